Background: an optimization exercise with open tools, aiming at a short achievable clock period and few clock cycles. Do not read the settings as production practice.
At most, simulation tests tie the RTL to the original design; equivalence was not proved.
Runs are listed by start time; runs that overlapped did not see each other's results, and the first one shown may already differ from the original design.
The series may have gaps, and a smaller design here may also do less where the tests do not look.
No functional check of the RTL was part of runs 1, 2, 4, 5, 8, 9 and 12 to 14.

--- flow/config.mk ---
export PLATFORM = sky130hd
export DESIGN_NAME = v33_exec_core
export DESIGN_NICKNAME = v33_exec_core
export VERILOG_FILES = /design/flow/design.v
export SDC_FILE = /design/flow/constraint.sdc
export NUM_CORES = 4
export LEC_CHECK = 0
export CAP_MARGIN = 20
export CORE_MARGIN = 2
export CORE_UTILIZATION = 40
export SLEW_MARGIN = 20
--- flow/constraint.sdc ---
create_clock -name core_clock -period 4.4 [get_ports {clk}]
set_input_delay 0.8800 -clock core_clock [delete_from_list [all_inputs] [get_ports {clk}]]
set_output_delay 0.8800 -clock core_clock [all_outputs]
set_load 0.01 [all_outputs]
--- flow/design.v ---
`default_nettype none
package v33_pkg;
    localparam int WORD_W = 16;
    localparam int BYTE_W = 8;
    typedef struct packed {
        logic s;
        logic z;
        logic ac;
        logic p;
        logic cy;
    } flags_t;
    localparam logic [BYTE_W-1:0] PSW_LOW_FIXED = 8'b0000_0010;
    typedef enum logic [2:0] {
        AW,
        CW,
        DW,
        BW,
        SP,
        BP,
        IX,
        IY
    } reg16_index_e;
    typedef enum logic [2:0] {
        AL,
        CL,
        DL,
        BL,
        AH,
        CH,
        DH,
        BH
    } reg8_index_e;
    typedef enum logic [2:0] {
        ALU_ADD,
        ALU_OR,
        ALU_ADC,
        ALU_SBB,
        ALU_AND,
        ALU_SUB,
        ALU_XOR,
        ALU_CMP
    } alu_op_e;
    typedef enum logic [2:0] {
        CLS_NOP,
        CLS_MOV_IMM,
        CLS_ALU,
        CLS_FLAG,
        CLS_CVT,
        CLS_PSW_AH,
        CLS_OUT
    } instr_class_e;
endpackage
`default_nettype wire
`timescale 1ns/1ps
`default_nettype none
import v33_pkg::*;
module prefetch_queue #(
    parameter int QUEUE_DEPTH = 8
) (
    input  logic                         clk,
    input  logic                         reset,
    input  logic [v33_pkg::BYTE_W-1:0]   code_byte,
    input  logic                         code_valid,
    output logic                         code_req,
    output logic [v33_pkg::BYTE_W-1:0]   q0,
    output logic [v33_pkg::BYTE_W-1:0]   q1,
    output logic [v33_pkg::BYTE_W-1:0]   q2,
    output logic [$clog2(QUEUE_DEPTH):0] q_len,
    input  logic                         pop,
    input  logic [1:0]                   pop_count
);
    localparam int PTR_W = $clog2(QUEUE_DEPTH);
    localparam logic [PTR_W:0] FULL = (PTR_W + 1)'(QUEUE_DEPTH);
    logic [BYTE_W-1:0] mem [QUEUE_DEPTH];
    logic [PTR_W-1:0] head;
    logic [PTR_W-1:0] tail;
    logic [PTR_W:0] count;
    logic [PTR_W:0] pop_n;
    logic push;
    assign code_req = count < FULL;
    assign push = code_valid && code_req;
    assign pop_n = pop ? (PTR_W + 1)'(pop_count) : '0;
    assign q0 = mem[head];
    assign q1 = mem[head + PTR_W'(1)];
    assign q2 = mem[head + PTR_W'(2)];
    assign q_len = count;
    always_ff @(posedge clk) begin
        if (push) begin
            mem[tail] <= code_byte;
        end
    end
    always_ff @(posedge clk) begin
        if (reset) begin
            head <= '0;
            tail <= '0;
            count <= '0;
        end else begin
            if (push) begin
                tail <= tail + PTR_W'(1);
            end
            if (pop) begin
                head <= head + PTR_W'(pop_count);
            end
            count <= count + (PTR_W + 1)'(push) - pop_n;  
        end
    end
endmodule
`default_nettype wire
`timescale 1ns/1ps
`default_nettype none
import v33_pkg::*;
module instruction_decoder #(
    parameter int QUEUE_DEPTH = 8
) (
    input  logic                         clk,
    input  logic                         reset,
    input  logic [v33_pkg::BYTE_W-1:0]   q0,
    input  logic [v33_pkg::BYTE_W-1:0]   q1,
    input  logic [v33_pkg::BYTE_W-1:0]   q2,
    input  logic [$clog2(QUEUE_DEPTH):0] q_len,
    output logic                         pop,
    output logic [1:0]                   pop_count,
    input  logic                         hold,
    output logic                         dec_valid,
    output v33_pkg::instr_class_e        cls,
    output v33_pkg::alu_op_e             alu_op,
    output logic                         wide,
    output logic [2:0]                   dst,
    output logic [2:0]                   src,
    output logic                         src_is_imm,
    output logic [v33_pkg::WORD_W-1:0]   imm,
    output logic [1:0]                   flag_op
);
    localparam int LEN_W = $clog2(QUEUE_DEPTH) + 1;
    v33_pkg::instr_class_e n_cls;
    logic [1:0] n_len;
    logic n_wide;
    logic [2:0] n_dst;
    logic [2:0] n_src;
    logic n_imm_src;
    logic ready;
    always_comb begin
        n_cls = CLS_NOP;
        n_len = 2'd1;
        n_wide = q0[0];
        n_dst = q1[2:0];
        n_src = q1[5:3];
        n_imm_src = 1'b0;
        casez (q0)
            8'b00???0??: begin
                n_len = 2'd2;
                if (q1[7:6] == 2'b11) begin
                    n_cls = CLS_ALU;  
                end
                if (q0[1]) begin  
                    n_dst = q1[5:3];
                    n_src = q1[2:0];
                end
            end
            8'b00???10?: begin
                n_cls = CLS_ALU;
                n_len = q0[0] ? 2'd3 : 2'd2;
                n_dst = 3'(AW);  
                n_imm_src = 1'b1;
            end
            8'b1011????: begin
                n_cls = CLS_MOV_IMM;
                n_wide = q0[3];
                n_len = q0[3] ? 2'd3 : 2'd2;
                n_dst = q0[2:0];
                n_imm_src = 1'b1;
            end
            8'hf5, 8'hf8, 8'hf9: begin
                n_cls = CLS_FLAG;
            end
            8'h98, 8'h99: begin
                n_cls = CLS_CVT;
                n_wide = 1'b1;
                n_dst = q0[0] ? DW : AW;  
            end
            8'h9f: begin
                n_cls = CLS_PSW_AH;
                n_wide = 1'b1;
                n_dst = AW;
            end
            8'he6, 8'he7: begin
                n_cls = CLS_OUT;
                n_len = 2'd2;
                n_imm_src = 1'b1;
            end
            8'hee, 8'hef: begin
                n_cls = CLS_OUT;
                n_src = DW;
            end
            default: begin
                n_cls = CLS_NOP;
            end
        endcase
    end
    assign ready = q_len >= LEN_W'(n_len);
    assign pop = ready && !hold;
    assign pop_count = n_len;
    always_ff @(posedge clk) begin
        if (reset) begin
            dec_valid <= 1'b0;
        end else if (!hold) begin
            dec_valid <= ready;
        end
    end
    always_ff @(posedge clk) begin
        if (pop) begin
            cls <= n_cls;
            alu_op <= v33_pkg::alu_op_e'(q0[5:3]);
            wide <= n_wide;
            dst <= n_dst;
            src <= n_src;
            src_is_imm <= n_imm_src;
            imm <= (n_len == 2'd3) ? {q2, q1} : {{(WORD_W - BYTE_W){1'b0}}, q1};
            flag_op <= {q0[3], q0[0]};
        end
    end
endmodule
`default_nettype wire
`timescale 1ns/1ps
`default_nettype none
import v33_pkg::*;
module operand_stage (
    input  logic                       clk,
    input  logic                       reset,
    input  logic                       dec_valid,
    input  v33_pkg::instr_class_e      cls,
    input  v33_pkg::alu_op_e           alu_op,
    input  logic                       wide,
    input  logic [2:0]                 dst,
    input  logic [2:0]                 src,
    input  logic                       src_is_imm,
    input  logic [v33_pkg::WORD_W-1:0] imm,
    input  logic [1:0]                 flag_op,
    output logic                       hold,
    output logic                       ex_valid,
    output v33_pkg::instr_class_e      ex_cls,
    output v33_pkg::alu_op_e           ex_alu_op,
    output logic                       ex_wide,
    output logic [2:0]                 ex_dst,
    output logic [1:0]                 ex_flag_op,
    output logic [v33_pkg::WORD_W-1:0] opa,
    output logic [v33_pkg::WORD_W-1:0] opb,
    output logic [v33_pkg::WORD_W-1:0] port,
    input  logic                       wb_en,
    input  logic                       wb_wide,
    input  logic [2:0]                 wb_dst,
    input  logic [v33_pkg::WORD_W-1:0] wb_data
);
    logic [WORD_W-1:0] regs [8];
    logic [2:0] rd_a;
    logic [2:0] rd_b;
    logic [2:0] ex_word;
    logic [2:0] wb_word;
    logic rd_a_en;
    logic rd_b_en;
    logic ex_writes;
    logic hit_ex;
    logic hit_wb;
    function automatic [2:0] word_of(input [2:0] idx, input w);
        word_of = w ? idx : {1'b0, idx[1:0]};
    endfunction
    function automatic [WORD_W-1:0] read_op(input [WORD_W-1:0] r, input [2:0] idx, input w);
        if (w) begin
            read_op = r;
        end else begin
            read_op = {{(WORD_W - BYTE_W){1'b0}}, idx[2] ? r[WORD_W-1:BYTE_W] : r[BYTE_W-1:0]};
        end
    endfunction
    assign rd_a = (cls == CLS_ALU) ? word_of(dst, wide) : 3'(AW);
    assign rd_a_en = cls == CLS_ALU || cls == CLS_CVT || cls == CLS_PSW_AH || cls == CLS_OUT;
    assign rd_b = word_of(src, wide);
    assign rd_b_en = !src_is_imm && (cls == CLS_ALU || cls == CLS_OUT);
    assign ex_word = word_of(ex_dst, ex_wide);
    assign wb_word = word_of(wb_dst, wb_wide);
    assign ex_writes = ex_valid && (ex_cls == CLS_MOV_IMM || ex_cls == CLS_CVT
        || ex_cls == CLS_PSW_AH || (ex_cls == CLS_ALU && ex_alu_op != ALU_CMP));
    assign hit_ex = ex_writes && ((rd_a_en && rd_a == ex_word) || (rd_b_en && rd_b == ex_word));
    assign hit_wb = wb_en && ((rd_a_en && rd_a == wb_word) || (rd_b_en && rd_b == wb_word));
    assign hold = dec_valid
        && (hit_ex || hit_wb || (cls == CLS_OUT && ex_valid && ex_cls == CLS_OUT));
    always_ff @(posedge clk) begin
        if (reset) begin
            for (int i = 0; i < 8; i++) begin
                regs[i] <= '0;
            end
        end else if (wb_en) begin
            if (wb_wide) begin
                regs[wb_dst] <= wb_data;
            end else if (wb_dst[2]) begin
                regs[wb_word][WORD_W-1:BYTE_W] <= wb_data[BYTE_W-1:0];
            end else begin
                regs[wb_word][BYTE_W-1:0] <= wb_data[BYTE_W-1:0];
            end
        end
    end
    always_ff @(posedge clk) begin
        if (reset) begin
            ex_valid <= 1'b0;
        end else begin
            ex_valid <= dec_valid && !hold;  
        end
    end
    always_ff @(posedge clk) begin
        ex_cls <= cls;
        ex_alu_op <= alu_op;
        ex_wide <= wide;
        ex_dst <= dst;
        ex_flag_op <= flag_op;
        opa <= (cls == CLS_ALU) ? read_op(regs[word_of(dst, wide)], dst, wide) : regs[AW];  
        opb <= src_is_imm ? imm : read_op(regs[word_of(src, wide)], src, wide);
        port <= src_is_imm ? imm : regs[DW];
    end
endmodule
`default_nettype wire
`timescale 1ns/1ps
`default_nettype none
import v33_pkg::*;
module alu_execute (
    input  logic                       clk,
    input  logic                       reset,
    input  logic                       ex_valid,
    input  v33_pkg::instr_class_e      cls,
    input  v33_pkg::alu_op_e           alu_op,
    input  logic                       wide,
    input  logic [2:0]                 dst,
    input  logic [1:0]                 flag_op,
    input  logic [v33_pkg::WORD_W-1:0] opa,
    input  logic [v33_pkg::WORD_W-1:0] opb,
    input  logic [v33_pkg::WORD_W-1:0] port,
    output logic                       wb_en,
    output logic                       wb_wide,
    output logic [2:0]                 wb_dst,
    output logic [v33_pkg::WORD_W-1:0] wb_data,
    output logic                       io_write,
    output logic [v33_pkg::WORD_W-1:0] io_addr,
    output logic [v33_pkg::WORD_W-1:0] io_data
);
    v33_pkg::flags_t flg;
    v33_pkg::flags_t alu_flg;
    logic [WORD_W-1:0] a;
    logic [WORD_W-1:0] b;
    logic [WORD_W-1:0] res;
    logic [WORD_W-1:0] wb_next;
    logic [WORD_W:0] sum;
    logic [BYTE_W-1:0] psw_low;
    logic cin;
    logic is_sub;
    logic arith;
    logic carry;
    logic writes;
    assign a = wide ? opa : {{(WORD_W - BYTE_W){1'b0}}, opa[BYTE_W-1:0]};
    assign b = wide ? opb : {{(WORD_W - BYTE_W){1'b0}}, opb[BYTE_W-1:0]};
    assign is_sub = alu_op == ALU_SUB || alu_op == ALU_SBB || alu_op == ALU_CMP;
    assign cin = (alu_op == ALU_ADC || alu_op == ALU_SBB) && flg.cy;
    assign arith = !(alu_op == ALU_OR || alu_op == ALU_AND || alu_op == ALU_XOR);
    always_comb begin
        if (is_sub) begin
            sum = {1'b0, a} - {1'b0, b} - (WORD_W + 1)'(cin);  
        end else begin
            sum = {1'b0, a} + {1'b0, b} + (WORD_W + 1)'(cin);
        end
        case (alu_op)
            ALU_OR: res = a | b;
            ALU_AND: res = a & b;
            ALU_XOR: res = a ^ b;
            default: res = sum[WORD_W-1:0];
        endcase
        if (!wide) begin
            res[WORD_W-1:BYTE_W] = '0;
        end
        carry = wide ? sum[WORD_W] : sum[BYTE_W];
        alu_flg.cy = arith && carry;
        alu_flg.ac = arith && (a[4] ^ b[4] ^ sum[4]);  
        alu_flg.z = res == '0;
        alu_flg.s = wide ? res[WORD_W-1] : res[BYTE_W-1];
        alu_flg.p = ~^res[BYTE_W-1:0];
    end
    assign psw_low = PSW_LOW_FIXED
        | {flg.s, flg.z, 1'b0, flg.ac, 1'b0, flg.p, 1'b0, flg.cy};
    always_comb begin
        case (cls)
            CLS_MOV_IMM: wb_next = opb;
            CLS_CVT: begin
                if (flag_op[0]) begin
                    wb_next = {WORD_W{opa[WORD_W-1]}};
                end else begin
                    wb_next = {{BYTE_W{opa[BYTE_W-1]}}, opa[BYTE_W-1:0]};
                end
            end
            CLS_PSW_AH: wb_next = {psw_low, opa[BYTE_W-1:0]};
            default: wb_next = res;
        endcase
    end
    assign writes = cls == CLS_MOV_IMM || cls == CLS_CVT || cls == CLS_PSW_AH
        || (cls == CLS_ALU && alu_op != ALU_CMP);
    always_ff @(posedge clk) begin
        if (reset) begin
            wb_en <= 1'b0;
            io_write <= 1'b0;
            flg <= '0;
        end else begin
            wb_en <= ex_valid && writes;
            io_write <= ex_valid && cls == CLS_OUT;
            if (ex_valid && cls == CLS_ALU) begin
                flg <= alu_flg;
            end else if (ex_valid && cls == CLS_FLAG) begin
                flg.cy <= flag_op[1] ? flag_op[0] : !flg.cy;  
            end
        end
    end
    always_ff @(posedge clk) begin
        wb_wide <= wide;
        wb_dst <= dst;
        wb_data <= wb_next;
        io_addr <= port;
        io_data <= a;  
    end
endmodule
`default_nettype wire
`timescale 1ns/1ps
`default_nettype none
import v33_pkg::*;
module v33_exec_core #(
    parameter int QUEUE_DEPTH = 8
) (
    input  logic                       clk,
    input  logic                       reset,
    input  logic [v33_pkg::BYTE_W-1:0] code_byte,
    input  logic                       code_valid,
    output logic                       code_req,
    output logic                       io_write,
    output logic [v33_pkg::WORD_W-1:0] io_addr,
    output logic [v33_pkg::WORD_W-1:0] io_data
);
    logic [BYTE_W-1:0] q0;
    logic [BYTE_W-1:0] q1;
    logic [BYTE_W-1:0] q2;
    logic [$clog2(QUEUE_DEPTH):0] q_len;
    logic pop;
    logic [1:0] pop_count;
    logic hold;
    logic dec_valid;
    v33_pkg::instr_class_e dec_cls;
    v33_pkg::alu_op_e dec_alu_op;
    logic dec_wide;
    logic [2:0] dec_dst;
    logic [2:0] dec_src;
    logic dec_src_is_imm;
    logic [WORD_W-1:0] dec_imm;
    logic [1:0] dec_flag_op;
    logic ex_valid;
    v33_pkg::instr_class_e ex_cls;
    v33_pkg::alu_op_e ex_alu_op;
    logic ex_wide;
    logic [2:0] ex_dst;
    logic [1:0] ex_flag_op;
    logic [WORD_W-1:0] opa;
    logic [WORD_W-1:0] opb;
    logic [WORD_W-1:0] port;
    logic wb_en;
    logic wb_wide;
    logic [2:0] wb_dst;
    logic [WORD_W-1:0] wb_data;
    prefetch_queue #(
        .QUEUE_DEPTH(QUEUE_DEPTH)
    ) u_queue (
        .clk        (clk),
        .reset      (reset),
        .code_byte  (code_byte),
        .code_valid (code_valid),
        .code_req   (code_req),
        .q0         (q0),
        .q1         (q1),
        .q2         (q2),
        .q_len      (q_len),
        .pop        (pop),
        .pop_count  (pop_count)
    );
    instruction_decoder #(
        .QUEUE_DEPTH(QUEUE_DEPTH)
    ) u_decoder (
        .clk        (clk),
        .reset      (reset),
        .q0         (q0),
        .q1         (q1),
        .q2         (q2),
        .q_len      (q_len),
        .pop        (pop),
        .pop_count  (pop_count),
        .hold       (hold),
        .dec_valid  (dec_valid),
        .cls        (dec_cls),
        .alu_op     (dec_alu_op),
        .wide       (dec_wide),
        .dst        (dec_dst),
        .src        (dec_src),
        .src_is_imm (dec_src_is_imm),
        .imm        (dec_imm),
        .flag_op    (dec_flag_op)
    );
    operand_stage u_operand (
        .clk        (clk),
        .reset      (reset),
        .dec_valid  (dec_valid),
        .cls        (dec_cls),
        .alu_op     (dec_alu_op),
        .wide       (dec_wide),
        .dst        (dec_dst),
        .src        (dec_src),
        .src_is_imm (dec_src_is_imm),
        .imm        (dec_imm),
        .flag_op    (dec_flag_op),
        .hold       (hold),
        .ex_valid   (ex_valid),
        .ex_cls     (ex_cls),
        .ex_alu_op  (ex_alu_op),
        .ex_wide    (ex_wide),
        .ex_dst     (ex_dst),
        .ex_flag_op (ex_flag_op),
        .opa        (opa),
        .opb        (opb),
        .port       (port),
        .wb_en      (wb_en),
        .wb_wide    (wb_wide),
        .wb_dst     (wb_dst),
        .wb_data    (wb_data)
    );
    alu_execute u_execute (
        .clk      (clk),
        .reset    (reset),
        .ex_valid (ex_valid),
        .cls      (ex_cls),
        .alu_op   (ex_alu_op),
        .wide     (ex_wide),
        .dst      (ex_dst),
        .flag_op  (ex_flag_op),
        .opa      (opa),
        .opb      (opb),
        .port     (port),
        .wb_en    (wb_en),
        .wb_wide  (wb_wide),
        .wb_dst   (wb_dst),
        .wb_data  (wb_data),
        .io_write (io_write),
        .io_addr  (io_addr),
        .io_data  (io_data)
    );
endmodule
`default_nettype wire
--- flow/run.sh ---
#!/bin/bash
# synth_recipe.tcl (not shown) runs the flow's synth.tcl, then flattens the netlist and writes it again
# the make line also repeats each setting of config.mk as NAME=value (left out here)
make -C /OpenROAD-flow-scripts/flow DESIGN_CONFIG=/design/flow/config.mk WORK_HOME=/design/flow/orfs CLKGATE_MAP_FILE= SYNTH_SCRIPT=/design/flow/synth_recipe.tcl finish
==> notes.md, run 1 <==
- The global placer's final weighted congestion is 0.9063.
- The global-route usage over all layers is 21.78%.
- The cell class contributing the biggest share of worst-path delay is adder cells.
- Static timing analysis puts the maximum clock frequency at between 200 and 250 MHz.
- The start-to-end type of the worst setup path is reg -> reg.
- The post-detailed-placement cell area is between 20,000 and 25,000 um^2.
- The clock passes through at most 3 buffers.
- Summing over every cut layer, the via total after detailed routing is about 14,000.
- The path class of the tightest hold or removal check is reg -> reg.
- The via count of the first global-routing pass came to roughly 14,000.
- The largest driver fanout on the critical path is 7.
- The first global-routing pass estimated 81,740 um of wire.
- The sum of buffers and inverters on the critical path is 3.
- The data arrival time of the critical path is around 4.6 ns.
- The register-to-register path setup slack is approximately 0.19 ns.
- At the placement stage, the worst setup path has a slack of 0.04690 ns.
- The per-instance average area after synthesis is between 10 and 15 um^2.
- Setup repair after global routing left no endpoint under its margin.
- The count of pins over their slew limit was 0.
- The y dimension of the die is between 200 and 250 um.
- The number of vias per cell after detailed routing is approximately 5.8.
- The minimum clock period is around 4.2 ns.
- In the final layout, the multi-input gates occupy just over 9000 um^2.
- After the first detailed-routing iteration, the DRC count stood at 1,290.
- Entering global routing, the biggest net connects 43 pins.
- After detailed routing, the number of remaining DRC violations is 0.
- The number of nets with antenna violations after detailed routing is 0.
- The final clock skew is roughly 0.018 ns.
- The floorplan die width is 222.5 um.
- After clock tree synthesis, the clock-pin slew on the worst setup and hold paths is 0.06 ns.
- The Yosys step of the flow raised 4 warnings.
- The synthesized design spends more area on one cell type than any other, namely sky130_fd_sc_hd__edfxtp_1.
- On the critical path, the stage with the largest delay is an instance of sky130_fd_sc_hd__mux4_2.
- CTS placed an instance of sky130_fd_sc_hd__clkbuf_16 at the clock tree root.
- The setup slack after layout is 0.1935 ns.
- The initial utilization of the core area, before any placement, comes to 40.24%.
- The count of buffers inserted at the top-level ports is between 40 and 50.
- The signal on the critical path passes through buf_4, mux4_2, mux2_2, and3_2, nor2_4, o211ai_2, nand2_2, ha_1, nand2b_1, a21o_1, a21boi_2, nor2_4, and2_1, ha_1, inv_1, ha_2, inv_2, fa_2, nor2_1.
- The area of the die is 49,490 um^2.
- The total half-perimeter wirelength after legalization and detailed placement is 39,130 um.
- The number of distinct library cells after synthesis is 85.
- The final hold violation count came to 0.
- The total setup violations reported at the end of the flow is 0.
- STA puts the critical path data required time at roughly 4.8 ns.
- Headroom to the max-slew limit came out at between 30% and 40%.
- The largest single stage delay on the critical path is between 0.5 and 0.6 ns.
- The number of nets handed over by synthesis was around 1,700.
- STA classifies the critical path startpoint as a flop.
- The worst setup path is captured at a flop.
- The number of antenna diodes in the final layout is 0.
- The mapped netlist covers 19,090 um^2.
- Counting every instance in the synthesized netlist gives 1,614.
- Counting flops with an async set or reset pin after synthesis yields a share of 0%.
- The overall routed net length is around 54,000 um.
- In the post-synthesis netlist, the biggest area contributors are sky130_fd_sc_hd__edfxtp_1, sky130_fd_sc_hd__dfxtp_1, sky130_fd_sc_hd__mux4_2.
- The number of placement rows is 80.
- The synthesis-to-layout area growth is 14.40%.
- The post-route fraction of the period consumed by the critical path is 95.60%.
- The area of all placed cells without fillers is approximately 22,000 um^2.
- For this run, the register share of the synthesized area comes to between 40% and 50%.
- The number of optimization iterations in the first detailed-route pass is 6.
- Sorting the synthesized cells by how often they occur yields sky130_fd_sc_hd__edfxtp_1, sky130_fd_sc_hd__nor2_1, sky130_fd_sc_hd__dfxtp_1, sky130_fd_sc_hd__nand2_1, sky130_fd_sc_hd__mux4_2.
- On the final layout, the worst hold slack is ~0.32 ns.
- In the final timing run, aggregate negative setup slack is 0 ns.
- The layout cell share with drive strength beyond 1 is about 18%.
- The flow ran to the end and the layout has no timing, DRC or antenna violations.
- The insertion delay to the later sink of the worst-skew pair is ~0.56 ns.
- For this run the aggregate overflow at the end of global routing stands at 0.
- The clock net sink count is 356.
- After clock tree synthesis, the flow added hold-fix buffers numbering 0.
- The final-stage net count is approximately 1,800.
- Among all flip-flop cells after synthesis, the most frequent one is sky130_fd_sc_hd__edfxtp_1.
- Clock tree synthesis inserted a total of 40 buffers.
- The number of synthesized flops with an enable pin is 223.
- Yosys instantiated no cell more often than sky130_fd_sc_hd__edfxtp_1.
- The number of max-cap violations is 0.
- The H-tree was split into 2 levels.
- Counting flops and latches in the post-synthesis netlist gives about 360.
- For this design the top-level I/O count stands at 45.
- The placeable core region is between 40,000 and 50,000 um^2.
- The share of Yosys cell area claimed by the top area cell type is approximately a third.
- Fill cells in the final layout number 4,342.
- The transition time at the pin with the least slew margin is around 1.0 ns.
- The number of antenna violations at the first check in global routing is 0.
- After detailed routing, the average wire length per cell comes to ~23 um.
- The sequential cells in the finished layout cover a total of ~9400 um^2.
- TritonCTS built the clock tree.
placed cells by master, fill, tap and decap left out, types with 25 or more instances in the layout:
cell                              netlist  routed
sky130_fd_sc_hd__edfxtp_1             223     223
sky130_fd_sc_hd__nor2_1               135     134
sky130_fd_sc_hd__dfxtp_1              133     130
sky130_fd_sc_hd__nand2_1              128     128
sky130_fd_sc_hd__mux4_2               112     112
sky130_fd_sc_hd__o21ai_0               98      97
sky130_fd_sc_hd__inv_1                 87      86
sky130_fd_sc_hd__ha_1                  78      77
sky130_fd_sc_hd__mux2i_1               72      72
sky130_fd_sc_hd__buf_4                  0      70
sky130_fd_sc_hd__a21oi_1               53      53
sky130_fd_sc_hd__and2_1                46      45
sky130_fd_sc_hd__clkdlybuf4s50_1        0      44
sky130_fd_sc_hd__clkbuf_16              0      42
sky130_fd_sc_hd__and3_1                32      32
sky130_fd_sc_hd__nand2b_1              25      25
cell type report:
| cell class | instances | share of cell area [%] |
|---|---|---|
| clock buffer | 55 | 5.448 |
| sequential | 356 | 42.88 |
| multi-input combinational | 1084 | 41.51 |
| inverter | 89 | 1.530 |
| tap | 615 | 3.523 |
| timing repair buffer | 116 | 4.566 |
| clock inverter | 17 | 0.5385 |
sequential cells by signal, summed over array words and instances, names as in the netlist, 4 cells and up, named ones only:
name and cells:
u_queue.mem 64, u_execute.io_data 16, u_operand.opb 16, u_execute.wb_data 16
u_execute.flg 5, u_operand.port 16, u_queue.count 4, u_operand.opa 16
u_execute.io_addr 16, u_operand.regs 128, u_decoder.imm 16
through the flow:
step	std cells	util, %
after floorplan	1614	-
after global placement	2257	43.20
after detailed placement	2257	43.20
after CTS	2329	45.95
after global routing	2332	46.03
final	2332	46.03
per-layer routing:
metal | wire (um) | GRT usage, % | up-vias
li1 | - | - | 6153
met1 | 23130 | 29.49 | 6706
met2 | 25210 | 35.35 | 547
met3 | 3312 | 2.856 | 117
met4 | 2214 | 9.266 | 0
met5 | 0 | 0 | -
path summary, 6_finish.rpt:
check	to	from	cells past startpoint
worst min-delay path	u_execute.io_addr[15]$_DFF_P_	u_operand.port[15]$_DFF_P_	0
worst min register to register	u_execute.io_addr[15]$_DFF_P_	u_operand.port[15]$_DFF_P_	0
worst max register to register	u_queue.count[1]$_SDFF_PP0_	flop	19
worst max-delay path	u_queue.count[1]$_SDFF_PP0_	flop	19
what timing repair did:
action | in CTS | in global routing
resized for setup | 0 | 5
setup endpoints to repair | 0 | 4
setup buffers | 0 | 3
cell families after synthesis:
kind of cell | Yosys count | synth area share [%]
and+or+nand+nor | 478 | 12.21
DFF | 356 | 49.02
buffers and inverters | 174 | 3.683
AOI/OAI and AO/OA | 294 | 10.02
muxes | 202 | 18.13
xor gates and xnor gates | 26 | 1.193
adders and majority gates | 84 | 5.741
Power of run 1 is not shown: the default activity estimate is doubtful for this run.
==> inputs of run 2 (changes only) <==
==> flow/design.v (replaced) <==
`default_nettype none
package v33_pkg;
    localparam int WORD_W = 16;
    localparam int BYTE_W = 8;
    typedef struct packed {
        logic [15:0] rmask_rd;    
        logic [7:0]  rmask_ex;    
        logic        rflags;      
        logic        out;         
        logic        out_dw;      
        logic        alu;         
        logic        flag;        
        logic [1:0]  flag_op;     
        logic        wide;        
        logic [2:0]  op;          
        logic [2:0]  dst;         
        logic [2:0]  src;         
        logic        a_reg;       
        logic        b_reg;       
        logic        b_imm;       
        logic        w_en;        
        logic        cvtbw;
        logic        cvtwl;
        logic        psw;
        logic [15:0] imm;
    } q_t;
    localparam int QW = 64;
    typedef struct packed {
        logic [15:0] a_lo;        
        logic [15:0] b_lo;        
        logic [7:0]  a_hi;        
        logic [7:0]  b_hi;        
        logic [15:0] wmask;       
        logic        wflags;      
        logic        out;
        logic        out_dw;
        logic        alu;
        logic        flag;
        logic [1:0]  flag_op;
        logic        wide;
        logic        k_arith;
        logic        k_or;
        logic        k_and;
        logic        k_xor;
        logic        sub;
        logic        use_cin;
        logic        b_imm;
        logic        cvtbw;
        logic        cvtwl;
        logic        psw;
        logic [15:0] imm;
    } rd_t;
    localparam int RW = 98;
endpackage
`default_nettype wire
`timescale 1ns/1ps
`default_nettype none
import v33_pkg::*;
module prefetch_queue #(
    parameter int IQ_DEPTH = 5
) (
    input  logic                       clk,
    input  logic                       reset,
    input  logic [v33_pkg::BYTE_W-1:0] code_byte,
    input  logic                       code_valid,
    output logic                       code_req,
    output logic [v33_pkg::QW-1:0]     head,
    output logic                       head_valid,
    input  logic                       pop
);
    localparam int CNT_W = $clog2(IQ_DEPTH) + 1;
    logic       in_v;
    logic [7:0] in_b;
    logic [1:0] st;
    logic [7:0] s_b0;
    logic [7:0] s_b1;
    logic [1:0] s_len;
    logic [7:0] b0;
    logic [7:0] b1;
    logic [1:0] len0;
    logic       complete;
    logic       push;
    logic [QW-1:0] dec;
    logic [QW-1:0] mem [IQ_DEPTH];
    logic [IQ_DEPTH-1:0] wsel;    
    logic [IQ_DEPTH-1:0] rsel;    
    logic [CNT_W-1:0] count;
    logic [CNT_W-1:0] count_next;
    function automatic [1:0] ilen(input [7:0] b);
        casez (b)
            8'b00???0??: ilen = 2'd2;
            8'b00???10?: ilen = b[0] ? 2'd3 : 2'd2;
            8'b1011????: ilen = b[3] ? 2'd3 : 2'd2;
            8'he6, 8'he7: ilen = 2'd2;
            default: ilen = 2'd1;
        endcase
    endfunction
    always_ff @(posedge clk) begin
        in_b <= code_byte;
        if (reset) begin
            in_v <= 1'b0;
            code_req <= 1'b1;
        end else begin
            in_v <= code_valid && code_req;
            code_req <= count_next <= CNT_W'(IQ_DEPTH - 3);
        end
    end
    assign len0 = ilen(in_b);
    assign b0 = (st == 2'd0) ? in_b : s_b0;
    assign b1 = (st == 2'd1) ? in_b : s_b1;
    assign complete = (st == 2'd0 && len0 == 2'd1) || (st == 2'd1 && s_len == 2'd2)
        || st == 2'd2;
    assign push = in_v && complete;
    instruction_decoder u_dec (
        .b0     (b0),
        .b1     (b1),
        .b2     (in_b),
        .q_bits (dec)
    );
    always_ff @(posedge clk) begin
        if (reset) begin
            st <= 2'd0;
        end else if (in_v) begin
            if (complete) begin
                st <= 2'd0;
            end else begin
                st <= st + 2'd1;
            end
        end
    end
    always_ff @(posedge clk) begin
        if (in_v && st == 2'd0) begin
            s_b0 <= in_b;
            s_len <= len0;
        end
        if (in_v && st == 2'd1) begin
            s_b1 <= in_b;
        end
    end
    always_ff @(posedge clk) begin
        for (int i = 0; i < IQ_DEPTH; i++) begin
            if (wsel[i]) begin
                mem[i] <= dec;
            end
        end
    end
    assign count_next = count + CNT_W'(push) - CNT_W'(pop);
    always_ff @(posedge clk) begin
        if (reset) begin
            wsel <= IQ_DEPTH'(1);
            rsel <= IQ_DEPTH'(1);
            count <= '0;
        end else begin
            if (push) begin
                wsel <= {wsel[IQ_DEPTH-2:0], wsel[IQ_DEPTH-1]};
            end
            if (pop) begin
                rsel <= {rsel[IQ_DEPTH-2:0], rsel[IQ_DEPTH-1]};
            end
            count <= count_next;
        end
    end
    always_comb begin
        head = '0;
        for (int i = 0; i < IQ_DEPTH; i++) begin
            head = head | ({QW{rsel[i]}} & mem[i]);
        end
    end
    assign head_valid = count != '0;
endmodule
`default_nettype wire
`timescale 1ns/1ps
`default_nettype none
import v33_pkg::*;
module instruction_decoder (
    input  logic [7:0]              b0,
    input  logic [7:0]              b1,
    input  logic [7:0]              b2,
    output logic [v33_pkg::QW-1:0]  q_bits
);
    function automatic [15:0] lanes_rd(input [2:0] idx, input w);
        lanes_rd = '0;
        if (w) begin
            lanes_rd[idx] = 1'b1;
        end else begin
            lanes_rd[{idx[2], 1'b0, idx[1:0]}] = 1'b1;
        end
    endfunction
    function automatic [7:0] lanes_ex(input [2:0] idx, input w);
        lanes_ex = '0;
        if (w) begin
            lanes_ex[idx] = 1'b1;
        end
    endfunction
    v33_pkg::q_t q;
    logic [2:0] dst;
    logic [2:0] src;
    logic [2:0] op;
    logic w;
    assign q_bits = q;
    assign op = b0[5:3];
    assign w = b0[0];
    assign dst = b0[1] ? b1[5:3] : b1[2:0];
    assign src = b0[1] ? b1[2:0] : b1[5:3];
    always_comb begin
        q = '0;
        q.wide = w;
        q.op = op;
        q.flag_op = {b0[3], b0[0]};
        q.out_dw = b0[3];
        q.imm = w ? {b2, b1} : {8'h00, b1};
        casez (b0)
            8'b00???0??: begin
                if (b1[7:6] == 2'b11) begin
                    q.alu = 1'b1;
                    q.rflags = op == 3'd2 || op == 3'd3;
                    q.rmask_rd = lanes_rd(dst, w) | lanes_rd(src, w);
                    q.rmask_ex = lanes_ex(dst, w) | lanes_ex(src, w);
                    q.dst = dst;
                    q.src = src;
                    q.a_reg = 1'b1;
                    q.b_reg = 1'b1;
                    q.w_en = op != 3'd7;
                end
            end
            8'b00???10?: begin
                q.alu = 1'b1;
                q.rflags = op == 3'd2 || op == 3'd3;
                q.rmask_rd = lanes_rd(3'd0, w);
                q.rmask_ex = lanes_ex(3'd0, w);
                q.dst = 3'd0;
                q.a_reg = 1'b1;
                q.b_imm = 1'b1;
                q.w_en = op != 3'd7;
            end
            8'b1011????: begin
                q.wide = b0[3];
                q.imm = b0[3] ? {b2, b1} : {8'h00, b1};
                q.dst = b0[2:0];
                q.b_imm = 1'b1;
                q.w_en = 1'b1;
            end
            8'hf5, 8'hf8, 8'hf9: begin
                q.flag = 1'b1;
            end
            8'h98: begin
                q.wide = 1'b1;
                q.dst = 3'd0;
                q.rmask_rd = 16'h0001;  
                q.cvtbw = 1'b1;
                q.w_en = 1'b1;
            end
            8'h99: begin
                q.wide = 1'b1;
                q.dst = 3'd2;
                q.rmask_ex = 8'h01;  
                q.cvtwl = 1'b1;
                q.w_en = 1'b1;
            end
            8'h9f: begin
                q.wide = 1'b0;
                q.dst = 3'd4;  
                q.rflags = 1'b1;
                q.psw = 1'b1;
                q.w_en = 1'b1;
            end
            8'he6, 8'he7, 8'hee, 8'hef: begin
                q.out = 1'b1;
                q.rmask_rd = b0[3] ? 16'h0005 : 16'h0001;
                q.rmask_ex = {5'h00, b0[3], 1'b0, w};
                q.dst = 3'd0;
                q.src = 3'd2;
                q.a_reg = 1'b1;
                q.b_reg = b0[3];
                q.b_imm = !b0[3];
                q.imm = {8'h00, b1};
            end
            default: ;
        endcase
    end
endmodule
`default_nettype wire
`timescale 1ns/1ps
`default_nettype none
import v33_pkg::*;
module operand_stage (
    input  logic                       clk,
    input  logic                       reset,
    input  logic [v33_pkg::QW-1:0]     head,
    input  logic                       head_valid,
    output logic                       pop,
    output logic                       fire,
    output logic [v33_pkg::RW-1:0]     rd_bits,
    output logic [7:0]                 p_n,
    output logic [7:0]                 g_n,
    output logic [7:0]                 lg_n,
    output logic [7:0]                 b_hi_n,
    output logic [7:0]                 io_addr_lo,
    output logic [7:0]                 io_data_lo,
    output logic [63:0]                hi_flat,
    input  logic [15:0]                wmask1,
    input  logic [7:0]                 wval1,
    input  logic [7:0]                 wmask2_1,
    input  logic [7:0]                 wmask2,
    input  logic [7:0]                 wval2
);
    function automatic [15:0] lo_sel(input [2:0] idx, input w);
        lo_sel = '0;
        if (w) begin
            lo_sel[idx] = 1'b1;
        end else begin
            lo_sel[{idx[2], 1'b0, idx[1:0]}] = 1'b1;
        end
    endfunction
    function automatic [7:0] hi_sel(input [2:0] idx, input w);
        hi_sel = '0;
        if (w) begin
            hi_sel[idx] = 1'b1;
        end
    endfunction
    function automatic [15:0] lanes(input [2:0] idx, input w);
        lanes = lo_sel(idx, w) | {hi_sel(idx, w), 8'h00};
    endfunction
    logic [7:0] lo [8];
    logic [7:0] hi [8];
    v33_pkg::q_t hd;
    v33_pkg::rd_t nx;
    v33_pkg::rd_t rd;
    logic rd_valid;
    logic [1:0] hz;
    logic [15:0] p_w1;
    logic [7:0] p_w2;
    logic stall2;
    logic stall1;
    logic advance;
    logic [7:0] a_lo;
    logic [7:0] b_lo;
    logic [7:0] b_hi;
    logic arith;
    logic [7:0] b_x;
    assign hd = head;
    assign rd = rd_bits;
    assign arith = !(hd.op == 3'd1 || hd.op == 3'd4 || hd.op == 3'd6);
    always_comb begin
        nx = '0;
        nx.a_lo = hd.a_reg ? lo_sel(hd.dst, hd.wide) : 16'h0;
        nx.a_hi = hd.a_reg ? hi_sel(hd.dst, hd.wide) : 8'h0;
        nx.b_lo = hd.b_reg ? lo_sel(hd.src, hd.wide || hd.out) : 16'h0;
        nx.b_hi = hd.b_reg ? hi_sel(hd.src, hd.wide || hd.out) : 8'h0;
        nx.wmask = hd.w_en ? lanes(hd.dst, hd.wide) : 16'h0;
        nx.wflags = hd.alu || hd.flag;
        nx.out = hd.out;
        nx.out_dw = hd.out_dw;
        nx.alu = hd.alu;
        nx.flag = hd.flag;
        nx.flag_op = hd.flag_op;
        nx.wide = hd.wide;
        nx.k_arith = hd.alu && arith;
        nx.k_or = !hd.alu || hd.op == 3'd1;
        nx.k_and = hd.alu && hd.op == 3'd4;
        nx.k_xor = hd.alu && hd.op == 3'd6;
        nx.sub = hd.alu && (hd.op == 3'd3 || hd.op == 3'd5 || hd.op == 3'd7);
        nx.use_cin = hd.alu && (hd.op == 3'd2 || hd.op == 3'd3);
        nx.b_imm = hd.b_imm;
        nx.cvtbw = hd.cvtbw;
        nx.cvtwl = hd.cvtwl;
        nx.psw = hd.psw;
        nx.imm = hd.imm;
    end
    assign p_w1 = rd.wide ? {8'h00, rd.wmask[7:0]} : rd.wmask;
    assign p_w2 = rd.wide ? rd.wmask[15:8] : 8'h00;
    assign stall2 = fire && (|(p_w2 & hd.rmask_rd[15:8]));
    assign stall1 = (fire && ((|(p_w1 & hd.rmask_rd)) || (|(p_w2 & hd.rmask_ex))
        || (rd.wflags && hd.rflags) || (rd.out && hd.out)))
        || (|(wmask2_1 & hd.rmask_rd[15:8]));
    assign fire = rd_valid && hz == 2'd0;
    assign advance = hz == 2'd0;
    assign pop = advance && head_valid;
    always_ff @(posedge clk) begin
        if (reset) begin
            rd_valid <= 1'b0;
            hz <= 2'd0;
        end else begin
            if (advance) begin
                rd_valid <= head_valid;
                hz <= !head_valid ? 2'd0 : stall2 ? 2'd2 : stall1 ? 2'd1 : 2'd0;
            end else begin
                hz <= hz - 2'd1;
            end
        end
    end
    always_ff @(posedge clk) begin
        if (advance) begin
            rd_bits <= nx;
        end
    end
    always_comb begin
        a_lo = '0;
        b_lo = '0;
        for (int j = 0; j < 8; j++) begin
            a_lo = a_lo | ({8{rd.a_lo[j]}} & lo[j]) | ({8{rd.a_lo[8 + j]}} & hi[j]);
            b_lo = b_lo | ({8{rd.b_lo[j]}} & lo[j]) | ({8{rd.b_lo[8 + j]}} & hi[j]);
        end
    end
    assign b_x = b_lo | ({8{rd.b_imm}} & rd.imm[7:0]) | ({8{rd.cvtbw}} & lo[0]);
    assign p_n = a_lo ^ b_x ^ {8{rd.sub}};
    assign g_n = a_lo & (b_x ^ {8{rd.sub}});
    assign lg_n = ({8{rd.k_or}} & (a_lo | b_x))
        | ({8{rd.k_and}} & (a_lo & b_x))
        | ({8{rd.k_xor}} & (a_lo ^ b_x));
    assign b_hi = ({8{rd.b_imm}} & rd.imm[15:8]) | {8{rd.cvtbw && lo[0][7]}};
    assign b_hi_n = b_hi;  
    always_ff @(posedge clk) begin
        if (fire && rd.out) begin
            io_addr_lo <= b_x;
            io_data_lo <= a_lo;
        end
    end
    always_ff @(posedge clk) begin
        for (int j = 0; j < 8; j++) begin
            if (reset) begin
                lo[j] <= '0;
                hi[j] <= '0;
            end else begin
                if (wmask1[j]) begin
                    lo[j] <= wval1;
                end
                if (wmask1[8 + j]) begin
                    hi[j] <= wval1;  
                end else if (wmask2[j]) begin
                    hi[j] <= wval2;
                end
            end
        end
    end
    always_comb begin
        for (int j = 0; j < 8; j++) begin
            hi_flat[8 * j +: 8] = hi[j];
        end
    end
endmodule
`default_nettype wire
`timescale 1ns/1ps
`default_nettype none
import v33_pkg::*;
module alu_execute (
    input  logic                       clk,
    input  logic                       reset,
    input  logic                       fire,
    input  logic [v33_pkg::RW-1:0]     rd_bits,
    input  logic [7:0]                 p_n,
    input  logic [7:0]                 g_n,
    input  logic [7:0]                 lg_n,
    input  logic [7:0]                 b_hi_n,
    input  logic [63:0]                hi_flat,
    output logic [15:0]                wmask1,
    output logic [7:0]                 wmask2_1,
    output logic [7:0]                 wval1,
    output logic [7:0]                 wmask2,
    output logic [7:0]                 wval2,
    output logic                       io_write,
    output logic [7:0]                 io_addr_hi,
    output logic [7:0]                 io_data_hi
);
    function automatic [8:0] carries(input [7:0] p, input [7:0] g, input c);
        logic [7:0] gg;
        logic [7:0] pp;
        logic [7:0] ng;
        logic [7:0] np;
        gg = g;
        pp = p;
        for (int l = 0; l < 3; l++) begin
            ng = gg;
            np = pp;
            for (int i = 0; i < 8; i++) begin
                if ((i >> l) & 1) begin
                    ng[i] = gg[i] | (pp[i] & gg[((i >> l) << l) - 1]);
                    np[i] = pp[i] & pp[((i >> l) << l) - 1];
                end
            end
            gg = ng;
            pp = np;
        end
        carries[0] = c;
        for (int i = 0; i < 8; i++) begin
            carries[i + 1] = gg[i] | (pp[i] & c);
        end
    endfunction
    v33_pkg::rd_t rd;
    logic [7:0] hi [8];
    logic [7:0] p1;
    logic [7:0] g1;
    logic [7:0] lg1;
    logic [7:0] bh1;
    logic [7:0] a_hi_sel1;
    logic [7:0] b_hi_sel1;
    logic wide1;
    logic k_arith1;
    logic k_or1;
    logic k_and1;
    logic k_xor1;
    logic sub1;
    logic use_cin1;
    logic alu1;
    logic flag1;
    logic [1:0] flag_op1;
    logic out1;
    logic cvtwl1;
    logic psw1;
    logic cin1;
    logic [8:0] c1;
    logic [7:0] res1;
    logic [7:0] a_hi_r;
    logic [7:0] b_hi_r;
    logic [7:0] b_hi_x;
    logic [7:0] b_hi_l;
    logic ah7;
    logic [7:0] p2;
    logic [7:0] g2;
    logic [7:0] lg2;
    logic c2;
    logic [7:0] res_lo2;
    logic ac2;
    logic wide2;
    logic k_arith2;
    logic sub2;
    logic alu2;
    logic flag2;
    logic [1:0] flag_op2;
    logic [8:0] cc2;
    logic [7:0] res2;
    logic f_cy;
    logic f_ac;
    logic [15:0] f_res;
    logic f_wide;
    logic f_lazy;
    logic f_z;
    logic f_s;
    logic f_p;
    logic [7:0] psw;
    assign rd = rd_bits;
    always_comb begin
        for (int j = 0; j < 8; j++) begin
            hi[j] = hi_flat[8 * j +: 8];
        end
    end
    always_ff @(posedge clk) begin
        if (reset) begin
            wmask1 <= '0;
            wmask2_1 <= '0;
            alu1 <= 1'b0;
            flag1 <= 1'b0;
            out1 <= 1'b0;
        end else begin
            wmask1 <= fire ? (rd.wide ? {8'h00, rd.wmask[7:0]} : rd.wmask) : 16'h0;
            wmask2_1 <= (fire && rd.wide) ? rd.wmask[15:8] : 8'h0;
            alu1 <= fire && rd.alu;
            flag1 <= fire && rd.flag;
            out1 <= fire && rd.out;
        end
    end
    always_ff @(posedge clk) begin
        p1 <= p_n;
        g1 <= g_n;
        lg1 <= lg_n;
        bh1 <= b_hi_n;
        a_hi_sel1 <= rd.a_hi;
        b_hi_sel1 <= rd.b_hi;
        wide1 <= rd.wide;
        k_arith1 <= rd.k_arith;
        k_or1 <= rd.k_or;
        k_and1 <= rd.k_and;
        k_xor1 <= rd.k_xor;
        sub1 <= rd.sub;
        use_cin1 <= rd.use_cin;
        flag_op1 <= rd.flag_op;
        cvtwl1 <= rd.cvtwl;
        psw1 <= rd.psw;
    end
    assign f_z = f_lazy && (f_wide ? (f_res == 16'h0) : (f_res[7:0] == 8'h0));
    assign f_s = f_lazy && (f_wide ? f_res[15] : f_res[7]);
    assign f_p = f_lazy && ~^f_res[7:0];
    assign psw = {f_s, f_z, 1'b0, f_ac, 1'b0, f_p, 1'b1, f_cy};
    assign ah7 = hi[0][7];
    assign cin1 = sub1 ^ (use_cin1 && f_cy);
    assign c1 = carries(p1, g1, cin1);
    assign res1 = ({8{k_arith1}} & (p1 ^ c1[7:0]))
        | lg1
        | ({8{psw1}} & psw)
        | {8{cvtwl1 && ah7}};
    assign wval1 = res1;
    always_comb begin
        a_hi_r = '0;
        b_hi_r = '0;
        for (int j = 0; j < 8; j++) begin
            a_hi_r = a_hi_r | ({8{a_hi_sel1[j]}} & hi[j]);
            b_hi_r = b_hi_r | ({8{b_hi_sel1[j]}} & hi[j]);
        end
    end
    assign b_hi_l = b_hi_r | bh1 | {8{cvtwl1 && ah7}};
    assign b_hi_x = b_hi_l ^ {8{sub1 && wide1}};
    always_ff @(posedge clk) begin
        if (reset) begin
            io_write <= 1'b0;
        end else begin
            io_write <= out1;
        end
        io_addr_hi <= b_hi_r;
        io_data_hi <= a_hi_r;
    end
    always_ff @(posedge clk) begin
        if (reset) begin
            wmask2 <= '0;
            alu2 <= 1'b0;
            flag2 <= 1'b0;
        end else begin
            wmask2 <= wmask2_1;
            alu2 <= alu1;
            flag2 <= flag1;
        end
    end
    always_ff @(posedge clk) begin
        p2 <= a_hi_r ^ b_hi_x;
        g2 <= a_hi_r & b_hi_x;
        lg2 <= ({8{k_or1}} & (a_hi_r | b_hi_l))
            | ({8{k_and1}} & (a_hi_r & b_hi_l))
            | ({8{k_xor1}} & (a_hi_r ^ b_hi_l));
        c2 <= c1[8];
        res_lo2 <= res1;
        ac2 <= c1[4] ^ sub1;
        wide2 <= wide1;
        k_arith2 <= k_arith1;
        sub2 <= sub1;
        flag_op2 <= flag_op1;
    end
    assign cc2 = carries(p2, g2, c2);
    assign res2 = ({8{k_arith2}} & (p2 ^ cc2[7:0])) | lg2;
    assign wval2 = res2;
    always_ff @(posedge clk) begin
        if (reset) begin
            f_cy <= 1'b0;
            f_ac <= 1'b0;
            f_res <= '0;
            f_wide <= 1'b0;
            f_lazy <= 1'b0;
        end else if (alu2) begin
            f_cy <= k_arith2 && ((wide2 ? cc2[8] : c2) ^ sub2);
            f_ac <= k_arith2 && ac2;
            f_res <= {res2, res_lo2};
            f_wide <= wide2;
            f_lazy <= 1'b1;
        end else if (flag2) begin
            f_cy <= flag_op2[1] ? flag_op2[0] : !f_cy;
        end
    end
endmodule
`default_nettype wire
`timescale 1ns/1ps
`default_nettype none
import v33_pkg::*;
module v33_exec_core #(
    parameter int IQ_DEPTH = 5
) (
    input  logic                       clk,
    input  logic                       reset,
    input  logic [v33_pkg::BYTE_W-1:0] code_byte,
    input  logic                       code_valid,
    output logic                       code_req,
    output logic                       io_write,
    output logic [v33_pkg::WORD_W-1:0] io_addr,
    output logic [v33_pkg::WORD_W-1:0] io_data
);
    logic [QW-1:0] head;
    logic head_valid;
    logic pop;
    logic fire;
    logic [RW-1:0] rd_bits;
    logic [7:0] p_n;
    logic [7:0] g_n;
    logic [7:0] lg_n;
    logic [7:0] b_hi_n;
    logic [63:0] hi_flat;
    logic [15:0] wmask1;
    logic [7:0] wval1;
    logic [7:0] wmask2;
    logic [7:0] wmask2_1;
    logic [7:0] wval2;
    prefetch_queue #(
        .IQ_DEPTH(IQ_DEPTH)
    ) u_queue (
        .clk        (clk),
        .reset      (reset),
        .code_byte  (code_byte),
        .code_valid (code_valid),
        .code_req   (code_req),
        .head       (head),
        .head_valid (head_valid),
        .pop        (pop)
    );
    operand_stage u_operand (
        .clk        (clk),
        .reset      (reset),
        .head       (head),
        .head_valid (head_valid),
        .pop        (pop),
        .fire       (fire),
        .rd_bits    (rd_bits),
        .p_n        (p_n),
        .g_n        (g_n),
        .lg_n       (lg_n),
        .b_hi_n     (b_hi_n),
        .io_addr_lo (io_addr[7:0]),
        .io_data_lo (io_data[7:0]),
        .hi_flat    (hi_flat),
        .wmask1     (wmask1),
        .wmask2_1   (wmask2_1),
        .wval1      (wval1),
        .wmask2     (wmask2),
        .wval2      (wval2)
    );
    alu_execute u_execute (
        .clk      (clk),
        .reset    (reset),
        .fire     (fire),
        .rd_bits  (rd_bits),
        .p_n      (p_n),
        .g_n      (g_n),
        .lg_n     (lg_n),
        .b_hi_n   (b_hi_n),
        .hi_flat  (hi_flat),
        .wmask1   (wmask1),
        .wmask2_1 (wmask2_1),
        .wval1    (wval1),
        .wmask2   (wmask2),
        .wval2    (wval2),
        .io_write (io_write),
        .io_addr_hi (io_addr[15:8]),
        .io_data_hi (io_data[15:8])
    );
endmodule
`default_nettype wire
--- a/flow/config.mk
+++ b/flow/config.mk
@@ -5,7 +5,10 @@
 export SDC_FILE = /design/flow/constraint.sdc
 export NUM_CORES = 4
 export LEC_CHECK = 0
+export ABC_CLOCK_PERIOD_IN_PS = 1500
 export CAP_MARGIN = 20
 export CORE_MARGIN = 2
-export CORE_UTILIZATION = 40
+export CORE_UTILIZATION = 50
+export SETUP_SLACK_MARGIN = 2.6
 export SLEW_MARGIN = 20
+export TNS_END_PERCENT = 5
==> run 2 against run 1 <==
  * Non-clock buffer count rose by 64
  * Global-route usage grew 8.2 points
  * Still clean on timing, DRC and antenna
  * Routed wire length rose by 77%
  * Critical endpoint is now u_queue.code_req$_SDFF_PP1_
  * Sequential cell count rose by 394
  * Final area up 65%
  * Largest cell class unchanged
==> notes.md, run 2 <==
- The flow ran to the end and the layout has no timing, DRC or antenna violations.
- The y dimension of the die is 249.9 um (+12%).
- The number of diodes added for antenna fixing is 0 (unchanged).
- The cell type of the slowest stage on the worst timing path is sky130_fd_sc_hd__fa_2.
- For this run, the leading register cell type out of synthesis is sky130_fd_sc_hd__edfxtp_1.
- By area the synthesized netlist is led by sky130_fd_sc_hd__edfxtp_1, sky130_fd_sc_hd__dfxtp_1, sky130_fd_sc_hd__a22oi_1.
- The number of filler instances in the final layout came to 4,697 (+8.2%).
- The post-route fraction of the period consumed by the critical path is 60.53% (-35 points).
- The final total negative setup slack was 0 ns (unchanged).
- The number of H-tree branching levels is 3 (+1).
- The number of distinct library cells after synthesis is 76 (-11%).
- The signal on the critical path passes through nor3b_4, a32oi_2, o211ai_1, a21oi_2, buf_6, inv_4, ha_4, inv_2, ha_4, fa_2, nand2_1, a31o_2.
- The final hold violation count came to 0 (unchanged).
- The number of nets with antenna violations after detailed routing is 0 (unchanged).
- The clock root buffer is sky130_fd_sc_hd__clkbuf_16.
- The start-to-end type of the worst setup path is reg -> reg.
- The logic depth of the worst path, buffers included is 12 (-7).
- The global-route congestion overflow total came to 0 (unchanged).
- The largest driver fanout on the critical path was 4 (-3).
- The largest registers in the layout are u_queue.mem (290), u_operand.rd_bits (97).
- The number of cells on the worst hold path is 0 (unchanged).
- The cell that appears most often on the critical path is sky130_fd_sc_hd__ha_4.
- The kind of path behind the tightest hold check is reg -> reg.
- The flop and latch count out of synthesis is 750 (+110%).
- The number of hold-repair buffers added at the cts stage is 0 (unchanged).
- sky130_fd_sc_hd__edfxtp_1 takes more of the synthesized area than any other cell.
- The data arrival time of the critical path is 3.20 ns (-1.43 ns).
- The share of Yosys cell area claimed by the top area cell type is 41.82% (+6.7 points).
- The vias after detailed routing was 22,050 (+63%).
- The overall routed net length is 95,560 um (+77%).
- The layout cell share with drive strength beyond 1 came to 16.76% (-1.0 points).
- The clock buffer count from CTS was 78 (+95%).
- In the layout the commonest cells are sky130_fd_sc_hd__edfxtp_1, sky130_fd_sc_hd__dfxtp_1, sky130_fd_sc_hd__nor2_1.
- The global placer's final weighted congestion came to 0.9858 (+8.8%).
- The number of synthesized flops with an enable pin is 421 (+89%).
- The post-route DRC violation count was 0 (unchanged).
- The cell class contributing the biggest share of worst-path delay is adder cells.
- The portion of the post-synthesis area used by sequential elements is 63.61% (+15 points).
- The minimum clock period is 2.663 ns (-1.543 ns).
- The sum of buffers and inverters on the critical path came to 3 (unchanged).
- The share of synthesized flip-flops with an asynchronous set or reset came to 0% (unchanged).
- The number of optimization iterations in the first detailed-route pass is 8 (+2).
- The largest register by flop count is u_queue.mem.
- The transition time at the pin with the least slew margin came to 1.133 ns (+0.1167 ns).
- The critical path data required time is 4.93 ns (+0.10 ns).
- The clock edge transition at the registers on the reported setup and hold paths is 0.06 ns (about the same).
- The number of antenna violations at the first check in global routing is 0 (unchanged).
- The total setup violations reported at the end of the flow was 0 (unchanged).
- The initial core utilization is 50.36% (+10 points).
- The worst setup path is captured at a flop.
- The dominant cell by count in the synthesized netlist is sky130_fd_sc_hd__edfxtp_1.
- The number of max-cap violations is 0 (unchanged).
- The final-stage net count is 2,675 (+50%).
- The count of pins over their slew limit is 0 (unchanged).
- The maximum clock frequency is 375.5 MHz (+58%).
- The iteration-0 DRC count of the detailed router is 2,579 (+100%).
- The storage element area is 19,290 um^2 (+110%).
- The area of the die is 62,440 um^2 (+26%).
- The net count after synthesis is 2,590 (+52%).
- The normalized max-slew margin is 23.90% (-6.4 points).
- In the synthesized netlist, the cells that appear most often are sky130_fd_sc_hd__edfxtp_1, sky130_fd_sc_hd__dfxtp_1, sky130_fd_sc_hd__nor2_1, sky130_fd_sc_hd__a22oi_1, sky130_fd_sc_hd__nand2_1.
- The cell count after synthesis came to 2,523 (+56%).
- The final clock skew is 0.02310 ns (+0.005098 ns).
- The clock net sink count is 750 (+110%).
- The floorplan die width is 249.9 um (+12%).
- The post-synth design cell area is 30,230 um^2 (+58%).
- The maximum number of buffers from clock root to sink is 3 (unchanged).
- The number of placement rows was 90 (+13%).
- The clock tree from TritonCTS is done.
- The insertion delay to the later sink of the worst-skew pair is 0.65 ns (+0.09 ns).
- The multi-input logic area is 10,840 um^2 (+20%).
- The wire length of the first global-routing pass is 139,100 um (+70%).
- Leaving out fill and tap cells, the most frequent cell in the layout is sky130_fd_sc_hd__edfxtp_1.
- The global-route usage over all layers is 30.02% (+8.2 points).
- The via count of the first global-routing pass is 20,880 (+55%).
- The flip-flop count of the largest register after layout is 290 (+130%).
- The number of vias per cell after detailed routing came to 6.383 (+10%).
- The largest stage delay on the critical path is 0.57 ns (+0.06 ns).
- The cell count of the worst reg-to-reg path came to 12 (-7).
- STA classifies the critical path startpoint as a flop.
- The total of warnings raised by yosys is 8 (+4).
- The placeable core region is 60,020 um^2 (+27%).
- The per-instance average area after synthesis is 11.98 um^2 (+1.3%).
- The total half-perimeter wirelength after legalization and detailed placement is 63,490 um (+62%).
- The average wire per standard cell is 27.66 um (+20%).
- Setup repair after global routing could not meet its margin everywhere.
- The maximum number of pins on one net before global-route repair was 61 (+42%).
- The number of top-level design ports came to 45 (unchanged).
- The synthesis-to-layout area growth is 19.04%.
- The count of buffers inserted at the top-level ports is 44 (unchanged).
[run 2: cell count changes in the layout (fill, tap and decap cells not counted), moves of 41 or more]
cell / delta
sky130_fd_sc_hd__a211oi_1: +84
sky130_fd_sc_hd__a222oi_1: +54
sky130_fd_sc_hd__a22o_1: +44
sky130_fd_sc_hd__a22oi_1: +168
sky130_fd_sc_hd__clkbuf_16: +41
sky130_fd_sc_hd__dfxtp_1: +175
sky130_fd_sc_hd__edfxtp_1: +198
sky130_fd_sc_hd__mux2i_1: -52
sky130_fd_sc_hd__mux4_2: -112
sky130_fd_sc_hd__nor2_1: +86
[run 2: logic make-up (layout without fill, tap and decap cells)]
kind of cell    after synthesis  in the layout  share of synthesized area, %
simple gates                655            656                         10.17
mux                          34             34                         1.155
compound gates              735            735                         18.34
buf+inv                     257            406                         3.344
flops                       750            750                         63.61
xor+xnor                     36             36                         1.043
fa+ha+maj                    56             56                         2.343
[run 2: final cells by class]
type	count	share of cell area, %
inverters	81	0.9458
flip-flops and latches	750	53.60
repair buffers	180	5.160
multi-input cells	1517	30.13
clock inverters	34	1.314
clock buffers	111	6.134
well taps	782	2.719
[run 2: final timing paths]
check                                      from                       endpoint  slack, ns
hold reg to reg   u_execute.flag_op1[1]$_DFF_P_  u_execute.flag_op2[1]$_DFF_P_       0.33
setup reg to reg        u_queue.in_b[6]$_DFF_P_    u_queue.code_req$_SDFF_PP1_       1.74
setup / recovery        u_queue.in_b[6]$_DFF_P_    u_queue.code_req$_SDFF_PP1_       1.74
hold / removal    u_execute.flag_op1[1]$_DFF_P_  u_execute.flag_op2[1]$_DFF_P_       0.33
[run 2: repair_timing]
item / 4_1_cts / 5_1_grt
endpoints found under the setup margin: 745 / 791
gates cloned: 4 / 4
setup buffers: 54 / 45
resized for setup: 142 / 113
pin swaps: 27 / 47
[run 2: per-stage QoR]
stage / area [um^2] / setup WS, ns / cells / util [%] / hold slack [ns]
after floorplan: 30340 / 1.023 / 2523 / - / 0.3096
after global placement: 31290 / 1.244 / 3203 / 52.12 / 0.3147
after detailed placement: 31290 / 1.153 / 3203 / 52.12 / 0.3186
after CTS: 35040 / 1.816 / 3406 / 58.38 / 0.3318
after global routing: 35980 / 1.655 / 3455 / 59.95 / 0.3343
final: 35980 / 1.737 / 3455 / 59.95 / 0.3299
[run 2: routing by layer]
metal / part of all wire, % / track usage (%)
met4: 6.2 / 15.39
met1: 39 / 38.87
met2: 47 / 48.62
met3: 7.5 / 5.267
met5: 0 / 0
Power of run 2 is not shown: the default activity estimate is doubtful for this run.
==> inputs of run 3 (changes only) <==
--- a/flow/design.v
+++ b/flow/design.v
@@ -57,7 +57,7 @@
 `default_nettype none
 import v33_pkg::*;
 module prefetch_queue #(
-    parameter int IQ_DEPTH = 5
+    parameter int IQ_DEPTH = 8
 ) (
     input  logic                       clk,
     input  logic                       reset,
@@ -291,12 +291,9 @@
     output logic                       pop,
     output logic                       fire,
     output logic [v33_pkg::RW-1:0]     rd_bits,
-    output logic [7:0]                 p_n,
-    output logic [7:0]                 g_n,
-    output logic [7:0]                 lg_n,
+    output logic [7:0]                 a_lo_n,
+    output logic [7:0]                 b_lo_n,
     output logic [7:0]                 b_hi_n,
-    output logic [7:0]                 io_addr_lo,
-    output logic [7:0]                 io_data_lo,
     output logic [63:0]                hi_flat,
     input  logic [15:0]                wmask1,
     input  logic [7:0]                 wval1,
@@ -337,7 +334,6 @@
     logic [7:0] b_lo;
     logic [7:0] b_hi;
     logic arith;
-    logic [7:0] b_x;
     assign hd = head;
     assign rd = rd_bits;
     assign arith = !(hd.op == 3'd1 || hd.op == 3'd4 || hd.op == 3'd6);
@@ -402,21 +398,12 @@
             b_lo = b_lo | ({8{rd.b_lo[j]}} & lo[j]) | ({8{rd.b_lo[8 + j]}} & hi[j]);
         end
     end
-    assign b_x = b_lo | ({8{rd.b_imm}} & rd.imm[7:0]) | ({8{rd.cvtbw}} & lo[0]);
-    assign p_n = a_lo ^ b_x ^ {8{rd.sub}};
-    assign g_n = a_lo & (b_x ^ {8{rd.sub}});
-    assign lg_n = ({8{rd.k_or}} & (a_lo | b_x))
-        | ({8{rd.k_and}} & (a_lo & b_x))
-        | ({8{rd.k_xor}} & (a_lo ^ b_x));
+    assign a_lo_n = a_lo;
+    assign b_lo_n = (b_lo | ({8{rd.b_imm}} & rd.imm[7:0]) | ({8{rd.cvtbw}} & lo[0]))
+        ^ {8{rd.sub}};
     assign b_hi = ({8{rd.b_imm}} & rd.imm[15:8]) | {8{rd.cvtbw && lo[0][7]}};
     assign b_hi_n = b_hi;  
     always_ff @(posedge clk) begin
-        if (fire && rd.out) begin
-            io_addr_lo <= b_x;
-            io_data_lo <= a_lo;
-        end
-    end
-    always_ff @(posedge clk) begin
         for (int j = 0; j < 8; j++) begin
             if (reset) begin
                 lo[j] <= '0;
@@ -448,9 +435,8 @@
     input  logic                       reset,
     input  logic                       fire,
     input  logic [v33_pkg::RW-1:0]     rd_bits,
-    input  logic [7:0]                 p_n,
-    input  logic [7:0]                 g_n,
-    input  logic [7:0]                 lg_n,
+    input  logic [7:0]                 a_lo_n,
+    input  logic [7:0]                 b_lo_n,
     input  logic [7:0]                 b_hi_n,
     input  logic [63:0]                hi_flat,
     output logic [15:0]                wmask1,
@@ -459,38 +445,13 @@
     output logic [7:0]                 wmask2,
     output logic [7:0]                 wval2,
     output logic                       io_write,
-    output logic [7:0]                 io_addr_hi,
-    output logic [7:0]                 io_data_hi
+    output logic [v33_pkg::WORD_W-1:0] io_addr,
+    output logic [v33_pkg::WORD_W-1:0] io_data
 );
-    function automatic [8:0] carries(input [7:0] p, input [7:0] g, input c);
-        logic [7:0] gg;
-        logic [7:0] pp;
-        logic [7:0] ng;
-        logic [7:0] np;
-        gg = g;
-        pp = p;
-        for (int l = 0; l < 3; l++) begin
-            ng = gg;
-            np = pp;
-            for (int i = 0; i < 8; i++) begin
-                if ((i >> l) & 1) begin
-                    ng[i] = gg[i] | (pp[i] & gg[((i >> l) << l) - 1]);
-                    np[i] = pp[i] & pp[((i >> l) << l) - 1];
-                end
-            end
-            gg = ng;
-            pp = np;
-        end
-        carries[0] = c;
-        for (int i = 0; i < 8; i++) begin
-            carries[i + 1] = gg[i] | (pp[i] & c);
-        end
-    endfunction
     v33_pkg::rd_t rd;
     logic [7:0] hi [8];
-    logic [7:0] p1;
-    logic [7:0] g1;
-    logic [7:0] lg1;
+    logic [7:0] a1;
+    logic [7:0] b1;
     logic [7:0] bh1;
     logic [7:0] a_hi_sel1;
     logic [7:0] b_hi_sel1;
@@ -508,26 +469,27 @@
     logic cvtwl1;
     logic psw1;
     logic cin1;
-    logic [8:0] c1;
+    logic [8:0] s1;
     logic [7:0] res1;
     logic [7:0] a_hi_r;
     logic [7:0] b_hi_r;
     logic [7:0] b_hi_x;
-    logic [7:0] b_hi_l;
     logic ah7;
-    logic [7:0] p2;
-    logic [7:0] g2;
-    logic [7:0] lg2;
+    logic [7:0] a2;
+    logic [7:0] b2;
     logic c2;
     logic [7:0] res_lo2;
     logic ac2;
     logic wide2;
     logic k_arith2;
+    logic k_or2;
+    logic k_and2;
+    logic k_xor2;
     logic sub2;
     logic alu2;
     logic flag2;
     logic [1:0] flag_op2;
-    logic [8:0] cc2;
+    logic [8:0] s2;
     logic [7:0] res2;
     logic f_cy;
     logic f_ac;
@@ -560,9 +522,8 @@
         end
     end
     always_ff @(posedge clk) begin
-        p1 <= p_n;
-        g1 <= g_n;
-        lg1 <= lg_n;
+        a1 <= a_lo_n;
+        b1 <= b_lo_n;
         bh1 <= b_hi_n;
         a_hi_sel1 <= rd.a_hi;
         b_hi_sel1 <= rd.b_hi;
@@ -583,9 +544,11 @@
     assign psw = {f_s, f_z, 1'b0, f_ac, 1'b0, f_p, 1'b1, f_cy};
     assign ah7 = hi[0][7];
     assign cin1 = sub1 ^ (use_cin1 && f_cy);
-    assign c1 = carries(p1, g1, cin1);
-    assign res1 = ({8{k_arith1}} & (p1 ^ c1[7:0]))
-        | lg1
+    assign s1 = {1'b0, a1} + {1'b0, b1} + 9'(cin1);
+    assign res1 = ({8{k_arith1}} & s1[7:0])
+        | ({8{k_or1}} & (a1 | b1))
+        | ({8{k_and1}} & (a1 & b1))
+        | ({8{k_xor1}} & (a1 ^ b1))
         | ({8{psw1}} & psw)
         | {8{cvtwl1 && ah7}};
     assign wval1 = res1;
@@ -597,16 +560,15 @@
             b_hi_r = b_hi_r | ({8{b_hi_sel1[j]}} & hi[j]);
         end
     end
-    assign b_hi_l = b_hi_r | bh1 | {8{cvtwl1 && ah7}};
-    assign b_hi_x = b_hi_l ^ {8{sub1 && wide1}};
+    assign b_hi_x = (b_hi_r | bh1 | {8{cvtwl1 && ah7}}) ^ {8{sub1 && wide1}};
     always_ff @(posedge clk) begin
         if (reset) begin
             io_write <= 1'b0;
         end else begin
             io_write <= out1;
         end
-        io_addr_hi <= b_hi_r;
-        io_data_hi <= a_hi_r;
+        io_addr <= {b_hi_r, b1};
+        io_data <= {a_hi_r, a1};
     end
     always_ff @(posedge clk) begin
         if (reset) begin
@@ -620,21 +582,24 @@
         end
     end
     always_ff @(posedge clk) begin
-        p2 <= a_hi_r ^ b_hi_x;
-        g2 <= a_hi_r & b_hi_x;
-        lg2 <= ({8{k_or1}} & (a_hi_r | b_hi_l))
-            | ({8{k_and1}} & (a_hi_r & b_hi_l))
-            | ({8{k_xor1}} & (a_hi_r ^ b_hi_l));
-        c2 <= c1[8];
+        a2 <= a_hi_r;
+        b2 <= b_hi_x;
+        c2 <= s1[8];
         res_lo2 <= res1;
-        ac2 <= c1[4] ^ sub1;
+        ac2 <= a1[4] ^ b1[4] ^ s1[4] ^ sub1;
         wide2 <= wide1;
         k_arith2 <= k_arith1;
+        k_or2 <= k_or1;
+        k_and2 <= k_and1;
+        k_xor2 <= k_xor1;
         sub2 <= sub1;
         flag_op2 <= flag_op1;
     end
-    assign cc2 = carries(p2, g2, c2);
-    assign res2 = ({8{k_arith2}} & (p2 ^ cc2[7:0])) | lg2;
+    assign s2 = {1'b0, a2} + {1'b0, b2} + 9'(c2);
+    assign res2 = ({8{k_arith2}} & s2[7:0])
+        | ({8{k_or2}} & (a2 | b2))
+        | ({8{k_and2}} & (a2 & b2))
+        | ({8{k_xor2}} & (a2 ^ b2));
     assign wval2 = res2;
     always_ff @(posedge clk) begin
         if (reset) begin
@@ -644,7 +609,7 @@
             f_wide <= 1'b0;
             f_lazy <= 1'b0;
         end else if (alu2) begin
-            f_cy <= k_arith2 && ((wide2 ? cc2[8] : c2) ^ sub2);
+            f_cy <= k_arith2 && ((wide2 ? s2[8] : c2) ^ sub2);
             f_ac <= k_arith2 && ac2;
             f_res <= {res2, res_lo2};
             f_wide <= wide2;
@@ -659,7 +624,7 @@
 `default_nettype none
 import v33_pkg::*;
 module v33_exec_core #(
-    parameter int IQ_DEPTH = 5
+    parameter int IQ_DEPTH = 8
 ) (
     input  logic                       clk,
     input  logic                       reset,
@@ -675,9 +640,8 @@
     logic pop;
     logic fire;
     logic [RW-1:0] rd_bits;
-    logic [7:0] p_n;
-    logic [7:0] g_n;
-    logic [7:0] lg_n;
+    logic [7:0] a_lo_n;
+    logic [7:0] b_lo_n;
     logic [7:0] b_hi_n;
     logic [63:0] hi_flat;
     logic [15:0] wmask1;
@@ -705,12 +669,9 @@
         .pop        (pop),
         .fire       (fire),
         .rd_bits    (rd_bits),
-        .p_n        (p_n),
-        .g_n        (g_n),
-        .lg_n       (lg_n),
+        .a_lo_n     (a_lo_n),
+        .b_lo_n     (b_lo_n),
         .b_hi_n     (b_hi_n),
-        .io_addr_lo (io_addr[7:0]),
-        .io_data_lo (io_data[7:0]),
         .hi_flat    (hi_flat),
         .wmask1     (wmask1),
         .wmask2_1   (wmask2_1),
@@ -723,9 +684,8 @@
         .reset    (reset),
         .fire     (fire),
         .rd_bits  (rd_bits),
-        .p_n      (p_n),
-        .g_n      (g_n),
-        .lg_n     (lg_n),
+        .a_lo_n   (a_lo_n),
+        .b_lo_n   (b_lo_n),
         .b_hi_n   (b_hi_n),
         .hi_flat  (hi_flat),
         .wmask1   (wmask1),
@@ -734,8 +694,8 @@
         .wmask2   (wmask2),
         .wval2    (wval2),
         .io_write (io_write),
-        .io_addr_hi (io_addr[15:8]),
-        .io_data_hi (io_data[15:8])
+        .io_addr  (io_addr),
+        .io_data  (io_data)
     );
 endmodule
 `default_nettype wire
--- a/flow/config.mk
+++ b/flow/config.mk
@@ -8,7 +8,7 @@
 export ABC_CLOCK_PERIOD_IN_PS = 1500
 export CAP_MARGIN = 20
 export CORE_MARGIN = 2
-export CORE_UTILIZATION = 50
+export CORE_UTILIZATION = 40
 export SETUP_SLACK_MARGIN = 2.6
 export SLEW_MARGIN = 20
 export TNS_END_PERCENT = 5
==> run 3 against run 2 <==
  * Final area is 18% higher
  * Via count is 13% higher
  * Global-route usage is 6.1 points lower
  * Final cell count is 19% higher
  * Critical endpoint is now u_operand.lo[3][6]$_SDFFE_PP0P_
  * Fmax is 2.5% lower
  * Synthesized area is 19% higher
  * First-iteration DRC count is 16% higher
  * Clock skew is 0.0013 ns higher
  * Die area is 48% higher
  * Register-to-register slack worse by 0.07 ns
==> notes.md, run 3 <==
- The dominant combinational cell family by area after synthesis is compound AO/OA/AOI/OAI gates.
- The count of buffers inserted at the top-level ports came to 44 (unchanged).
- The per-instance average area after synthesis is 12.99 um^2 (+8.4%).
- The number of synthesized flops with an enable pin came to 579 (+38%).
- The total setup violations reported at the end of the flow is 0 (unchanged).
- The final-stage net count was 2,936 (+9.8%).
- The number of distinct library cells after synthesis is 93 (+22%).
- The global placer's final weighted congestion is 0.9915 (+0.58%).
- The largest register by flop count is u_queue.mem.
- The critical path data required time is 4.89 ns (-0.04 ns).
- The share of the core filled with cells was 48.02% (-12 points).
- The synthesis-to-layout area growth is 18.60%.
- After synthesis, the cell types taking the most area are sky130_fd_sc_hd__edfxtp_1, sky130_fd_sc_hd__dfxtp_1, sky130_fd_sc_hd__a22oi_1.
- The global-route congestion overflow total came to 0 (unchanged).
- The global-route usage over all layers was 23.95% (-6.1 points).
- The floorplan die width came to 303.6 um (+21%).
- The data arrival time of the critical path is 3.22 ns (+0.02 ns).
- The share of the synthesized netlist area taken by xor and xnor gates is 0.6101% (-0.43 points).
- The run finished with no timing, DRC or antenna violations.
- The layout cell share with drive strength beyond 1 is 18.38% (+1.6 points).
- Among all flip-flop cells after synthesis, the most frequent one is sky130_fd_sc_hd__edfxtp_1.
- The number of diodes added for antenna fixing is 0 (unchanged).
- The minimum clock period is 2.730 ns (+0.06719 ns).
- The basic-gate share of the synthesized area counting and, or, nand and nor cells is 9.022% (-1.1 points).
- In the final layout, the registers with the most flip-flops are u_queue.mem (464), u_operand.rd_bits (97).
- Leaving out fill and tap cells, the most frequent cell in the layout is sky130_fd_sc_hd__edfxtp_1.
- The largest driver fanout on the critical path is 4 (unchanged).
- The number of hold-repair buffers added at the cts stage was 0 (unchanged).
- Among all cell types in the netlist, the one instantiated most often is sky130_fd_sc_hd__edfxtp_1.
- The post-route DRC violation count is 0 (unchanged).
- The post-synth design cell area was 35,890 um^2 (+19%).
- The flop and latch count out of synthesis was 909 (+21%).
- The cell count after synthesis is 2,764 (+9.6%).
- Leaving out fill and tap cells, the most frequent cells in the layout are sky130_fd_sc_hd__edfxtp_1, sky130_fd_sc_hd__a22oi_1, sky130_fd_sc_hd__dfxtp_1.
- TritonCTS built the clock tree.
- The clock edge transition at the registers on the reported setup and hold paths is 0.06 ns (about the same).
- The share of Yosys cell area claimed by the top area cell type is 48.44% (+6.6 points).
- The insertion delay to the later sink of the worst-skew pair is 0.67 ns (+0.02 ns).
- The total of warnings raised by yosys was 8 (unchanged).
- The flip-flop count of the largest register after layout is 464 (+60%).
- The final total negative setup slack is 0 ns (unchanged).
- The iteration-0 DRC count of the detailed router is 2,997 (+16%).
- The maximum clock frequency came to 366.3 MHz (-2.5%).
- The y dimension of the die is 303.6 um (+21%).
- The share of synthesized flip-flops with an asynchronous set or reset is 0% (unchanged).
- The portion of the post-synthesis area used by sequential elements is 66.85% (+3.2 points).
- The multi-input logic area is 11,660 um^2 (+7.5%).
- The maximum number of buffers from clock root to sink was 3 (unchanged).
- The clock net sink count was 909 (+21%).
- The final hold violation count is 0 (unchanged).
- The number of antenna violations at the first check in global routing is 1 (+1).
- The multiplexer share of the synthesized area is 1.663% (+0.51 points).
- Setup repair after global routing could not meet its margin everywhere.
- The area of the die is 92,140 um^2 (+48%).
- The number of placement rows is 109 (+21%).
- The average wire per standard cell was 27.52 um (-0.48%).
- The number of max-cap violations is 0 (unchanged).
- The post-route fraction of the period consumed by the critical path is 62.05% (+1.5 points).
- The number of nets with antenna violations after detailed routing came to 0 (unchanged).
- The vias after detailed routing is 25,010 (+13%).
- The count of pins over their slew limit is 0 (unchanged).
- The normalized max-slew margin was 27.40% (+3.5 points).
- The number of placed instances, taps included is 3,828 (+20%).
- The final non-filler cell total is 4,109 (+19%).
- The initial core utilization was 40.49% (-9.9 points).
- The adder-cell area share of the yosys netlist came to 2.092% (-0.25 points).
- The worst setup path is launched from a flop.
- The total half-perimeter wirelength after legalization and detailed placement is 70,750 um (+11%).
- The dominant cell type by area after synthesis is sky130_fd_sc_hd__edfxtp_1.
- The transition time at the pin with the least slew margin is 1.089 ns (-0.04447 ns).
- The clock buffer count from CTS is 91 (+17%).
- The complex-gate fraction of the synthesized area came to 16.52% (-1.8 points).
- The path class of the tightest hold or removal check is reg -> reg.
- The critical path endpoint category is a flop.
- The maximum number of pins on one net before global-route repair came to 97 (+59%).
- The number of optimization iterations in the first detailed-route pass is 6 (-2).
- The placeable core region is 88,650 um^2 (+48%).
- By count the netlist is led by sky130_fd_sc_hd__edfxtp_1, sky130_fd_sc_hd__a22oi_1, sky130_fd_sc_hd__dfxtp_1, sky130_fd_sc_hd__nor2_1, sky130_fd_sc_hd__a211oi_1.
- The via count of the first global-routing pass is 24,120 (+15%).
- The number of filler instances in the final layout is 7,730 (+65%).
- The number of top-level design ports is 45 (unchanged).
- The start-to-end type of the worst setup path is reg -> reg.
- The number of H-tree branching levels is 3 (unchanged).
- The wire length of the first global-routing pass is 162,700 um (+17%).
- The storage element area came to 24,070 um^2 (+25%).
- The cell sitting at the root of the clock tree is a sky130_fd_sc_hd__clkbuf_16.
- The overall routed net length is 113,100 um (+18%).
- The final clock skew is 0.02444 ns (+0.001346 ns).
- The number of vias per cell after detailed routing was 6.087 (-4.6%).
- The net count after synthesis is 2,832 (+9.3%).
run 3: cell count changes after synthesis, sizes merged, moves of 35 or more:
cell and delta:
a22oi +150, a222oi -53, nor2 +35, edfxtp +158, nand2 -77, nand4 +50
run 3: worst paths after layout:
path                                                    start                               to  slack [ns]  cells after the start
worst max-delay path              u_execute.f_cy$_SDFFE_PP0P_  u_operand.lo[3][6]$_SDFFE_PP0P_        1.67                     13
worst min-delay path            u_execute.flag_op1[1]$_DFF_P_    u_execute.flag_op2[1]$_DFF_P_        0.33                      0
worst max register to register    u_execute.f_cy$_SDFFE_PP0P_  u_operand.lo[3][6]$_SDFFE_PP0P_        1.67                     13
worst min register to register  u_execute.flag_op1[1]$_DFF_P_    u_execute.flag_op2[1]$_DFF_P_        0.33                      0
run 3: stage by stage:
step / instance area (um^2) / hold slack (ns) / setup slack [ns]
after floorplan: 35960 / 0.3096 / 0.7456
after global placement: 37330 / 0.3122 / 1.089
after detailed placement: 37330 / 0.3165 / 0.9550
after global routing: 42570 / 0.3437 / 1.546
final: 42570 / 0.3280 / 1.670
after CTS: 41840 / 0.3316 / 1.697
run 3: cell families after synthesis:
group | count (synthesis)
muxes | 55
buffers and inverters | 273
AOI/OAI and AO/OA | 787
DFF | 909
adders and majority gates | 57
and+or+nand+nor | 658
xor gates and xnor gates | 25
run 3: timing repair:
action                     4_1_cts  5_1_grt
setup endpoints to repair     1043      994
resized for setup              211       84
pin swaps                       31       35
setup buffers                   68       36
cloned                           2        6
run 3: area by class of cell:
class | count | share of cell area [%]
clock buffer | 120 | 5.820
clock inverter | 49 | 1.420
inverter | 87 | 0.8582
multi-input combinational | 1584 | 27.39
sequential | 909 | 56.55
tap | 1165 | 3.424
timing repair buffer | 194 | 4.518
timing repair inverter | 1 | 0.01764
run 3: worst max-delay path: stages (launching register included):
cell and delay [ns]:
sky130_fd_sc_hd__dfxtp_2 0.34, sky130_fd_sc_hd__nand2_2 0.07, sky130_fd_sc_hd__xor2_2 0.15, sky130_fd_sc_hd__fa_2 0.36
sky130_fd_sc_hd__fa_2 0.36, sky130_fd_sc_hd__nor2b_1 0.12, sky130_fd_sc_hd__o21ai_1 0.11, sky130_fd_sc_hd__a21boi_2 0.19
sky130_fd_sc_hd__nor4_1 0.06, sky130_fd_sc_hd__a311o_1 0.31, sky130_fd_sc_hd__a21boi_4 0.17, sky130_fd_sc_hd__buf_6 0.14
sky130_fd_sc_hd__clkbuf_16 0.14, sky130_fd_sc_hd__a211oi_2 0.06
run 3: layer usage:
layer | global-route usage (%) | vias to the layer above | part of all wire, %
met3 | 4.234 | 265 | 7.6
met5 | 0.4141 | - | 0.043
li1 | - | 10880 | -
met2 | 38.27 | 1259 | 47
met1 | 32.52 | 12600 | 41
met4 | 9.255 | 2 | 4.2
Testbench counts for the RTL of run 3, summed over its fixed seeds: cycles 44,762.
Power of run 3 is not shown: the default activity estimate is doubtful for this run.
==> inputs of run 4 (changes only) <==
--- a/flow/design.v
+++ b/flow/design.v
@@ -57,7 +57,7 @@
 `default_nettype none
 import v33_pkg::*;
 module prefetch_queue #(
-    parameter int IQ_DEPTH = 8
+    parameter int IQ_DEPTH = 5
 ) (
     input  logic                       clk,
     input  logic                       reset,
@@ -68,24 +68,25 @@
     output logic                       head_valid,
     input  logic                       pop
 );
-    localparam int CNT_W = $clog2(IQ_DEPTH) + 1;
     logic       in_v;
     logic [7:0] in_b;
-    logic [1:0] st;
+    logic       in_l1;    
+    logic       in_l2;    
+    logic [2:0] st;       
+    logic       s_l2;     
     logic [7:0] s_b0;
     logic [7:0] s_b1;
-    logic [1:0] s_len;
-    logic [7:0] b0;
-    logic [7:0] b1;
-    logic [1:0] len0;
     logic       complete;
-    logic       push;
+    logic       i_v;
+    logic [7:0] i_b0;
+    logic [7:0] i_b1;
+    logic [7:0] i_b2;
     logic [QW-1:0] dec;
     logic [QW-1:0] mem [IQ_DEPTH];
     logic [IQ_DEPTH-1:0] wsel;    
     logic [IQ_DEPTH-1:0] rsel;    
-    logic [CNT_W-1:0] count;
-    logic [CNT_W-1:0] count_next;
+    logic [IQ_DEPTH-1:0] cnt;     
+    logic [IQ_DEPTH-1:0] cnt_next;
     function automatic [1:0] ilen(input [7:0] b);
         casez (b)
             8'b00???0??: ilen = 2'd2;
@@ -97,67 +98,75 @@
     endfunction
     always_ff @(posedge clk) begin
         in_b <= code_byte;
+        in_l1 <= ilen(code_byte) == 2'd1;
+        in_l2 <= ilen(code_byte) == 2'd2;
         if (reset) begin
             in_v <= 1'b0;
             code_req <= 1'b1;
         end else begin
             in_v <= code_valid && code_req;
-            code_req <= count_next <= CNT_W'(IQ_DEPTH - 3);
+            code_req <= !cnt_next[IQ_DEPTH-3];
         end
     end
-    assign len0 = ilen(in_b);
-    assign b0 = (st == 2'd0) ? in_b : s_b0;
-    assign b1 = (st == 2'd1) ? in_b : s_b1;
-    assign complete = (st == 2'd0 && len0 == 2'd1) || (st == 2'd1 && s_len == 2'd2)
-        || st == 2'd2;
-    assign push = in_v && complete;
-    instruction_decoder u_dec (
-        .b0     (b0),
-        .b1     (b1),
-        .b2     (in_b),
-        .q_bits (dec)
-    );
+    assign complete = (st[0] && in_l1) || (st[1] && s_l2) || st[2];
     always_ff @(posedge clk) begin
         if (reset) begin
-            st <= 2'd0;
-        end else if (in_v) begin
-            if (complete) begin
-                st <= 2'd0;
-            end else begin
-                st <= st + 2'd1;
+            st <= 3'b001;
+            i_v <= 1'b0;
+        end else begin
+            if (in_v) begin
+                st <= complete ? 3'b001 : {st[1:0], 1'b0};
             end
+            i_v <= in_v && complete;
         end
     end
     always_ff @(posedge clk) begin
-        if (in_v && st == 2'd0) begin
+        if (in_v && st[0]) begin
             s_b0 <= in_b;
-            s_len <= len0;
+            s_l2 <= in_l2;
         end
-        if (in_v && st == 2'd1) begin
+        if (in_v && st[1]) begin
             s_b1 <= in_b;
         end
+        i_b0 <= st[0] ? in_b : s_b0;
+        i_b1 <= st[1] ? in_b : s_b1;
+        i_b2 <= in_b;
     end
+    instruction_decoder u_dec (
+        .b0     (i_b0),
+        .b1     (i_b1),
+        .b2     (i_b2),
+        .q_bits (dec)
+    );
     always_ff @(posedge clk) begin
         for (int i = 0; i < IQ_DEPTH; i++) begin
-            if (wsel[i]) begin
+            if (i_v && wsel[i]) begin
                 mem[i] <= dec;
             end
         end
     end
-    assign count_next = count + CNT_W'(push) - CNT_W'(pop);
+    always_comb begin
+        if (i_v && !pop) begin
+            cnt_next = {cnt[IQ_DEPTH-2:0], 1'b1};
+        end else if (pop && !i_v) begin
+            cnt_next = {1'b0, cnt[IQ_DEPTH-1:1]};
+        end else begin
+            cnt_next = cnt;
+        end
+    end
     always_ff @(posedge clk) begin
         if (reset) begin
             wsel <= IQ_DEPTH'(1);
             rsel <= IQ_DEPTH'(1);
-            count <= '0;
+            cnt <= '0;
         end else begin
-            if (push) begin
+            if (i_v) begin
                 wsel <= {wsel[IQ_DEPTH-2:0], wsel[IQ_DEPTH-1]};
             end
             if (pop) begin
                 rsel <= {rsel[IQ_DEPTH-2:0], rsel[IQ_DEPTH-1]};
             end
-            count <= count_next;
+            cnt <= cnt_next;
         end
     end
     always_comb begin
@@ -166,7 +175,7 @@
             head = head | ({QW{rsel[i]}} & mem[i]);
         end
     end
-    assign head_valid = count != '0;
+    assign head_valid = cnt[0];
 endmodule
 `default_nettype wire
 `timescale 1ns/1ps
@@ -247,6 +256,8 @@
                 q.wide = 1'b1;
                 q.dst = 3'd0;
                 q.rmask_rd = 16'h0001;  
+                q.src = 3'd0;
+                q.b_reg = 1'b1;  
                 q.cvtbw = 1'b1;
                 q.w_en = 1'b1;
             end
@@ -291,9 +302,12 @@
     output logic                       pop,
     output logic                       fire,
     output logic [v33_pkg::RW-1:0]     rd_bits,
-    output logic [7:0]                 a_lo_n,
-    output logic [7:0]                 b_lo_n,
+    output logic [7:0]                 p_n,
+    output logic [7:0]                 g_n,
+    output logic [7:0]                 lg_n,
     output logic [7:0]                 b_hi_n,
+    output logic [7:0]                 io_addr_lo,
+    output logic [7:0]                 io_data_lo,
     output logic [63:0]                hi_flat,
     input  logic [15:0]                wmask1,
     input  logic [7:0]                 wval1,
@@ -334,6 +348,7 @@
     logic [7:0] b_lo;
     logic [7:0] b_hi;
     logic arith;
+    logic [7:0] b_x;
     assign hd = head;
     assign rd = rd_bits;
     assign arith = !(hd.op == 3'd1 || hd.op == 3'd4 || hd.op == 3'd6);
@@ -342,7 +357,7 @@
         nx.a_lo = hd.a_reg ? lo_sel(hd.dst, hd.wide) : 16'h0;
         nx.a_hi = hd.a_reg ? hi_sel(hd.dst, hd.wide) : 8'h0;
         nx.b_lo = hd.b_reg ? lo_sel(hd.src, hd.wide || hd.out) : 16'h0;
-        nx.b_hi = hd.b_reg ? hi_sel(hd.src, hd.wide || hd.out) : 8'h0;
+        nx.b_hi = (hd.b_reg && !hd.cvtbw) ? hi_sel(hd.src, hd.wide || hd.out) : 8'h0;
         nx.wmask = hd.w_en ? lanes(hd.dst, hd.wide) : 16'h0;
         nx.wflags = hd.alu || hd.flag;
         nx.out = hd.out;
@@ -366,7 +381,7 @@
     assign p_w1 = rd.wide ? {8'h00, rd.wmask[7:0]} : rd.wmask;
     assign p_w2 = rd.wide ? rd.wmask[15:8] : 8'h00;
     assign stall2 = fire && (|(p_w2 & hd.rmask_rd[15:8]));
-    assign stall1 = (fire && ((|(p_w1 & hd.rmask_rd)) || (|(p_w2 & hd.rmask_ex))
+    assign stall1 = (fire && ((|(p_w1 & hd.rmask_rd)) || (|((p_w2 | p_w1[15:8]) & hd.rmask_ex))
         || (rd.wflags && hd.rflags) || (rd.out && hd.out)))
         || (|(wmask2_1 & hd.rmask_rd[15:8]));
     assign fire = rd_valid && hz == 2'd0;
@@ -391,19 +406,30 @@
         end
     end
     always_comb begin
-        a_lo = '0;
-        b_lo = '0;
+        a_lo = {8{|(rd.a_lo & wmask1)}} & wval1;
+        b_lo = {8{|(rd.b_lo & wmask1)}} & wval1;
         for (int j = 0; j < 8; j++) begin
-            a_lo = a_lo | ({8{rd.a_lo[j]}} & lo[j]) | ({8{rd.a_lo[8 + j]}} & hi[j]);
-            b_lo = b_lo | ({8{rd.b_lo[j]}} & lo[j]) | ({8{rd.b_lo[8 + j]}} & hi[j]);
+            a_lo = a_lo | ({8{rd.a_lo[j] && !wmask1[j]}} & lo[j])
+                | ({8{rd.a_lo[8 + j] && !wmask1[8 + j]}} & hi[j]);
+            b_lo = b_lo | ({8{rd.b_lo[j] && !wmask1[j]}} & lo[j])
+                | ({8{rd.b_lo[8 + j] && !wmask1[8 + j]}} & hi[j]);
         end
     end
-    assign a_lo_n = a_lo;
-    assign b_lo_n = (b_lo | ({8{rd.b_imm}} & rd.imm[7:0]) | ({8{rd.cvtbw}} & lo[0]))
-        ^ {8{rd.sub}};
-    assign b_hi = ({8{rd.b_imm}} & rd.imm[15:8]) | {8{rd.cvtbw && lo[0][7]}};
+    assign b_x = b_lo | ({8{rd.b_imm}} & rd.imm[7:0]);
+    assign p_n = a_lo ^ b_x ^ {8{rd.sub}};
+    assign g_n = a_lo & (b_x ^ {8{rd.sub}});
+    assign lg_n = ({8{rd.k_or}} & (a_lo | b_x))
+        | ({8{rd.k_and}} & (a_lo & b_x))
+        | ({8{rd.k_xor}} & (a_lo ^ b_x));
+    assign b_hi = ({8{rd.b_imm}} & rd.imm[15:8]) | {8{rd.cvtbw && b_lo[7]}};
     assign b_hi_n = b_hi;  
     always_ff @(posedge clk) begin
+        if (fire && rd.out) begin
+            io_addr_lo <= b_x;
+            io_data_lo <= a_lo;
+        end
+    end
+    always_ff @(posedge clk) begin
         for (int j = 0; j < 8; j++) begin
             if (reset) begin
                 lo[j] <= '0;
@@ -414,7 +440,8 @@
                 end
                 if (wmask1[8 + j]) begin
                     hi[j] <= wval1;  
-                end else if (wmask2[j]) begin
+                end
+                if (wmask2[j]) begin
                     hi[j] <= wval2;
                 end
             end
@@ -435,8 +462,9 @@
     input  logic                       reset,
     input  logic                       fire,
     input  logic [v33_pkg::RW-1:0]     rd_bits,
-    input  logic [7:0]                 a_lo_n,
-    input  logic [7:0]                 b_lo_n,
+    input  logic [7:0]                 p_n,
+    input  logic [7:0]                 g_n,
+    input  logic [7:0]                 lg_n,
     input  logic [7:0]                 b_hi_n,
     input  logic [63:0]                hi_flat,
     output logic [15:0]                wmask1,
@@ -445,14 +473,40 @@
     output logic [7:0]                 wmask2,
     output logic [7:0]                 wval2,
     output logic                       io_write,
-    output logic [v33_pkg::WORD_W-1:0] io_addr,
-    output logic [v33_pkg::WORD_W-1:0] io_data
+    output logic [7:0]                 io_addr_hi,
+    output logic [7:0]                 io_data_hi
 );
+    function automatic [8:0] carries(input [7:0] p, input [7:0] g, input c);
+        logic [7:0] gg;
+        logic [7:0] pp;
+        logic [7:0] ng;
+        logic [7:0] np;
+        gg = g;
+        pp = p;
+        for (int l = 0; l < 3; l++) begin
+            ng = gg;
+            np = pp;
+            for (int i = 0; i < 8; i++) begin
+                if ((i >> l) & 1) begin
+                    ng[i] = gg[i] | (pp[i] & gg[((i >> l) << l) - 1]);
+                    np[i] = pp[i] & pp[((i >> l) << l) - 1];
+                end
+            end
+            gg = ng;
+            pp = np;
+        end
+        carries[0] = c;
+        for (int i = 0; i < 8; i++) begin
+            carries[i + 1] = gg[i] | (pp[i] & c);
+        end
+    endfunction
     v33_pkg::rd_t rd;
     logic [7:0] hi [8];
-    logic [7:0] a1;
-    logic [7:0] b1;
+    logic [7:0] p1;
+    logic [7:0] g1;
+    logic [7:0] lg1;
     logic [7:0] bh1;
+    logic [15:0] m1;
     logic [7:0] a_hi_sel1;
     logic [7:0] b_hi_sel1;
     logic wide1;
@@ -469,27 +523,25 @@
     logic cvtwl1;
     logic psw1;
     logic cin1;
-    logic [8:0] s1;
+    logic [8:0] c1;
     logic [7:0] res1;
     logic [7:0] a_hi_r;
     logic [7:0] b_hi_r;
     logic [7:0] b_hi_x;
+    logic [7:0] b_hi_l;
     logic ah7;
-    logic [7:0] a2;
-    logic [7:0] b2;
+    logic [7:0] p2;
+    logic [7:0] g2;
+    logic [7:0] lg2;
     logic c2;
-    logic [7:0] res_lo2;
     logic ac2;
     logic wide2;
     logic k_arith2;
-    logic k_or2;
-    logic k_and2;
-    logic k_xor2;
     logic sub2;
     logic alu2;
     logic flag2;
     logic [1:0] flag_op2;
-    logic [8:0] s2;
+    logic [8:0] cc2;
     logic [7:0] res2;
     logic f_cy;
     logic f_ac;
@@ -508,13 +560,15 @@
     end
     always_ff @(posedge clk) begin
         if (reset) begin
+            m1 <= '0;
             wmask1 <= '0;
             wmask2_1 <= '0;
             alu1 <= 1'b0;
             flag1 <= 1'b0;
             out1 <= 1'b0;
         end else begin
-            wmask1 <= fire ? (rd.wide ? {8'h00, rd.wmask[7:0]} : rd.wmask) : 16'h0;
+            m1 <= fire ? (rd.wide ? {8'h00, rd.wmask[7:0]} : rd.wmask) : 16'h0;
+            wmask1 <= m1;
             wmask2_1 <= (fire && rd.wide) ? rd.wmask[15:8] : 8'h0;
             alu1 <= fire && rd.alu;
             flag1 <= fire && rd.flag;
@@ -522,8 +576,9 @@
         end
     end
     always_ff @(posedge clk) begin
-        a1 <= a_lo_n;
-        b1 <= b_lo_n;
+        p1 <= p_n;
+        g1 <= g_n;
+        lg1 <= lg_n;
         bh1 <= b_hi_n;
         a_hi_sel1 <= rd.a_hi;
         b_hi_sel1 <= rd.b_hi;
@@ -544,14 +599,14 @@
     assign psw = {f_s, f_z, 1'b0, f_ac, 1'b0, f_p, 1'b1, f_cy};
     assign ah7 = hi[0][7];
     assign cin1 = sub1 ^ (use_cin1 && f_cy);
-    assign s1 = {1'b0, a1} + {1'b0, b1} + 9'(cin1);
-    assign res1 = ({8{k_arith1}} & s1[7:0])
-        | ({8{k_or1}} & (a1 | b1))
-        | ({8{k_and1}} & (a1 & b1))
-        | ({8{k_xor1}} & (a1 ^ b1))
+    assign c1 = carries(p1, g1, cin1);
+    assign res1 = ({8{k_arith1}} & (p1 ^ c1[7:0]))
+        | lg1
         | ({8{psw1}} & psw)
         | {8{cvtwl1 && ah7}};
-    assign wval1 = res1;
+    always_ff @(posedge clk) begin
+        wval1 <= res1;
+    end
     always_comb begin
         a_hi_r = '0;
         b_hi_r = '0;
@@ -560,15 +615,16 @@
             b_hi_r = b_hi_r | ({8{b_hi_sel1[j]}} & hi[j]);
         end
     end
-    assign b_hi_x = (b_hi_r | bh1 | {8{cvtwl1 && ah7}}) ^ {8{sub1 && wide1}};
+    assign b_hi_l = b_hi_r | bh1 | {8{cvtwl1 && ah7}};
+    assign b_hi_x = b_hi_l ^ {8{sub1 && wide1}};
     always_ff @(posedge clk) begin
         if (reset) begin
             io_write <= 1'b0;
         end else begin
             io_write <= out1;
         end
-        io_addr <= {b_hi_r, b1};
-        io_data <= {a_hi_r, a1};
+        io_addr_hi <= b_hi_r;
+        io_data_hi <= a_hi_r;
     end
     always_ff @(posedge clk) begin
         if (reset) begin
@@ -582,24 +638,20 @@
         end
     end
     always_ff @(posedge clk) begin
-        a2 <= a_hi_r;
-        b2 <= b_hi_x;
-        c2 <= s1[8];
-        res_lo2 <= res1;
-        ac2 <= a1[4] ^ b1[4] ^ s1[4] ^ sub1;
+        p2 <= a_hi_r ^ b_hi_x;
+        g2 <= a_hi_r & b_hi_x;
+        lg2 <= ({8{k_or1}} & (a_hi_r | b_hi_l))
+            | ({8{k_and1}} & (a_hi_r & b_hi_l))
+            | ({8{k_xor1}} & (a_hi_r ^ b_hi_l));
+        c2 <= c1[8];
+        ac2 <= c1[4] ^ sub1;
         wide2 <= wide1;
         k_arith2 <= k_arith1;
-        k_or2 <= k_or1;
-        k_and2 <= k_and1;
-        k_xor2 <= k_xor1;
         sub2 <= sub1;
         flag_op2 <= flag_op1;
     end
-    assign s2 = {1'b0, a2} + {1'b0, b2} + 9'(c2);
-    assign res2 = ({8{k_arith2}} & s2[7:0])
-        | ({8{k_or2}} & (a2 | b2))
-        | ({8{k_and2}} & (a2 & b2))
-        | ({8{k_xor2}} & (a2 ^ b2));
+    assign cc2 = carries(p2, g2, c2);
+    assign res2 = ({8{k_arith2}} & (p2 ^ cc2[7:0])) | lg2;
     assign wval2 = res2;
     always_ff @(posedge clk) begin
         if (reset) begin
@@ -609,9 +661,9 @@
             f_wide <= 1'b0;
             f_lazy <= 1'b0;
         end else if (alu2) begin
-            f_cy <= k_arith2 && ((wide2 ? s2[8] : c2) ^ sub2);
+            f_cy <= k_arith2 && ((wide2 ? cc2[8] : c2) ^ sub2);
             f_ac <= k_arith2 && ac2;
-            f_res <= {res2, res_lo2};
+            f_res <= {res2, wval1};
             f_wide <= wide2;
             f_lazy <= 1'b1;
         end else if (flag2) begin
@@ -624,7 +676,7 @@
 `default_nettype none
 import v33_pkg::*;
 module v33_exec_core #(
-    parameter int IQ_DEPTH = 8
+    parameter int IQ_DEPTH = 5
 ) (
     input  logic                       clk,
     input  logic                       reset,
@@ -640,8 +692,9 @@
     logic pop;
     logic fire;
     logic [RW-1:0] rd_bits;
-    logic [7:0] a_lo_n;
-    logic [7:0] b_lo_n;
+    logic [7:0] p_n;
+    logic [7:0] g_n;
+    logic [7:0] lg_n;
     logic [7:0] b_hi_n;
     logic [63:0] hi_flat;
     logic [15:0] wmask1;
@@ -669,9 +722,12 @@
         .pop        (pop),
         .fire       (fire),
         .rd_bits    (rd_bits),
-        .a_lo_n     (a_lo_n),
-        .b_lo_n     (b_lo_n),
+        .p_n        (p_n),
+        .g_n        (g_n),
+        .lg_n       (lg_n),
         .b_hi_n     (b_hi_n),
+        .io_addr_lo (io_addr[7:0]),
+        .io_data_lo (io_data[7:0]),
         .hi_flat    (hi_flat),
         .wmask1     (wmask1),
         .wmask2_1   (wmask2_1),
@@ -684,8 +740,9 @@
         .reset    (reset),
         .fire     (fire),
         .rd_bits  (rd_bits),
-        .a_lo_n   (a_lo_n),
-        .b_lo_n   (b_lo_n),
+        .p_n      (p_n),
+        .g_n      (g_n),
+        .lg_n     (lg_n),
         .b_hi_n   (b_hi_n),
         .hi_flat  (hi_flat),
         .wmask1   (wmask1),
@@ -694,8 +751,8 @@
         .wmask2   (wmask2),
         .wval2    (wval2),
         .io_write (io_write),
-        .io_addr  (io_addr),
-        .io_data  (io_data)
+        .io_addr_hi (io_addr[15:8]),
+        .io_data_hi (io_data[15:8])
     );
 endmodule
 `default_nettype wire
--- a/flow/config.mk
+++ b/flow/config.mk
@@ -8,7 +8,7 @@
 export ABC_CLOCK_PERIOD_IN_PS = 1500
 export CAP_MARGIN = 20
 export CORE_MARGIN = 2
-export CORE_UTILIZATION = 40
+export CORE_UTILIZATION = 50
 export SETUP_SLACK_MARGIN = 2.6
 export SLEW_MARGIN = 20
 export TNS_END_PERCENT = 5
==> run 4 against run 3 <==
  * Critical path depth is 4 lower
  * Routed wire length is 9.2% lower
  * Count of clock-buffer cells in the layout stayed put
  * Clock skew is 0.0058 ns higher
  * Worst hold slack hardly changed
  * Register-to-register slack better by 0.26 ns
  * Synthesized cell count is 5.2% lower
  * Fmax is 10% higher
  * Synthesized area is 11% lower
  * Die area is 29% lower
  * Via count is 8.6% lower
  * Critical endpoint is now u_execute.lg1[4]$_DFF_P_
  * Highest routed layer unchanged
==> notes.md, run 4 <==
- The flow ran to the end and the layout has no timing, DRC or antenna violations.
- The number of placement rows is 92 (-16%).
- The adder-cell area share of the yosys netlist was 2.204% (+0.11 points).
- Among all cell types in the netlist, the one instantiated most often is sky130_fd_sc_hd__edfxtp_1.
- The number of nets with antenna violations after detailed routing is 0 (unchanged).
- The share of the synthesized netlist area taken by xor and xnor gates is 1.019% (+0.41 points).
- The overall routed net length is 102,700 um (-9.2%).
- The synthesis-to-layout area growth is 19.81%.
- The floorplan die width is 256.2 um (-16%).
- The total setup violations reported at the end of the flow is 0 (unchanged).
- The number of distinct library cells after synthesis is 80 (-14%).
- The area of the die is 65,630 um^2 (-29%).
- The cell count after synthesis came to 2,619 (-5.2%).
- The number of vias per cell after detailed routing came to 6.256 (+2.8%).
- The largest registers in the layout are u_queue.mem (290), u_operand.rd_bits (97).
- The largest driver fanout on the critical path is 8 (+4).
- The final total negative setup slack is 0 ns (unchanged).
- The met1 usage is 38.81% (+6.3 points).
- The clock tree from TritonCTS is done.
- The global routing usage on met2 is 50.65% (+12 points).
- The total half-perimeter wirelength after legalization and detailed placement was 68,220 um (-3.6%).
- The layout cell share with drive strength beyond 1 is 17.74% (-0.63 points).
- The share of synthesized flip-flops with an asynchronous set or reset was 0% (unchanged).
- The dominant cell type by area after synthesis is sky130_fd_sc_hd__edfxtp_1.
- The global-route congestion overflow total is 0 (unchanged).
- The post-synth design cell area came to 31,800 um^2 (-11%).
- The number of max-cap violations was 0 (unchanged).
- The most common flop cell mapped by yosys is sky130_fd_sc_hd__edfxtp_1.
- The final clock skew came to 0.03025 ns (+0.005804 ns).
- The net count after synthesis was 2,686 (-5.2%).
- The iteration-0 DRC count of the detailed router is 2,615 (-13%).
- In this run the most used layer during global routing was met2.
- By area the synthesized netlist is led by sky130_fd_sc_hd__edfxtp_1, sky130_fd_sc_hd__dfxtp_1, sky130_fd_sc_hd__a22oi_1.
- The insertion delay to the later sink of the worst-skew pair came to 0.65 ns (-0.02 ns).
- The transition time at the pin with the least slew margin came to 1.117 ns (+0.02775 ns).
- The count of buffers inserted at the top-level ports is 44 (unchanged).
- The initial core utilization is 50.50% (+10 points).
- The basic-gate share of the synthesized area counting and, or, nand and nor cells is 12.49% (+3.5 points).
- The clock net sink count is 794 (-13%).
- The critical path data required time came to 4.90 ns (about the same).
- The startpoint kind of the worst setup timing path is a flop.
- The final hold violation count was 0 (unchanged).
- The top cell types in the final layout, fill and taps aside, are sky130_fd_sc_hd__edfxtp_1, sky130_fd_sc_hd__dfxtp_1, sky130_fd_sc_hd__a22oi_1.
- The clock edge transition at the registers on the reported setup and hold paths is 0.06 ns (about the same).
- The y dimension of the die is 256.2 um (-16%).
- The complex-gate fraction of the synthesized area was 15.39% (-1.1 points).
- The critical path endpoint category is a flop.
- The commonest cells after synthesis are sky130_fd_sc_hd__edfxtp_1, sky130_fd_sc_hd__dfxtp_1, sky130_fd_sc_hd__a22oi_1, sky130_fd_sc_hd__nor2_1, sky130_fd_sc_hd__a211oi_1.
- Setup repair after global routing could not meet its margin everywhere.
- The maximum number of buffers from clock root to sink is 3 (unchanged).
- The normalized max-slew margin is 25.55% (-1.8 points).
- The total of warnings raised by yosys is 8 (unchanged).
- Counting flops per register, the top entry is u_queue.mem.
- Leaving out fill and tap cells, the most frequent cell in the layout is sky130_fd_sc_hd__edfxtp_1.
- The number of optimization iterations in the first detailed-route pass is 18 (+12).
- The vias after detailed routing is 22,870 (-8.6%).
- The number of antenna violations at the first check in global routing is 2 (+1).
- The number of top-level design ports is 45 (unchanged).
- The final-stage net count is 2,808 (-4.4%).
- The global placer's final weighted congestion is 0.9597 (-3.2%).
- The final-layout worst hold slack is 0.3275 ns (-0.0004660 ns).
- The flip-flop count of the largest register after layout is 290 (-38%).
- The clock buffer count from CTS was 83 (-8.8%).
- The global-route usage over all layers is 30.50% (+6.6 points).
- The maximum clock frequency is 404.5 MHz (+10%).
- The met3 usage in global routing is 4.755% (+0.52 points).
- The kind of path behind the tightest hold check is reg -> reg.
- The clock root buffer is sky130_fd_sc_hd__clkbuf_16.
- The multiplexer share of the synthesized area is 2.589% (+0.93 points).
- The minimum clock period is 2.472 ns (-0.2581 ns).
- The placeable core region is 62,970 um^2 (-29%).
- The maximum number of pins on one net before global-route repair is 88 (-9.3%).
- The worst setup path is of the reg -> reg kind.
- The per-instance average area after synthesis came to 12.14 um^2 (-6.5%).
- The number of hold-repair buffers added at the cts stage came to 0 (unchanged).
- The average wire per standard cell was 28.11 um (+2.1%).
- The post-route fraction of the period consumed by the critical path is 56.19% (-5.9 points).
- After synthesis, the largest family of logic cells by area is compound AO/OA/AOI/OAI gates.
- The share of Yosys cell area claimed by the top area cell type is 39.66% (-8.8 points).
- The number of H-tree branching levels is 3 (unchanged).
- The flop and latch count out of synthesis was 794 (-13%).
- The data arrival time of the critical path came to 2.97 ns (-0.25 ns).
- The number of synthesized flops with an enable pin is 420 (-27%).
- The via count of the first global-routing pass is 21,760 (-9.8%).
- The portion of the post-synthesis area used by sequential elements is 63.21% (-3.6 points).
- The count of pins over their slew limit is 0 (unchanged).
- The post-route DRC violation count is 0 (unchanged).
- The wire length of the first global-routing pass is 148,300 um (-8.9%).
run 4: metal layers:
metal  vias up  routed length [um]
li1      10160                   -
met1     11330               40850
met2      1067               49490
met3       310                6633
met4         2                5757
met5         -                  11
run 4: cells by family (layout without fill, tap and decap cells):
family | count (synthesis) | in the layout
XOR/XNOR | 37 | 37
adder cells (fa/ha/maj) | 56 | 56
multiplexers | 80 | 80
AO/OA/AOI/OAI | 653 | 653
flip-flops | 794 | 794
buffers and inverters | 255 | 442
AND/OR/NAND/NOR | 744 | 745
other | 0 | 2
run 4: path summary, 6_finish.rpt:
path                                                     start                            end  slack, ns  cells past startpoint
worst min-delay path             u_execute.flag_op1[1]$_DFF_P_  u_execute.flag_op2[1]$_DFF_P_       0.33                      0
worst min register to register   u_execute.flag_op1[1]$_DFF_P_  u_execute.flag_op2[1]$_DFF_P_       0.33                      0
worst max-delay path            u_execute.wmask1[4]$_SDFF_PP0_       u_execute.lg1[4]$_DFF_P_       1.93                      9
worst max register to register  u_execute.wmask1[4]$_SDFF_PP0_       u_execute.lg1[4]$_DFF_P_       1.93                      9
run 4: final cells by class:
class | instances | area [um^2]
Timing Repair Buffer | 212 | 2206
Inverter | 79 | 306.5
Sequential cell | 794 | 20170
Tap cell | 846 | 1059
Fill cell | 5009 | 24870
Multi-Input combinational cell | 1571 | 11630
Clock buffer | 120 | 2379
Clock inverter | 31 | 335.3
Antenna cell | 2 | 5.005
run 4: through the flow:
step / util (%) / worst slack (ns) / instances / cell area [um^2]
after CTS: 58.86 / 1.978 / 3602 / 37060
after global placement: 52.55 / 1.130 / 3385 / 33090
final: 60.50 / 1.928 / 3655 / 38100
after floorplan: - / 1.210 / 2619 / 31870
after detailed placement: 52.55 / 0.9884 / 3385 / 33090
after global routing: 60.50 / 1.873 / 3653 / 38090
run 4: repair_timing:
item                                    CTS  global route
setup buffers                            60            49
cloned                                    6             2
endpoints found under the setup margin  714           746
gates resized for setup                 180           141
pin swaps                                35            53
hold endpoints to repair                  0             0
run 4: critical path, cell delays in order, from the launching register on:
cell	delay, ns
sky130_fd_sc_hd__dfxtp_2	0.40
sky130_fd_sc_hd__nor2b_2	0.60
sky130_fd_sc_hd__a22oi_1	0.20
sky130_fd_sc_hd__nand4_1	0.12
sky130_fd_sc_hd__nor2_1	0.06
sky130_fd_sc_hd__o21ai_1	0.19
sky130_fd_sc_hd__buf_4	0.23
sky130_fd_sc_hd__ha_1	0.26
sky130_fd_sc_hd__a22oi_1	0.18
sky130_fd_sc_hd__o21ai_1	0.09
Power of run 4 is not shown: the default activity estimate is doubtful for this run.
==> inputs of run 5 (changes only) <==
--- a/flow/design.v
+++ b/flow/design.v
@@ -87,6 +87,8 @@
     logic [IQ_DEPTH-1:0] rsel;    
     logic [IQ_DEPTH-1:0] cnt;     
     logic [IQ_DEPTH-1:0] cnt_next;
+    logic [QW-1:0] mem_head;
+    logic h_load;    
     function automatic [1:0] ilen(input [7:0] b);
         casez (b)
             8'b00???0??: ilen = 2'd2;
@@ -145,10 +147,11 @@
             end
         end
     end
+    assign h_load = (!head_valid || pop) && cnt[0];
     always_comb begin
-        if (i_v && !pop) begin
+        if (i_v && !h_load) begin
             cnt_next = {cnt[IQ_DEPTH-2:0], 1'b1};
-        end else if (pop && !i_v) begin
+        end else if (h_load && !i_v) begin
             cnt_next = {1'b0, cnt[IQ_DEPTH-1:1]};
         end else begin
             cnt_next = cnt;
@@ -159,23 +162,31 @@
             wsel <= IQ_DEPTH'(1);
             rsel <= IQ_DEPTH'(1);
             cnt <= '0;
+            head_valid <= 1'b0;
         end else begin
             if (i_v) begin
                 wsel <= {wsel[IQ_DEPTH-2:0], wsel[IQ_DEPTH-1]};
             end
-            if (pop) begin
+            if (h_load) begin
                 rsel <= {rsel[IQ_DEPTH-2:0], rsel[IQ_DEPTH-1]};
             end
             cnt <= cnt_next;
+            if (!head_valid || pop) begin
+                head_valid <= cnt[0];
+            end
         end
     end
     always_comb begin
-        head = '0;
+        mem_head = '0;
         for (int i = 0; i < IQ_DEPTH; i++) begin
-            head = head | ({QW{rsel[i]}} & mem[i]);
+            mem_head = mem_head | ({QW{rsel[i]}} & mem[i]);
+        end
+    end
+    always_ff @(posedge clk) begin
+        if (h_load) begin
+            head <= mem_head;
         end
     end
-    assign head_valid = cnt[0];
 endmodule
 `default_nettype wire
 `timescale 1ns/1ps
==> flow/flow/run.sh (new file) <==
#!/bin/bash
# Layout flow: the standard flow, with the port buffers made from
# sky130_fd_sc_hd__buf_4 instead of the resizer's default choice, which it
# does not resize afterwards.
set -e
export BUFFER_PORTS_ARGS="-buffer_cell sky130_fd_sc_hd__buf_4"
bash standard.sh > standard.log 2>&1
==> flow/standard.sh (new file) <==
#!/bin/bash
# synth_recipe.tcl (not shown) runs the flow's synth.tcl, then flattens the netlist and writes it again
# the make line also repeats each setting of config.mk as NAME=value (left out here)
make -C /OpenROAD-flow-scripts/flow DESIGN_CONFIG=/design/flow/config.mk WORK_HOME=/design/flow/orfs CLKGATE_MAP_FILE= SYNTH_SCRIPT=/design/flow/synth_recipe.tcl "${@:-finish}"
removed: flow/run.sh
==> run 5 against run 4 <==
  * Still clean on timing, DRC and antenna
  * Die area increased by 5.6%
  * Clock skew increased by 0.0017 ns
  * Via count increased by 1.5%
  * Worst hold slack about the same
  * Register-to-register slack improved by 0.04 ns
  * Final cell count increased by 1.7%
  * Sequential cell count increased by 59
  * Setup slack improved by 0.037 ns
==> notes.md, run 5 <==
- The run finished with no timing, DRC or antenna violations.
- The adder-cell area share of the yosys netlist is 2.159% (-0.045 points).
- The global routing stage identified its most utilized layer as met2.
- The placeable core region was 66,920 um^2 (+6.3%).
- The cell count after synthesis is 2,674 (+2.1%).
- The multiplexer share of the synthesized area came to 2.173% (-0.42 points).
- The portion of the post-synthesis area used by sequential elements was 65.02% (+1.8 points).
- The global routing usage on met2 was 49.86% (-0.78 points).
- The per-instance average area after synthesis is 12.57 um^2 (+3.6%).
- Ranked by flip-flop count, first place goes to u_queue.mem.
- The share of synthesized flip-flops with an asynchronous set or reset is 0% (unchanged).
- TritonCTS built the clock tree.
- Sorting the synthesized cells by area gives the leading types as sky130_fd_sc_hd__edfxtp_1, sky130_fd_sc_hd__dfxtp_1, sky130_fd_sc_hd__a22oi_1.
- The floorplan die width is 263.3 um (+2.8%).
- The register-to-register path setup slack is 1.96 ns (+0.04 ns).
- The launch point of the critical path is u_operand.rd_bits[95]$_SDFFCE_PN0P_.
- The capture point of the critical path is u_execute.lg1[2]$_DFF_P_.
- The total setup violations reported at the end of the flow is 0 (unchanged).
- The number of placed instances, taps included was 3,436 (+1.5%).
- The maximum number of buffers from clock root to sink is 3 (unchanged).
- The number of distinct library cells after synthesis is 70 (-13%).
- The final non-filler cell total is 3,716 (+1.7%).
- The clock buffer count from CTS came to 88 (+6.0%).
- The number of nets with antenna violations after detailed routing is 0 (unchanged).
- The cell count of the worst reg-to-reg path was 7 (-2).
- The number of vias per cell after detailed routing came to 6.248 (-0.13%).
- The number of H-tree branching levels is 3 (unchanged).
- The vias after detailed routing is 23,220 (+1.5%).
- The post-route DRC violation count is 0 (unchanged).
- The global-route usage over all layers is 30.52% (about the same).
- The commonest non-fill, non-tap cell in the layout is sky130_fd_sc_hd__edfxtp_1.
- The layout cell share with drive strength beyond 1 came to 19.92% (+2.2 points).
- The y dimension of the die was 263.3 um (+2.8%).
- Leaving out fill and tap cells, the most frequent cells in the layout are sky130_fd_sc_hd__edfxtp_1, sky130_fd_sc_hd__dfxtp_1, sky130_fd_sc_hd__a22oi_1.
- The share of Yosys cell area claimed by the top area cell type is 42.69% (+3.0 points).
- The min-delay analysis places its worst path in the category reg -> reg.
- The overall routed net length was 107,400 um (+4.5%).
- The final hold violation count came to 0 (unchanged).
- The clock net sink count came to 853 (+7.4%).
- The basic-gate share of the synthesized area counting and, or, nand and nor cells came to 11.86% (-0.63 points).
- Summed over all instances, the cell type with the most area after synthesis is sky130_fd_sc_hd__edfxtp_1.
- The critical path data required time is 4.91 ns (about the same).
- The maximum clock frequency came to 410.7 MHz (+1.5%).
- The final-stage net count is 2,838 (+1.1%).
- The via count of the first global-routing pass is 22,890 (+5.2%).
- Setup repair after global routing could not meet its margin everywhere.
- The final clock skew is 0.03198 ns (+0.001731 ns).
- By area, the combinational part of the netlist is dominated by compound AO/OA/AOI/OAI gates.
- The area of all placed cells without fillers is 39,620 um^2 (+4.0%).
- The post-route fraction of the period consumed by the critical path is 55.34% (-0.84 points).
- The count of pins over their slew limit is 0 (unchanged).
- The average wire per standard cell is 28.90 um (+2.8%).
- The minimum clock period is 2.435 ns (-0.03709 ns).
- The initial core utilization is 50.24% (-0.26 points).
- The number of hold-repair buffers added at the cts stage is 0 (unchanged).
- The met1 usage is 38.82% (about the same).
- In this run the critical register-to-register path is captured at u_execute.lg1[2]$_DFF_P_.
- The number of max-cap violations came to 0 (unchanged).
- The start-to-end type of the worst setup path is reg -> reg.
- The area of the die is 69,330 um^2 (+5.6%).
- The critical path endpoint category is a flop.
- The post-synth design cell area is 33,620 um^2 (+5.7%).
- The largest stage delay on the critical path came to 0.62 ns (+0.02 ns).
- The post-detailed-placement cell area is 34,600 um^2 (+4.6%).
- The startpoint of the worst register-to-register path is u_operand.rd_bits[95]$_SDFFCE_PN0P_.
- The most common flop cell mapped by yosys is sky130_fd_sc_hd__edfxtp_1.
- The cell that appears most often on the critical path is sky130_fd_sc_hd__a22oi_1.
- The maximum number of pins on one net before global-route repair is 104 (+18%).
- The iteration-0 DRC count of the detailed router is 2,405 (-8.0%).
- The data arrival time of the critical path is 2.94 ns (-0.03 ns).
- Yosys instantiated no cell more often than sky130_fd_sc_hd__edfxtp_1.
- The total of warnings raised by yosys is 8 (unchanged).
- The global-route congestion overflow total is 0 (unchanged).
- The clock edge transition at the registers on the reported setup and hold paths is 0.06 ns (about the same).
- The clock root buffer is sky130_fd_sc_hd__clkbuf_16.
- The insertion delay to the later sink of the worst-skew pair was 0.65 ns (about the same).
- The cell type of the slowest stage on the worst timing path is sky130_fd_sc_hd__a22oi_1.
- The number of top-level design ports came to 45 (unchanged).
- The flop and latch count out of synthesis came to 853 (+7.4%).
- The complex-gate fraction of the synthesized area came to 14.65% (-0.74 points).
- The number of optimization iterations in the first detailed-route pass is 8 (-10).
- The count of buffers inserted at the top-level ports is 44 (unchanged).
- The met3 usage in global routing is 4.714% (-0.041 points).
- The number of placement rows was 95 (+3.3%).
- The global placer's final weighted congestion is 1.035 (+7.9%).
- The largest driver fanout on the critical path is 8 (unchanged).
- The number of antenna violations at the first check in global routing is 3 (+1).
- The total half-perimeter wirelength after legalization and detailed placement is 70,420 um (+3.2%).
- After synthesis, the most frequently instantiated cells are sky130_fd_sc_hd__edfxtp_1, sky130_fd_sc_hd__dfxtp_1, sky130_fd_sc_hd__a22oi_1, sky130_fd_sc_hd__nor2_1, sky130_fd_sc_hd__nand2_1.
- The critical path goes through buf_4, a22oi_1, nand3_1, a211o_1, ha_4, a22oi_1, o21ai_1.
- The transition time at the pin with the least slew margin is 1.149 ns (+0.03191 ns).
- The final total negative setup slack is 0 ns (unchanged).
- The number of synthesized flops with an enable pin was 478 (+14%).
- The synthesis-to-layout area growth is 17.85%.
- The normalized max-slew margin is 23.32% (-2.2 points).
- In the final layout, the registers with the most flip-flops are u_queue.mem (290), u_operand.rd_bits (97).
- The flip-flop count of the largest register after layout is 290 (unchanged).
- The share of the synthesized netlist area taken by xor and xnor gates was 1.094% (+0.075 points).
- The startpoint kind of the worst setup timing path is a flop.
- The net count after synthesis was 2,743 (+2.1%).
- The wire length of the first global-routing pass is 155,600 um (+5.0%).
==> run 5: changes by cell type in the layout (fill, tap and decap cells not counted), moves of 17 or more <==
cell and delta:
sky130_fd_sc_hd__clkdlybuf4s50_1 -36, sky130_fd_sc_hd__buf_4 +40, sky130_fd_sc_hd__nand4_1 -19, sky130_fd_sc_hd__dfxtp_2 +18, sky130_fd_sc_hd__edfxtp_1 +58, sky130_fd_sc_hd__a22oi_2 +21
sky130_fd_sc_hd__and2_1 +24, sky130_fd_sc_hd__dfxtp_1 -34, sky130_fd_sc_hd__dfxtp_4 +17, sky130_fd_sc_hd__a21oi_1 +22, sky130_fd_sc_hd__a22oi_1 -64
==> run 5: layer usage <==
metal | routed length, um | share of wire (%)
met5 | 0 | 0
met4 | 6915 | 6.4
met3 | 6185 | 5.8
met2 | 51150 | 48
met1 | 43150 | 40
==> run 5: repair_timing <==
item / in CTS / in global routing
pin swaps: 29 / 59
setup endpoints to repair: 798 / 776
setup buffers: 78 / 36
gates resized for setup: 154 / 145
gates cloned: 1 / 1
==> run 5: worst min-delay path by stage <==
stage	slack, ns	depth (start not counted)	end	start
detailed placement	0.31	0	u_execute.flag_op2[1]$_DFF_P_	u_execute.flag_op1[1]$_DFF_P_
finish	0.33	0	u_execute.flag_op2[1]$_DFF_P_	u_execute.flag_op1[1]$_DFF_P_
CTS	0.30	1	u_queue.in_b[0]$_DFF_P_	code_byte[0]
global route	0.32	1	u_queue.in_b[0]$_DFF_P_	code_byte[0]
global placement	0.31	0	u_execute.flag_op2[1]$_DFF_P_	u_execute.flag_op1[1]$_DFF_P_
floorplan	0.31	0	u_execute.flag_op2[0]$_DFF_P_	u_execute.flag_op1[0]$_DFF_P_
==> run 5: area by class of cell <==
type	instances	area (um^2)
timing repair buffer	186	1575
sequential	853	22020
clock inverter	31	355.3
tap	873	1092
inverter	80	304.0
clock buffer	132	2511
fill	5421	27300
antenna	1	2.502
multi-input combinational	1560	11760
==> run 5: worst max-delay path, delay by kind of cell (launching register included) <==
kind            cells  cell delay [ns]
simple gates        1             0.20
fa+ha+maj           1             0.24
compound gates      4             1.22
flops               1             0.42
buf+inv             1             0.22
==> run 5: cell families (layout without fill, tap and decap cells) <==
group	after synthesis	count (layout)
buf+inv	262	429
compound gates	646	646
simple gates	742	743
other cells	0	1
xor+xnor	42	42
flops	853	853
mux	71	71
fa+ha+maj	58	58
==> run 5: metrics by stage <==
step | hold WS, ns | util (%) | setup WS [ns]
floorplan | 0.3096 | - | 1.636
global placement | 0.3110 | 51.70 | 1.106
detailed placement | 0.3128 | 51.70 | 1.082
CTS | 0.2986 | 57.92 | 2.002
global route | 0.3156 | 59.20 | 1.915
finish | 0.3275 | 59.20 | 1.965
Power of run 5 is not shown: the default activity estimate is doubtful for this run.
==> inputs of run 6 (changes only) <==
--- a/flow/design.v
+++ b/flow/design.v
@@ -315,7 +315,6 @@
     output logic [v33_pkg::RW-1:0]     rd_bits,
     output logic [7:0]                 p_n,
     output logic [7:0]                 g_n,
-    output logic [7:0]                 lg_n,
     output logic [7:0]                 b_hi_n,
     output logic [7:0]                 io_addr_lo,
     output logic [7:0]                 io_data_lo,
@@ -429,9 +428,6 @@
     assign b_x = b_lo | ({8{rd.b_imm}} & rd.imm[7:0]);
     assign p_n = a_lo ^ b_x ^ {8{rd.sub}};
     assign g_n = a_lo & (b_x ^ {8{rd.sub}});
-    assign lg_n = ({8{rd.k_or}} & (a_lo | b_x))
-        | ({8{rd.k_and}} & (a_lo & b_x))
-        | ({8{rd.k_xor}} & (a_lo ^ b_x));
     assign b_hi = ({8{rd.b_imm}} & rd.imm[15:8]) | {8{rd.cvtbw && b_lo[7]}};
     assign b_hi_n = b_hi;  
     always_ff @(posedge clk) begin
@@ -475,7 +471,6 @@
     input  logic [v33_pkg::RW-1:0]     rd_bits,
     input  logic [7:0]                 p_n,
     input  logic [7:0]                 g_n,
-    input  logic [7:0]                 lg_n,
     input  logic [7:0]                 b_hi_n,
     input  logic [63:0]                hi_flat,
     output logic [15:0]                wmask1,
@@ -515,7 +510,6 @@
     logic [7:0] hi [8];
     logic [7:0] p1;
     logic [7:0] g1;
-    logic [7:0] lg1;
     logic [7:0] bh1;
     logic [15:0] m1;
     logic [7:0] a_hi_sel1;
@@ -543,7 +537,9 @@
     logic ah7;
     logic [7:0] p2;
     logic [7:0] g2;
-    logic [7:0] lg2;
+    logic k_or2;
+    logic k_and2;
+    logic k_xor2;
     logic c2;
     logic ac2;
     logic wide2;
@@ -589,7 +585,6 @@
     always_ff @(posedge clk) begin
         p1 <= p_n;
         g1 <= g_n;
-        lg1 <= lg_n;
         bh1 <= b_hi_n;
         a_hi_sel1 <= rd.a_hi;
         b_hi_sel1 <= rd.b_hi;
@@ -612,7 +607,9 @@
     assign cin1 = sub1 ^ (use_cin1 && f_cy);
     assign c1 = carries(p1, g1, cin1);
     assign res1 = ({8{k_arith1}} & (p1 ^ c1[7:0]))
-        | lg1
+        | ({8{k_or1}} & (p1 | g1))
+        | ({8{k_and1}} & g1)
+        | ({8{k_xor1}} & p1)
         | ({8{psw1}} & psw)
         | {8{cvtwl1 && ah7}};
     always_ff @(posedge clk) begin
@@ -651,9 +648,9 @@
     always_ff @(posedge clk) begin
         p2 <= a_hi_r ^ b_hi_x;
         g2 <= a_hi_r & b_hi_x;
-        lg2 <= ({8{k_or1}} & (a_hi_r | b_hi_l))
-            | ({8{k_and1}} & (a_hi_r & b_hi_l))
-            | ({8{k_xor1}} & (a_hi_r ^ b_hi_l));
+        k_or2 <= k_or1;
+        k_and2 <= k_and1;
+        k_xor2 <= k_xor1;
         c2 <= c1[8];
         ac2 <= c1[4] ^ sub1;
         wide2 <= wide1;
@@ -662,7 +659,10 @@
         flag_op2 <= flag_op1;
     end
     assign cc2 = carries(p2, g2, c2);
-    assign res2 = ({8{k_arith2}} & (p2 ^ cc2[7:0])) | lg2;
+    assign res2 = ({8{k_arith2}} & (p2 ^ cc2[7:0]))
+        | ({8{k_or2}} & (p2 | g2))
+        | ({8{k_and2}} & g2)
+        | ({8{k_xor2}} & p2);
     assign wval2 = res2;
     always_ff @(posedge clk) begin
         if (reset) begin
@@ -705,7 +705,6 @@
     logic [RW-1:0] rd_bits;
     logic [7:0] p_n;
     logic [7:0] g_n;
-    logic [7:0] lg_n;
     logic [7:0] b_hi_n;
     logic [63:0] hi_flat;
     logic [15:0] wmask1;
@@ -735,7 +734,6 @@
         .rd_bits    (rd_bits),
         .p_n        (p_n),
         .g_n        (g_n),
-        .lg_n       (lg_n),
         .b_hi_n     (b_hi_n),
         .io_addr_lo (io_addr[7:0]),
         .io_data_lo (io_data[7:0]),
@@ -753,7 +751,6 @@
         .rd_bits  (rd_bits),
         .p_n      (p_n),
         .g_n      (g_n),
-        .lg_n     (lg_n),
         .b_hi_n   (b_hi_n),
         .hi_flat  (hi_flat),
         .wmask1   (wmask1),
--- a/flow/config.mk
+++ b/flow/config.mk
@@ -9,6 +9,6 @@
 export CAP_MARGIN = 20
 export CORE_MARGIN = 2
 export CORE_UTILIZATION = 50
-export SETUP_SLACK_MARGIN = 2.6
+export SETUP_SLACK_MARGIN = 2.25
 export SLEW_MARGIN = 20
-export TNS_END_PERCENT = 5
+export TNS_END_PERCENT = 100
==> run 6 against run 5 <==
  * Sequential share of layout area grew 1.9 points
  * Fmax grew 9.2%
  * Via count shrank 3.4%
  * Count of clock-buffer cells in the layout shrank 5
  * Final area shrank 4.8%
  * Global-route usage grew 1.1 points
  * Setup slack gained 0.21 ns
  * Clock skew shrank 0.0066 ns
  * Core utilization shrank 0.68 points
  * Synthesized cell count shrank 4.1%
  * Critical path type unchanged
  * Critical endpoint is now u_execute.g1[2]$_DFF_P_
==> notes.md, run 6 <==
- The number of max-cap violations is 0 (unchanged).
- The register-to-register path setup slack is 2.17 ns (+0.21 ns).
- The endpoint of the worst-slack reg-to-reg timing path is u_execute.g1[2]$_DFF_P_.
- The overall routed net length is 106,400 um (-0.95%).
- The synthesized design spends more area on one cell type than any other, namely sky130_fd_sc_hd__edfxtp_1.
- On the critical path, the stage with the largest delay is an instance of sky130_fd_sc_hd__edfxtp_1.
- The minimum clock period is 2.230 ns (-0.2052 ns).
- The global-route congestion overflow total came to 0 (unchanged).
- The total setup violations reported at the end of the flow is 0 (unchanged).
- The layout cell share with drive strength beyond 1 is 15.54% (-4.4 points).
- The global-route usage over all layers is 31.61% (+1.1 points).
- The number of synthesized flops with an enable pin is 478 (unchanged).
- The largest driver fanout on the critical path was 7 (-1).
- Ranked by total cell area, the synthesized netlist is headed by sky130_fd_sc_hd__edfxtp_1, sky130_fd_sc_hd__dfxtp_1, sky130_fd_sc_hd__a22oi_1.
- The initial core utilization was 50.54% (+0.30 points).
- The area growth from synthesis to layout is 15.78%.
- The most used flip-flop cell after synthesis is sky130_fd_sc_hd__edfxtp_1.
- The share of Yosys cell area claimed by the top area cell type was 44.06% (+1.4 points).
- The final total negative setup slack was 0 ns (unchanged).
- The post-detailed-placement cell area was 33,650 um^2 (-2.7%).
- The largest registers in the layout are u_queue.mem (290), u_operand.rd_bits (97).
- The number of antenna violations at the first check in global routing is 1 (-2).
- The start point of the worst hold path is u_execute.flag_op1[0]$_DFF_P_.
- The setup slack after layout is 2.170 ns (+0.2052 ns).
- The worst setup path is of the reg -> reg kind.
- The iteration-0 DRC count of the detailed router is 2,694 (+12%).
- The area of the die was 67,220 um^2 (-3.0%).
- The floorplan die width was 259.3 um (-1.5%).
- The number of placement rows is 93 (-2.1%).
- The placement-stage worst setup slack is 1.322 ns (+0.2401 ns).
- The total of warnings raised by yosys was 8 (unchanged).
- The normalized max-slew margin is 24.03% (+0.71 points).
- The data arrival time of the critical path is 2.77 ns (-0.17 ns).
- The critical path goes through buf_6, and3b_2, a2111oi_4, and4b_1, o211ai_1, xor2_1, and2_1.
- The critical path endpoint category is a flop.
- The clock edge transition at the registers on the reported setup and hold paths came to 0.06 ns (about the same).
- The count of buffers inserted at the top-level ports was 44 (unchanged).
- The library cells used most frequently in the layout, excluding fill and tap cells, are sky130_fd_sc_hd__edfxtp_1, sky130_fd_sc_hd__dfxtp_1, sky130_fd_sc_hd__a22oi_1.
- The flip-flop count of the largest register after layout is 290 (unchanged).
- The share of synthesized flip-flops with an asynchronous set or reset was 0% (unchanged).
- The insertion delay to the later sink of the worst-skew pair is 0.65 ns (about the same).
- The number of filler instances in the final layout is 5,221 (-3.7%).
- The portion of the post-synthesis area used by sequential elements is 66.30% (+1.3 points).
- The y dimension of the die is 259.3 um (-1.5%).
- The critical path data required time is 4.94 ns (+0.03 ns).
- The post-route DRC violation count came to 0 (unchanged).
- The transition time at the pin with the least slew margin came to 1.138 ns (-0.01065 ns).
- Yosys instantiated no cell more often than sky130_fd_sc_hd__edfxtp_1.
- The worst hold path belongs to the class reg -> reg.
- The number of distinct library cells after synthesis is 65 (-7.1%).
- The final-layout worst hold slack is 0.3246 ns (-0.002870 ns).
- The placeable core region came to 64,460 um^2 (-3.7%).
- The vias after detailed routing came to 22,420 (-3.4%).
- Leaving out fill and tap cells, the most frequent cell in the layout is sky130_fd_sc_hd__edfxtp_1.
- The area of all placed cells without fillers is 37,720 um^2 (-4.8%).
- The global placer's final weighted congestion is 1.031 (-0.45%).
- The final hold violation count came to 0 (unchanged).
- The maximum clock frequency is 448.4 MHz (+9.2%).
- The clock root buffer is sky130_fd_sc_hd__clkbuf_16.
- Setup repair after global routing could not meet its margin everywhere.
- The cell count after synthesis is 2,564 (-4.1%).
- The cell count of the worst reg-to-reg path is 7 (unchanged).
- The per-instance average area after synthesis is 12.71 um^2 (+1.1%).
- The final-stage net count came to 2,660 (-6.3%).
- The post-route fraction of the period consumed by the critical path is 50.68% (-4.7 points).
- The largest stage delay on the critical path was 0.39 ns (-0.23 ns).
- The clock net sink count was 840 (-1.5%).
- The average wire per standard cell is 29.94 um (+3.6%).
- The commonest cells after synthesis are sky130_fd_sc_hd__edfxtp_1, sky130_fd_sc_hd__dfxtp_1, sky130_fd_sc_hd__a22oi_1, sky130_fd_sc_hd__nor2_1, sky130_fd_sc_hd__a211oi_1.
- The via count of the first global-routing pass was 21,860 (-4.5%).
- The flop and latch count out of synthesis is 840 (-1.5%).
- The number of hold-repair buffers added at the cts stage came to 0 (unchanged).
- The number of cells on the worst hold path was 0 (unchanged).
- The path with the worst hold slack has its endpoint at u_execute.flag_op2[0]$_DFF_P_.
- The multi-input logic area is 10,580 um^2 (-10%).
- The run finished with no timing, DRC or antenna violations.
- The number of optimization iterations in the first detailed-route pass is 6 (-2).
- The number of H-tree branching levels is 3 (unchanged).
- u_queue.mem holds more flip-flops than any other register.
- The count of pins over their slew limit is 0 (unchanged).
- The maximum number of pins on one net before global-route repair is 108 (+3.8%).
- The storage element area was 21,680 um^2 (-1.5%).
- The wire length of the first global-routing pass is 153,800 um (-1.2%).
- The maximum number of buffers from clock root to sink is 3 (unchanged).
- The post-synth design cell area is 32,580 um^2 (-3.1%).
- The clock buffer count from CTS is 87 (-1.1%).
- The number of nets with antenna violations after detailed routing is 0 (unchanged).
- The number of vias per cell after detailed routing is 6.311 (+1.0%).
- The final clock skew is 0.02539 ns (-0.006586 ns).
- The net count after synthesis is 2,601 (-5.2%).
- The number of top-level design ports is 45 (unchanged).
- The worst setup path is launched from a flop.
- TritonCTS built the clock tree.
- The startpoint identified for the worst register-to-register timing path is u_operand.rd_bits[74]$_SDFFCE_PN0P_.
- The total half-perimeter wirelength after legalization and detailed placement came to 71,780 um (+1.9%).
## run 6: cell count changes in the layout (fill, tap and decap cells not counted), sizes merged, moves of 12 or more
cell,previous run,this run
a211oi,132,146
buf,185,149
inv,83,43
o21ai,39,25
dfxtp,375,362
nand3b,17,5
ha,58,26
xnor2,22,5
## run 6: what timing repair did
| action | CTS | global route |
|---|---|---|
| endpoints found under the hold margin | 0 | 0 |
| cloned | 1 | 1 |
| endpoints found under the setup margin | 330 | 198 |
| setup buffers | 34 | 35 |
| gates resized for setup | 102 | 49 |
| pin swaps | 16 | 24 |
## run 6: through the flow
step,std cells,utilization (%)
final,3553,58.52
after CTS,3516,57.76
after detailed placement,3318,52.20
after floorplan,2564,-
after global placement,3318,52.19
after global routing,3552,58.51
## run 6: worst max path at each step
stage	start	depth (start not counted)	endpoint
global route	u_execute.c2$_DFF_P_	9	u_operand.hi[3][7]$_SDFFE_PP0P_
detailed placement	u_execute.wmask1[5]$_SDFF_PP0_	6	u_execute.bh1[7]$_DFF_P_
global placement	u_execute.wmask1[7]$_SDFF_PP0_	6	u_execute.g1[2]$_DFF_P_
finish	u_operand.rd_bits[74]$_SDFFCE_PN0P_	7	u_execute.g1[2]$_DFF_P_
CTS	u_execute.c2$_DFF_P_	7	u_operand.hi[7][7]$_SDFFE_PP0P_
floorplan	u_operand.hz[0]$_SDFF_PP0_	5	u_execute.out1$_SDFF_PP0_
## run 6: logic make-up after synthesis
| logic type | share of synthesized area (%) |
|---|---|
| flip-flops | 66.30 |
| AND/OR/NAND/NOR | 11.86 |
| AO/OA/AOI/OAI | 15.19 |
| buffers and inverters | 2.608 |
| multiplexers | 2.185 |
| XOR/XNOR | 0.8602 |
| adder cells (fa/ha/maj) | 0.9985 |
## run 6: metal layers
metal  global-route usage [%]  part of all wire [%]
met2                    51.90                    48
met4                    15.68                   5.8
met1                    40.75                    40
met3                    5.331                   6.7
met5                        0                     0
## run 6: critical path, delay by kind of cell, from the launching register on
kind | cells | cell delay, ns
compound gates | 2 | 0.63
simple gates | 3 | 0.68
xor+xnor | 1 | 0.26
flops | 1 | 0.39
buf+inv | 1 | 0.17
## run 6: area by class of cell
| class | count | share of cell area [%] |
|---|---|---|
| Antenna cell | 1 | 0.006633 |
| Inverter | 41 | 0.4179 |
| Tap cell | 855 | 2.836 |
| Multi-Input combinational cell | 1502 | 28.04 |
| Clock buffer | 127 | 6.624 |
| Sequential cell | 840 | 57.48 |
| Clock inverter | 36 | 1.111 |
| Timing Repair Buffer | 150 | 3.479 |
| Timing Repair inverter | 1 | 0.01327 |
Testbench counts for the RTL of run 6, summed over its fixed seeds: cycles 44,779.
Power of run 6 is not shown: the default activity estimate is doubtful for this run.
==> inputs of run 7 (changes only) <==
--- a/flow/config.mk
+++ b/flow/config.mk
@@ -9,6 +9,6 @@
 export CAP_MARGIN = 20
 export CORE_MARGIN = 2
 export CORE_UTILIZATION = 50
-export SETUP_SLACK_MARGIN = 2.25
+export SETUP_SLACK_MARGIN = 2.6
 export SLEW_MARGIN = 20
-export TNS_END_PERCENT = 100
+export TNS_END_PERCENT = 5
==> run 7 against run 6 <==
  * Clock skew is 0.0071 ns higher
  * Global-route usage is 0.15 points higher
  * Setup slack worse by 0.028 ns
  * Highest routed layer unchanged
  * Critical path type unchanged
  * Critical endpoint is now u_operand.hi[0][6]$_SDFFE_PP0P_
==> notes.md, run 7 <==
- The flow ran to the end and the layout has no timing, DRC or antenna violations.
- The largest driver fanout on the critical path is 5 (-2).
- By area the synthesized netlist is led by sky130_fd_sc_hd__edfxtp_1, sky130_fd_sc_hd__dfxtp_1, sky130_fd_sc_hd__a22oi_1.
- The tightest min-delay check is of the reg -> reg type.
- The maximum clock frequency came to 443.0 MHz (-1.2%).
- The post-synth design cell area came to 32,580 um^2 (unchanged).
- The largest stage delay on the critical path is 0.54 ns (+0.15 ns).
- The final-stage net count was 2,702 (+1.6%).
- The cell class contributing the biggest share of worst-path delay is compound AO/OA/AOI/OAI gates.
- The number of nets with antenna violations after detailed routing came to 0 (unchanged).
- The clock buffer count from CTS is 86 (-1.1%).
- The final total negative setup slack was 0 ns (unchanged).
- The share of Yosys cell area claimed by the top area cell type is 44.06% (unchanged).
- The largest registers in the layout are u_queue.mem (290), u_operand.rd_bits (97).
- The number of filler instances in the final layout was 5,204 (-0.33%).
- From synthesis to final layout, the design area changed by 17.66%.
- The final non-filler cell total is 3,593 (+1.1%).
- The area of the die is 67,220 um^2 (unchanged).
- The number of diodes added for antenna fixing is 0 (-1).
- The initial core utilization was 50.54% (unchanged).
- The via count of the first global-routing pass is 21,710 (-0.70%).
- The count of buffers inserted at the top-level ports was 44 (unchanged).
- The minimum clock period came to 2.258 ns (+0.02760 ns).
- The number of vias per cell after detailed routing is 6.231 (-1.3%).
- The maximum number of buffers from clock root to sink is 3 (unchanged).
- The final-layout worst hold slack is 0.3284 ns (+0.003805 ns).
- The number of distinct library cells after synthesis is 65 (unchanged).
- The transition time at the pin with the least slew margin is 1.048 ns (-0.08963 ns).
- The clock root buffer is sky130_fd_sc_hd__clkbuf_16.
- The floorplan die width was 259.3 um (unchanged).
- The flop and latch count out of synthesis is 840 (unchanged).
- The commonest non-fill, non-tap cell in the layout is sky130_fd_sc_hd__edfxtp_1.
- Setup repair after global routing could not meet its margin everywhere.
- The total half-perimeter wirelength after legalization and detailed placement is 72,130 um (+0.49%).
- The setup path with the least slack is of type reg -> reg.
- The maximum number of pins on one net before global-route repair is 108 (unchanged).
- The placeable core region is 64,460 um^2 (unchanged).
- The post-route fraction of the period consumed by the critical path is 51.31% (+0.63 points).
- The hold-critical path endpoint is u_execute.flag_op1[0]$_DFF_P_.
- The signal on the critical path passes through and3_4, a2111o_1, a21oi_4, o21ai_2, a311oi_4, clkbuf_16, a211oi_1.
- In the layout the commonest cells are sky130_fd_sc_hd__edfxtp_1, sky130_fd_sc_hd__dfxtp_1, sky130_fd_sc_hd__a22oi_1.
- The net count after synthesis is 2,601 (unchanged).
- The number of antenna violations at the first check in global routing is 0 (-1).
- The endpoint of the worst-slack reg-to-reg timing path is u_operand.hi[0][6]$_SDFFE_PP0P_.
- The number of placement rows is 93 (unchanged).
- The worst hold path begins at u_operand.rd_bits[27]$_DFFE_PP_.
- The final clock skew is 0.03249 ns (+0.007098 ns).
- The most used flip-flop cell after synthesis is sky130_fd_sc_hd__edfxtp_1.
- The largest individual stage delay along the critical path comes from the cell sky130_fd_sc_hd__a2111o_1.
- The number of H-tree branching levels is 3 (unchanged).
- The clock edge transition at the registers on the reported setup and hold paths came to 0.06 ns (about the same).
- The storage element area came to 21,680 um^2 (about the same).
- The normalized max-slew margin is 30.11% (+6.1 points).
- The number of placed instances, taps included came to 3,322 (+0.12%).
- The global-route usage over all layers came to 31.76% (+0.15 points).
- sky130_fd_sc_hd__edfxtp_1 is the most common cell in the netlist.
- The number of top-level design ports is 45 (unchanged).
- The number of cells on the worst hold path is 0 (unchanged).
- Counting flops per register, the top entry is u_queue.mem.
- The multi-input logic area is 10,780 um^2 (+2.0%).
- The portion of the post-synthesis area used by sequential elements is 66.30% (unchanged).
- The data arrival time of the critical path is 2.73 ns (-0.04 ns).
- The number of hold-repair buffers added at the cts stage is 0 (unchanged).
- The total setup violations reported at the end of the flow is 0 (unchanged).
- The worst setup path is captured at a flop.
- The sum of buffers and inverters on the critical path is 1 (unchanged).
- The vias after detailed routing is 22,390 (-0.16%).
- The worst register-to-register path begins at u_execute.p2[2]$_DFF_P_.
- The cell count of the worst reg-to-reg path is 7 (unchanged).
- The number of synthesized flops with an enable pin is 478 (unchanged).
- The average wire per standard cell came to 29.94 um (about the same).
- The layout cell share with drive strength beyond 1 is 18.12% (+2.6 points).
- The final hold violation count is 0 (unchanged).
- The per-instance average area after synthesis is 12.71 um^2 (unchanged).
- The startpoint kind of the worst setup timing path is a flop.
- The count of pins over their slew limit is 0 (unchanged).
- The total of warnings raised by yosys is 8 (unchanged).
- The post-route DRC violation count is 0 (unchanged).
- The iteration-0 DRC count of the detailed router is 2,571 (-4.6%).
- The clock net sink count is 840 (unchanged).
- The y dimension of the die was 259.3 um (unchanged).
- The number of optimization iterations in the first detailed-route pass is 8 (+2).
- The dominant cell type by area after synthesis is sky130_fd_sc_hd__edfxtp_1.
- The global-route congestion overflow total is 0 (unchanged).
- The wire length of the first global-routing pass came to 153,500 um (-0.24%).
- In the synthesized netlist, the cells that appear most often are sky130_fd_sc_hd__edfxtp_1, sky130_fd_sc_hd__dfxtp_1, sky130_fd_sc_hd__a22oi_1, sky130_fd_sc_hd__nor2_1, sky130_fd_sc_hd__a211oi_1.
- The share of synthesized flip-flops with an asynchronous set or reset is 0% (unchanged).
- The overall routed net length is 107,600 um (+1.1%).
- The clock tree from TritonCTS is done.
- The global placer's final weighted congestion is 1.056 (+2.5%).
- The cell count after synthesis is 2,564 (unchanged).
- The critical path data required time is 4.88 ns (-0.06 ns).
- The register-to-register path setup slack is 2.14 ns (-0.03 ns).
- The number of max-cap violations is 0 (unchanged).
- The insertion delay to the later sink of the worst-skew pair is 0.66 ns (about the same).
- The flip-flop count of the largest register after layout is 290 (unchanged).
run 7: changes by cell type in the layout (fill, tap and decap cells not counted), sizes merged:
cell	before	now
clkbuf	128	115
clkinvlp	3	4
and2	75	76
and4	8	9
clkinv	26	28
diode	1	0
buf	149	191
bufinv	6	7
inv	43	49
run 7: layout make-up:
cell class	count	share of cell area [%]
timing repair buffer	192	4.240
clock buffer	114	6.430
multi-input combinational	1504	28.13
tap	855	2.791
inverter	41	0.4210
sequential	840	56.56
clock inverter	47	1.433
run 7: timing repair:
| action | CTS | global route |
|---|---|---|
| setup endpoints to repair | 616 | 788 |
| setup buffers | 59 | 48 |
| pin swaps | 16 | 32 |
| resized for setup | 107 | 77 |
| cloned | 1 | 2 |
run 7: kinds of logic after synthesis:
| logic type | Yosys count | synth area share (%) |
|---|---|---|
| buffers and inverters | 222 | 2.608 |
| adders and majority gates | 26 | 0.9985 |
| muxes | 69 | 2.185 |
| xor gates and xnor gates | 32 | 0.8602 |
| DFF | 840 | 66.30 |
| AOI/OAI and AO/OA | 647 | 15.19 |
| and+or+nand+nor | 728 | 11.86 |
run 7: metal layers:
metal | share of wire (%) | wire, um | GRT usage [%]
met5 | 0 | 0 | 0
met4 | 7.5 | 8075 | 19.88
met3 | 6.5 | 6974 | 4.687
met2 | 48 | 51160 | 51.89
met1 | 38 | 41380 | 39.93
run 7: how the worst max path moves through the flow:
stage                                        startpoint                               to  slack, ns  depth (start not counted)
floorplan                    u_operand.hz[0]$_SDFF_PP0_        u_execute.out1$_SDFF_PP0_       1.63                          5
global placement    u_operand.rd_bits[83]$_SDFFCE_PN0P_          u_execute.p1[3]$_DFF_P_       1.60                          5
detailed placement       u_execute.wmask1[8]$_SDFF_PP0_         u_execute.bh1[6]$_DFF_P_       1.48                          6
CTS                   u_operand.io_data_lo[6]$_DFFE_PP_                       io_data[6]       2.20                          1
global route                    u_execute.p2[1]$_DFF_P_  u_operand.hi[4][6]$_SDFFE_PP0P_       2.15                          7
finish                          u_execute.p2[2]$_DFF_P_  u_operand.hi[0][6]$_SDFFE_PP0P_       2.14                          7
run 7: stage by stage:
step	instance area, um^2	setup WS, ns	util (%)
6_report	38340	2.142	59.47
4_1_cts	37560	2.196	58.26
2_1_floorplan	32620	1.633	-
3_3_place_gp	33650	1.605	52.19
5_1_grt	38340	2.147	59.47
3_5_place_dp	33660	1.482	52.21
Power of run 7 is not shown: the default activity estimate is doubtful for this run.
==> inputs of run 8 (changes only) <==
--- a/flow/design.v
+++ b/flow/design.v
@@ -431,10 +431,8 @@
     assign b_hi = ({8{rd.b_imm}} & rd.imm[15:8]) | {8{rd.cvtbw && b_lo[7]}};
     assign b_hi_n = b_hi;  
     always_ff @(posedge clk) begin
-        if (fire && rd.out) begin
-            io_addr_lo <= b_x;
-            io_data_lo <= a_lo;
-        end
+        io_addr_lo <= b_x;
+        io_data_lo <= a_lo;
     end
     always_ff @(posedge clk) begin
         for (int j = 0; j < 8; j++) begin
@@ -472,6 +470,8 @@
     input  logic [7:0]                 p_n,
     input  logic [7:0]                 g_n,
     input  logic [7:0]                 b_hi_n,
+    input  logic [7:0]                 io_addr_lo1,
+    input  logic [7:0]                 io_data_lo1,
     input  logic [63:0]                hi_flat,
     output logic [15:0]                wmask1,
     output logic [7:0]                 wmask2_1,
@@ -479,8 +479,8 @@
     output logic [7:0]                 wmask2,
     output logic [7:0]                 wval2,
     output logic                       io_write,
-    output logic [7:0]                 io_addr_hi,
-    output logic [7:0]                 io_data_hi
+    output logic [v33_pkg::WORD_W-1:0] io_addr,
+    output logic [v33_pkg::WORD_W-1:0] io_data
 );
     function automatic [8:0] carries(input [7:0] p, input [7:0] g, input c);
         logic [7:0] gg;
@@ -631,8 +631,8 @@
         end else begin
             io_write <= out1;
         end
-        io_addr_hi <= b_hi_r;
-        io_data_hi <= a_hi_r;
+        io_addr <= {b_hi_r, io_addr_lo1};
+        io_data <= {a_hi_r, io_data_lo1};
     end
     always_ff @(posedge clk) begin
         if (reset) begin
@@ -706,6 +706,8 @@
     logic [7:0] p_n;
     logic [7:0] g_n;
     logic [7:0] b_hi_n;
+    logic [7:0] io_addr_lo1;
+    logic [7:0] io_data_lo1;
     logic [63:0] hi_flat;
     logic [15:0] wmask1;
     logic [7:0] wval1;
@@ -735,8 +737,8 @@
         .p_n        (p_n),
         .g_n        (g_n),
         .b_hi_n     (b_hi_n),
-        .io_addr_lo (io_addr[7:0]),
-        .io_data_lo (io_data[7:0]),
+        .io_addr_lo (io_addr_lo1),
+        .io_data_lo (io_data_lo1),
         .hi_flat    (hi_flat),
         .wmask1     (wmask1),
         .wmask2_1   (wmask2_1),
@@ -752,6 +754,8 @@
         .p_n      (p_n),
         .g_n      (g_n),
         .b_hi_n   (b_hi_n),
+        .io_addr_lo1 (io_addr_lo1),
+        .io_data_lo1 (io_data_lo1),
         .hi_flat  (hi_flat),
         .wmask1   (wmask1),
         .wmask2_1 (wmask2_1),
@@ -759,8 +763,8 @@
         .wmask2   (wmask2),
         .wval2    (wval2),
         .io_write (io_write),
-        .io_addr_hi (io_addr[15:8]),
-        .io_data_hi (io_data[15:8])
+        .io_addr  (io_addr),
+        .io_data  (io_data)
     );
 endmodule
 `default_nettype wire
==> run 8 against run 7 <==
  * Synthesized cell count rose by 1.2%
  * First-iteration DRC count is 5.8% lower
  * Global-route usage is 1.6 points lower
  * Setup slack got worse by 0.058 ns
  * Clock skew increased by 0.0024 ns
  * Worst hold slack worse by 0.0025 ns
  * Register-to-register slack worse by 0.06 ns
  * Final area is 0.87% lower
  * Sequential cell count rose by 16
  * Core utilization shrank 0.73 points
==> notes.md, run 8 <==
- The run finished with no timing, DRC or antenna violations.
- The minimum clock period is 2.315 ns (+0.05755 ns).
- The maximum clock frequency is 431.9 MHz (-2.5%).
- The clock tree from TritonCTS is done.
- The floorplan die width came to 260.3 um (+0.38%).
- Among all cell types in the netlist, the one instantiated most often is sky130_fd_sc_hd__edfxtp_1.
- The critical path data required time is 4.75 ns (-0.13 ns).
- The number of placed instances, taps included is 3,338 (+0.48%).
- The overall routed net length came to 102,700 um (-4.5%).
- The commonest cells after synthesis are sky130_fd_sc_hd__edfxtp_1, sky130_fd_sc_hd__dfxtp_1, sky130_fd_sc_hd__a22oi_1, sky130_fd_sc_hd__nor2_1, sky130_fd_sc_hd__a211oi_1.
- The normalized max-slew margin was 33.17% (+3.1 points).
- The number of max-cap violations is 0 (unchanged).
- The flip-flop count of the largest register after layout is 290 (unchanged).
- The area of the die came to 67,730 um^2 (+0.76%).
- The largest register by flop count is u_queue.mem.
- The y dimension of the die is 260.3 um (+0.38%).
- The setup slack after layout was 2.085 ns (-0.05755 ns).
- The number of top-level design ports was 45 (unchanged).
- The final-stage net count is 2,689 (-0.48%).
- The maximum number of pins on one net before global-route repair is 84 (-22%).
- The critical path endpoint category is a flop.
- The flop and latch count out of synthesis was 856 (+1.9%).
- In the layout the commonest cells are sky130_fd_sc_hd__edfxtp_1, sky130_fd_sc_hd__dfxtp_1, sky130_fd_sc_hd__a22oi_1.
- The root buffer cell chosen for the clock tree is sky130_fd_sc_hd__clkbuf_16.
- The average wire per standard cell is 28.68 um (-4.2%).
- The number of distinct library cells after synthesis was 77 (+18%).
- The total half-perimeter wirelength after legalization and detailed placement is 69,770 um (-3.3%).
- The clock net sink count is 856 (+1.9%).
- The post-synth design cell area was 32,830 um^2 (+0.78%).
- The commonest non-fill, non-tap cell in the layout is sky130_fd_sc_hd__edfxtp_1.
- The global placer's final weighted congestion is 0.9665 (-8.5%).
- In the final layout, the registers with the most flip-flops are u_queue.mem (290), u_operand.rd_bits (97).
- The number of placement rows is 93 (unchanged).
- The initial core utilization is 50.75% (+0.21 points).
- The number of hold-repair buffers added at the cts stage was 0 (unchanged).
- Setup repair after global routing could not meet its margin everywhere.
- The portion of the post-synthesis area used by sequential elements is 66.28% (about the same).
- The share of Yosys cell area claimed by the top area cell type is 42.25% (-1.8 points).
- The count of pins over their slew limit is 0 (unchanged).
- The number of synthesized flops with an enable pin came to 462 (-3.3%).
- The via count of the first global-routing pass is 21,790 (+0.37%).
- The share of synthesized flip-flops with an asynchronous set or reset is 0% (unchanged).
- The global-route usage over all layers came to 30.16% (-1.6 points).
- The placement-stage worst setup slack came to 1.243 ns (-0.2391 ns).
- The final hold violation count is 0 (unchanged).
- The wire length of the first global-routing pass is 148,300 um (-3.3%).
- The maximum number of buffers from clock root to sink came to 3 (unchanged).
- The data arrival time of the critical path is 2.66 ns (-0.07 ns).
- The number of vias per cell after detailed routing is 6.245 (+0.22%).
- The final non-filler cell total was 3,581 (-0.33%).
- The number of optimization iterations in the first detailed-route pass is 6 (-2).
- The post-route fraction of the period consumed by the critical path came to 52.62% (+1.3 points).
- In this run the worst hold path is classified as reg -> reg.
- The synthesis-to-layout area growth is 15.74%.
- The clock buffer count from CTS is 86 (unchanged).
- The transition time at the pin with the least slew margin is 1.000 ns (-0.04786 ns).
- The vias after detailed routing was 22,360 (-0.11%).
- The global-route congestion overflow total is 0 (unchanged).
- The net count after synthesis is 2,632 (+1.2%).
- The largest driver fanout on the critical path was 15 (+10).
- The count of buffers inserted at the top-level ports came to 44 (unchanged).
- The startpoint kind of the worst setup timing path is a flop.
- The insertion delay to the later sink of the worst-skew pair is 0.65 ns (about the same).
- The number of nets with antenna violations after detailed routing was 0 (unchanged).
- The clock edge transition at the registers on the reported setup and hold paths is 0.06 ns (about the same).
- The total of warnings raised by yosys is 8 (unchanged).
- Among all flip-flop cells after synthesis, the most frequent one is sky130_fd_sc_hd__edfxtp_1.
- The start-to-end type of the worst setup path is reg -> reg.
- The final total negative setup slack is 0 ns (unchanged).
- The number of filler instances in the final layout is 5,218 (+0.27%).
- Summed over all instances, the cell type with the most area after synthesis is sky130_fd_sc_hd__edfxtp_1.
- Yosys attributes the largest share of cell area to sky130_fd_sc_hd__edfxtp_1, sky130_fd_sc_hd__dfxtp_1, sky130_fd_sc_hd__a22oi_1.
- The final clock skew was 0.03491 ns (+0.002418 ns).
- The number of antenna violations at the first check in global routing is 0 (unchanged).
- The iteration-0 DRC count of the detailed router is 2,421 (-5.8%).
- The cell count after synthesis is 2,595 (+1.2%).
- The post-route DRC violation count came to 0 (unchanged).
- The layout cell share with drive strength beyond 1 is 16.66% (-1.5 points).
- The per-instance average area after synthesis was 12.65 um^2 (-0.43%).
- The placeable core region is 64,700 um^2 (+0.36%).
- The total setup violations reported at the end of the flow came to 0 (unchanged).
- The number of H-tree branching levels is 3 (unchanged).
[run 8: cell count changes in the layout (fill, tap and decap cells not counted), sizes merged, moves of 10 or more]
cell | before | now
nor3 | 24 | 34
dfxtp | 362 | 394
edfxtp | 478 | 462
buf | 191 | 163
[run 8: path summary, 6_finish.rpt]
kind                                   to  cells past startpoint  slack [ns]                       startpoint
max          u_queue.mem[2][39]$_DFFE_PP_                      5        2.08          u_queue.i_b0[6]$_DFF_P_
min          u_execute.io_data[4]$_DFF_P_                      0        0.33  u_operand.io_data_lo[4]$_DFF_P_
max reg2reg  u_queue.mem[2][39]$_DFFE_PP_                      5        2.08          u_queue.i_b0[6]$_DFF_P_
min reg2reg  u_execute.io_data[4]$_DFF_P_                      0        0.33  u_operand.io_data_lo[4]$_DFF_P_
[run 8: cells by family after synthesis]
kind of cell / count (synthesis) / synth area share, %
fa+ha+maj: 26 / 0.9908
flops: 856 / 66.28
buf+inv: 240 / 2.900
mux: 71 / 2.225
simple gates: 721 / 11.56
xor+xnor: 31 / 0.8688
compound gates: 650 / 15.18
[run 8: through the flow]
stage	hold slack [ns]	util, %	instance area [um^2]
after global routing	0.3058	58.74	38000
after global placement	0.3104	52.24	33800
final	0.3259	58.74	38000
after detailed placement	0.3132	52.24	33800
after floorplan	0.3096	-	32850
after CTS	0.3050	58.17	37630
[run 8: worst max-delay path, stage by stage, from the launching register on]
cell	delay (ns)
sky130_fd_sc_hd__dfxtp_1	0.37
sky130_fd_sc_hd__nor2_1	0.16
sky130_fd_sc_hd__nand3_1	0.10
sky130_fd_sc_hd__or2_2	0.46
sky130_fd_sc_hd__and2_1	0.30
sky130_fd_sc_hd__o21ai_0	0.61
[run 8: area by class of cell]
class                           instances  area (um^2)  share of cell area [%]
Sequential cell                       856        21860                   57.51
Multi-Input combinational cell       1499        10640                   28.01
Clock buffer                          116         2366                   6.226
Timing Repair Buffer                  164         1430                   3.763
Tap cell                              855         1070                   2.815
Clock inverter                         45        452.9                   1.192
Inverter                               44        176.4                  0.4642
Timing Repair inverter                  1        5.005                 0.01317
Antenna cell                            1        2.502                0.006585
[run 8: routing by layer]
| layer | GRT usage (%) | share of wire (%) | vias up |
|---|---|---|---|
| met5 | 0 | 0 | - |
| met4 | 15.46 | 6.0 | 0 |
| met3 | 4.584 | 5.8 | 274 |
| met2 | 51.30 | 49 | 952 |
| met1 | 37.43 | 39 | 11110 |
| li1 | - | - | 10020 |
[run 8: what timing repair did]
item                       CTS  global route
setup endpoints to repair  648           752
gates resized for setup    129            57
setup buffers               62            16
pin swaps                   35            32
cloned                       3             0
Power of run 8 is not shown: the default activity estimate is doubtful for this run.
==> inputs of run 9 (changes only) <==
--- a/flow/design.v
+++ b/flow/design.v
@@ -57,7 +57,7 @@
 `default_nettype none
 import v33_pkg::*;
 module prefetch_queue #(
-    parameter int IQ_DEPTH = 5
+    parameter int IQ_DEPTH = 8
 ) (
     input  logic                       clk,
     input  logic                       reset,
@@ -313,31 +313,34 @@
     output logic                       pop,
     output logic                       fire,
     output logic [v33_pkg::RW-1:0]     rd_bits,
-    output logic [7:0]                 p_n,
-    output logic [7:0]                 g_n,
+    output logic [7:0]                 a_n,
+    output logic [7:0]                 bs_n,
     output logic [7:0]                 b_hi_n,
-    output logic [7:0]                 io_addr_lo,
-    output logic [7:0]                 io_data_lo,
+    input  logic [15:0]                pg_w1,
+    input  logic [7:0]                 pg_w2,
+    input  logic [7:0]                 ex1_w2,
     output logic [63:0]                hi_flat,
     input  logic [15:0]                wmask1,
     input  logic [7:0]                 wval1,
-    input  logic [7:0]                 wmask2_1,
     input  logic [7:0]                 wmask2,
     input  logic [7:0]                 wval2
 );
+    function automatic [7:0] onehot8(input [2:0] idx);
+        for (int j = 0; j < 8; j++) begin
+            onehot8[j] = idx == 3'(j);
+        end
+    endfunction
     function automatic [15:0] lo_sel(input [2:0] idx, input w);
-        lo_sel = '0;
+        logic [7:0] oh;
+        oh = onehot8(idx);
         if (w) begin
-            lo_sel[idx] = 1'b1;
+            lo_sel = {8'h00, oh};
         end else begin
-            lo_sel[{idx[2], 1'b0, idx[1:0]}] = 1'b1;
+            lo_sel = {4'h0, oh[7:4], 4'h0, oh[3:0]};
         end
     endfunction
     function automatic [7:0] hi_sel(input [2:0] idx, input w);
-        hi_sel = '0;
-        if (w) begin
-            hi_sel[idx] = 1'b1;
-        end
+        hi_sel = w ? onehot8(idx) : 8'h00;
     endfunction
     function automatic [15:0] lanes(input [2:0] idx, input w);
         lanes = lo_sel(idx, w) | {hi_sel(idx, w), 8'h00};
@@ -351,12 +354,13 @@
     logic [1:0] hz;
     logic [15:0] p_w1;
     logic [7:0] p_w2;
-    logic stall2;
-    logic stall1;
+    logic [7:0] pg_w2h;
+    logic s3;
+    logic s2;
+    logic s1;
     logic advance;
     logic [7:0] a_lo;
     logic [7:0] b_lo;
-    logic [7:0] b_hi;
     logic arith;
     logic [7:0] b_x;
     assign hd = head;
@@ -390,10 +394,13 @@
     end
     assign p_w1 = rd.wide ? {8'h00, rd.wmask[7:0]} : rd.wmask;
     assign p_w2 = rd.wide ? rd.wmask[15:8] : 8'h00;
-    assign stall2 = fire && (|(p_w2 & hd.rmask_rd[15:8]));
-    assign stall1 = (fire && ((|(p_w1 & hd.rmask_rd)) || (|((p_w2 | p_w1[15:8]) & hd.rmask_ex))
-        || (rd.wflags && hd.rflags) || (rd.out && hd.out)))
-        || (|(wmask2_1 & hd.rmask_rd[15:8]));
+    assign pg_w2h = pg_w1[15:8] | pg_w2;
+    assign s3 = fire && (|(p_w2 & hd.rmask_rd[15:8]));
+    assign s2 = (fire && ((|(p_w1 & hd.rmask_rd)) || (|((p_w1[15:8] | p_w2) & hd.rmask_ex))))
+        || (|(pg_w2 & hd.rmask_rd[15:8]));
+    assign s1 = (fire && ((rd.wflags && hd.rflags) || (rd.out && hd.out)))
+        || (|(pg_w1 & hd.rmask_rd)) || (|(pg_w2h & hd.rmask_ex))
+        || (|(ex1_w2 & hd.rmask_rd[15:8]));
     assign fire = rd_valid && hz == 2'd0;
     assign advance = hz == 2'd0;
     assign pop = advance && head_valid;
@@ -404,7 +411,7 @@
         end else begin
             if (advance) begin
                 rd_valid <= head_valid;
-                hz <= !head_valid ? 2'd0 : stall2 ? 2'd2 : stall1 ? 2'd1 : 2'd0;
+                hz <= !head_valid ? 2'd0 : s3 ? 2'd3 : s2 ? 2'd2 : s1 ? 2'd1 : 2'd0;
             end else begin
                 hz <= hz - 2'd1;
             end
@@ -426,14 +433,9 @@
         end
     end
     assign b_x = b_lo | ({8{rd.b_imm}} & rd.imm[7:0]);
-    assign p_n = a_lo ^ b_x ^ {8{rd.sub}};
-    assign g_n = a_lo & (b_x ^ {8{rd.sub}});
-    assign b_hi = ({8{rd.b_imm}} & rd.imm[15:8]) | {8{rd.cvtbw && b_lo[7]}};
-    assign b_hi_n = b_hi;  
-    always_ff @(posedge clk) begin
-        io_addr_lo <= b_x;
-        io_data_lo <= a_lo;
-    end
+    assign a_n = a_lo;
+    assign bs_n = b_x ^ {8{rd.sub}};
+    assign b_hi_n = ({8{rd.b_imm}} & rd.imm[15:8]) | {8{rd.cvtbw && b_lo[7]}};
     always_ff @(posedge clk) begin
         for (int j = 0; j < 8; j++) begin
             if (reset) begin
@@ -467,14 +469,14 @@
     input  logic                       reset,
     input  logic                       fire,
     input  logic [v33_pkg::RW-1:0]     rd_bits,
-    input  logic [7:0]                 p_n,
-    input  logic [7:0]                 g_n,
+    input  logic [7:0]                 a_n,
+    input  logic [7:0]                 bs_n,
     input  logic [7:0]                 b_hi_n,
-    input  logic [7:0]                 io_addr_lo1,
-    input  logic [7:0]                 io_data_lo1,
     input  logic [63:0]                hi_flat,
+    output logic [15:0]                pg_w1,
+    output logic [7:0]                 pg_w2,
+    output logic [7:0]                 ex1_w2,
     output logic [15:0]                wmask1,
-    output logic [7:0]                 wmask2_1,
     output logic [7:0]                 wval1,
     output logic [7:0]                 wmask2,
     output logic [7:0]                 wval2,
@@ -482,7 +484,7 @@
     output logic [v33_pkg::WORD_W-1:0] io_addr,
     output logic [v33_pkg::WORD_W-1:0] io_data
 );
-    function automatic [8:0] carries(input [7:0] p, input [7:0] g, input c);
+    function automatic [15:0] prefix(input [7:0] p, input [7:0] g);
         logic [7:0] gg;
         logic [7:0] pp;
         logic [7:0] ng;
@@ -501,19 +503,46 @@
             gg = ng;
             pp = np;
         end
-        carries[0] = c;
-        for (int i = 0; i < 8; i++) begin
-            carries[i + 1] = gg[i] | (pp[i] & c);
-        end
+        prefix = {pp, gg};
     endfunction
     v33_pkg::rd_t rd;
     logic [7:0] hi [8];
+    logic [7:0] a0;
+    logic [7:0] bs0;
+    logic [7:0] bh0;
+    logic [7:0] a_hi_sel0;
+    logic [7:0] b_hi_sel0;
+    logic wide0;
+    logic k_arith0;
+    logic k_or0;
+    logic k_and0;
+    logic k_xor0;
+    logic sub0;
+    logic use_cin0;
+    logic alu0;
+    logic flag0;
+    logic [1:0] flag_op0;
+    logic out0;
+    logic cvtwl0;
+    logic psw0;
+    logic [7:0] cvt0;
+    logic [7:0] p0;
+    logic [7:0] g0;
+    logic [15:0] pre0;
+    logic [7:0] a_hi_r;
+    logic [7:0] b_hi_r;
+    logic [7:0] b_hi_s;
     logic [7:0] p1;
     logic [7:0] g1;
-    logic [7:0] bh1;
+    logic [7:0] gg1;
+    logic [7:0] pp1;
+    logic [7:0] a_hi1;
+    logic [7:0] b_hi1;
+    logic [7:0] io_a1;
+    logic [7:0] io_b1;
+    logic [7:0] io_ah1;
+    logic [7:0] io_bh1;
     logic [15:0] m1;
-    logic [7:0] a_hi_sel1;
-    logic [7:0] b_hi_sel1;
     logic wide1;
     logic k_arith1;
     logic k_or1;
@@ -525,25 +554,23 @@
     logic flag1;
     logic [1:0] flag_op1;
     logic out1;
-    logic cvtwl1;
     logic psw1;
     logic cin1;
     logic [8:0] c1;
     logic [7:0] res1;
-    logic [7:0] a_hi_r;
-    logic [7:0] b_hi_r;
-    logic [7:0] b_hi_x;
-    logic [7:0] b_hi_l;
-    logic ah7;
+    logic [7:0] p2n;
+    logic [7:0] g2n;
     logic [7:0] p2;
     logic [7:0] g2;
-    logic k_or2;
-    logic k_and2;
-    logic k_xor2;
+    logic [7:0] gg2;
+    logic [7:0] pp2;
     logic c2;
     logic ac2;
     logic wide2;
     logic k_arith2;
+    logic k_or2;
+    logic k_and2;
+    logic k_xor2;
     logic sub2;
     logic alu2;
     logic flag2;
@@ -567,98 +594,146 @@
     end
     always_ff @(posedge clk) begin
         if (reset) begin
+            pg_w1 <= '0;
+            pg_w2 <= '0;
+            alu0 <= 1'b0;
+            flag0 <= 1'b0;
+            out0 <= 1'b0;
+        end else begin
+            pg_w1 <= fire ? (rd.wide ? {8'h00, rd.wmask[7:0]} : rd.wmask) : 16'h0;
+            pg_w2 <= (fire && rd.wide) ? rd.wmask[15:8] : 8'h0;
+            alu0 <= fire && rd.alu;
+            flag0 <= fire && rd.flag;
+            out0 <= fire && rd.out;
+        end
+    end
+    always_ff @(posedge clk) begin
+        a0 <= a_n;
+        bs0 <= bs_n;
+        bh0 <= b_hi_n;
+        a_hi_sel0 <= rd.a_hi;
+        b_hi_sel0 <= rd.b_hi;
+        wide0 <= rd.wide;
+        k_arith0 <= rd.k_arith;
+        k_or0 <= rd.k_or;
+        k_and0 <= rd.k_and;
+        k_xor0 <= rd.k_xor;
+        sub0 <= rd.sub;
+        use_cin0 <= rd.use_cin;
+        flag_op0 <= rd.flag_op;
+        cvtwl0 <= rd.cvtwl;
+        psw0 <= rd.psw;
+    end
+    assign cvt0 = {8{cvtwl0 && hi[0][7]}};
+    assign p0 = (a0 ^ bs0) | cvt0;
+    assign g0 = a0 & bs0;
+    assign pre0 = prefix(p0, g0);
+    always_comb begin
+        a_hi_r = '0;
+        b_hi_r = '0;
+        for (int j = 0; j < 8; j++) begin
+            a_hi_r = a_hi_r | ({8{a_hi_sel0[j]}} & hi[j]);
+            b_hi_r = b_hi_r | ({8{b_hi_sel0[j]}} & hi[j]);
+        end
+    end
+    assign b_hi_s = (b_hi_r | bh0 | cvt0) ^ {8{sub0 && wide0}};
+    always_ff @(posedge clk) begin
+        if (reset) begin
             m1 <= '0;
-            wmask1 <= '0;
-            wmask2_1 <= '0;
+            ex1_w2 <= '0;
             alu1 <= 1'b0;
             flag1 <= 1'b0;
             out1 <= 1'b0;
         end else begin
-            m1 <= fire ? (rd.wide ? {8'h00, rd.wmask[7:0]} : rd.wmask) : 16'h0;
-            wmask1 <= m1;
-            wmask2_1 <= (fire && rd.wide) ? rd.wmask[15:8] : 8'h0;
-            alu1 <= fire && rd.alu;
-            flag1 <= fire && rd.flag;
-            out1 <= fire && rd.out;
+            m1 <= pg_w1;
+            ex1_w2 <= pg_w2;
+            alu1 <= alu0;
+            flag1 <= flag0;
+            out1 <= out0;
         end
     end
     always_ff @(posedge clk) begin
-        p1 <= p_n;
-        g1 <= g_n;
-        bh1 <= b_hi_n;
-        a_hi_sel1 <= rd.a_hi;
-        b_hi_sel1 <= rd.b_hi;
-        wide1 <= rd.wide;
-        k_arith1 <= rd.k_arith;
-        k_or1 <= rd.k_or;
-        k_and1 <= rd.k_and;
-        k_xor1 <= rd.k_xor;
-        sub1 <= rd.sub;
-        use_cin1 <= rd.use_cin;
-        flag_op1 <= rd.flag_op;
-        cvtwl1 <= rd.cvtwl;
-        psw1 <= rd.psw;
+        p1 <= p0;
+        g1 <= g0;
+        gg1 <= pre0[7:0];
+        pp1 <= pre0[15:8];
+        a_hi1 <= a_hi_r;
+        b_hi1 <= b_hi_s;
+        io_a1 <= a0;
+        io_b1 <= bs0;  
+        io_ah1 <= a_hi_r;
+        io_bh1 <= b_hi_r;
+        wide1 <= wide0;
+        k_arith1 <= k_arith0;
+        k_or1 <= k_or0;
+        k_and1 <= k_and0;
+        k_xor1 <= k_xor0;
+        sub1 <= sub0;
+        use_cin1 <= use_cin0;
+        flag_op1 <= flag_op0;
+        psw1 <= psw0;
     end
     assign f_z = f_lazy && (f_wide ? (f_res == 16'h0) : (f_res[7:0] == 8'h0));
     assign f_s = f_lazy && (f_wide ? f_res[15] : f_res[7]);
     assign f_p = f_lazy && ~^f_res[7:0];
     assign psw = {f_s, f_z, 1'b0, f_ac, 1'b0, f_p, 1'b1, f_cy};
-    assign ah7 = hi[0][7];
     assign cin1 = sub1 ^ (use_cin1 && f_cy);
-    assign c1 = carries(p1, g1, cin1);
+    always_comb begin
+        c1[0] = cin1;
+        for (int i = 0; i < 8; i++) begin
+            c1[i + 1] = gg1[i] | (pp1[i] & cin1);
+        end
+    end
     assign res1 = ({8{k_arith1}} & (p1 ^ c1[7:0]))
         | ({8{k_or1}} & (p1 | g1))
         | ({8{k_and1}} & g1)
         | ({8{k_xor1}} & p1)
-        | ({8{psw1}} & psw)
-        | {8{cvtwl1 && ah7}};
-    always_ff @(posedge clk) begin
-        wval1 <= res1;
-    end
-    always_comb begin
-        a_hi_r = '0;
-        b_hi_r = '0;
-        for (int j = 0; j < 8; j++) begin
-            a_hi_r = a_hi_r | ({8{a_hi_sel1[j]}} & hi[j]);
-            b_hi_r = b_hi_r | ({8{b_hi_sel1[j]}} & hi[j]);
-        end
-    end
-    assign b_hi_l = b_hi_r | bh1 | {8{cvtwl1 && ah7}};
-    assign b_hi_x = b_hi_l ^ {8{sub1 && wide1}};
+        | ({8{psw1}} & psw);
+    assign p2n = a_hi1 ^ b_hi1;
+    assign g2n = a_hi1 & b_hi1;
     always_ff @(posedge clk) begin
         if (reset) begin
             io_write <= 1'b0;
         end else begin
             io_write <= out1;
         end
-        io_addr <= {b_hi_r, io_addr_lo1};
-        io_data <= {a_hi_r, io_data_lo1};
+        io_addr <= {io_bh1, io_b1};
+        io_data <= {io_ah1, io_a1};
     end
     always_ff @(posedge clk) begin
         if (reset) begin
+            wmask1 <= '0;
             wmask2 <= '0;
             alu2 <= 1'b0;
             flag2 <= 1'b0;
         end else begin
-            wmask2 <= wmask2_1;
+            wmask1 <= m1;
+            wmask2 <= ex1_w2;
             alu2 <= alu1;
             flag2 <= flag1;
         end
     end
     always_ff @(posedge clk) begin
-        p2 <= a_hi_r ^ b_hi_x;
-        g2 <= a_hi_r & b_hi_x;
-        k_or2 <= k_or1;
-        k_and2 <= k_and1;
-        k_xor2 <= k_xor1;
+        wval1 <= res1;
+        p2 <= p2n;
+        g2 <= g2n;
+        {pp2, gg2} <= prefix(p2n, g2n);
         c2 <= c1[8];
         ac2 <= c1[4] ^ sub1;
         wide2 <= wide1;
         k_arith2 <= k_arith1;
+        k_or2 <= k_or1;
+        k_and2 <= k_and1;
+        k_xor2 <= k_xor1;
         sub2 <= sub1;
         flag_op2 <= flag_op1;
     end
-    assign cc2 = carries(p2, g2, c2);
+    always_comb begin
+        cc2[0] = c2;
+        for (int i = 0; i < 8; i++) begin
+            cc2[i + 1] = gg2[i] | (pp2[i] & c2);
+        end
+    end
     assign res2 = ({8{k_arith2}} & (p2 ^ cc2[7:0]))
         | ({8{k_or2}} & (p2 | g2))
         | ({8{k_and2}} & g2)
@@ -687,7 +762,7 @@
 `default_nettype none
 import v33_pkg::*;
 module v33_exec_core #(
-    parameter int IQ_DEPTH = 5
+    parameter int IQ_DEPTH = 8
 ) (
     input  logic                       clk,
     input  logic                       reset,
@@ -703,16 +778,16 @@
     logic pop;
     logic fire;
     logic [RW-1:0] rd_bits;
-    logic [7:0] p_n;
-    logic [7:0] g_n;
+    logic [7:0] a_n;
+    logic [7:0] bs_n;
     logic [7:0] b_hi_n;
-    logic [7:0] io_addr_lo1;
-    logic [7:0] io_data_lo1;
     logic [63:0] hi_flat;
+    logic [15:0] pg_w1;
+    logic [7:0] pg_w2;
+    logic [7:0] ex1_w2;
     logic [15:0] wmask1;
     logic [7:0] wval1;
     logic [7:0] wmask2;
-    logic [7:0] wmask2_1;
     logic [7:0] wval2;
     prefetch_queue #(
         .IQ_DEPTH(IQ_DEPTH)
@@ -734,14 +809,14 @@
         .pop        (pop),
         .fire       (fire),
         .rd_bits    (rd_bits),
-        .p_n        (p_n),
-        .g_n        (g_n),
+        .a_n        (a_n),
+        .bs_n       (bs_n),
         .b_hi_n     (b_hi_n),
-        .io_addr_lo (io_addr_lo1),
-        .io_data_lo (io_data_lo1),
+        .pg_w1      (pg_w1),
+        .pg_w2      (pg_w2),
+        .ex1_w2     (ex1_w2),
         .hi_flat    (hi_flat),
         .wmask1     (wmask1),
-        .wmask2_1   (wmask2_1),
         .wval1      (wval1),
         .wmask2     (wmask2),
         .wval2      (wval2)
@@ -751,14 +826,14 @@
         .reset    (reset),
         .fire     (fire),
         .rd_bits  (rd_bits),
-        .p_n      (p_n),
-        .g_n      (g_n),
+        .a_n      (a_n),
+        .bs_n     (bs_n),
         .b_hi_n   (b_hi_n),
-        .io_addr_lo1 (io_addr_lo1),
-        .io_data_lo1 (io_data_lo1),
         .hi_flat  (hi_flat),
+        .pg_w1    (pg_w1),
+        .pg_w2    (pg_w2),
+        .ex1_w2   (ex1_w2),
         .wmask1   (wmask1),
-        .wmask2_1 (wmask2_1),
         .wval1    (wval1),
         .wmask2   (wmask2),
         .wval2    (wval2),
--- a/flow/config.mk
+++ b/flow/config.mk
@@ -9,6 +9,6 @@
 export CAP_MARGIN = 20
 export CORE_MARGIN = 2
 export CORE_UTILIZATION = 50
-export SETUP_SLACK_MARGIN = 2.6
+export SETUP_SLACK_MARGIN = 2.4
 export SLEW_MARGIN = 20
-export TNS_END_PERCENT = 5
+export TNS_END_PERCENT = 100
==> run 9 against run 8 <==
  * Sequential share of layout area rose by 4.9 points
  * Core utilization fell by 0.64 points
  * Global-route usage fell by 3.8 points
  * Clock skew barely moved
  * Via count rose by 11%
  * Setup slack improved by 0.072 ns
  * Synthesized cell count rose by 11%
  * Fmax rose by 3.2%
  * First-iteration DRC count rose by 2.4%
  * Still clean
  * Synthesized area rose by 22%
  * Critical endpoint is now u_queue.mem[5][53]$_DFFE_PP_
  * Non-clock buffer count fell by 61
  * Die area rose by 21%
==> notes.md, run 9 <==
- The most common flop cell mapped by yosys is sky130_fd_sc_hd__edfxtp_1.
- The critical path starts at u_queue.i_v$_SDFF_PP0_.
- The per-instance average area after synthesis was 13.82 um^2 (+9.2%).
- The global placer's final weighted congestion is 0.9516 (-1.5%).
- The register-to-register path setup slack is 2.16 ns (+0.07 ns).
- The minimum clock period was 2.243 ns (-0.07246 ns).
- The clock buffer count from CTS was 114 (+33%).
- The post-synth design cell area came to 39,950 um^2 (+22%).
- The path class of the tightest hold or removal check is in -> reg.
- The maximum clock frequency is 445.9 MHz (+3.2%).
- The total setup violations reported at the end of the flow is 0 (unchanged).
- The clock net sink count is 1,119 (+31%).
- The clock root buffer is sky130_fd_sc_hd__clkbuf_16.
- The maximum number of pins on one net before global-route repair is 101 (+20%).
- The final hold violation count came to 0 (unchanged).
- The vias after detailed routing is 24,800 (+11%).
- In the layout the commonest cells are sky130_fd_sc_hd__edfxtp_1, sky130_fd_sc_hd__dfxtp_1, sky130_fd_sc_hd__a22oi_1.
- The startpoint of the worst register-to-register path is u_queue.i_v$_SDFF_PP0_.
- The number of nets with antenna violations after detailed routing is 0 (unchanged).
- The largest registers in the layout are u_queue.mem (456), u_operand.rd_bits (81).
- The wire length of the first global-routing pass is 160,700 um (+8.4%).
- The critical path endpoint category is a flop.
- The post-route DRC violation count is 0 (unchanged).
- The via count of the first global-routing pass is 24,970 (+15%).
- The number of distinct library cells after synthesis is 67 (-13%).
- The total of warnings raised by yosys is 8 (unchanged).
- The number of cells on the worst hold path is 1 (+1).
- The final total negative setup slack is 0 ns (unchanged).
- The y dimension of the die is 286.7 um (+10%).
- The flop and latch count out of synthesis is 1,119 (+31%).
- The largest register by flop count is u_queue.mem.
- The maximum number of buffers from clock root to sink was 3 (unchanged).
- The number of synthesized flops with an enable pin is 611 (+32%).
- The area of the die is 82,180 um^2 (+21%).
- Sorting the synthesized cells by how often they occur yields sky130_fd_sc_hd__edfxtp_1, sky130_fd_sc_hd__dfxtp_1, sky130_fd_sc_hd__a22oi_1, sky130_fd_sc_hd__nor2_1, sky130_fd_sc_hd__clkbuf_1.
- The final clock skew was 0.03508 ns (+0.0001759 ns).
- The iteration-0 DRC count of the detailed router is 2,478 (+2.4%).
- The number of placement rows is 103 (+11%).
- After synthesis, the cell types taking the most area are sky130_fd_sc_hd__edfxtp_1, sky130_fd_sc_hd__dfxtp_1, sky130_fd_sc_hd__a22oi_1.
- The storage element area came to 28,640 um^2 (+31%).
- In the post-synthesis netlist, the cell with the most instances is sky130_fd_sc_hd__edfxtp_1.
- The transition time at the pin with the least slew margin was 1.071 ns (+0.07077 ns).
- The startpoint kind of the worst setup timing path is a flop.
- The multi-input logic area was 10,830 um^2 (+1.8%).
- The number of optimization iterations in the first detailed-route pass is 6 (unchanged).
- The cell count after synthesis came to 2,891 (+11%).
- The initial core utilization is 50.57% (-0.18 points).
- The clock edge transition at the registers on the reported setup and hold paths came to 0.06 ns (about the same).
- The dominant cell type by area after synthesis is sky130_fd_sc_hd__edfxtp_1.
- The total half-perimeter wirelength after legalization and detailed placement is 70,190 um (+0.61%).
- The number of filler instances in the final layout is 6,188 (+19%).
- The number of antenna violations at the first check in global routing is 3 (+3).
- The critical path ends at u_queue.mem[5][53]$_DFFE_PP_.
- The global-route usage over all layers was 26.36% (-3.8 points).
- The library cell used most frequently in the layout, excluding fill and tap cells, is sky130_fd_sc_hd__edfxtp_1.
- The flow ran to the end and the layout has no timing, DRC or antenna violations.
- The average wire per standard cell came to 26.93 um (-6.1%).
- The number of vias per cell after detailed routing is 6.117 (-2.1%).
- The data arrival time of the critical path is 2.57 ns (-0.09 ns).
- The count of buffers inserted at the top-level ports is 44 (unchanged).
- The endpoint of the worst-slack reg-to-reg timing path is u_queue.mem[5][53]$_DFFE_PP_.
- The net count after synthesis is 2,926 (+11%).
- The number of hold-repair buffers added at the cts stage came to 0 (unchanged).
- The worst setup path is of the reg -> reg kind.
- The synthesis-to-layout area growth is 14.90%.
- The share of synthesized flip-flops with an asynchronous set or reset is 0% (unchanged).
- The post-route fraction of the period consumed by the critical path is 50.97% (-1.6 points).
- The critical path data required time came to 4.73 ns (-0.02 ns).
- The setup slack after layout is 2.157 ns (+0.07246 ns).
- The clock tree from TritonCTS is done.
- The number of H-tree branching levels came to 3 (unchanged).
- Setup repair after global routing could not meet its margin everywhere.
- The final-stage net count is 2,938 (+9.3%).
- The overall routed net length is 109,200 um (+6.3%).
- The portion of the post-synthesis area used by sequential elements is 71.38% (+5.1 points).
- The global-route congestion overflow total is 0 (unchanged).
- The number of top-level design ports is 45 (unchanged).
- The normalized max-slew margin is 28.58% (-4.6 points).
- The insertion delay to the later sink of the worst-skew pair is 0.69 ns (+0.04 ns).
- The layout cell share with drive strength beyond 1 is 15.81% (-0.85 points).
- The placeable core region is 79,000 um^2 (+22%).
- The number of max-cap violations is 0 (unchanged).
- The share of Yosys cell area claimed by the top area cell type is 45.93% (+3.7 points).
- The floorplan die width is 286.7 um (+10%).
- The placement-stage worst setup slack came to 1.799 ns (+0.5560 ns).
- The count of pins over their slew limit came to 0 (unchanged).
- The flip-flop count of the largest register after layout came to 456 (+57%).
- The largest driver fanout on the critical path is 26 (+11).
- The cell count of the worst reg-to-reg path is 2 (-3).
==> run 9: cell types whose count changed after synthesis, sizes merged, moves of 20 or more <==
cell,change
dfxtp,+114
nand2,-79
a222oi,-47
buf,-20
edfxtp,+149
and2,-26
mux2i,+25
clkbuf,+33
a22oi,+140
nand4,+37
==> run 9: layer usage <==
metal	vias to the layer above	routed length, um	global-route usage [%]
met5	-	0	0
met4	0	5535	13.22
met3	269	5667	3.235
met2	934	54370	45.19
met1	12490	43630	33.03
li1	11110	-	-
==> run 9: per-stage QoR <==
step                      util (%)  cell area [um^2]  hold WS (ns)  std cells
after CTS                    57.77             45640        0.2761       4047
after global placement       52.21             41250        0.3112       3818
after floorplan                  -             40020        0.3096       2891
final                        58.10             45900        0.3111       4055
after global routing         58.10             45900        0.2792       4054
after detailed placement     52.22             41250        0.3121       3819
==> run 9: cell families after synthesis <==
kind of cell | synth area share, %
simple gates | 8.497
mux | 2.512
buf+inv | 2.383
fa+ha+maj | 0.7517
compound gates | 13.68
flops | 71.38
xor+xnor | 0.7892
==> run 9: cell type report <==
| cell class | instances | share of cell area [%] |
|---|---|---|
| clock inverter | 67 | 1.745 |
| clock buffer | 150 | 6.861 |
| timing repair inverter | 1 | 0.01908 |
| antenna | 1 | 0.005452 |
| sequential | 1119 | 62.40 |
| timing repair buffer | 103 | 2.200 |
| inverter | 35 | 0.3135 |
| tap | 1050 | 2.862 |
| multi-input combinational | 1529 | 23.60 |
==> run 9: how the worst min path moves through the flow <==
stage,end,start
after floorplan,u_execute.flag_op1[0]$_DFF_P_,u_execute.flag_op0[0]$_DFF_P_
after global placement,u_execute.io_addr[6]$_DFF_P_,u_execute.io_b1[6]$_DFF_P_
after detailed placement,u_execute.io_addr[12]$_DFF_P_,u_execute.io_bh1[4]$_DFF_P_
after CTS,u_queue.in_b[0]$_DFF_P_,code_byte[0]
after global routing,u_queue.in_b[0]$_DFF_P_,code_byte[0]
final,u_queue.in_b[0]$_DFF_P_,code_byte[0]
==> run 9: what timing repair did <==
item | in CTS | in global routing
setup buffers | 9 | 7
cloned | 2 | 0
pin swaps | 5 | 1
endpoints found under the setup margin | 623 | 517
gates resized for setup | 129 | 60
==> run 9: critical path, cell delays in order, from the launching register on <==
cell                      delay [ns]
sky130_fd_sc_hd__dfxtp_1        0.54
sky130_fd_sc_hd__and2_2         0.83
sky130_fd_sc_hd__buf_4          0.49
Power of run 9 is not shown: the default activity estimate is doubtful for this run.
==> inputs of run 10 (changes only) <==
--- a/flow/design.v
+++ b/flow/design.v
@@ -107,7 +107,7 @@
             code_req <= 1'b1;
         end else begin
             in_v <= code_valid && code_req;
-            code_req <= !cnt_next[IQ_DEPTH-3];
+            code_req <= !cnt_next[IQ_DEPTH-4];
         end
     end
     assign complete = (st[0] && in_l1) || (st[1] && s_l2) || st[2];
@@ -142,8 +142,8 @@
     );
     always_ff @(posedge clk) begin
         for (int i = 0; i < IQ_DEPTH; i++) begin
-            if (i_v && wsel[i]) begin
-                mem[i] <= dec;
+            if (wsel[i]) begin
+                mem[i] <= dec;  
             end
         end
     end
--- a/flow/config.mk
+++ b/flow/config.mk
@@ -8,7 +8,7 @@
 export ABC_CLOCK_PERIOD_IN_PS = 1500
 export CAP_MARGIN = 20
 export CORE_MARGIN = 2
-export CORE_UTILIZATION = 50
+export CORE_UTILIZATION = 65
 export SETUP_SLACK_MARGIN = 2.4
 export SLEW_MARGIN = 20
 export TNS_END_PERCENT = 100
==> run 10 against run 9 <==
  * Synthesized cell count increased by 0.17%
  * Synthesized area decreased by 0.27%
  * Core utilization increased by 16 points
  * Non-clock buffer count decreased by 5
  * Sequential cell count unchanged
  * Critical path depth decreased by 1
  * Clock skew decreased by 0.0068 ns
  * Register-to-register slack improved by 0.25 ns
  * Critical endpoint is now code_req
  * Largest cell class unchanged
  * Highest routed layer is now met5
==> notes.md, run 10 <==
- The run finished with no timing, DRC or antenna violations.
- The post-synth design cell area was 39,840 um^2 (-0.27%).
- The global placer's final weighted congestion is 0.9710 (+2.0%).
- The total of warnings raised by yosys is 8 (unchanged).
- Broken down by cell family, the worst path's largest delay share belongs to flip-flops.
- The data arrival time of the critical path is 1.12 ns (-1.45 ns).
- The number of distinct library cells after synthesis is 58 (-13%).
- The maximum number of buffers from clock root to sink was 3 (unchanged).
- The dominant cell type by area after synthesis is sky130_fd_sc_hd__edfxtp_1.
- The number of max-cap violations came to 0 (unchanged).
- The clock net sink count is 1,119 (unchanged).
- The wire length of the first global-routing pass was 152,600 um (-5.0%).
- In this run the worst hold path is classified as reg -> reg.
- The count of pins over their slew limit is 0 (unchanged).
- The final-stage net count is 2,929 (-0.31%).
- The via count of the first global-routing pass is 24,560 (-1.7%).
- The most used flip-flop cell after synthesis is sky130_fd_sc_hd__edfxtp_1.
- The number of antenna violations at the first check in global routing is 5 (+2).
- The area of the die was 63,290 um^2 (-23%).
- The placeable core region was 60,470 um^2 (-23%).
- The final clock skew was 0.02829 ns (-0.006793 ns).
- The multi-input logic area is 10,820 um^2 (about the same).
- For this design, the slowest cell found on the critical path is sky130_fd_sc_hd__dfxtp_2.
- The total setup violations reported at the end of the flow is 0 (unchanged).
- The transition time at the pin with the least slew margin was 1.126 ns (+0.05497 ns).
- The area growth from synthesis to layout is 13.22%.
- The clock tree from TritonCTS is done.
- The number of filler instances in the final layout is 3,724 (-40%).
- The per-instance average area after synthesis is 13.76 um^2 (-0.44%).
- The number of placed instances, taps included is 3,544 (-7.2%).
- The clock edge transition at the registers on the reported setup and hold paths is 0.06 ns (about the same).
- The area of all placed cells without fillers is 45,110 um^2 (-1.7%).
- By area the synthesized netlist is led by sky130_fd_sc_hd__edfxtp_1, sky130_fd_sc_hd__dfxtp_1, sky130_fd_sc_hd__a22oi_1.
- The share of synthesized flip-flops with an asynchronous set or reset is 0% (unchanged).
- The total half-perimeter wirelength after legalization and detailed placement is 63,380 um (-9.7%).
- By startpoint and endpoint, the worst setup path is classified as reg -> out.
- The final non-filler cell total is 3,771 (-7.0%).
- The minimum clock period is 1.996 ns (-0.2471 ns).
- The sum of buffers and inverters on the critical path was 1 (unchanged).
- The largest register by flop count is u_queue.mem.
- The insertion delay to the later sink of the worst-skew pair came to 0.67 ns (-0.02 ns).
- The global-route congestion overflow total was 0 (unchanged).
- The number of H-tree branching levels is 3 (unchanged).
- The largest driver fanout on the critical path is 2 (-92%).
- The post-route fraction of the period consumed by the critical path is 45.35% (-5.6 points).
- The largest stage delay on the critical path was 0.35 ns (-0.48 ns).
- The share of the core filled with cells came to 74.60% (+16 points).
- The maximum clock frequency is 501.1 MHz (+12%).
- The normalized max-slew margin is 24.77% (-3.8 points).
- The commonest non-fill, non-tap cell in the layout is sky130_fd_sc_hd__edfxtp_1.
- The cell count after synthesis came to 2,896 (+0.17%).
- The critical path data required time was 3.52 ns (-1.21 ns).
- The number of placement rows is 90 (-13%).
- The final total negative setup slack came to 0 ns (unchanged).
- The global-route usage over all layers is 32.42% (+6.1 points).
- STA classifies the critical path endpoint as an output port.
- The number of synthesized flops with an enable pin is 611 (unchanged).
- The iteration-0 DRC count of the detailed router is 3,066 (+24%).
- The number of nets with antenna violations after detailed routing is 0 (unchanged).
- The initial core utilization is 65.88% (+15 points).
- Setup repair after global routing could not meet its margin everywhere.
- The commonest cells after synthesis are sky130_fd_sc_hd__edfxtp_1, sky130_fd_sc_hd__dfxtp_1, sky130_fd_sc_hd__a22oi_1, sky130_fd_sc_hd__nor2_1, sky130_fd_sc_hd__clkbuf_1.
- The vias after detailed routing is 25,220 (+1.7%).
- The clock root buffer is sky130_fd_sc_hd__clkbuf_16.
- The storage element area is 28,650 um^2 (about the same).
- The y dimension of the die is 251.6 um (-12%).
- Traced cell by cell, the critical path runs through buf_6.
- The maximum number of pins on one net before global-route repair was 123 (+22%).
- In the post-synthesis netlist, the cell with the most instances is sky130_fd_sc_hd__edfxtp_1.
- The final hold violation count came to 0 (unchanged).
- The number of vias per cell after detailed routing is 6.687 (+9.3%).
- The layout cell share with drive strength beyond 1 is 14.89% (-0.92 points).
- In the layout the commonest cells are sky130_fd_sc_hd__edfxtp_1, sky130_fd_sc_hd__dfxtp_1, sky130_fd_sc_hd__a22oi_1.
- The average wire per standard cell is 27.48 um (+2.1%).
- The post-route DRC violation count is 0 (unchanged).
- In the final layout, the registers with the most flip-flops are u_queue.mem (456), u_operand.rd_bits (81).
- The floorplan die width came to 251.6 um (-12%).
- The number of hold-repair buffers added at the cts stage is 0 (unchanged).
- The clock buffer count from CTS is 106 (-7.0%).
- The startpoint kind of the worst setup timing path is a flop.
- The flip-flop count of the largest register after layout came to 456 (unchanged).
- The share of Yosys cell area claimed by the top area cell type was 46.05% (+0.13 points).
- The portion of the post-synthesis area used by sequential elements was 71.58% (+0.20 points).
- The net count after synthesis is 2,931 (+0.17%).
- The flop and latch count out of synthesis is 1,119 (unchanged).
- The post-detailed-placement cell area is 40,650 um^2 (-1.4%).
- The number of optimization iterations in the first detailed-route pass is 6 (unchanged).
- The number of top-level design ports is 45 (unchanged).
- The count of buffers inserted at the top-level ports is 44 (unchanged).
- The overall routed net length is 103,600 um (-5.1%).
## run 10: cell types whose count changed after synthesis, moves of 10 or more
cell	change
sky130_fd_sc_hd__a221oi_1	+21
sky130_fd_sc_hd__a22o_1	+16
sky130_fd_sc_hd__a22oi_1	-21
sky130_fd_sc_hd__and3b_1	-10
sky130_fd_sc_hd__clkbuf_1	-10
sky130_fd_sc_hd__nand2_1	+17
sky130_fd_sc_hd__nand3_1	-15
sky130_fd_sc_hd__nor2b_1	+16
## run 10: final timing paths
check | start | end | slack (ns) | cells after the start
max | u_queue.code_req$_SDFF_PP1_ | code_req | 2.40 | 1
max reg2reg | u_queue.rsel[1]$_SDFFE_PP0P_ | u_queue.head[31]$_DFFE_PP_ | 2.41 | 2
min reg2reg | u_execute.io_a1[4]$_DFF_P_ | u_execute.io_data[4]$_DFF_P_ | 0.32 | 0
min | u_execute.io_a1[4]$_DFF_P_ | u_execute.io_data[4]$_DFF_P_ | 0.32 | 0
## run 10: cell families (layout without fill, tap and decap cells)
kind of cell | Yosys count | in the layout | synth area share, %
AND/OR/NAND/NOR | 651 | 652 | 8.467
buffers and inverters | 251 | 342 | 2.440
XOR/XNOR | 35 | 35 | 0.7694
multiplexers | 97 | 97 | 2.494
adder cells (fa/ha/maj) | 24 | 24 | 0.7537
other | 0 | 1 | 0
AO/OA/AOI/OAI | 719 | 719 | 13.50
flip-flops | 1119 | 1119 | 71.58
## run 10: layout make-up
type / instances / area share, %
timing repair inverter: 1 / 0.01942
inverter: 41 / 0.3745
clock buffer: 143 / 6.438
tap: 782 / 2.169
antenna: 1 / 0.005548
sequential: 1119 / 63.52
clock inverter: 59 / 1.506
timing repair buffer: 98 / 1.978
multi-input combinational: 1527 / 23.99
## run 10: metal layers
metal	share of wire [%]	GRT usage, %	vias to the layer above	wire length [um]
li1	-	-	11050	-
met4	5.5	16.17	6	5649
met5	0.045	0	-	47
met3	8.3	5.406	334	8565
met1	38	41.59	12400	39060
met2	49	53.91	1423	50310
## run 10: per-stage QoR
stage | hold WS (ns) | setup slack (ns)
after floorplan | 0.3096 | 2.279
after global placement | 0.3097 | 1.840
final | 0.3221 | 2.404
after detailed placement | 0.3121 | 1.716
after global routing | 0.3051 | 2.374
after CTS | 0.2927 | 2.373
## run 10: repair_timing
item                                   in CTS  in global routing
pin swaps                                   4                  8
setup buffers                               3                 19
endpoints found under the hold margin       0                  0
setup endpoints to repair                 426                354
gates cloned                                1                  1
resized for setup                         137                 71
Testbench counts for the RTL of run 10, summed over its fixed seeds: cycles 44,863.
Power of run 10 is not shown: the default activity estimate is doubtful for this run.
==> inputs of run 11 (changes only) <==
--- a/flow/design.v
+++ b/flow/design.v
@@ -3,9 +3,6 @@
     localparam int WORD_W = 16;
     localparam int BYTE_W = 8;
     typedef struct packed {
-        logic [15:0] rmask_rd;    
-        logic [7:0]  rmask_ex;    
-        logic        rflags;      
         logic        out;         
         logic        out_dw;      
         logic        alu;         
@@ -24,7 +21,14 @@
         logic        psw;
         logic [15:0] imm;
     } q_t;
-    localparam int QW = 64;
+    localparam int QW = 39;
+    typedef struct packed {
+        logic [15:0] rmask_rd;    
+        logic [7:0]  rmask_ex;    
+        logic        rflags;      
+        q_t          q;
+    } h_t;
+    localparam int HW = 64;
     typedef struct packed {
         logic [15:0] a_lo;        
         logic [15:0] b_lo;        
@@ -64,7 +68,7 @@
     input  logic [v33_pkg::BYTE_W-1:0] code_byte,
     input  logic                       code_valid,
     output logic                       code_req,
-    output logic [v33_pkg::QW-1:0]     head,
+    output logic [v33_pkg::HW-1:0]     head,
     output logic                       head_valid,
     input  logic                       pop
 );
@@ -88,6 +92,11 @@
     logic [IQ_DEPTH-1:0] cnt;     
     logic [IQ_DEPTH-1:0] cnt_next;
     logic [QW-1:0] mem_head;
+    v33_pkg::q_t mq;
+    v33_pkg::h_t hn;
+    logic [7:0] d_oh;
+    logic [7:0] s_oh;
+    logic wb;
     logic h_load;    
     function automatic [1:0] ilen(input [7:0] b);
         casez (b)
@@ -182,9 +191,25 @@
             mem_head = mem_head | ({QW{rsel[i]}} & mem[i]);
         end
     end
+    assign mq = mem_head;
+    assign wb = mq.wide || mq.out;
+    always_comb begin
+        for (int j = 0; j < 8; j++) begin
+            d_oh[j] = mq.a_reg && mq.dst == 3'(j);
+            s_oh[j] = mq.b_reg && mq.src == 3'(j);
+        end
+    end
+    always_comb begin
+        hn.q = mq;
+        hn.rmask_rd = mq.wide ? {8'h00, d_oh} : {4'h0, d_oh[7:4], 4'h0, d_oh[3:0]};
+        hn.rmask_rd = hn.rmask_rd | (wb ? {8'h00, s_oh} : {4'h0, s_oh[7:4], 4'h0, s_oh[3:0]});
+        hn.rmask_ex = (mq.wide ? d_oh : 8'h00) | ((wb && !mq.cvtbw) ? s_oh : 8'h00)
+            | {7'h00, mq.cvtwl};  
+        hn.rflags = (mq.alu && (mq.op == 3'd2 || mq.op == 3'd3)) || mq.psw;
+    end
     always_ff @(posedge clk) begin
         if (h_load) begin
-            head <= mem_head;
+            head <= hn;
         end
     end
 endmodule
@@ -198,20 +223,6 @@
     input  logic [7:0]              b2,
     output logic [v33_pkg::QW-1:0]  q_bits
 );
-    function automatic [15:0] lanes_rd(input [2:0] idx, input w);
-        lanes_rd = '0;
-        if (w) begin
-            lanes_rd[idx] = 1'b1;
-        end else begin
-            lanes_rd[{idx[2], 1'b0, idx[1:0]}] = 1'b1;
-        end
-    endfunction
-    function automatic [7:0] lanes_ex(input [2:0] idx, input w);
-        lanes_ex = '0;
-        if (w) begin
-            lanes_ex[idx] = 1'b1;
-        end
-    endfunction
     v33_pkg::q_t q;
     logic [2:0] dst;
     logic [2:0] src;
@@ -233,9 +244,6 @@
             8'b00???0??: begin
                 if (b1[7:6] == 2'b11) begin
                     q.alu = 1'b1;
-                    q.rflags = op == 3'd2 || op == 3'd3;
-                    q.rmask_rd = lanes_rd(dst, w) | lanes_rd(src, w);
-                    q.rmask_ex = lanes_ex(dst, w) | lanes_ex(src, w);
                     q.dst = dst;
                     q.src = src;
                     q.a_reg = 1'b1;
@@ -245,9 +253,6 @@
             end
             8'b00???10?: begin
                 q.alu = 1'b1;
-                q.rflags = op == 3'd2 || op == 3'd3;
-                q.rmask_rd = lanes_rd(3'd0, w);
-                q.rmask_ex = lanes_ex(3'd0, w);
                 q.dst = 3'd0;
                 q.a_reg = 1'b1;
                 q.b_imm = 1'b1;
@@ -265,8 +270,7 @@
             end
             8'h98: begin
                 q.wide = 1'b1;
-                q.dst = 3'd0;
-                q.rmask_rd = 16'h0001;  
+                q.dst = 3'd0;  
                 q.src = 3'd0;
                 q.b_reg = 1'b1;  
                 q.cvtbw = 1'b1;
@@ -274,22 +278,18 @@
             end
             8'h99: begin
                 q.wide = 1'b1;
-                q.dst = 3'd2;
-                q.rmask_ex = 8'h01;  
+                q.dst = 3'd2;  
                 q.cvtwl = 1'b1;
                 q.w_en = 1'b1;
             end
             8'h9f: begin
                 q.wide = 1'b0;
                 q.dst = 3'd4;  
-                q.rflags = 1'b1;
                 q.psw = 1'b1;
                 q.w_en = 1'b1;
             end
             8'he6, 8'he7, 8'hee, 8'hef: begin
                 q.out = 1'b1;
-                q.rmask_rd = b0[3] ? 16'h0005 : 16'h0001;
-                q.rmask_ex = {5'h00, b0[3], 1'b0, w};
                 q.dst = 3'd0;
                 q.src = 3'd2;
                 q.a_reg = 1'b1;
@@ -308,7 +308,7 @@
 module operand_stage (
     input  logic                       clk,
     input  logic                       reset,
-    input  logic [v33_pkg::QW-1:0]     head,
+    input  logic [v33_pkg::HW-1:0]     head,
     input  logic                       head_valid,
     output logic                       pop,
     output logic                       fire,
@@ -347,6 +347,7 @@
     endfunction
     logic [7:0] lo [8];
     logic [7:0] hi [8];
+    v33_pkg::h_t hh;
     v33_pkg::q_t hd;
     v33_pkg::rd_t nx;
     v33_pkg::rd_t rd;
@@ -363,7 +364,8 @@
     logic [7:0] b_lo;
     logic arith;
     logic [7:0] b_x;
-    assign hd = head;
+    assign hh = head;
+    assign hd = hh.q;
     assign rd = rd_bits;
     assign arith = !(hd.op == 3'd1 || hd.op == 3'd4 || hd.op == 3'd6);
     always_comb begin
@@ -395,12 +397,12 @@
     assign p_w1 = rd.wide ? {8'h00, rd.wmask[7:0]} : rd.wmask;
     assign p_w2 = rd.wide ? rd.wmask[15:8] : 8'h00;
     assign pg_w2h = pg_w1[15:8] | pg_w2;
-    assign s3 = fire && (|(p_w2 & hd.rmask_rd[15:8]));
-    assign s2 = (fire && ((|(p_w1 & hd.rmask_rd)) || (|((p_w1[15:8] | p_w2) & hd.rmask_ex))))
-        || (|(pg_w2 & hd.rmask_rd[15:8]));
-    assign s1 = (fire && ((rd.wflags && hd.rflags) || (rd.out && hd.out)))
-        || (|(pg_w1 & hd.rmask_rd)) || (|(pg_w2h & hd.rmask_ex))
-        || (|(ex1_w2 & hd.rmask_rd[15:8]));
+    assign s3 = fire && (|(p_w2 & hh.rmask_rd[15:8]));
+    assign s2 = (fire && ((|(p_w1 & hh.rmask_rd)) || (|((p_w1[15:8] | p_w2) & hh.rmask_ex))))
+        || (|(pg_w2 & hh.rmask_rd[15:8]));
+    assign s1 = (fire && ((rd.wflags && hh.rflags) || (rd.out && hd.out)))
+        || (|(pg_w1 & hh.rmask_rd)) || (|(pg_w2h & hh.rmask_ex))
+        || (|(ex1_w2 & hh.rmask_rd[15:8]));
     assign fire = rd_valid && hz == 2'd0;
     assign advance = hz == 2'd0;
     assign pop = advance && head_valid;
@@ -773,7 +775,7 @@
     output logic [v33_pkg::WORD_W-1:0] io_addr,
     output logic [v33_pkg::WORD_W-1:0] io_data
 );
-    logic [QW-1:0] head;
+    logic [HW-1:0] head;
     logic head_valid;
     logic pop;
     logic fire;
==> run 11 against run 10 <==
  * Routed wire length is 11% lower
  * Fmax hardly changed
  * Synthesized cell count decreased by 9.2%
  * Core utilization fell by 0.38 points
  * Final area is 14% lower
  * Register-to-register slack about the same
  * Synthesized area decreased by 14%
  * Critical path type unchanged
  * Final cell count decreased by 9.4%
  * Largest cell class unchanged
  * Sequential share of layout area is 2.1 points lower
  * Clock skew is 0.0063 ns lower
  * Non-clock buffer count up 8
  * Setup slack worse by 0.00088 ns
==> notes.md, run 11 <==
- The maximum clock frequency is 500.9 MHz (about the same).
- The layout cell share with drive strength beyond 1 is 13.49% (-1.4 points).
- The average wire per standard cell is 26.93 um (-2.0%).
- The y dimension of the die came to 233.7 um (-7.1%).
- The dominant combinational cell family by area after synthesis is compound AO/OA/AOI/OAI gates.
- The number of max-cap violations is 0 (unchanged).
- The clock buffer count from CTS came to 94 (-11%).
- The sum of buffers and inverters on the critical path is 1 (unchanged).
- The startpoint kind of the worst setup timing path is a flop.
- The run finished with no timing, DRC or antenna violations.
- The number of top-level design ports is 45 (unchanged).
- The transition time at the pin with the least slew margin is 1.087 ns (-0.03959 ns).
- The final hold violation count came to 0 (unchanged).
- The iteration-0 DRC count of the detailed router is 2,574 (-16%).
- The placeable core region is 52,340 um^2 (-13%).
- The vias after detailed routing is 22,580 (-10%).
- The largest registers in the layout are u_queue.mem (296), u_operand.rd_bits (81).
- The area of the die is 54,620 um^2 (-14%).
- The largest stage delay on the critical path is 0.36 ns (about the same).
- The flop and latch count out of synthesis is 960 (-14%).
- The data arrival time of the critical path came to 1.12 ns (about the same).
- The largest driver fanout on the critical path is 1 (-1).
- The global-route congestion overflow total was 0 (unchanged).
- Among all cell types in the netlist, the one instantiated most often is sky130_fd_sc_hd__dfxtp_1.
- The count of buffers inserted at the top-level ports is 44 (unchanged).
- TritonCTS built the clock tree.
- The total setup violations reported at the end of the flow is 0 (unchanged).
- u_queue.mem holds more flip-flops than any other register.
- The per-instance average area after synthesis is 13.05 um^2 (-5.2%).
- The multiplexer share of the synthesized area is 2.393% (-0.10 points).
- By area the synthesized netlist is led by sky130_fd_sc_hd__edfxtp_1, sky130_fd_sc_hd__dfxtp_1, sky130_fd_sc_hd__a22oi_1.
- The clock net sink count is 960 (-14%).
- The insertion delay to the later sink of the worst-skew pair is 0.65 ns (-0.02 ns).
- The critical path data required time is 3.52 ns (about the same).
- The number of H-tree branching levels is 3 (unchanged).
- The number of distinct library cells after synthesis is 59 (+1.7%).
- The number of vias per cell after detailed routing is 6.613 (-1.1%).
- The number of synthesized flops with an enable pin is 452 (-26%).
- For this run, the leading register cell type out of synthesis is sky130_fd_sc_hd__dfxtp_1.
- The number of nets with antenna violations after detailed routing is 0 (unchanged).
- The final-stage net count was 2,681 (-8.5%).
- The adder-cell area share of the yosys netlist is 0.8755% (+0.12 points).
- The number of antenna violations at the first check in global routing is 3 (-2).
- The post-route fraction of the period consumed by the critical path is 45.37% (about the same).
- Among cell families on the critical path, the largest total delay comes from flip-flops.
- The wire length of the first global-routing pass was 136,000 um (-11%).
- The global-route usage over all layers is 33.75% (+1.3 points).
- The number of placement rows was 84 (-6.7%).
- The maximum number of pins on one net before global-route repair is 134 (+8.9%).
- The count of pins over their slew limit is 0 (unchanged).
- The share of the synthesized netlist area taken by xor and xnor gates is 0.8937% (+0.12 points).
- Setup repair after global routing could not meet its margin everywhere.
- The number of filler instances in the final layout is 3,268 (-12%).
- The flip-flop count of the largest register after layout was 296 (-35%).
- The cell type of the slowest stage on the worst timing path is sky130_fd_sc_hd__dfxtp_2.
- The final clock skew was 0.02195 ns (-0.006338 ns).
- The worst hold path belongs to the class reg -> reg.
- The multi-input logic area is 9858 um^2 (-8.9%).
- The complex-gate fraction of the synthesized area came to 14.27% (+0.78 points).
- The clock edge transition at the registers on the reported setup and hold paths is 0.06 ns (about the same).
- In the layout the commonest cells are sky130_fd_sc_hd__dfxtp_1, sky130_fd_sc_hd__edfxtp_1, sky130_fd_sc_hd__a22oi_1.
- The share of Yosys cell area claimed by the top area cell type is 39.57% (-6.5 points).
- The maximum number of buffers from clock root to sink was 3 (unchanged).
- The via count of the first global-routing pass is 21,960 (-11%).
- The synthesis-to-layout area growth is 13.25% (about the same).
- The number of hold-repair buffers added at the cts stage was 0 (unchanged).
- The portion of the post-synthesis area used by sequential elements came to 69.22% (-2.4 points).
- Sorting the synthesized cells by how often they occur yields sky130_fd_sc_hd__dfxtp_1, sky130_fd_sc_hd__edfxtp_1, sky130_fd_sc_hd__a22oi_1, sky130_fd_sc_hd__nor2_1, sky130_fd_sc_hd__nor2b_1.
- The final total negative setup slack is 0 ns (unchanged).
- Clock tree synthesis selected as its root buffer the cell sky130_fd_sc_hd__clkbuf_16.
- The share of synthesized flip-flops with an asynchronous set or reset is 0% (unchanged).
- The number of diodes added for antenna fixing is 0 (-1).
- The post-synth design cell area is 34,300 um^2 (-14%).
- The library cell used most frequently in the layout, excluding fill and tap cells, is sky130_fd_sc_hd__dfxtp_1.
- The share of the core filled with cells came to 74.21% (-0.38 points).
- The total half-perimeter wirelength after legalization and detailed placement is 59,060 um (-6.8%).
- The overall routed net length is 91,980 um (-11%).
- The signal on the critical path passes through buf_6.
- The critical path in this run is classified as reg -> out.
- The total of warnings raised by yosys is 8 (unchanged).
- The post-route DRC violation count is 0 (unchanged).
- STA classifies the critical path endpoint as an output port.
- The initial core utilization was 65.53% (-0.35 points).
- The floorplan die width is 233.7 um (-7.1%).
- The global placer's final weighted congestion is 0.9694 (-0.16%).
- The net count after synthesis is 2,664 (-9.1%).
- The cell count after synthesis came to 2,629 (-9.2%).
- The normalized max-slew margin was 27.41% (+2.6 points).
- The number of optimization iterations in the first detailed-route pass is 8 (+2).
- The synthesized design spends more area on one cell type than any other, namely sky130_fd_sc_hd__edfxtp_1.
- The storage element area is 23,840 um^2 (-17%).
- The basic-gate share of the synthesized area counting and, or, nand and nor cells came to 9.714% (+1.2 points).
- The minimum clock period is 1.996 ns (+0.0008800 ns).
[run 11: routing by layer]
layer	up-vias	GRT usage (%)	wire length, um
li1	9956	-	-
met1	11100	43.23	35720
met2	1225	55.01	43960
met3	304	6.458	7320
met4	2	17.60	4966
met5	-	0	13
[run 11: layout make-up]
cell class	count	area share, %
Clock inverter	48	1.508
Multi-Input combinational cell	1440	25.38
Sequential cell	960	61.38
Inverter	43	0.4478
Tap cell	688	2.216
Timing Repair Buffer	106	2.261
Timing Repair inverter	1	0.02255
Clock buffer	129	6.787
[run 11: final timing paths]
kind / to / slack [ns] / from / cells after the start
worst max-delay path: io_write / 2.40 / u_execute.io_write$_SDFF_PP0_ / 1
worst min-delay path: u_execute.io_addr[3]$_DFF_P_ / 0.33 / u_execute.io_b1[3]$_DFF_P_ / 0
worst max register to register: u_operand.hz[0]$_SDFF_PP0_ / 2.41 / u_operand.hz[1]$_SDFF_PP0_ / 6
worst min register to register: u_execute.io_addr[3]$_DFF_P_ / 0.33 / u_execute.io_b1[3]$_DFF_P_ / 0
[run 11: logic make-up after synthesis]
| family | after synthesis |
|---|---|
| flops | 960 |
| mux | 80 |
| simple gates | 640 |
| xor+xnor | 35 |
| fa+ha+maj | 24 |
| buf+inv | 229 |
| compound gates | 661 |
[run 11: stage by stage]
step	instances	hold slack [ns]	setup WS (ns)	area, um^2
3_3_place_gp	3207	0.3109	1.781	35040
2_1_floorplan	2629	0.3096	2.285	34330
6_report	3415	0.3258	2.404	38840
4_1_cts	3396	0.3209	2.372	38570
3_5_place_dp	3207	0.3121	1.734	35050
5_1_grt	3415	0.3214	2.372	38840
[run 11: repair_timing]
| item | 4_1_cts | 5_1_grt |
|---|---|---|
| pin swaps | 5 | 9 |
| gates cloned | 1 | 0 |
| resized for setup | 73 | 39 |
| endpoints found under the setup margin | 206 | 246 |
| setup buffers | 11 | 19 |
Testbench counts for the RTL of run 11, summed over its fixed seeds: cycles 44,863.
Power of run 11 is not shown: the default activity estimate is doubtful for this run.
==> inputs of run 12 (changes only) <==
--- a/flow/design.v
+++ b/flow/design.v
@@ -61,7 +61,7 @@
 `default_nettype none
 import v33_pkg::*;
 module prefetch_queue #(
-    parameter int IQ_DEPTH = 8
+    parameter int IQ_DEPTH = 7
 ) (
     input  logic                       clk,
     input  logic                       reset,
@@ -540,10 +540,6 @@
     logic [7:0] pp1;
     logic [7:0] a_hi1;
     logic [7:0] b_hi1;
-    logic [7:0] io_a1;
-    logic [7:0] io_b1;
-    logic [7:0] io_ah1;
-    logic [7:0] io_bh1;
     logic [15:0] m1;
     logic wide1;
     logic k_arith1;
@@ -555,7 +551,6 @@
     logic alu1;
     logic flag1;
     logic [1:0] flag_op1;
-    logic out1;
     logic psw1;
     logic cin1;
     logic [8:0] c1;
@@ -641,17 +636,24 @@
     assign b_hi_s = (b_hi_r | bh0 | cvt0) ^ {8{sub0 && wide0}};
     always_ff @(posedge clk) begin
         if (reset) begin
+            io_write <= 1'b0;
+        end else begin
+            io_write <= out0;
+        end
+        io_addr <= {b_hi_r, bs0};  
+        io_data <= {a_hi_r, a0};
+    end
+    always_ff @(posedge clk) begin
+        if (reset) begin
             m1 <= '0;
             ex1_w2 <= '0;
             alu1 <= 1'b0;
             flag1 <= 1'b0;
-            out1 <= 1'b0;
         end else begin
             m1 <= pg_w1;
             ex1_w2 <= pg_w2;
             alu1 <= alu0;
             flag1 <= flag0;
-            out1 <= out0;
         end
     end
     always_ff @(posedge clk) begin
@@ -661,10 +663,6 @@
         pp1 <= pre0[15:8];
         a_hi1 <= a_hi_r;
         b_hi1 <= b_hi_s;
-        io_a1 <= a0;
-        io_b1 <= bs0;  
-        io_ah1 <= a_hi_r;
-        io_bh1 <= b_hi_r;
         wide1 <= wide0;
         k_arith1 <= k_arith0;
         k_or1 <= k_or0;
@@ -695,15 +693,6 @@
     assign g2n = a_hi1 & b_hi1;
     always_ff @(posedge clk) begin
         if (reset) begin
-            io_write <= 1'b0;
-        end else begin
-            io_write <= out1;
-        end
-        io_addr <= {io_bh1, io_b1};
-        io_data <= {io_ah1, io_a1};
-    end
-    always_ff @(posedge clk) begin
-        if (reset) begin
             wmask1 <= '0;
             wmask2 <= '0;
             alu2 <= 1'b0;
@@ -764,7 +753,7 @@
 `default_nettype none
 import v33_pkg::*;
 module v33_exec_core #(
-    parameter int IQ_DEPTH = 8
+    parameter int IQ_DEPTH = 7
 ) (
     input  logic                       clk,
     input  logic                       reset,
--- a/flow/config.mk
+++ b/flow/config.mk
@@ -8,7 +8,7 @@
 export ABC_CLOCK_PERIOD_IN_PS = 1500
 export CAP_MARGIN = 20
 export CORE_MARGIN = 2
-export CORE_UTILIZATION = 65
-export SETUP_SLACK_MARGIN = 2.4
+export CORE_UTILIZATION = 70
+export SETUP_SLACK_MARGIN = 2.45
 export SLEW_MARGIN = 20
 export TNS_END_PERCENT = 100
==> run 12 against run 11 <==
  * Still clean on timing, DRC and antenna
  * Fmax shrank 4.8%
  * Setup slack lost 0.10 ns
  * Sequential cell count shrank 73
  * Routed wire length grew 0.70%
  * Sequential share of layout area shrank 1.5 points
  * Critical path type is now reg -> reg
  * Highest routed layer unchanged
==> notes.md, run 12 <==
- The minimum clock period is 2.096 ns (+0.09968 ns).
- The number of synthesized flops with an enable pin is 415 (-8.2%).
- The clock edge transition at the registers on the reported setup and hold paths was 0.06 ns (about the same).
- The post-route fraction of the period consumed by the critical path was 47.64% (+2.3 points).
- The floorplan die width came to 218.3 um (-6.6%).
- The global-route usage over all layers is 37.28% (+3.5 points).
- The total half-perimeter wirelength after legalization and detailed placement came to 54,190 um (-8.2%).
- The number of placed instances, taps included was 2,984 (-7.0%).
- The final non-filler cell total is 3,199 (-6.3%).
- The via count of the first global-routing pass is 21,560 (-1.8%).
- The per-instance average area after synthesis is 12.92 um^2 (-0.97%).
- The portion of the post-synthesis area used by sequential elements is 68.16% (-1.1 points).
- The wire length of the first global-routing pass is 132,000 um (-2.9%).
- The maximum number of buffers from clock root to sink is 3 (unchanged).
- The global-route congestion overflow total came to 0 (unchanged).
- The insertion delay to the later sink of the worst-skew pair is 0.66 ns (about the same).
- The number of optimization iterations in the first detailed-route pass is 10 (+2).
- After synthesis, the cell types taking the most area are sky130_fd_sc_hd__edfxtp_1, sky130_fd_sc_hd__dfxtp_1, sky130_fd_sc_hd__a22oi_1.
- The transition time at the pin with the least slew margin is 1.007 ns (-0.07931 ns).
- The largest driver fanout on the critical path is 8 (+7).
- The largest register by flop count is u_queue.mem.
- The final-stage net count is 2,562 (-4.4%).
- The number of vias per cell after detailed routing came to 6.942 (+5.0%).
- In the layout the commonest cells are sky130_fd_sc_hd__edfxtp_1, sky130_fd_sc_hd__dfxtp_1, sky130_fd_sc_hd__nor2_1.
- The share of Yosys cell area claimed by the top area cell type is 38.77% (-0.80 points).
- The startpoint kind of the worst setup timing path is a flop.
- The count of buffers inserted at the top-level ports is 44 (unchanged).
- The dominant cell type by area after synthesis is sky130_fd_sc_hd__edfxtp_1.
- The global placer's final weighted congestion came to 1.010 (+4.2%).
- The number of H-tree branching levels is 3 (unchanged).
- The iteration-0 DRC count of the detailed router is 3,184 (+24%).
- The flow ran to the end and the layout has no timing, DRC or antenna violations.
- The min-delay analysis places its worst path in the category reg -> reg.
- The overall routed net length is 92,620 um (+0.70%).
- The cell count after synthesis is 2,488 (-5.4%).
- The dominant cell by count in the synthesized netlist is sky130_fd_sc_hd__dfxtp_1.
- The clock root buffer is sky130_fd_sc_hd__clkbuf_16.
- The clock buffer count from CTS is 84 (-11%).
- The library cell used most frequently in the layout, excluding fill and tap cells, is sky130_fd_sc_hd__edfxtp_1.
- The clock tree from TritonCTS is done.
- The final total negative setup slack was 0 ns (unchanged).
- The number of distinct library cells after synthesis is 60 (+1.7%).
- The maximum clock frequency is 477.1 MHz (-4.8%).
- The critical path data required time was 4.87 ns (+1.35 ns).
- The maximum number of pins on one net before global-route repair is 120 (-10%).
- The net count after synthesis is 2,523 (-5.3%).
- The final clock skew was 0.02323 ns (+0.001280 ns).
- The number of nets with antenna violations after detailed routing is 0 (unchanged).
- The total of warnings raised by yosys was 8 (unchanged).
- The number of antenna violations at the first check in global routing was 1 (-2).
- Relative to the synthesized area, the layout overhead comes to 14.48%.
- The flop and latch count out of synthesis was 887 (-7.6%).
- The number of placement rows is 78 (-7.1%).
- The number of top-level design ports is 45 (unchanged).
- The share of the core filled with cells is 81.09% (+6.9 points).
- The initial core utilization is 70.83% (+5.3 points).
- The post-route DRC violation count is 0 (unchanged).
- The normalized max-slew margin is 32.71% (+5.3 points).
- The flip-flop count of the largest register after layout was 259 (-13%).
- The post-synth design cell area came to 32,140 um^2 (-6.3%).
- The layout cell share with drive strength beyond 1 was 16.66% (+3.2 points).
- The average wire per standard cell is 28.95 um (+7.5%).
- The vias after detailed routing was 22,210 (-1.7%).
- The placeable core region is 45,380 um^2 (-13%).
- After synthesis, the most frequently instantiated cells are sky130_fd_sc_hd__dfxtp_1, sky130_fd_sc_hd__edfxtp_1, sky130_fd_sc_hd__nor2_1, sky130_fd_sc_hd__a22oi_1, sky130_fd_sc_hd__nor2b_1.
- The largest registers in the layout are u_queue.mem (259), u_operand.rd_bits (81).
- The number of filler instances in the final layout is 2,403 (-26%).
- The critical path is of the reg -> reg type.
- The number of max-cap violations is 0 (unchanged).
- The final hold violation count is 0 (unchanged).
- The area of the die was 47,650 um^2 (-13%).
- The y dimension of the die is 218.3 um (-6.6%).
- The number of diodes added for antenna fixing came to 0 (unchanged).
- The count of pins over their slew limit was 0 (unchanged).
- The total setup violations reported at the end of the flow came to 0 (unchanged).
- The share of synthesized flip-flops with an asynchronous set or reset is 0% (unchanged).
- The data arrival time of the critical path is 2.56 ns (+1.44 ns).
- Setup repair after global routing could not meet its margin everywhere.
- The most common flop cell mapped by yosys is sky130_fd_sc_hd__dfxtp_1.
- The clock net sink count was 887 (-7.6%).
- The worst setup path is captured at a flop.
[run 12: cell types whose count changed in the layout (fill, tap and decap cells not counted), moves of 17 or more]
| cell | change |
|---|---|
| sky130_fd_sc_hd__a22oi_1 | -77 |
| sky130_fd_sc_hd__dfxtp_1 | -62 |
| sky130_fd_sc_hd__nor2b_1 | -18 |
| sky130_fd_sc_hd__edfxtp_1 | -37 |
| sky130_fd_sc_hd__dfxtp_2 | +22 |
| sky130_fd_sc_hd__buf_6 | +27 |
| sky130_fd_sc_hd__a222oi_1 | +39 |
| sky130_fd_sc_hd__a21oi_1 | -17 |
| sky130_fd_sc_hd__nand3_1 | +23 |
| sky130_fd_sc_hd__nand4_1 | -36 |
[run 12: final timing paths]
path	start	endpoint	slack (ns)	cells past startpoint
min reg2reg	u_execute.use_cin0$_DFF_P_	u_execute.use_cin1$_DFF_P_	0.32	0
min	u_execute.use_cin0$_DFF_P_	u_execute.use_cin1$_DFF_P_	0.32	0
max reg2reg	u_queue.i_b0[7]$_DFF_P_	u_queue.mem[5][27]$_DFFE_PP_	2.30	5
max	u_queue.i_b0[7]$_DFF_P_	u_queue.mem[5][27]$_DFFE_PP_	2.30	5
[run 12: what timing repair did]
item	CTS	global route
cloned	1	4
endpoints found under the hold margin	0	0
setup endpoints to repair	264	210
pin swaps	11	34
setup buffers	24	27
hold buffers	0	0
gates resized for setup	134	75
[run 12: cell type report]
cell class                 instances  area, um^2  share of cell area (%)
multi-input combinational       1384        9723                   26.42
timing repair buffer             126        1237                   3.363
clock buffer                     109        2316                   6.293
tap                              600       750.7                   2.040
inverter                          43       165.2                  0.4488
clock inverter                    49       549.3                   1.493
timing repair inverter             1       7.507                 0.02040
sequential                       887       22050                   59.92
[run 12: critical path, cell delays in order, from the launching register on]
cell,delay [ns]
sky130_fd_sc_hd__dfxtp_2,0.41
sky130_fd_sc_hd__nor2b_1,0.29
sky130_fd_sc_hd__nand4b_1,0.27
sky130_fd_sc_hd__or2_2,0.46
sky130_fd_sc_hd__nor2_4,0.23
sky130_fd_sc_hd__or2_2,0.26
[run 12: cells by family after synthesis]
family | after synthesis | share of synthesized area, %
AOI/OAI and AO/OA | 608 | 14.48
xor gates and xnor gates | 35 | 0.9536
adders and majority gates | 24 | 0.9342
buffers and inverters | 217 | 2.557
DFF | 887 | 68.16
muxes | 94 | 2.989
and+or+nand+nor | 623 | 9.922
[run 12: routing by layer]
metal,GRT usage (%),share of wire (%),up-vias
met3,5.971,8.7,379
met1,46.25,35,10780
met5,0,0.014,-
li1,-,-,9496
met2,63.25,50,1549
met4,19.73,6.1,2
[run 12: through the flow]
step	hold WS [ns]	setup slack [ns]	instance area (um^2)
floorplan	0.3096	1.586	32170
global placement	0.3110	1.862	32800
detailed placement	0.3121	1.857	32810
CTS	0.3239	2.330	36220
global route	0.3320	2.221	36800
finish	0.3243	2.304	36800
Power of run 12 is not shown: the default activity estimate is doubtful for this run.
==> inputs of run 13 (changes only) <==
--- a/flow/config.mk
+++ b/flow/config.mk
@@ -8,7 +8,7 @@
 export ABC_CLOCK_PERIOD_IN_PS = 1500
 export CAP_MARGIN = 20
 export CORE_MARGIN = 2
-export CORE_UTILIZATION = 70
+export CORE_UTILIZATION = 62
 export SETUP_SLACK_MARGIN = 2.45
 export SLEW_MARGIN = 20
 export TNS_END_PERCENT = 100
==> run 13 against run 12 <==
  * Routed wire length fell by 6.0%
  * Count of clock-buffer cells in the layout up 3
  * First-iteration DRC count decreased by 16%
  * Still clean
==> notes.md, run 13 <==
- The net count after synthesis is 2,523 (unchanged).
- The overall routed net length is 87,110 um (-6.0%).
- The post-synth design cell area is 32,140 um^2 (unchanged).
- The data arrival time of the critical path is 2.63 ns (+0.07 ns).
- By startpoint and endpoint, the worst setup path is classified as reg -> reg.
- The minimum clock period is 2.085 ns (-0.01069 ns).
- The maximum number of buffers from clock root to sink is 3 (unchanged).
- The flop and latch count out of synthesis is 887 (unchanged).
- The total setup violations reported at the end of the flow is 0 (unchanged).
- The final-stage net count is 2,587 (+0.98%).
- The maximum number of pins on one net before global-route repair is 191 (+59%).
- The clock edge transition at the registers on the reported setup and hold paths is 0.06 ns (about the same).
- By area the synthesized netlist is led by sky130_fd_sc_hd__edfxtp_1, sky130_fd_sc_hd__dfxtp_1, sky130_fd_sc_hd__a22oi_1.
- The layout cell share with drive strength beyond 1 is 17.82% (+1.2 points).
- The clock net sink count was 887 (unchanged).
- The number of synthesized flops with an enable pin is 415 (unchanged).
- The initial core utilization is 62.66% (-8.2 points).
- The largest driver fanout on the critical path is 2 (-6).
- The number of diodes added for antenna fixing was 0 (unchanged).
- The maximum clock frequency was 479.5 MHz (+0.51%).
- The post-route fraction of the period consumed by the critical path is 47.40% (-0.24 points).
- The share of Yosys cell area claimed by the top area cell type came to 38.77% (unchanged).
- The number of vias per cell after detailed routing was 6.489 (-6.5%).
- Setup repair after global routing could not meet its margin everywhere.
- The per-instance average area after synthesis is 12.92 um^2 (unchanged).
- The met1 usage came to 40.56% (-5.7 points).
- The met3 usage in global routing is 5.857% (-0.11 points).
- The dominant cell by count in the synthesized netlist is sky130_fd_sc_hd__dfxtp_1.
- The largest register by flop count is u_queue.mem.
- The most common flop cell mapped by yosys is sky130_fd_sc_hd__dfxtp_1.
- The via count of the first global-routing pass is 20,990 (-2.6%).
- The transition time at the pin with the least slew margin is 1.078 ns (+0.07110 ns).
- The final clock skew came to 0.02233 ns (-0.0009053 ns).
- The wire length of the first global-routing pass is 130,100 um (-1.5%).
- The number of nets with antenna violations after detailed routing is 0 (unchanged).
- The number of top-level design ports is 45 (unchanged).
- The global-route usage over all layers came to 32.51% (-4.8 points).
- The insertion delay to the later sink of the worst-skew pair is 0.65 ns (about the same).
- The number of placement rows came to 83 (+6.4%).
- sky130_fd_sc_hd__edfxtp_1 takes more of the synthesized area than any other cell.
- The worst hold path belongs to the class reg -> reg.
- The floorplan die width is 231.7 um (+6.1%).
- The number of optimization iterations in the first detailed-route pass is 8 (-2).
- The number of max-cap violations came to 0 (unchanged).
- The number of distinct library cells after synthesis is 60 (unchanged).
- The iteration-0 DRC count of the detailed router is 2,678 (-16%).
- The total half-perimeter wirelength after legalization and detailed placement is 56,380 um (+4.0%).
- The global-route congestion overflow total came to 0 (unchanged).
- The library cell used most frequently in the layout, excluding fill and tap cells, is sky130_fd_sc_hd__edfxtp_1.
- The count of pins over their slew limit came to 0 (unchanged).
- The post-route DRC violation count is 0 (unchanged).
- The portion of the post-synthesis area used by sequential elements is 68.16% (unchanged).
- The vias after detailed routing is 21,450 (-3.4%).
- The run finished with no timing, DRC or antenna violations.
- The top cell types in the final layout, fill and taps aside, are sky130_fd_sc_hd__edfxtp_1, sky130_fd_sc_hd__dfxtp_1, sky130_fd_sc_hd__nor2_1.
- The area of the die is 53,680 um^2 (+13%).
- The storage element area was 22,050 um^2 (about the same).
- The global placer's final weighted congestion came to 0.9853 (-2.5%).
- met2 is the most crowded layer.
- The cell count after synthesis is 2,488 (unchanged).
- The number of antenna violations at the first check in global routing is 0 (-1).
- The total of warnings raised by yosys is 8 (unchanged).
- The average wire per standard cell is 26.35 um (-9.0%).
- STA classifies the critical path startpoint as a flop.
- The flip-flop count of the largest register after layout is 259 (unchanged).
- The y dimension of the die came to 231.7 um (+6.1%).
- TritonCTS built the clock tree.
- The number of hold-repair buffers added at the cts stage is 0 (unchanged).
- The count of buffers inserted at the top-level ports came to 44 (unchanged).
- The critical path data required time is 4.94 ns (+0.07 ns).
- The number of filler instances in the final layout is 3,361 (+40%).
- The final total negative setup slack is 0 ns (unchanged).
- The multi-input logic area is 9779 um^2 (+0.58%).
- The commonest cells after synthesis are sky130_fd_sc_hd__dfxtp_1, sky130_fd_sc_hd__edfxtp_1, sky130_fd_sc_hd__nor2_1, sky130_fd_sc_hd__a22oi_1, sky130_fd_sc_hd__nor2b_1.
- The clock buffer count from CTS came to 86 (+2.4%).
- The largest registers in the layout are u_queue.mem (259), u_operand.rd_bits (81).
- The area growth from synthesis to layout is 16.08%.
- The share of synthesized flip-flops with an asynchronous set or reset was 0% (unchanged).
- The number of H-tree branching levels came to 3 (unchanged).
- The worst setup path is captured at a flop.
- The normalized max-slew margin is 27.96% (-4.7 points).
- The placeable core region came to 51,300 um^2 (+13%).
- Clock tree synthesis selected as its root buffer the cell sky130_fd_sc_hd__clkbuf_16.
- The global routing usage on met2 is 53.94% (-9.3 points).
- The final hold violation count was 0 (unchanged).
-- run 13: cell counts after synthesis --
Identical to the previous run, type by type.
-- run 13: logic make-up after synthesis --
logic type / count (synthesis) / share of synthesized area (%)
buf+inv: 217 / 2.557
simple gates: 623 / 9.922
xor+xnor: 35 / 0.9536
flops: 887 / 68.16
compound gates: 608 / 14.48
fa+ha+maj: 24 / 0.9342
mux: 94 / 2.989
-- run 13: area by class of cell --
class | count | share of cell area (%)
clock buffers | 112 | 6.579
flip-flops and latches | 887 | 59.09
inverters | 43 | 0.4661
well taps | 680 | 2.280
repair buffers | 146 | 3.893
repair inverters | 2 | 0.03353
multi-input cells | 1386 | 26.21
clock inverters | 50 | 1.452
-- run 13: worst paths after layout --
path | depth (start not counted) | slack (ns) | start | to
max | 6 | 2.31 | u_queue.head[42]$_DFFE_PP_ | u_operand.hz[0]$_SDFF_PP0_
min | 0 | 0.32 | u_execute.k_or0$_DFF_P_ | u_execute.k_or1$_DFF_P_
max reg2reg | 6 | 2.31 | u_queue.head[42]$_DFFE_PP_ | u_operand.hz[0]$_SDFF_PP0_
min reg2reg | 0 | 0.32 | u_execute.k_or0$_DFF_P_ | u_execute.k_or1$_DFF_P_
-- run 13: critical path: stages, from the launching register on --
cell and delay [ns]:
sky130_fd_sc_hd__edfxtp_1 0.39, sky130_fd_sc_hd__a22o_1 0.25, sky130_fd_sc_hd__a221oi_2 0.16, sky130_fd_sc_hd__nand3_1 0.11, sky130_fd_sc_hd__o311a_1 0.33, sky130_fd_sc_hd__or3_4 0.39
sky130_fd_sc_hd__a2111oi_4 0.34
-- run 13: stage by stage --
stage / area [um^2] / util (%) / worst slack (ns) / hold WS, ns / std cells
global placement: 32950 / 64.23 / 1.790 / 0.3108 / 3069
detailed placement: 32960 / 64.24 / 1.735 / 0.3121 / 3070
CTS: 36830 / 71.78 / 2.335 / 0.3164 / 3276
global route: 37310 / 72.73 / 2.252 / 0.3246 / 3306
floorplan: 32170 / - / 1.586 / 0.3096 / 2488
finish: 37310 / 72.73 / 2.315 / 0.3221 / 3306
-- run 13: timing repair --
| action | in CTS | in global routing |
|---|---|---|
| setup endpoints to repair | 350 | 222 |
| gates cloned | 7 | 2 |
| gates resized for setup | 156 | 70 |
| setup buffers | 37 | 28 |
| pin swaps | 16 | 39 |
-- run 13: layer usage --
metal | up-vias | wire [um]
met1 | 10550 | 33160
met2 | 1083 | 42860
met5 | - | 0
met4 | 0 | 5080
met3 | 259 | 6005
li1 | 9556 | -
Power of run 13 is not shown: the default activity estimate is doubtful for this run.
==> inputs of run 14 (changes only) <==
--- a/flow/design.v
+++ b/flow/design.v
@@ -61,7 +61,7 @@
 `default_nettype none
 import v33_pkg::*;
 module prefetch_queue #(
-    parameter int IQ_DEPTH = 7
+    parameter int IQ_DEPTH = 9
 ) (
     input  logic                       clk,
     input  logic                       reset,
@@ -116,7 +116,7 @@
             code_req <= 1'b1;
         end else begin
             in_v <= code_valid && code_req;
-            code_req <= !cnt_next[IQ_DEPTH-4];
+            code_req <= !cnt[IQ_DEPTH-5];
         end
     end
     assign complete = (st[0] && in_l1) || (st[1] && s_l2) || st[2];
@@ -352,7 +352,7 @@
     v33_pkg::rd_t nx;
     v33_pkg::rd_t rd;
     logic rd_valid;
-    logic [1:0] hz;
+    logic [2:0] hz;
     logic [15:0] p_w1;
     logic [7:0] p_w2;
     logic [7:0] pg_w2h;
@@ -403,19 +403,19 @@
     assign s1 = (fire && ((rd.wflags && hh.rflags) || (rd.out && hd.out)))
         || (|(pg_w1 & hh.rmask_rd)) || (|(pg_w2h & hh.rmask_ex))
         || (|(ex1_w2 & hh.rmask_rd[15:8]));
-    assign fire = rd_valid && hz == 2'd0;
-    assign advance = hz == 2'd0;
+    assign fire = rd_valid && !hz[0];
+    assign advance = !hz[0];
     assign pop = advance && head_valid;
     always_ff @(posedge clk) begin
         if (reset) begin
             rd_valid <= 1'b0;
-            hz <= 2'd0;
+            hz <= 3'b000;
         end else begin
             if (advance) begin
                 rd_valid <= head_valid;
-                hz <= !head_valid ? 2'd0 : s3 ? 2'd3 : s2 ? 2'd2 : s1 ? 2'd1 : 2'd0;
+                hz <= {3{head_valid}} & {s3, s3 || s2, s3 || s2 || s1};
             end else begin
-                hz <= hz - 2'd1;
+                hz <= {1'b0, hz[2:1]};
             end
         end
     end
@@ -753,7 +753,7 @@
 `default_nettype none
 import v33_pkg::*;
 module v33_exec_core #(
-    parameter int IQ_DEPTH = 7
+    parameter int IQ_DEPTH = 9
 ) (
     input  logic                       clk,
     input  logic                       reset,
--- a/flow/config.mk
+++ b/flow/config.mk
@@ -8,7 +8,7 @@
 export ABC_CLOCK_PERIOD_IN_PS = 1500
 export CAP_MARGIN = 20
 export CORE_MARGIN = 2
-export CORE_UTILIZATION = 62
+export CORE_UTILIZATION = 65
 export SETUP_SLACK_MARGIN = 2.45
 export SLEW_MARGIN = 20
 export TNS_END_PERCENT = 100
==> run 14 against run 13 <==
  * Still clean
  * Via count increased by 8.8%
  * Non-clock buffer count increased by 10
  * Global-route usage increased by 1.2 points
  * Count of clock-buffer cells in the layout increased by 16
  * Synthesized area increased by 9.4%
  * Core utilization increased by 3.2 points
  * Largest cell class unchanged
==> notes.md, run 14 <==
- The global placer's final weighted congestion was 0.9606 (-2.5%).
- The most critical setup path has its endpoint at u_queue.head[43]$_DFFE_PP_.
- The share of synthesized flip-flops with an asynchronous set or reset is 0% (unchanged).
- The post-synth design cell area is 35,160 um^2 (+9.4%).
- The maximum number of buffers from clock root to sink is 3 (unchanged).
- The largest registers in the layout are u_queue.mem (333), u_operand.rd_bits (81).
- The portion of the post-synthesis area used by sequential elements came to 69.03% (+0.87 points).
- The dominant combinational cell family by area after synthesis is compound AO/OA/AOI/OAI gates.
- The count of pins over their slew limit came to 0 (unchanged).
- The maximum number of pins on one net before global-route repair is 184 (-3.7%).
- The startpoint of the worst register-to-register path is u_queue.rsel[3]$_SDFFE_PP0P_.
- In the layout the commonest cells are sky130_fd_sc_hd__edfxtp_1, sky130_fd_sc_hd__dfxtp_1, sky130_fd_sc_hd__nor2_1.
- The via count of the first global-routing pass is 22,920 (+9.2%).
- The clock root buffer is sky130_fd_sc_hd__clkbuf_16.
- The flip-flop count of the largest register after layout was 333 (+29%).
- In the synthesized netlist the dominant register cell turns out to be sky130_fd_sc_hd__edfxtp_1.
- The number of diodes added for antenna fixing is 0 (unchanged).
- The flow ran to the end and the layout has no timing, DRC or antenna violations.
- The critical path endpoint category is a flop.
- The total of warnings raised by yosys is 8 (unchanged).
- The maximum clock frequency is 479.1 MHz (about the same).
- The overall routed net length is 96,630 um (+11%).
- In this run the critical register-to-register path is captured at u_queue.head[43]$_DFFE_PP_.
- The number of synthesized flops with an enable pin is 489 (+18%).
- The number of placed instances, taps included came to 3,196 (+4.1%).
- The number of top-level design ports is 45 (unchanged).
- The multiplexer share of the synthesized area was 3.217% (+0.23 points).
- The complex-gate fraction of the synthesized area is 14.23% (-0.25 points).
- More flip-flops sit in one register than any other, and that register is u_queue.mem.
- The global-route usage over all layers came to 33.74% (+1.2 points).
- The number of optimization iterations in the first detailed-route pass is 9 (+1).
- The minimum clock period is 2.087 ns (+0.001880 ns).
- The number of antenna violations at the first check in global routing is 1 (+1).
- The normalized max-slew margin is 25.52% (-2.4 points).
- The clock tree from TritonCTS is done.
- The transition time at the pin with the least slew margin is 1.116 ns (+0.03721 ns).
- The share of Yosys cell area claimed by the top area cell type is 41.76% (+3.0 points).
- The share of the core filled with cells is 75.91% (+3.2 points).
- The total setup violations reported at the end of the flow is 0 (unchanged).
- The worst setup path is of the reg -> reg kind.
- The initial core utilization is 65.60% (+2.9 points).
- The post-route fraction of the period consumed by the critical path is 47.44% (about the same).
- The critical path data required time came to 4.87 ns (-0.07 ns).
- Compared with the post-synthesis result, the final layout area differs by 15.71%.
- The cell count of the worst reg-to-reg path is 8 (+2).
- The iteration-0 DRC count of the detailed router is 3,180 (+19%).
- The clock edge transition at the registers on the reported setup and hold paths is 0.06 ns (about the same).
- The final-stage net count is 2,709 (+4.7%).
- The dominant cell type by area after synthesis is sky130_fd_sc_hd__edfxtp_1.
- The number of placement rows is 85 (+2.4%).
- The final hold violation count is 0 (unchanged).
- The number of distinct library cells after synthesis is 68 (+13%).
- The per-instance average area after synthesis came to 13.47 um^2 (+4.2%).
- The number of H-tree branching levels is 3 (unchanged).
- The cell count after synthesis came to 2,611 (+4.9%).
- In this run the most critical hold path is launched from u_execute.k_xor0$_DFF_P_.
- The worst hold path belongs to the class reg -> reg.
- The vias after detailed routing is 23,340 (+8.8%).
- The dominant cell by count in the synthesized netlist is sky130_fd_sc_hd__edfxtp_1.
- The placeable core region was 53,600 um^2 (+4.5%).
- The net count after synthesis is 2,645 (+4.8%).
- The clock net sink count is 968 (+9.1%).
- The post-route DRC violation count is 0 (unchanged).
- The global-route congestion overflow total is 0 (unchanged).
- The number of vias per cell after detailed routing was 6.764 (+4.2%).
- Setup repair after global routing could not meet its margin everywhere.
- The data arrival time of the critical path is 2.56 ns (-0.07 ns).
- The layout cell share with drive strength beyond 1 is 18.69% (+0.87 points).
- The adder-cell area share of the yosys netlist is 0.8184% (-0.12 points).
- The average wire per standard cell came to 28.00 um (+6.3%).
- The final total negative setup slack is 0 ns (unchanged).
- The largest driver fanout on the critical path is 9 (+7).
- The basic-gate share of the synthesized area counting and, or, nand and nor cells is 9.263% (-0.66 points).
- The register-to-register path setup slack came to 2.31 ns (about the same).
- The flop and latch count out of synthesis is 968 (+9.1%).
- The final clock skew is 0.02089 ns (-0.001440 ns).
- The share of the synthesized netlist area taken by xor and xnor gates is 0.8932% (-0.060 points).
- The wire length of the first global-routing pass is 141,500 um (+8.8%).
- In the synthesized netlist, the cells that appear most often are sky130_fd_sc_hd__edfxtp_1, sky130_fd_sc_hd__dfxtp_1, sky130_fd_sc_hd__nor2_1, sky130_fd_sc_hd__a22oi_1, sky130_fd_sc_hd__nor2b_1.
- The count of buffers inserted at the top-level ports came to 44 (unchanged).
- The total half-perimeter wirelength after legalization and detailed placement came to 58,220 um (+3.3%).
- STA classifies the critical path startpoint as a flop.
- Leaving out fill and tap cells, the most frequent cell in the layout is sky130_fd_sc_hd__edfxtp_1.
- The launch point of the critical path is u_queue.rsel[3]$_SDFFE_PP0P_.
- The final non-filler cell total is 3,451 (+4.4%).
- The number of max-cap violations is 0 (unchanged).
- The insertion delay to the later sink of the worst-skew pair is 0.67 ns (+0.02 ns).
- The number of hold-repair buffers added at the cts stage is 0 (unchanged).
- The area of the die is 55,970 um^2 (+4.3%).
- After synthesis, the cell types taking the most area are sky130_fd_sc_hd__edfxtp_1, sky130_fd_sc_hd__dfxtp_1, sky130_fd_sc_hd__a22oi_1.
- The clock buffer count from CTS is 92 (+7.0%).
- The floorplan die width is 236.6 um (+2.1%).
- The number of nets with antenna violations after detailed routing is 0 (unchanged).
- The y dimension of the die is 236.6 um (+2.1%).
run 14: critical path: stages, from the launching register on:
cell	delay, ns
sky130_fd_sc_hd__dfxtp_4	0.35
sky130_fd_sc_hd__buf_12	0.14
sky130_fd_sc_hd__buf_4	0.13
sky130_fd_sc_hd__a222oi_1	0.32
sky130_fd_sc_hd__nand3_1	0.17
sky130_fd_sc_hd__a221oi_4	0.24
sky130_fd_sc_hd__buf_12	0.16
sky130_fd_sc_hd__o21ai_4	0.08
sky130_fd_sc_hd__o32ai_2	0.31
run 14: cell families (layout without fill, tap and decap cells):
logic type                 count (synthesis)  count (layout)
AOI/OAI and AO/OA                        635             635
xor gates and xnor gates                  35              35
muxes                                    111             111
DFF                                      968             968
buffers and inverters                    221             364
and+or+nand+nor                          618             619
adders and majority gates                 23              23
run 14: layout make-up:
| type | instances | area (um^2) |
|---|---|---|
| inverter | 33 | 142.6 |
| tap | 696 | 870.8 |
| clock inverter | 46 | 501.7 |
| multi-input combinational | 1423 | 10470 |
| timing repair inverter | 1 | 5.005 |
| fill | 3244 | 12910 |
| timing repair buffer | 156 | 1614 |
| sequential | 968 | 24400 |
| clock buffer | 128 | 2681 |
run 14: routing by layer:
| metal | routed length (um) | GRT usage [%] |
|---|---|---|
| met1 | 35640 | 42.62 |
| met2 | 47190 | 55.66 |
| met3 | 8359 | 6.808 |
| met4 | 5447 | 17.30 |
| met5 | 0 | 0 |
run 14: worst min path at each step:
stage	slack, ns	cells after the start	endpoint
2_1_floorplan	0.31	0	u_execute.flag_op1[0]$_DFF_P_
5_1_grt	0.31	1	u_queue.in_b[0]$_DFF_P_
6_report	0.33	0	u_execute.k_xor1$_DFF_P_
4_1_cts	0.32	1	u_queue.in_b[0]$_DFF_P_
3_5_place_dp	0.31	0	u_execute.k_xor1$_DFF_P_
3_3_place_gp	0.31	0	u_execute.use_cin1$_DFF_P_
run 14: stage by stage:
step / hold slack (ns) / worst slack (ns) / instance area, um^2
2_1_floorplan: 0.3096 / 2.400 / 35180
3_3_place_gp: 0.3140 / 1.795 / 35880
3_5_place_dp: 0.3128 / 1.724 / 35880
4_1_cts: 0.3178 / 2.346 / 40020
5_1_grt: 0.3140 / 2.239 / 40690
6_report: 0.3274 / 2.313 / 40690
run 14: what timing repair did:
item                                   CTS  global route
gates resized for setup                160            89
setup buffers                           40            34
endpoints found under the hold margin    0             0
pin swaps                               20            44
cloned                                   6             1
setup endpoints to repair              385           263
Power of run 14 is not shown: the default activity estimate is doubtful for this run.
==> inputs of run 15 (changes only) <==
--- a/flow/design.v
+++ b/flow/design.v
@@ -61,7 +61,7 @@
 `default_nettype none
 import v33_pkg::*;
 module prefetch_queue #(
-    parameter int IQ_DEPTH = 9
+    parameter int IQ_DEPTH = 8
 ) (
     input  logic                       clk,
     input  logic                       reset,
@@ -116,7 +116,7 @@
             code_req <= 1'b1;
         end else begin
             in_v <= code_valid && code_req;
-            code_req <= !cnt[IQ_DEPTH-5];
+            code_req <= !cnt_next[IQ_DEPTH-4];
         end
     end
     assign complete = (st[0] && in_l1) || (st[1] && s_l2) || st[2];
@@ -753,7 +753,7 @@
 `default_nettype none
 import v33_pkg::*;
 module v33_exec_core #(
-    parameter int IQ_DEPTH = 9
+    parameter int IQ_DEPTH = 8
 ) (
     input  logic                       clk,
     input  logic                       reset,
==> run 15 against run 14 <==
  * Largest cell class unchanged
  * Count of clock-buffer cells in the layout is 3 lower
  * Synthesized cell count is 0.31% lower
  * Clock skew is 0.0011 ns lower
  * Still clean
  * Routed wire length is 6.8% lower
  * Sequential cell count is 40 lower
  * Critical path depth is 7 lower
  * Setup slack better by 0.092 ns
  * Global-route usage is 0.34 points lower
  * Final area is 5.3% lower
  * First-iteration DRC count is 11% lower
  * Register-to-register slack better by 0.15 ns
==> notes.md, run 15 <==
- The clock buffer count from CTS is 89 (-3.3%).
- The number of diodes added for antenna fixing is 0 (unchanged).
- The layout cell share with drive strength beyond 1 is 15.58% (-3.1 points).
- The net count after synthesis is 2,638 (-0.26%).
- The clock net sink count is 928 (-4.1%).
- The portion of the post-synthesis area used by sequential elements is 68.37% (-0.66 points).
- The cell count after synthesis is 2,603 (-0.31%).
- The critical path data required time is 3.52 ns (-1.35 ns).
- The storage element area is 23,250 um^2 (-4.7%).
- The total setup violations reported at the end of the flow came to 0 (unchanged).
- The floorplan die width came to 232.0 um (-1.9%).
- The total of warnings raised by yosys was 8 (unchanged).
- The global placer's final weighted congestion is 0.9969 (+3.8%).
- The number of distinct library cells after synthesis is 62 (-8.8%).
- The transition time at the pin with the least slew margin is 1.151 ns (+0.03540 ns).
- The final hold violation count is 0 (unchanged).
- The number of vias per cell after detailed routing is 6.659 (-1.6%).
- The worst hold path belongs to the class reg -> reg.
- The number of top-level design ports came to 45 (unchanged).
- The average wire per standard cell is 26.64 um (-4.9%).
- The total half-perimeter wirelength after legalization and detailed placement is 57,540 um (-1.2%).
- The maximum clock frequency was 501.3 MHz (+4.6%).
- The global-route congestion overflow total came to 0 (unchanged).
- The maximum number of pins on one net before global-route repair is 129 (-30%).
- The iteration-0 DRC count of the detailed router is 2,819 (-11%).
- The count of buffers inserted at the top-level ports is 44 (unchanged).
- The via count of the first global-routing pass is 21,770 (-5.0%).
- The flop and latch count out of synthesis came to 928 (-4.1%).
- The placement-stage worst setup slack is 1.795 ns (+0.07108 ns).
- The number of placement rows is 83 (-2.4%).
- The vias after detailed routing is 22,520 (-3.5%).
- The minimum clock period was 1.995 ns (-0.09246 ns).
- The post-synth design cell area is 33,790 um^2 (-3.9%).
- The placeable core region is 51,300 um^2 (-4.3%).
- By count the netlist is led by sky130_fd_sc_hd__dfxtp_1, sky130_fd_sc_hd__edfxtp_1, sky130_fd_sc_hd__a22oi_1, sky130_fd_sc_hd__nor2b_1, sky130_fd_sc_hd__nor2_1.
- Setup repair after global routing could not meet its margin everywhere.
- The data arrival time of the critical path is 1.11 ns (-1.45 ns).
- The clock root buffer is sky130_fd_sc_hd__clkbuf_16.
- The commonest non-fill, non-tap cell in the layout is sky130_fd_sc_hd__edfxtp_1.
- The area of the die was 53,820 um^2 (-3.8%).
- The largest register by flop count is u_queue.mem.
- The y dimension of the die was 232.0 um (-1.9%).
- The post-route DRC violation count came to 0 (unchanged).
- The synthesis-to-layout area growth is 14.00%.
- The start-to-end type of the worst setup path is reg -> out.
- The flip-flop count of the largest register after layout is 296 (-11%).
- The dominant cell by count in the synthesized netlist is sky130_fd_sc_hd__dfxtp_1.
- The number of synthesized flops with an enable pin was 452 (-7.6%).
- The number of max-cap violations is 0 (unchanged).
- The critical path endpoint category is an output port.
- The initial core utilization is 65.86% (+0.27 points).
- The final-stage net count is 2,663 (-1.7%).
- For this run, the leading register cell type out of synthesis is sky130_fd_sc_hd__dfxtp_1.
- The final total negative setup slack is 0 ns (unchanged).
- The sum of buffers and inverters on the critical path is 1 (-2).
- The clock edge transition at the registers on the reported setup and hold paths is 0.06 ns (about the same).
- The largest driver fanout on the critical path is 2 (-7).
- The number of filler instances in the final layout is 3,264 (+0.62%).
- The largest registers in the layout are u_queue.mem (296), u_operand.rd_bits (81).
- The normalized max-slew margin was 23.16% (-2.4 points).
- The number of optimization iterations in the first detailed-route pass is 10 (+1).
- The maximum number of buffers from clock root to sink is 3 (unchanged).
- The cell class contributing the biggest share of worst-path delay is flip-flops.
- The per-instance average area after synthesis was 12.98 um^2 (-3.6%).
- The multi-input logic area is 10,100 um^2 (-3.5%).
- The startpoint kind of the worst setup timing path is a flop.
- The number of H-tree branching levels is 3 (unchanged).
- The flow ran to the end and the layout has no timing, DRC or antenna violations.
- The wire length of the first global-routing pass came to 134,100 um (-5.2%).
- The global-route usage over all layers is 33.40% (-0.34 points).
- The clock tree from TritonCTS is done.
- Leaving out fill and tap cells, the most frequent cells in the layout are sky130_fd_sc_hd__edfxtp_1, sky130_fd_sc_hd__dfxtp_1, sky130_fd_sc_hd__a22oi_1.
- By area the synthesized netlist is led by sky130_fd_sc_hd__edfxtp_1, sky130_fd_sc_hd__dfxtp_1, sky130_fd_sc_hd__a22oi_1.
- The count of pins over their slew limit is 0 (unchanged).
- Among all stages on the critical path, the largest delay is contributed by sky130_fd_sc_hd__dfxtp_4.
- The largest stage delay on the critical path came to 0.38 ns (+0.03 ns).
- The number of antenna violations at the first check in global routing is 0 (-1).
- Traced cell by cell, the critical path runs through buf_6.
- The final clock skew was 0.01981 ns (-0.001070 ns).
- The share of synthesized flip-flops with an asynchronous set or reset is 0% (unchanged).
- The number of nets with antenna violations after detailed routing is 0 (unchanged).
- The setup slack after layout is 2.405 ns (+0.09246 ns).
- The dominant cell type by area after synthesis is sky130_fd_sc_hd__edfxtp_1.
- The share of Yosys cell area claimed by the top area cell type is 40.17% (-1.6 points).
- The insertion delay to the later sink of the worst-skew pair is 0.64 ns (-0.03 ns).
- The overall routed net length is 90,090 um (-6.8%).
- The post-route fraction of the period consumed by the critical path is 45.34% (-2.1 points).
## run 15: final cells by class
| type | instances | area share [%] |
|---|---|---|
| clock buffer | 125 | 6.769 |
| clock inverter | 40 | 1.052 |
| inverter | 29 | 0.3346 |
| multi-input combinational | 1462 | 26.22 |
| sequential | 928 | 60.37 |
| tap | 680 | 2.209 |
| timing repair buffer | 115 | 2.988 |
| timing repair inverter | 3 | 0.05847 |
## run 15: repair_timing
item,in CTS,in global routing
pin swaps,5,11
setup buffers,17,19
hold buffers,0,0
gates cloned,4,1
setup endpoints to repair,289,192
gates resized for setup,154,53
## run 15: through the flow
stage	instances	utilization, %	hold WS (ns)	instance area (um^2)
4_1_cts	3361	74.40	0.3282	38170
2_1_floorplan	2603	-	0.3096	33820
3_5_place_dp	3175	67.32	0.3121	34530
5_1_grt	3382	75.08	0.3303	38520
6_report	3382	75.08	0.3276	38520
3_3_place_gp	3175	67.32	0.3101	34530
## run 15: cell families (layout without fill, tap and decap cells)
family          count (synthesis)  after routing  share of synthesized area, %
simple gates                  666            666                         10.55
flops                         928            928                         68.37
compound gates                658            658                         14.37
buf+inv                       213            312                         2.492
fa+ha+maj                      24             24                        0.8887
mux                            79             79                         2.403
xor+xnor                       35             35                        0.9295
## run 15: worst paths after layout
kind                                                 start                        to  slack, ns  cells past startpoint
worst max register to register    u_execute.bs0[0]$_DFF_P_  u_execute.gg1[7]$_DFF_P_       2.46                      5
worst min-delay path               u_execute.wide1$_DFF_P_   u_execute.wide2$_DFF_P_       0.33                      0
worst max-delay path            u_execute.a_hi1[1]$_DFF_P_                io_data[9]       2.41                      1
worst min register to register     u_execute.wide1$_DFF_P_   u_execute.wide2$_DFF_P_       0.33                      0
## run 15: per-layer routing
metal  part of all wire, %  GRT usage [%]  up-vias  wire length, um
met3                   8.8          5.980      294             7941
li1                      -              -     9910                -
met4                   4.8          15.50        0             4323
met5                     0              0        -                0
met1                    38          43.58    11010            34540
met2                    48          54.77     1311            43280
Testbench counts for the RTL of run 15, summed over its fixed seeds: cycles 44,855.
Power of run 15 is not shown: the default activity estimate is doubtful for this run.
==> inputs of run 16 (changes only) <==
--- a/flow/design.v
+++ b/flow/design.v
@@ -640,8 +640,8 @@
         end else begin
             io_write <= out0;
         end
-        io_addr <= {b_hi_r, bs0};  
-        io_data <= {a_hi_r, a0};
+        io_addr <= {16{out0}} & {b_hi_r, bs0};  
+        io_data <= {16{out0}} & {a_hi_r, a0};
     end
     always_ff @(posedge clk) begin
         if (reset) begin
==> run 16 against run 15 <==
  * Global-route usage decreased by 0.20 points
  * Synthesized cell count increased by 1.2%
  * Sequential share of layout area increased by 0.24 points
  * Final cell count increased by 0.86%
  * Sequential cell count increased by 8
  * Clock skew increased by 0.0028 ns
==> notes.md, run 16 <==
- The commonest non-fill, non-tap cell in the layout is sky130_fd_sc_hd__edfxtp_1.
- The number of nets with antenna violations after detailed routing is 0 (unchanged).
- The iteration-0 DRC count of the detailed router came to 2,783 (-1.3%).
- The sum of buffers and inverters on the critical path is 1 (unchanged).
- The total half-perimeter wirelength after legalization and detailed placement came to 58,070 um (+0.91%).
- The flow ran to the end and the layout has no timing, DRC or antenna violations.
- The largest stage delay on the critical path is 0.36 ns (-0.02 ns).
- The logic depth of the worst path, buffers included is 1 (unchanged).
- The share of Yosys cell area claimed by the top area cell type is 39.74% (-0.43 points).
- The flop and latch count out of synthesis was 936 (+0.86%).
- The cell count of the worst reg-to-reg path is 5 (unchanged).
- The critical path endpoint category is an output port.
- The y dimension of the die is 233.2 um (+0.53%).
- The number of synthesized flops with an enable pin is 452 (unchanged).
- The insertion delay to the later sink of the worst-skew pair was 0.65 ns (about the same).
- The basic-gate share of the synthesized area counting and, or, nand and nor cells came to 10.57% (+0.026 points).
- The maximum number of pins on one net before global-route repair is 136 (+5.4%).
- The count of buffers inserted at the top-level ports was 44 (unchanged).
- The share of the synthesized netlist area taken by xor and xnor gates is 0.9195% (-0.0099 points).
- The post-route DRC violation count is 0 (unchanged).
- The layout cell share with drive strength beyond 1 came to 14.29% (-1.3 points).
- The final total negative setup slack is 0 ns (unchanged).
- The complex-gate fraction of the synthesized area is 14.32% (-0.047 points).
- The number of top-level design ports is 45 (unchanged).
- By area, the combinational part of the netlist is dominated by compound AO/OA/AOI/OAI gates.
- The number of max-cap violations is 0 (unchanged).
- The final hold violation count is 0 (unchanged).
- The number of cells on the worst hold path is 0 (unchanged).
- The share of the core filled with cells was 73.93% (-1.1 points).
- Leaving out fill and tap cells, the most frequent cells in the layout are sky130_fd_sc_hd__edfxtp_1, sky130_fd_sc_hd__dfxtp_1, sky130_fd_sc_hd__a22oi_1.
- The transition time at the pin with the least slew margin is 1.150 ns (-0.001351 ns).
- In the synthesized netlist, the cells that appear most often are sky130_fd_sc_hd__dfxtp_1, sky130_fd_sc_hd__edfxtp_1, sky130_fd_sc_hd__a22oi_1, sky130_fd_sc_hd__nor2_1, sky130_fd_sc_hd__nor2b_1.
- The clock root buffer is sky130_fd_sc_hd__clkbuf_16.
- The adder-cell area share of the yosys netlist is 0.8792% (-0.0095 points).
- The clock edge transition at the registers on the reported setup and hold paths is 0.06 ns (about the same).
- The final-stage net count was 2,683 (+0.75%).
- The critical path data required time is 3.52 ns (about the same).
- The floorplan die width came to 233.2 um (+0.53%).
- The most used flip-flop cell after synthesis is sky130_fd_sc_hd__dfxtp_1.
- The placeable core region was 52,240 um^2 (+1.8%).
- Summed over all instances, the cell type with the most area after synthesis is sky130_fd_sc_hd__edfxtp_1.
- The maximum number of buffers from clock root to sink is 3 (unchanged).
- The multiplexer share of the synthesized area was 2.696% (+0.29 points).
- The clock buffer count from CTS is 89 (unchanged).
- The cell count after synthesis was 2,633 (+1.2%).
- The largest registers in the layout are u_queue.mem (296), u_operand.rd_bits (81).
- Walking the worst path, the cells encountered are buf_6.
- The count of pins over their slew limit is 0 (unchanged).
- The via count of the first global-routing pass is 21,730 (-0.17%).
- The cell type of the slowest stage on the worst timing path is sky130_fd_sc_hd__dfxtp_4.
- The global-route usage over all layers is 33.21% (-0.20 points).
- The final clock skew is 0.02265 ns (+0.002835 ns).
- Setup repair after global routing could not meet its margin everywhere.
- The net count after synthesis is 2,668 (+1.1%).
- The cell class contributing the biggest share of worst-path delay is flip-flops.
- The initial core utilization is 65.39% (-0.48 points).
- The largest driver fanout on the critical path is 2 (unchanged).
- The number of optimization iterations in the first detailed-route pass is 9 (-1).
- The average wire per standard cell is 26.46 um (-0.65%).
- The wire length of the first global-routing pass was 134,100 um (about the same).
- The flip-flop count of the largest register after layout is 296 (unchanged).
- The synthesis-to-layout area growth is 13.07%.
- The maximum clock frequency is 501.6 MHz (about the same).
- The post-synth design cell area is 34,150 um^2 (+1.1%).
- TritonCTS built the clock tree.
- The total setup violations reported at the end of the flow is 0 (unchanged).
- The worst hold path belongs to the class reg -> reg.
- The minimum clock period is 1.994 ns (-0.001110 ns).
- The clock net sink count is 936 (+0.86%).
- The register with the most flip-flops in the final layout is u_queue.mem.
- The global placer's final weighted congestion is 1.006 (+0.92%).
- The post-route fraction of the period consumed by the critical path came to 45.31% (about the same).
- The global-route congestion overflow total is 0 (unchanged).
- The number of vias per cell after detailed routing is 6.605 (-0.81%).
- The number of placement rows is 84 (+1.2%).
- The start-to-end type of the worst setup path is reg -> out.
- The number of distinct library cells after synthesis is 61 (-1.6%).
- The normalized max-slew margin is 23.25% (+0.090 points).
- The worst setup path is launched from a flop.
- The data arrival time of the critical path is 1.11 ns (about the same).
- The share of synthesized flip-flops with an asynchronous set or reset was 0% (unchanged).
- The number of H-tree branching levels was 3 (unchanged).
- The overall routed net length is 90,270 um (+0.20%).
- Yosys attributes the largest share of cell area to sky130_fd_sc_hd__edfxtp_1, sky130_fd_sc_hd__dfxtp_1, sky130_fd_sc_hd__a22oi_1.
- The area of the die is 54,390 um^2 (+1.1%).
- The portion of the post-synthesis area used by sequential elements came to 68.11% (-0.26 points).
- The dominant cell by count in the synthesized netlist is sky130_fd_sc_hd__dfxtp_1.
- The per-instance average area after synthesis is 12.97 um^2 (about the same).
- The total of warnings raised by yosys came to 8 (unchanged).
- The number of antenna violations at the first check in global routing is 1 (+1).
- The vias after detailed routing came to 22,530 (+0.040%).
run 16: area by class of cell:
cell class                 count  area [um^2]
antenna                        1        2.502
clock buffer                 131         2600
clock inverter                34        326.6
fill                        3302        13620
inverter                      36        151.4
multi-input combinational   1478        10250
sequential                   936        23400
tap                          688        860.8
timing repair buffer         105         1012
timing repair inverter         2        13.76
run 16: worst paths after layout:
check                                startpoint                       endpoint  slack, ns
setup / recovery    u_queue.code_req$_SDFF_PP1_                       code_req       2.41
hold / removal    u_execute.flag_op1[0]$_DFF_P_  u_execute.flag_op2[0]$_DFF_P_       0.32
setup reg to reg   u_queue.rsel[6]$_SDFFE_PP0P_     u_queue.head[58]$_DFFE_PP_       2.48
hold reg to reg   u_execute.flag_op1[0]$_DFF_P_  u_execute.flag_op2[0]$_DFF_P_       0.32
run 16: per-stage QoR:
stage | hold slack [ns] | instances | setup slack (ns) | instance area [um^2]
final | 0.3196 | 3411 | 2.406 | 38620
after floorplan | 0.3096 | 2633 | 2.381 | 34200
after CTS | 0.3174 | 3389 | 2.372 | 38290
after detailed placement | 0.3138 | 3215 | 1.719 | 34930
after global routing | 0.3310 | 3410 | 2.371 | 38620
after global placement | 0.3123 | 3214 | 1.863 | 34930
run 16: metal layers:
metal	wire length, um	part of all wire, %	vias up	global-route usage [%]
met5	0	0	-	0
met4	4440	4.9	0	16.88
met3	7374	8.2	280	6.299
met2	43180	48	1173	54.20
met1	35270	39	11110	42.60
li1	-	-	9972	-
run 16: cells by family (layout without fill, tap and decap cells):
logic type / count (synthesis) / after routing
and+or+nand+nor: 670 / 670
DFF: 936 / 936
other: 0 / 1
muxes: 90 / 90
xor gates and xnor gates: 35 / 35
adders and majority gates: 24 / 24
buffers and inverters: 219 / 308
AOI/OAI and AO/OA: 659 / 659
run 16: what timing repair did:
item	CTS	global route
pin swaps	5	8
setup endpoints to repair	294	178
cloned	2	0
hold buffers	0	0
hold endpoints to repair	0	0
resized for setup	136	45
setup buffers	7	19
Testbench counts for the RTL of run 16, summed over its fixed seeds: cycles 44,855.
Power of run 16 is not shown: the default activity estimate is doubtful for this run.

[afterwards: timing with drivers on the ports]
The results above use ideal ports. As a check the final layouts listed here were re-extracted and re-timed, cells and wires unchanged.
Step 1 sets driving cells, clkbuf_16 on the clock port and buf_2 on the other inputs (assumed; they add their load-dependent delay and slew).
Step 2 times the ports against the registers' clock, not the clock port: input delays grow and output delays shrink by t, the midpoint of the rising clock arrivals with the driver on.
Slacks: ideal ports / drivers / drivers and shift; pairs: ideal ports / drivers.
| run | shift t [ns] | slack for setup (ns) | worst hold slack (ns) | worst setup path at the end |
|---|---|---|---|---|
| run 1 | 0.605 | 0.194 / 0.194 / 0.194 | 0.323 / 0.323 / 0.323 | register to register |
| run 2 | 0.695 | 1.737 / 1.737 / 1.737 | 0.330 / 0.330 / 0.330 | register to register |
| run 3 | 0.722 | 1.670 / 1.670 / 1.670 | 0.328 / 0.328 / 0.328 | register to register |
| run 4 | 0.702 | 1.928 / 1.928 / 1.928 | 0.328 / 0.328 / 0.328 | register to register |
| run 5 | 0.701 | 1.965 / 1.965 / 1.946 | 0.327 / 0.303 / 0.327 | input to register |
| run 6 | 0.700 | 2.170 / 2.170 / 1.797 | 0.325 / 0.321 / 0.325 | input to register |
| run 7 | 0.708 | 2.142 / 2.142 / 1.941 | 0.328 / 0.304 / 0.328 | input to register |
| run 8 | 0.701 | 2.085 / 2.085 / 1.979 | 0.326 / 0.305 / 0.326 | input to register |
| run 9 | 0.736 | 2.157 / 2.157 / 2.132 | 0.311 / 0.273 / 0.325 | input to register |
| run 10 | 0.726 | 2.404 / 2.338 / 1.868 | 0.322 / 0.284 / 0.322 | input to register |
| run 11 | 0.700 | 2.404 / 2.342 / 1.992 | 0.326 / 0.311 / 0.326 | input to register |
| run 12 | 0.700 | 2.304 / 2.304 / 1.867 | 0.324 / 0.320 / 0.324 | input to register |
| run 13 | 0.708 | 2.315 / 2.304 / 2.048 | 0.322 / 0.302 / 0.322 | input to register |
| run 14 | 0.712 | 2.313 / 2.313 / 1.911 | 0.327 / 0.314 / 0.327 | input to register |
| run 15 | 0.692 | 2.405 / 2.343 / 1.896 | 0.328 / 0.314 / 0.328 | input to register |
| run 16 | 0.700 | 2.406 / 2.345 / 1.952 | 0.320 / 0.309 / 0.320 | input to register |
After both steps setup and hold are still met in every run listed. For run 10, which loses most, drivers alone change the setup slack by -0.066 ns; drivers and shift together by -0.536 ns.
